This is an optimization exercise on Yosys and OpenROAD, whose aim is small area, not a production implementation.
RTL that was checked went through simulation tests only; none was proved equivalent to the original.
The runs stand in the order in which they began. Some may have run side by side, so a run need not build on the results above it, and the first need not be the original design.
Not every run is shown, and edits may drop behaviour that the tests do not exercise.
Function not checked in runs 5 and 20: the RTL went through the layout flow alone.

==> design/flow/design.v <==
`default_nettype none
package sxp_pkg;
  typedef logic [32-1:0] data_t;      
  typedef logic [32-1:0] inst_t;      
  typedef logic [4-1:0]   rf_addr_t;   
  typedef logic [16-1:0]  imm_t;       
  typedef logic [3:0]             cvnz_t;      
  typedef enum logic [1:0] {
    DEST_REG   = 2'b00,
    DEST_JUMP  = 2'b01,
    DEST_STORE = 2'b10,
    DEST_NONE  = 2'b11    
  } dest_cfg_e;
  typedef enum logic [2:0] {
    SRC_RR = 3'b000,   
    SRC_RI = 3'b001,   
    SRC_PR = 3'b010,   
    SRC_PI = 3'b011    
  } src_cfg_e;
  typedef enum logic [2:0] {
    ALU_ADD, ALU_SUB, ALU_AND, ALU_OR, ALU_XOR, ALU_SHL, ALU_SHR, ALU_PASSB
  } alu_op_e;
  typedef enum logic [3:0] {
    WB_RESULT = 4'b0000,
    WB_Z      = 4'b0100,
    WB_N      = 4'b0101,
    WB_V      = 4'b0110,
    WB_C      = 4'b0111
  } wb_cfg_e;
endpackage
`default_nettype wire
`default_nettype none
import sxp_pkg::*;
module sxp_alu
(
  input  wire sxp_pkg::alu_op_e op,
  input  wire sxp_pkg::data_t   a,
  input  wire sxp_pkg::data_t   b,
  output sxp_pkg::data_t        y,
  output sxp_pkg::cvnz_t        cvnz    
);
  localparam int MSB = 32 - 1;
  logic [32:0] sum;    
  logic [32:0] diff;   
  logic v_add;
  logic v_sub;
  logic c;
  logic v;
  assign sum   = {1'b0, a} + {1'b0, b};
  assign diff  = {1'b0, a} - {1'b0, b};
  assign v_add = (a[MSB] == b[MSB]) & (sum[MSB] != a[MSB]);   
  assign v_sub = (a[MSB] != b[MSB]) & (diff[MSB] != a[MSB]);
  always_comb
  begin
    c = 1'b0;
    v = 1'b0;
    case (op)
      ALU_ADD:
      begin
        y = sum[MSB:0];
        c = sum[32];
        v = v_add;
      end
      ALU_SUB:
      begin
        y = diff[MSB:0];
        c = ~diff[32];   
        v = v_sub;
      end
      ALU_AND: y = a & b;
      ALU_OR:  y = a | b;
      ALU_XOR: y = a ^ b;
      ALU_SHL: y = a << b[4:0];
      ALU_SHR: y = a >> b[4:0];   
      default: y = b;             
    endcase
  end
  assign cvnz = {c, v, y[MSB], (y == '0)};
endmodule
`default_nettype wire
`default_nettype none
import sxp_pkg::*;
module sxp_regf
(
  input  wire                  clk,
  input  wire                  reset_b,
  input  wire sxp_pkg::rf_addr_t addra,
  input  wire sxp_pkg::rf_addr_t addrb,
  input  wire sxp_pkg::rf_addr_t addrc,   
  input  wire                  a_en,
  input  wire                  b_en,
  input  wire                  wec,
  input  wire sxp_pkg::data_t  dc,
  output sxp_pkg::data_t       qra,       
  output sxp_pkg::data_t       qrb        
);
  sxp_pkg::data_t regs [0:16-1];
  always_ff @(posedge clk or negedge reset_b)
  begin
    if (!reset_b)
    begin
      for (int i = 0; i < 16; i++)
        regs[i] <= '0;
    end
    else if (wec)
      regs[addrc] <= dc;
  end
  always_ff @(posedge clk or negedge reset_b)
  begin
    if (!reset_b)
    begin
      qra <= '0;
      qrb <= '0;
    end
    else
    begin
      if (a_en)
        qra <= (wec && addrc == addra) ? dc : regs[addra];
      if (b_en)
        qrb <= (wec && addrc == addrb) ? dc : regs[addrb];
    end
  end
endmodule
`default_nettype wire
`default_nettype none
module sxp_regf_status
(
  input  wire                    clk,
  input  wire                    reset_b,
  input  wire                    dest_en,          
  input  wire sxp_pkg::rf_addr_t dest_addr,
  input  wire sxp_pkg::rf_addr_t addra,
  input  wire sxp_pkg::rf_addr_t addrb,
  input  wire sxp_pkg::rf_addr_t addrc,            
  input  wire                    a_en,
  input  wire                    b_en,
  input  wire                    wec,              
  input  wire                    flush_pipeline,   
  output logic                   stall             
);
  logic [16-1:0] pending;   
  logic [16-1:0] clr_mask;
  logic [16-1:0] set_mask;
  logic [16-1:0] busy;      
  assign clr_mask = {{(16-1){1'b0}}, wec} << addrc;
  assign busy     = pending & ~clr_mask;   
  assign stall = (a_en & busy[addra]) |
                 (b_en & busy[addrb]) |
                 (dest_en & busy[dest_addr]);
  assign set_mask = {{(16-1){1'b0}}, dest_en & ~stall} << dest_addr;
  always_ff @(posedge clk or negedge reset_b)
  begin
    if (!reset_b)
      pending <= '0;
    else if (flush_pipeline)
      pending <= '0;                   
    else
      pending <= busy | set_mask;      
  end
endmodule
`default_nettype wire
`default_nettype none
import sxp_pkg::*;
module sxp_fetch
(
  input  wire                      clk,
  input  wire                      reset_b,
  input  wire                      stall,       
  input  wire                      set_pc,      
  input  wire sxp_pkg::data_t      pc_init,     
  input  wire sxp_pkg::inst_t      mem_inst,    
  output sxp_pkg::data_t           mem_pc,
  output sxp_pkg::data_t           pcn,         
  output logic                     inst_vld,
  output sxp_pkg::dest_cfg_e       dest_cfg,
  output sxp_pkg::src_cfg_e        src_cfg,
  output sxp_pkg::alu_op_e         alu_op,
  output sxp_pkg::wb_cfg_e         wb_cfg,
  output sxp_pkg::rf_addr_t        dest_addr,
  output sxp_pkg::rf_addr_t        addra,
  output sxp_pkg::rf_addr_t        addrb,
  output sxp_pkg::imm_t            imm,
  output logic                     cond_jump,
  output logic                     jz,
  output logic                     a_en,        
  output logic                     b_en,
  output logic                     dest_en      
);
  sxp_pkg::data_t pc;         
  sxp_pkg::inst_t inst;       
  sxp_pkg::inst_t inst_r;     
  logic  held;       
  logic  redir_1;    
  logic  redir_2;    
  always_ff @(posedge clk or negedge reset_b)
  begin
    if (!reset_b)
    begin
      pc      <= '0;
      held    <= 1'b0;
      redir_1 <= 1'b1;
      redir_2 <= 1'b1;
    end
    else
    begin
      redir_1 <= set_pc;
      redir_2 <= redir_1;
      held    <= stall & ~set_pc;
      if (set_pc)
        pc <= pc_init;
      else if (!stall && !redir_1)   
        pc <= pc + sxp_pkg::data_t'(1);
    end
  end
  always_ff @(posedge clk)
  begin
    if (stall)
      inst_r <= inst;
  end
  assign inst     = held ? inst_r : mem_inst;
  assign inst_vld = ~redir_1 & ~redir_2;
  assign mem_pc   = pc;
  assign pcn      = pc;   
  assign dest_cfg  = sxp_pkg::dest_cfg_e'(inst[31:30]);
  assign src_cfg   = sxp_pkg::src_cfg_e'(inst[29:27]);
  assign alu_op    = sxp_pkg::alu_op_e'(inst[26:24]);
  assign wb_cfg    = sxp_pkg::wb_cfg_e'(inst[23:20]);
  assign dest_addr = inst[19:16];
  assign addra     = (src_cfg == SRC_RI) ? dest_addr : inst[15:12];
  assign addrb     = inst[11:8];
  assign imm       = inst[15:0];
  assign jz        = inst[1];
  assign cond_jump = inst[0] & b_en;   
  always_comb
  begin
    a_en = 1'b0;
    b_en = 1'b0;
    if (inst_vld)
    begin
      case (src_cfg)
        SRC_RR:  {a_en, b_en} = 2'b11;
        SRC_RI:  a_en = 1'b1;
        SRC_PR:  b_en = 1'b1;
        default: {a_en, b_en} = 2'b00;   
      endcase
    end
  end
  assign dest_en = inst_vld & (dest_cfg == DEST_REG) & ~src_cfg[2];
endmodule
`default_nettype wire
`default_nettype none
import sxp_pkg::*;
module sxp_execute
(
  input  wire                     clk,
  input  wire                     reset_b,
  input  wire                     stall,        
  input  wire                     inst_vld,
  input  wire sxp_pkg::dest_cfg_e dest_cfg,
  input  wire sxp_pkg::src_cfg_e  src_cfg,
  input  wire sxp_pkg::alu_op_e   alu_op,
  input  wire sxp_pkg::wb_cfg_e   wb_cfg,
  input  wire sxp_pkg::rf_addr_t  dest_addr,
  input  wire sxp_pkg::imm_t      imm,
  input  wire sxp_pkg::data_t     pcn,
  input  wire                     cond_jump,
  input  wire                     jz,
  input  wire sxp_pkg::data_t     qra,          
  input  wire sxp_pkg::data_t     qrb,
  input  wire sxp_pkg::data_t     y,            
  input  wire sxp_pkg::cvnz_t     cvnz,
  output sxp_pkg::alu_op_e        alu_op_3,
  output sxp_pkg::data_t          a_3,
  output sxp_pkg::data_t          b_3,
  output logic                    wec,
  output sxp_pkg::rf_addr_t       addrc,
  output sxp_pkg::data_t          wb_data,
  output logic                    set_pc,
  output logic                    flush_pipeline,
  output logic                    spw_we,
  output sxp_pkg::data_t          spw_addr,
  output sxp_pkg::data_t          spw_data
);
  logic      vld_2;
  sxp_pkg::dest_cfg_e dest_cfg_2;
  sxp_pkg::src_cfg_e  src_cfg_2;
  sxp_pkg::alu_op_e   alu_op_2;
  sxp_pkg::wb_cfg_e   wb_cfg_2;
  sxp_pkg::rf_addr_t  dest_addr_2;
  sxp_pkg::imm_t      imm_2;
  sxp_pkg::data_t     pcn_2;
  logic      cond_jump_2;
  logic      jz_2;
  sxp_pkg::data_t     a_2;
  sxp_pkg::data_t     b_2;
  logic      vld_3;
  sxp_pkg::dest_cfg_e dest_cfg_3;
  sxp_pkg::wb_cfg_e   wb_cfg_3;
  sxp_pkg::rf_addr_t  dest_addr_3;
  sxp_pkg::data_t     pcn_3;
  logic      cond_jump_3;
  logic      jz_3;
  logic      vld_4;
  sxp_pkg::dest_cfg_e dest_cfg_4;
  sxp_pkg::wb_cfg_e   wb_cfg_4;
  sxp_pkg::data_t     pcn_4;
  logic      cond_jump_4;
  logic      jz_4;
  sxp_pkg::data_t     y_4;
  sxp_pkg::data_t     b_4;
  sxp_pkg::cvnz_t     cvnz_4;
  logic      take;       
  always_ff @(posedge clk or negedge reset_b)
  begin
    if (!reset_b)
    begin
      vld_2 <= 1'b0;
      vld_3 <= 1'b0;
      vld_4 <= 1'b0;
    end
    else if (flush_pipeline)
    begin
      vld_2 <= 1'b0;
      vld_3 <= 1'b0;
      vld_4 <= 1'b0;
    end
    else
    begin
      vld_2 <= inst_vld & ~stall;
      vld_3 <= vld_2 & ~src_cfg_2[2];   
      vld_4 <= vld_3;
    end
  end
  always_ff @(posedge clk)
  begin
    if (inst_vld && !stall)
    begin
      dest_cfg_2  <= dest_cfg;
      src_cfg_2   <= src_cfg;
      alu_op_2    <= alu_op;
      wb_cfg_2    <= wb_cfg;
      dest_addr_2 <= dest_addr;
      imm_2       <= imm;
      pcn_2       <= pcn;
      cond_jump_2 <= cond_jump;
      jz_2        <= jz;
    end
    if (vld_2)
    begin
      a_3         <= a_2;
      b_3         <= b_2;
      alu_op_3    <= alu_op_2;
      dest_cfg_3  <= dest_cfg_2;
      wb_cfg_3    <= wb_cfg_2;
      dest_addr_3 <= dest_addr_2;
      pcn_3       <= pcn_2;
      cond_jump_3 <= cond_jump_2;
      jz_3        <= jz_2;
    end
    if (vld_3)
    begin
      y_4         <= y;
      cvnz_4      <= cvnz;
      b_4         <= b_3;
      dest_cfg_4  <= dest_cfg_3;
      wb_cfg_4    <= wb_cfg_3;
      addrc       <= dest_addr_3;
      pcn_4       <= pcn_3;
      cond_jump_4 <= cond_jump_3;
      jz_4        <= jz_3;
    end
  end
  always_comb
  begin
    case (src_cfg_2)
      SRC_RR:  {a_2, b_2} = {qra, qrb};
      SRC_RI:  {a_2, b_2} = {qra, sxp_pkg::data_t'(imm_2)};
      SRC_PR:  {a_2, b_2} = {pcn_2, qrb};
      SRC_PI:  {a_2, b_2} = {pcn_2, sxp_pkg::data_t'(imm_2)};
      default: {a_2, b_2} = '0;   
    endcase
  end
  always_comb
  begin
    case (wb_cfg_4)
      WB_Z:    wb_data = sxp_pkg::data_t'(cvnz_4[0]);
      WB_N:    wb_data = sxp_pkg::data_t'(cvnz_4[1]);
      WB_V:    wb_data = sxp_pkg::data_t'(cvnz_4[2]);
      WB_C:    wb_data = sxp_pkg::data_t'(cvnz_4[3]);
      default: wb_data = y_4;   
    endcase
  end
  always_comb
  begin
    wec    = 1'b0;
    spw_we = 1'b0;
    take   = 1'b0;
    if (vld_4)
    begin
      case (dest_cfg_4)
        DEST_REG:   wec = 1'b1;
        DEST_JUMP:  take = cond_jump_4 ? (b_4[0] ^ jz_4) : 1'b1;
        DEST_STORE: spw_we = 1'b1;
        default:    take = 1'b0;   
      endcase
    end
  end
  assign set_pc         = take & (wb_data != pcn_4);   
  assign flush_pipeline = set_pc;
  assign spw_addr       = b_4;
  assign spw_data       = wb_data;
endmodule
`default_nettype wire
`default_nettype none
import sxp_pkg::*;
module sxp
(
  input  wire                 clk,
  input  wire                 reset_b,
  input  wire sxp_pkg::inst_t mem_inst,   
  output sxp_pkg::data_t      mem_pc,     
  output logic                spw_we,     
  output sxp_pkg::data_t      spw_addr,
  output sxp_pkg::data_t      spw_data
);
  logic      inst_vld;
  sxp_pkg::dest_cfg_e dest_cfg;
  sxp_pkg::src_cfg_e  src_cfg;
  sxp_pkg::alu_op_e   alu_op;
  sxp_pkg::wb_cfg_e   wb_cfg;
  sxp_pkg::rf_addr_t  dest_addr;
  sxp_pkg::rf_addr_t  addra;
  sxp_pkg::rf_addr_t  addrb;
  sxp_pkg::imm_t      imm;
  sxp_pkg::data_t     pcn;
  logic      cond_jump;
  logic      jz;
  logic      a_en;
  logic      b_en;
  logic      dest_en;
  logic      stall;
  sxp_pkg::data_t     qra;
  sxp_pkg::data_t     qrb;
  logic      wec;
  sxp_pkg::rf_addr_t  addrc;
  sxp_pkg::data_t     wb_data;
  sxp_pkg::alu_op_e   alu_op_3;
  sxp_pkg::data_t     a_3;
  sxp_pkg::data_t     b_3;
  sxp_pkg::data_t     y;
  sxp_pkg::cvnz_t     cvnz;
  logic      set_pc;
  logic      flush_pipeline;
  sxp_fetch i_fetch (
    .clk(clk), .reset_b(reset_b), .stall(stall), .set_pc(set_pc),
    .pc_init(wb_data), .mem_inst(mem_inst), .mem_pc(mem_pc), .pcn(pcn),
    .inst_vld(inst_vld), .dest_cfg(dest_cfg), .src_cfg(src_cfg), .alu_op(alu_op),
    .wb_cfg(wb_cfg), .dest_addr(dest_addr), .addra(addra), .addrb(addrb), .imm(imm),
    .cond_jump(cond_jump), .jz(jz), .a_en(a_en), .b_en(b_en), .dest_en(dest_en)
  );
  sxp_regf i_regf (
    .clk(clk), .reset_b(reset_b), .addra(addra), .addrb(addrb), .addrc(addrc),
    .a_en(a_en), .b_en(b_en), .wec(wec), .dc(wb_data), .qra(qra), .qrb(qrb)
  );
  sxp_regf_status i_regf_status (
    .clk(clk), .reset_b(reset_b), .dest_en(dest_en), .dest_addr(dest_addr),
    .addra(addra), .addrb(addrb), .addrc(addrc), .a_en(a_en), .b_en(b_en),
    .wec(wec), .flush_pipeline(flush_pipeline), .stall(stall)
  );
  sxp_alu i_alu (
    .op(alu_op_3), .a(a_3), .b(b_3), .y(y), .cvnz(cvnz)
  );
  sxp_execute i_execute (
    .clk(clk), .reset_b(reset_b), .stall(stall), .inst_vld(inst_vld),
    .dest_cfg(dest_cfg), .src_cfg(src_cfg), .alu_op(alu_op), .wb_cfg(wb_cfg),
    .dest_addr(dest_addr), .imm(imm), .pcn(pcn), .cond_jump(cond_jump), .jz(jz),
    .qra(qra), .qrb(qrb), .y(y), .cvnz(cvnz), .alu_op_3(alu_op_3), .a_3(a_3),
    .b_3(b_3), .wec(wec), .addrc(addrc), .wb_data(wb_data), .set_pc(set_pc),
    .flush_pipeline(flush_pipeline), .spw_we(spw_we), .spw_addr(spw_addr),
    .spw_data(spw_data)
  );
endmodule
`default_nettype wire
==> design/flow/run.sh <==
#!/bin/bash
# synth_recipe.tcl (not shown) runs the flow's synth.tcl, then flattens the netlist and writes it again
# the make line also repeats each setting of config.mk as NAME=value (left out here)
make -C /OpenROAD-flow-scripts/flow DESIGN_CONFIG=/design/flow/config.mk WORK_HOME=/design/flow/orfs CLKGATE_MAP_FILE= SYNTH_SCRIPT=/design/flow/synth_recipe.tcl finish
==> design/flow/config.mk <==
export PLATFORM = sky130hd
export DESIGN_NAME = sxp
export DESIGN_NICKNAME = sxp
export VERILOG_FILES = /design/flow/design.v
export SDC_FILE = /design/flow/constraint.sdc
export NUM_CORES = 4
export LEC_CHECK = 0
export CAP_MARGIN = 20
export CORE_MARGIN = 2
export CORE_UTILIZATION = 40
export SLEW_MARGIN = 20
==> design/flow/constraint.sdc <==
create_clock -name core_clock -period 10.0 [get_ports {clk}]
set_input_delay 2.0000 -clock core_clock [delete_from_list [all_inputs] [get_ports {clk}]]
set_output_delay 2.0000 -clock core_clock [all_outputs]
set_load 0.01 [all_outputs]
==> metrics.md, run 1 <==
| Metric | Value |
|---|---|
| Core Box Area | `127,000 µm²` |
| Setup crit end kind | `register` |
| Share of cells above drive strength 1 | `8.80%` |
| Worst-Margin Slew | `1070 ps` |
| Drt first pass iters | `6` |
| CTS max path bufs | `3` |
| Chip height | `361 µm` |
| First-pass GRT wire length | `304,000 µm` |
| Final Hold Fails | `0` |
| Per-cell routed wire length | `29.9 µm` |
| DR iter-0 viols | `6,267` |
| Net Count, Synth | `5,440` |
| Layout net count | `5,366` |
| Tot GR Track Use | `31.4%` |
| Number of flops mapped to enable cells by yosys | `319` |
| Ys flop type | `dfrtp_1` |
| YS warnings | `6` |
| RD Place Congestion | `0.994` |
| Fin crit share | `64.1%` |
| Worst R2R Path Depth | `13` |
| Setup CP Type | `register to register` |
| Antenna violations before repair | `5` |
| Asr flop ratio synth | `66.4%` |
| Syn avg cell area | `9.64 µm²` |
| Run status | `no timing/DRC/antenna violations` |
| Clock Skew | `35.1 ps` |
| Root buffer cell | `clkbuf_16` |
| Starting Density | `40.2%` |
| Req. time, crit path | `10,510 ps` |
| Rows | `131` |
| Synth Register Bits | `949` |
| Yosys top cell area share | `30.8%` |
| H-tree levels | `3` |
| Cells on Worst Hold Path | `0` |
| Synth-to-Final Area Change | `12.3%` |
| Largest area contributor in the netlist | `dfrtp_1` |
| Crit path max fanout | `20` |
| Post-CTS sizing | `0` |
| CTS tree | `built` |
| RSZ-0062 raised after global routing | `no` |
| Register area share after synthesis | `49.7%` |
| Post-CTS setup buffers | `0` |
| Via count | `45,000` |
| Slew HR | `26.4%` |
| Routed WL | `209,000 µm` |
| Synth area leaders | `dfrtp_1 31%, edfxtp_1 19%, o21ai_0 7.0%, nand2_1 6.1%, a22oi_1 5.1%` |
| CTS sink cnt | `949` |
| Unique masters post-synth | `103` |
| Highest clock rate | `156 MHz` |
| Synth Cell Area | `51,000 µm²` |
| Mapped Cells | `5,297` |
| Fillers | `12,000` |
| Largest net degree at the start of global routing | `154` |
| Minimum clock period after layout | `6410 ps` |
| Most frequent cells after synthesis | `831 x nand2_1, 714 x o21ai_0, 628 x dfrtp_1` |
| MaxCap Viol Count | `0` |
| DRT antenna net count | `0` |
| Setup TNS | `0 ps` |
| Data arrival, critical path | `6920 ps` |
| IO Pins | `131` |
| Hold Path Class | `register to register` |
| Vias in the first global route | `43,200` |
| Clk latency of the worst-skew pair | `720 ps` |
| GR Overflow Total | `0` |
| Clk pin slew, worst setup/hold paths | `60 ps` |
| Fin. max-slew vios | `0` |
| CTS hold repair buffers | `0` |
| Die Width | `361 µm` |
| Endpoints failing setup | `0` |
| Detail-routed via count per cell | `6.45` |
| Die area | `130,000 µm²` |
| Most frequent cell after synthesis | `nand2_1` |
| Total clock buffers created by CTS | `102` |
| I/O Buffers | `130` |
| Worst Setup Start Kind | `register` |
| Dpl hpwl | `130,000 µm` |
| # DRC | `0` |
[critical path, stage by stage (launching register included)]
cell and delay, ps:
edfxtp_1 1070, inv_1 600, ha_1 500, o21ba_2 250, nor4_1 520, nor3_1 210
a221o_1 390, a211oi_1 410, o2111ai_1 240, nor4b_1 420, nand4_1 330, or4_1 610
or4_1 490, nor4_2 170
[cell families (layout without fill, tap and decap cells)]
family | after synthesis | count (layout) | synth area share [%]
flops | 949 | 949 | 49.7
simple gates | 1543 | 1543 | 13.4
fa+ha+maj | 109 | 109 | 2.70
xor+xnor | 81 | 81 | 1.39
mux | 229 | 229 | 5.93
other cells | 0 | 2 | 0
compound gates | 1806 | 1806 | 22.4
buf+inv | 580 | 587 | 4.51
[final cells by class]
type	instances	area (µm²)	area share, %
Antenna cell	2	5.00	0.00873
Clock buffer	149	2920	5.09
Clock inverter	36	395	0.690
Inverter	161	604	1.05
Multi-Input combinational cell	3768	23800	41.6
Sequential cell	949	25400	44.2
Tap cell	1662	2080	3.63
Timing Repair Buffer	241	2150	3.75
[layout by cell type (no fill, tap or decap), types with 110 or more instances in the layout]
master / count
nand2_1: 831
o21ai_0: 714
dfrtp_1: 625
a22oi_1: 348
edfxtp_1: 319
a21oi_1: 258
nor2_1: 222
inv_1: 155
clkdlybuf4s50_1: 129
mux2i_1: 125
buf_4: 110
[path summary, 6_finish.rpt]
| path | start | to | slack [ps] |
|---|---|---|---|
| min | i_execute.pcn_3[27]$_DFFE_PP_ | i_execute.pcn_4[27]$_DFFE_PP_ | 420 |
| min reg2reg | i_execute.pcn_3[27]$_DFFE_PP_ | i_execute.pcn_4[27]$_DFFE_PP_ | 420 |
| max reg2reg | i_execute.b_3[1]$_DFFE_PP_ | i_execute.cvnz_4[0]$_DFFE_PP_ | 3590 |
| max | i_execute.b_3[1]$_DFFE_PP_ | i_execute.cvnz_4[0]$_DFFE_PP_ | 3590 |
| max in group asynchronous | reset_b | i_regf.regs[1][7]$_DFFE_PN0P_ | 6350 |
| min in group asynchronous | reset_b | i_regf.regs[15][19]$_DFFE_PN0P_ | 1360 |
[registers in the layout, indices dropped and copies added, names as in the netlist, 3 cells and up]
signal,cells
i_execute.a_3,32
i_execute.addrc,4
i_execute.alu_op_2,3
i_execute.alu_op_3,3
i_execute.b_3,32
i_execute.b_4,32
i_execute.cvnz_4,4
i_execute.dest_addr_2,4
i_execute.dest_addr_3,4
i_execute.imm_2,16
i_execute.pcn_2,32
i_execute.pcn_3,32
i_execute.pcn_4,32
i_execute.src_cfg_2,3
i_execute.wb_cfg_2,4
i_execute.wb_cfg_3,4
i_execute.wb_cfg_4,4
i_execute.y_4,31
i_fetch.inst_r,32
i_fetch.pc,32
i_regf.qra,32
i_regf.qrb,32
i_regf.regs,512
i_regf_status.pending,16
[metrics by stage]
stage / setup WS, ps / instance area, µm² / std cells / hold WS, ps / utilization, %
after CTS: 3740 / 57300 / 6966 / 416 / 45.1
final: 3590 / 57300 / 6968 / 417 / 45.1
after global placement: 3170 / 54000 / 6781 / 400 / 42.5
after floorplan: 241 / 51000 / 5297 / 384 / -
after global routing: 3350 / 57300 / 6966 / 416 / 45.1
after detailed placement: 3130 / 54000 / 6781 / 405 / 42.5
[per-layer routing]
layer	track usage, %	wire, µm	vias up
met5	0	27	-
met4	14.4	11400	4
met3	8.78	24900	716
met2	48.0	91100	2941
met1	41.5	81200	21900
li1	-	-	19400
Power of run 1 is not shown: the default activity estimate is doubtful for this run.
==> run 2: changes to the inputs <==
==> design/flow/design.v (replaced) <==
`default_nettype none
package sxp_pkg;
  typedef logic [32-1:0] data_t;      
  typedef logic [32-1:0] inst_t;      
  typedef logic [4-1:0]   rf_addr_t;   
  typedef logic [16-1:0]  imm_t;       
  typedef logic [3:0]             cvnz_t;      
  typedef enum logic [1:0] {
    DEST_REG   = 2'b00,
    DEST_JUMP  = 2'b01,
    DEST_STORE = 2'b10,
    DEST_NONE  = 2'b11    
  } dest_cfg_e;
  typedef enum logic [2:0] {
    SRC_RR = 3'b000,   
    SRC_RI = 3'b001,   
    SRC_PR = 3'b010,   
    SRC_PI = 3'b011    
  } src_cfg_e;
  typedef enum logic [2:0] {
    ALU_ADD, ALU_SUB, ALU_AND, ALU_OR, ALU_XOR, ALU_SHL, ALU_SHR, ALU_PASSB
  } alu_op_e;
  typedef enum logic [3:0] {
    WB_RESULT = 4'b0000,
    WB_Z      = 4'b0100,
    WB_N      = 4'b0101,
    WB_V      = 4'b0110,
    WB_C      = 4'b0111
  } wb_cfg_e;
endpackage
`default_nettype wire
`default_nettype none
module sxp
(
  input  wire        clk,
  input  wire        reset_b,
  input  wire [31:0] mem_inst,
  output wire [31:0] mem_pc,
  output wire        spw_we,
  output wire [31:0] spw_addr,
  output wire [31:0] spw_data
);
  reg  [4:0] cnt;       
  reg        clr;       
  reg        pend;      
  wire [2:0] ph = cnt[2:0];
  wire       p0 = (cnt[4:3] == 2'd0);
  wire       p1 = (cnt[4:3] == 2'd1);
  wire       p2 = (cnt[4:3] == 2'd2);
  wire       p3 = (cnt[4:3] == 2'd3);
  wire [1:0] dest    = mem_inst[31:30];
  wire       src_pc  = mem_inst[28];      
  wire       src_imm = mem_inst[27];      
  wire [2:0] op      = mem_inst[26:24];
  wire [3:0] wb      = mem_inst[23:20];
  wire [3:0] rd      = mem_inst[19:16];
  wire [3:0] ra      = mem_inst[15:12];
  wire [3:0] rb      = mem_inst[11:8];
  wire       vld     = ~mem_inst[29] & ~clr;
  wire       wb_flag = (wb[3:2] == 2'b01);
  wire       is_reg  = vld & (dest == 2'b00);
  wire       is_jmp  = vld & (dest == 2'b01);
  wire       is_st   = vld & (dest == 2'b10);
  wire       sub     = (op == 3'd1);
  wire       addsub  = (op[2:1] == 2'b00);
  wire       shl     = (op == 3'd5);
  reg  [31:0] pc;
  reg  [31:0] sa;       
  reg  [31:0] sd;       
  reg  [4:0]  s;        
  reg  [3:0]  prev;     
  reg         ac;       
  reg         pcc;      
  reg         zacc;     
  reg         f;        
  reg         tk;       
  wire [3:0]  raddr = p1 ? (src_imm ? rd : ra) : rb;
  wire [63:0] heads;
  wire [3:0]  rport = heads[4*raddr +: 4];
  wire        wclr  = clr & p3;
  wire        wen   = is_reg & (p2 | (p3 & (ph == 3'd0) & wb_flag));
  wire [3:0]  v;
  wire [3:0]  wdata = wclr ? 4'd0 : (p2 ? v : {3'b000, f});
  genvar g;
  generate
    for (g = 0; g < 16; g = g + 1)
    begin : rf
      reg  [31:0] q;
      wire        we = wclr | (wen & (rd == g));
      always @(posedge clk)
        q <= {(we ? wdata : q[3:0]), q[31:4]};
      assign heads[4*g +: 4] = q[3:0];
    end
  endgenerate
  wire [3:0] imm_dig = ph[2] ? 4'd0 : mem_inst[4*ph[1:0] +: 4];
  wire [3:0] b_t     = src_imm ? imm_dig : rport;
  wire [2:0] pidx = p1 ? ph : ph + 3'd1;
  wire [3:0] pdig = pc[4*pidx +: 4];
  wire [4:0] pinc = {1'b0, pdig} + {4'd0, ((pidx == 3'd0) | pcc)};
  wire [3:0] a_t  = src_pc ? pinc[3:0] : rport;
  wire [2:0] d  = s[4:2];
  wire [1:0] r  = s[1:0];
  wire [2:0] j  = shl ? (3'd0 - d) : (d + 3'd1);      
  wire [3:0] tapv = (j == 3'd0) ? a_t : sa[4*j +: 4];
  wire [3:0] ph_d = {1'b0, ph} + {1'b0, d};
  wire       tvld = shl ? (p1 & (ph >= d))
                        : ((p1 & (ph == 3'd7)) | (p2 & (ph_d <= 4'd6)));
  wire [3:0] newd = tapv & {4{tvld}};
  wire [7:0] win  = {newd, prev};
  wire [2:0] fo   = shl ? (3'd4 - {1'b0, r}) : {1'b0, r};
  wire [7:0] wsh  = win >> fo;
  wire [3:0] ysh  = wsh[3:0];
  wire [3:0] a2  = sa[3:0];
  wire [3:0] bx  = b_t ^ {4{sub}};
  wire       aci = (ph == 3'd0) ? sub : ac;
  wire [4:0] sum = {1'b0, a2} + {1'b0, bx} + {4'd0, aci};
  reg  [3:0] y;
  always @(*)
  begin
    case (op)
      3'd0, 3'd1: y = sum[3:0];
      3'd2:       y = a2 & b_t;
      3'd3:       y = a2 | b_t;
      3'd4:       y = a2 ^ b_t;
      3'd5:       y = sd[3:0];
      3'd6:       y = ysh;
      default:    y = b_t;
    endcase
  end
  assign v = wb_flag ? 4'd0 : y;
  wire zrun = ((ph == 3'd0) | zacc) & (y == 4'd0);
  wire fz   = zrun;
  wire fn   = y[3];
  wire fv   = addsub & (a2[3] == bx[3]) & (sum[3] != a2[3]);
  wire fc   = addsub & sum[4];
  reg  fsel;
  always @(*)
  begin
    case (wb[1:0])
      2'd0:    fsel = fz;
      2'd1:    fsel = fn;
      2'd2:    fsel = fv;
      default: fsel = fc;
    endcase
  end
  wire take_c = is_jmp & ((mem_inst[0] & ~src_imm) ? (s[0] ^ mem_inst[1]) : 1'b1);
  wire last2  = (cnt == 5'd23);
  wire take   = last2 ? take_c : tk;
  wire [3:0] tgt  = (last2 & wb_flag) ? {3'b000, fsel} : sd[7:4];
  wire [3:0] pnew = clr ? 4'd0 : (take ? tgt : pinc[3:0]);
  wire [3:0] sa_in = p1 ? a_t : (p2 ? b_t : sa[3:0]);
  wire [3:0] sd_in = (p1 & shl) ? ysh :
                     p2 ? v :
                     (p3 & (ph == 3'd0) & wb_flag) ? {3'b000, f} : sd[3:0];
  always @(posedge clk)
  begin
    sa   <= {sa_in, sa[31:4]};
    sd   <= {sd_in, sd[31:4]};
    prev <= newd;
    ac   <= sum[4];
    pcc  <= pinc[4];
    zacc <= zrun;
    f    <= fsel;
    if (last2)
      tk <= take_c;
    if (cnt == 5'd0)
      s[3:0] <= b_t;
    if (cnt == 5'd1)
      s[4] <= b_t[0];
  end
  genvar k;
  generate
    for (k = 0; k < 8; k = k + 1)
    begin : pcd
      always @(posedge clk)
        if (cnt == 5'd23 + k)
          pc[4*k +: 4] <= pnew;
    end
  endgenerate
  always @(posedge clk or negedge reset_b)
  begin
    if (!reset_b)
    begin
      cnt  <= 5'd23;
      clr  <= 1'b1;
      pend <= 1'b0;
    end
    else
    begin
      cnt <= cnt + 5'd1;
      if (cnt == 5'd31)
        clr <= 1'b0;
      if (cnt == 5'd24)
        pend <= is_st;
    end
  end
  assign mem_pc   = pc;
  assign spw_we   = pend & (cnt == 5'd0);
  assign spw_addr = sa;
  assign spw_data = sd;
endmodule
`default_nettype wire
==> run 2 against run 1 <==
Still clean. Critical endpoint is now sd[30]$_DFF_P_. Worst hold slack worse by 100 ps. First-iteration DRC count fell by 90%. Register-to-register slack hardly changed. Clock-buffer cell count decreased by 66. Highest routed layer is now met4.
==> metrics.md, run 2 <==
| Metric | Value |
|---|---|
| Run status | `no timing/DRC/antenna violations (unchanged)` |
| Crit path max fanout | `17 (was 20)` |
| Most frequent cells after synthesis | `585 x dfxtp_1, 73 x nor2_1, 67 x nand2_1 (was 831 x nand2_1, 714 x o21ai_0, 628 x dfrtp_1)` |
| Asr flop ratio synth | `1.11% (was 66.4%)` |
| Minimum clock period after layout | `7680 ps (was 6410 ps)` |
| Clk pin slew, worst setup/hold paths | `60 ps (about the same)` |
| Top reg by flops | `rf.q (was i_regf.regs)` |
| Synth-to-Final Area Change | `21.1% (was 12.3%)` |
| GR Overflow Total | `0 (unchanged)` |
| Tot GR Track Use | `17.1% (was 31.4%)` |
| Syn avg cell area | `13.7 µm² (was 9.64 µm²)` |
| Dpl hpwl | `28,600 µm (was 130,000 µm)` |
| Flip-flop and latch area | `13,000 µm² (was 25,400 µm²)` |
| Die area | `46,500 µm² (was 130,000 µm²)` |
| RSZ-0062 raised after global routing | `no (unchanged)` |
| Critical path, cell by cell | `clkdlybuf4s50_1 -> mux2_4 -> mux2i_2 -> mux2i_1 -> o221ai_1 -> o22ai_2 -> o21ai_0 -> xnor2_1 -> fa_1 -> fa_1 -> xnor2_1 -> nor2_1 -> a31oi_1 -> o21ai_0 -> o22ai_1 -> a211oi_4 -> a211oi_1 -> a21oi_1 (was inv_1 -> ha_1 -> o21ba_2 -> nor4_1 -> nor3_1 -> a221o_1 -> a211oi_1 -> o2111ai_1 -> nor4b_1 -> nand4_1 -> or4_1 -> or4_1 -> nor4_2)` |
| Setup CP Type | `primary input to register (was register to register)` |
| Antenna violations before repair | `0 (was 5)` |
| Net Count, Synth | `1,375 (was 5,440)` |
| Rows | `77 (was 131)` |
| CTS sink cnt | `629 (was 949)` |
| I/O Buffers | `130 (unchanged)` |
| Layout net count | `1,527 (was 5,366)` |
| Via count | `10,100 (was 45,000)` |
| Highest-delay cell along the critical path | `clkdlybuf4s50_1 (was edfxtp_1)` |
| Routed WL | `40,100 µm (was 209,000 µm)` |
| Number of flops mapped to enable cells by yosys | `37 (was 319)` |
| Fin crit share | `76.8% (was 64.1%)` |
| Vias in the first global route | `9,839 (was 43,200)` |
| Unique masters post-synth | `82 (was 103)` |
| Post-CTS setup buffers | `0 (unchanged)` |
| Ys flop type | `dfxtp_1 (was dfrtp_1)` |
| Chip height | `216 µm (was 361 µm)` |
| ANT cells | `0 (was 2)` |
| Reg2reg setup slack | `3600 ps (was 3590 ps)` |
| Setup TNS | `0 ps (unchanged)` |
| Register area share after synthesis | `72.6% (was 49.7%)` |
| Most frequent cell after synthesis | `dfxtp_1 (was nand2_1)` |
| Most frequent cells in the layout | `585 x dfxtp_1, 130 x clkdlybuf4s50_1, 73 x nor2_1 (was 831 x nand2_1, 714 x o21ai_0, 625 x dfrtp_1)` |
| Data arrival, critical path | `8190 ps (was 6920 ps)` |
| Largest net degree at the start of global routing | `38 (was 154)` |
| # DRC | `0 (unchanged)` |
| Clk latency of the worst-skew pair | `610 ps (was 720 ps)` |
| Per-cell routed wire length | `19.1 µm (was 29.9 µm)` |
| IO Pins | `131 (unchanged)` |
| Worst Setup Start Kind | `primary input (was register)` |
| Detail-routed via count per cell | `4.79 (was 6.45)` |
| Share of cells above drive strength 1 | `12.7% (was 8.80%)` |
| Fin util | `49.1% (was 45.1%)` |
| Setup crit end kind | `register (unchanged)` |
| Fin. max-slew vios | `0 (unchanged)` |
| Place WS | `1690 ps (was 3130 ps)` |
| Max incr delay on CP | `950 ps (was 1070 ps)` |
| Total clock buffers created by CTS | `57 (was 102)` |
| Endpoints failing setup | `0 (unchanged)` |
| Synth area leaders | `dfxtp_1 65%, edfxtp_1 6.2%, mux2_2 3.9%, mux2i_1 2.6%, ha_1 2.0% (was dfrtp_1 31%, edfxtp_1 19%, o21ai_0 7.0%, nand2_1 6.1%, a22oi_1 5.1%)` |
| Req. time, crit path | `10,510 ps (about the same)` |
| Slew HR | `22.5% (was 26.4%)` |
| YS warnings | `1 (was 6)` |
| CTS hold repair buffers | `0 (unchanged)` |
| Commonest non-fill, non-tap cell in the layout | `dfxtp_1 (was nand2_1)` |
| Worst-Margin Slew | `1150 ps (was 1070 ps)` |
| RD Place Congestion | `0.926 (was 0.994)` |
| Fillers | `3,792 (was 12,000)` |
| First-pass GRT wire length | `60,700 µm (was 304,000 µm)` |
| Mapped Cells | `1,310 (was 5,297)` |
| Synth Cell Area | `17,900 µm² (was 51,000 µm²)` |
| Max FFs per register | `512 (unchanged)` |
| DRT antenna net count | `0 (unchanged)` |
| Post-CTS sizing | `0 (unchanged)` |
| CTS tree | `built (unchanged)` |
| Root buffer cell | `clkbuf_16 (unchanged)` |
| Core Box Area | `44,200 µm² (was 127,000 µm²)` |
| Highest clock rate | `130 MHz (was 156 MHz)` |
| DR iter-0 viols | `651 (was 6,267)` |
| MaxCap Viol Count | `0 (unchanged)` |
| Clock Skew | `32.1 ps (was 35.1 ps)` |
| Drt first pass iters | `5 (was 6)` |
| Yosys top cell area share | `65.3% (was 30.8%)` |
| Final Hold Fails | `0 (unchanged)` |
| Largest area contributor in the netlist | `dfxtp_1 (was dfrtp_1)` |
| Hold Path Class | `register to register (unchanged)` |
| Starting Density | `40.5% (was 40.2%)` |
| Setup ws final | `2320 ps (was 3590 ps)` |
| Multi-input logic area | `4580 µm² (was 23,800 µm²)` |
| Synth Register Bits | `629 (was 949)` |
| H-tree levels | `2 (was 3)` |
| Die Width | `216 µm (was 361 µm)` |
| CTS max path bufs | `3 (unchanged)` |
[run 2: cell count changes in the layout (fill, tap and decap cells not counted), sizes merged, moves of 183 or more]
cell / before / now
a22oi: 349 / 4
nand2: 831 / 67
a21oi: 260 / 35
o21ai: 723 / 42
nor2: 256 / 73
dfrtp: 628 / 2
edfxtp: 319 / 37
dfxtp: 0 / 585
[run 2: final timing paths]
check,endpoint,start,cells past startpoint
max in group asynchronous,clr$_DFFE_PN1N_,reset_b,1
min in group asynchronous,cnt[3]$_DFF_PN0_,reset_b,1
worst max-delay path,sd[30]$_DFF_P_,mem_inst[27],18
worst min-delay path,rf[8].q[22]$_DFF_P_,rf[8].q[26]$_DFF_P_,0
worst max register to register,sd[30]$_DFF_P_,cnt[3]$_DFF_PN0_,19
worst min register to register,rf[8].q[22]$_DFF_P_,rf[8].q[26]$_DFF_P_,0
[run 2: worst max-delay path, delay by kind of cell]
kind                     cells  cell delay [ps]
AO/OA/AOI/OAI                9             2670
XOR/XNOR                     2              310
adder cells (fa/ha/maj)      2              890
buffers and inverters        1              950
multiplexers                 3             1260
AND/OR/NAND/NOR              1               80
[run 2: logic make-up after synthesis]
logic type | share of synthesized area [%]
xor+xnor | 0.922
mux | 8.21
simple gates | 6.58
fa+ha+maj | 2.29
buf+inv | 1.93
flops | 72.6
compound gates | 7.50
[run 2: cell type report]
type | instances | share of cell area, %
Sequential cell | 629 | 59.9
Multi-Input combinational cell | 607 | 21.1
Clock buffer | 83 | 7.45
Timing Repair Buffer | 135 | 6.17
Tap cell | 592 | 3.41
Clock inverter | 24 | 1.37
Inverter | 32 | 0.554
[run 2: routing by layer]
layer	track usage (%)	wire length, µm	vias up
met4	5.08	909	0
li1	-	-	4862
met5	0	0	-
met1	24.8	19800	4859
met2	25.7	17200	278
met3	3.72	2190	60
[run 2: per-stage QoR]
stage | area (µm²) | hold WS, ps | std cells
6_report | 21700 | 316 | 2102
5_1_grt | 21700 | 325 | 2102
4_1_cts | 21700 | 319 | 2102
3_5_place_dp | 19800 | 312 | 1995
3_3_place_gp | 19800 | 310 | 1995
2_1_floorplan | 17900 | 310 | 1310
Power of run 2 is not shown: the default activity estimate is doubtful for this run.
==> run 3: changes to the inputs <==
--- a/design/flow/config.mk
+++ b/design/flow/config.mk
@@ -7,5 +7,7 @@
 export LEC_CHECK = 0
+export ABC_AREA = 1
 export CAP_MARGIN = 20
 export CORE_MARGIN = 2
-export CORE_UTILIZATION = 40
+export CORE_UTILIZATION = 70
+export CTS_BUF_LIST = sky130_fd_sc_hd__clkbuf_4
 export SLEW_MARGIN = 20
==> run 3 against run 2 <==
Critical path depth up 8. Sequential share of layout area up 2.4 points. Worst setup slack better by 1200 ps. Area after synthesis down 1.6%. Register-to-register slack better by 880 ps. Critical endpoint is now pc[0]$_DFFE_PN_.
==> metrics.md, run 3 <==
| Metric | Value |
|---|---|
| Synth Register Bits | `629 (unchanged)` |
| First-pass GRT wire length | `67,400 µm (was 60,700 µm)` |
| Top reg by flops | `rf.q (unchanged)` |
| Rows | `58 (was 77)` |
| Per-cell routed wire length | `20.3 µm (was 19.1 µm)` |
| Antenna violations before repair | `3 (was 0)` |
| Routed WL | `44,500 µm (was 40,100 µm)` |
| H-tree levels | `4 (was 2)` |
| Via count | `12,200 (was 10,100)` |
| Data arrival, critical path | `7090 ps (was 8190 ps)` |
| Top cell by count, worst path | `nand2_1` |
| Fin. max-slew vios | `0 (unchanged)` |
| Share of cells above drive strength 1 | `15.9% (was 12.7%)` |
| Largest area contributor in the netlist | `dfxtp_1 (unchanged)` |
| Die area | `26,500 µm² (was 46,500 µm²)` |
| Highest clock rate | `154 MHz (was 130 MHz)` |
| Max incr delay on CP | `530 ps (was 950 ps)` |
| Vias in the first global route | `12,200 (was 9,839)` |
| CTS tree | `built (unchanged)` |
| Most frequent cells after synthesis | `585 x dfxtp_1, 311 x nand2_1, 136 x nand3_1 (was 585 x dfxtp_1, 73 x nor2_1, 67 x nand2_1)` |
| Post-CTS sizing | `0 (unchanged)` |
| Crit path max fanout | `31 (was 17)` |
| Register area share after synthesis | `73.8% (was 72.6%)` |
| Layout net count | `1,835 (was 1,527)` |
| Worst-Margin Slew | `776 ps (was 1150 ps)` |
| Synth area leaders | `dfxtp_1 66%, nand2_1 6.6%, edfxtp_1 6.3%, nand3_1 3.9%, ha_1 2.0% (was dfxtp_1 65%, edfxtp_1 6.2%, mux2_2 3.9%, mux2i_1 2.6%, ha_1 2.0%)` |
| Slew HR | `47.9% (was 22.5%)` |
| Most frequent cell after synthesis | `dfxtp_1 (unchanged)` |
| Endpoints failing setup | `0 (unchanged)` |
| Worst Setup Start Kind | `primary input (unchanged)` |
| Post-route cell area | `20,800 µm² (was 21,700 µm²)` |
| Critical path startpoint | `mem_inst[27] (unchanged)` |
| Detail-routed via count per cell | `5.54 (was 4.79)` |
| Run status | `no timing/DRC/antenna violations (unchanged)` |
| Root buffer cell | `clkbuf_4 (was clkbuf_16)` |
| Number of flops mapped to enable cells by yosys | `37 (unchanged)` |
| Total clock buffers created by CTS | `140 (was 57)` |
| Unique masters post-synth | `53 (was 82)` |
| Area of placed instances | `19,200 µm² (was 19,800 µm²)` |
| CTS sink cnt | `629 (unchanged)` |
| Core Box Area | `25,000 µm² (was 44,200 µm²)` |
| Asr flop ratio synth | `1.11% (unchanged)` |
| Hold path start | `rf[9].q[23]$_DFF_P_ (was rf[8].q[26]$_DFF_P_)` |
| Starting Density | `70.6% (was 40.5%)` |
| Die Width | `163 µm (was 216 µm)` |
| Highest-delay cell along the critical path | `nand2_2 (was clkdlybuf4s50_1)` |
| Yosys top cell area share | `66.4% (was 65.3%)` |
| Largest net degree at the start of global routing | `32 (was 38)` |
| Ys flop type | `dfxtp_1 (unchanged)` |
| Synth Cell Area | `17,600 µm² (was 17,900 µm²)` |
| Clock Skew | `53.3 ps (was 32.1 ps)` |
| Setup TNS | `0 ps (unchanged)` |
| Tot GR Track Use | `34.0% (was 17.1%)` |
| Post-CTS setup buffers | `0 (unchanged)` |
| Setup CP Type | `primary input to register (unchanged)` |
| Final Hold Fails | `0 (unchanged)` |
| Net Count, Synth | `1,588 (was 1,375)` |
| MaxCap Viol Count | `0 (unchanged)` |
| CTS max path bufs | `3 (unchanged)` |
| M1 WL | `17,100 µm (was 19,800 µm)` |
| GR Overflow Total | `0 (unchanged)` |
| Clk pin slew, worst setup/hold paths | `70 ps (was 60 ps)` |
| Setup crit end kind | `register (unchanged)` |
| RSZ-0062 raised after global routing | `no (unchanged)` |
| CTS hold repair buffers | `0 (unchanged)` |
| I/O Buffers | `130 (unchanged)` |
| Crit Reg-Reg Startpoint | `cnt[3]$_DFF_PN0_ (unchanged)` |
| Mapped Cells | `1,523 (was 1,310)` |
| RD Place Congestion | `1.01 (was 0.926)` |
| Hold slack | `302 ps (was 316 ps)` |
| DRT antenna net count | `0 (unchanged)` |
| Most frequent cells in the layout | `585 x dfxtp_1, 311 x nand2_1, 196 x clkbuf_4 (was 585 x dfxtp_1, 130 x clkdlybuf4s50_1, 73 x nor2_1)` |
| Fin crit share | `64.8% (was 76.8%)` |
| Met3 WL post-DR | `3620 µm (was 2190 µm)` |
| Dpl hpwl | `28,100 µm (was 28,600 µm)` |
| DR iter-0 viols | `1,254 (was 651)` |
| Max FFs per register | `512 (unchanged)` |
| # DRC | `0 (unchanged)` |
| Req. time, crit path | `10,610 ps (was 10,510 ps)` |
| Syn avg cell area | `11.6 µm² (was 13.7 µm²)` |
| DR WL met2 | `21,600 µm (was 17,200 µm)` |
| Chip height | `163 µm (was 216 µm)` |
| Minimum clock period after layout | `6480 ps (was 7680 ps)` |
| Commonest non-fill, non-tap cell in the layout | `dfxtp_1 (unchanged)` |
| Clk latency of the worst-skew pair | `810 ps (was 610 ps)` |
| Highest Signal Layer | `met4 (unchanged)` |
| Hold Path Class | `register to register (unchanged)` |
| Synth-to-Final Area Change | `18.3% (was 21.1%)` |
| Drt first pass iters | `6 (was 5)` |
| IO Pins | `131 (unchanged)` |
| YS warnings | `1 (unchanged)` |
[run 3: cells by family after synthesis]
kind of cell,Yosys count,synth area share [%]
flip-flops,629,73.8
buffers and inverters,130,3.36
XOR/XNOR,9,0.447
AO/OA/AOI/OAI,163,5.81
AND/OR/NAND/NOR,561,14.3
adder cells (fa/ha/maj),31,2.33
[run 3: stage by stage]
stage	utilization, %	instances	worst slack, ps
CTS	83.5	2188	3660
detailed placement	76.7	1958	2910
global placement	76.7	1958	3100
finish	83.5	2194	3520
global route	83.5	2192	3100
floorplan	-	1523	4370
[run 3: worst paths after layout]
kind / to / slack, ps / cells past startpoint
setup / recovery: pc[0]$_DFFE_PN_ / 3520 / 26
hold / removal: rf[9].q[19]$_DFF_P_ / 300 / 0
setup reg to reg: pc[0]$_DFFE_PN_ / 4480 / 25
hold reg to reg: rf[9].q[19]$_DFF_P_ / 300 / 0
max in group asynchronous: clr$_DFFE_PN1N_ / 8180 / 1
min in group asynchronous: cnt[3]$_DFF_PN0_ / 1510 / 1
[run 3: per-layer routing]
layer  track usage, %  vias up
li1                 -     5523
met1             41.6     5714
met2             56.4      748
met3             7.94      165
met4             17.8        0
met5                0        -
[run 3: worst max-delay path, delay by kind of cell]
family                   cells  cell delay, ps
AND/OR/NAND/NOR             18            2630
AO/OA/AOI/OAI                2             500
adder cells (fa/ha/maj)      2             840
XOR/XNOR                     1             190
buffers and inverters        3             900
[run 3: final cells by class]
class | count | area [µm²]
diodes | 6 | 15.0
clock buffers | 196 | 1470
clock inverters | 34 | 206
fillers | 1247 | 4120
inverters | 103 | 389
multi-input cells | 764 | 4030
flip-flops and latches | 629 | 13000
well taps | 330 | 413
repair buffers | 132 | 1320
Power of run 3 is not shown: the default activity estimate is doubtful for this run.
==> run 4: changes to the inputs <==
--- a/design/flow/config.mk
+++ b/design/flow/config.mk
@@ -10,4 +10,5 @@
 export CORE_MARGIN = 2
-export CORE_UTILIZATION = 70
-export CTS_BUF_LIST = sky130_fd_sc_hd__clkbuf_4
+export CORE_UTILIZATION = 60
+export CTS_BUF_LIST = sky130_fd_sc_hd__clkbuf_2
+export CTS_CLUSTER_SIZE = 10
 export SLEW_MARGIN = 20
==> run 4 against run 3 <==
Final cell count increased by 2.7%. Worst hold slack got worse by 36 ps. Sequential cell count unchanged. Clock skew increased by 36 ps. Sequential share of layout area increased by 1.1 points. Register-to-register slack about the same. Non-clock buffer count unchanged. Clock-buffer cell count increased by 7. Worst setup slack improved by 220 ps. Die area increased by 16%. Synthesized cell count unchanged. Final area decreased by 1.7%.
==> metrics.md, run 4 <==
| Metric | Value |
|---|---|
| Run status | `no timing/DRC/antenna violations (unchanged)` |
| Largest net degree at the start of global routing | `32 (unchanged)` |
| Mux contribution to synthesized area | `0% (unchanged)` |
| Met2 Track Usage GR | `39.1% (was 56.4%)` |
| Hold endpoint | `rf[7].q[24]$_DFF_P_ (was rf[9].q[19]$_DFF_P_)` |
| Most frequent cell after synthesis | `dfxtp_1 (unchanged)` |
| Setup CP Type | `primary input to register (unchanged)` |
| Hold Path Class | `register to register (unchanged)` |
| First-pass GRT wire length | `58,700 µm (was 67,400 µm)` |
| Reg2reg end | `pc[12]$_DFFE_PN_ (was pc[0]$_DFFE_PN_)` |
| Final Hold Fails | `0 (unchanged)` |
| Worst-Margin Slew | `919 ps (was 776 ps)` |
| Crit Reg-Reg Startpoint | `cnt[3]$_DFF_PN0_ (unchanged)` |
| Via count | `11,200 (was 12,200)` |
| Setup crit end kind | `register (unchanged)` |
| Endpoints failing setup | `0 (unchanged)` |
| Xor and xnor area share after synthesis | `0.447% (unchanged)` |
| Synth area leaders | `dfxtp_1 66%, nand2_1 6.6%, edfxtp_1 6.3%, nand3_1 3.9%, ha_1 2.0% (unchanged)` |
| Hold path start | `rf[7].q[28]$_DFF_P_ (was rf[9].q[23]$_DFF_P_)` |
| CTS hold repair buffers | `0 (unchanged)` |
| Minimum clock period after layout | `6260 ps (was 6480 ps)` |
| Slew HR | `38.3% (was 47.9%)` |
| Global-route track usage on met1 | `33.4% (was 41.6%)` |
| Total clock buffers created by CTS | `139 (was 140)` |
| Post-synthesis simple-gate area fraction | `14.3% (unchanged)` |
| Clk pin slew, worst setup/hold paths | `110 ps (was 70 ps)` |
| Top reg by flops | `rf.q (unchanged)` |
| RSZ-0062 raised after global routing | `no (unchanged)` |
| Compound-gate portion of the synthesized area | `5.81% (unchanged)` |
| Setup TNS | `0 ps (unchanged)` |
| Root buffer cell | `clkbuf_2 (was clkbuf_4)` |
| Die Width | `175 µm (was 163 µm)` |
| Layout net count | `1,834 (was 1,835)` |
| Post-CTS sizing | `0 (unchanged)` |
| GR Overflow Total | `0 (unchanged)` |
| Drt first pass iters | `5 (was 6)` |
| # DRC | `0 (unchanged)` |
| Max FFs per register | `512 (unchanged)` |
| Most frequent cells after synthesis | `585 x dfxtp_1, 311 x nand2_1, 136 x nand3_1 (unchanged)` |
| CTS tree | `built (unchanged)` |
| DRT antenna net count | `0 (unchanged)` |
| Fin. max-slew vios | `0 (unchanged)` |
| Number of flops mapped to enable cells by yosys | `37 (unchanged)` |
| Cells on Worst Hold Path | `0 (unchanged)` |
| Yosys top cell area share | `66.4% (unchanged)` |
| Worst R2R Path Depth | `25 (unchanged)` |
| Net Count, Synth | `1,588 (unchanged)` |
| Highest clock rate | `160 MHz (was 154 MHz)` |
| GRT met3 Usage | `6.39% (was 7.94%)` |
| Synth Cell Area | `17,600 µm² (unchanged)` |
| Worst Setup Start Kind | `primary input (unchanged)` |
| Share of cells above drive strength 1 | `16.2% (was 15.9%)` |
| Asr flop ratio synth | `1.11% (unchanged)` |
| Mapped Cells | `1,523 (unchanged)` |
| Antenna violations before repair | `1 (was 3)` |
| Clk latency of the worst-skew pair | `1020 ps (was 810 ps)` |
| Fin crit share | `62.6% (was 64.8%)` |
| Dpl hpwl | `26,500 µm (was 28,100 µm)` |
| Gr busiest metal | `met2 (unchanged)` |
| Chip height | `175 µm (was 163 µm)` |
| Synth-to-Final Area Change | `16.2% (was 18.3%)` |
| Per-cell routed wire length | `16.7 µm (was 20.3 µm)` |
| Ys flop type | `dfxtp_1 (unchanged)` |
| Syn avg cell area | `11.6 µm² (unchanged)` |
| RD Place Congestion | `0.941 (was 1.01)` |
| Post-CTS setup buffers | `0 (unchanged)` |
| Unique masters post-synth | `53 (unchanged)` |
| Reg2reg setup slack | `4490 ps (was 4480 ps)` |
| Most frequent cells in the layout | `585 x dfxtp_1, 311 x nand2_1, 203 x clkbuf_2 (was 585 x dfxtp_1, 311 x nand2_1, 196 x clkbuf_4)` |
| Tot GR Track Use | `24.9% (was 34.0%)` |
| Main combinational cell family by area after synthesis | `simple AND/OR/NAND/NOR gates (unchanged)` |
| H-tree levels | `4 (unchanged)` |
| Req. time, crit path | `10,780 ps (was 10,610 ps)` |
| IO Pins | `131 (unchanged)` |
| Largest area contributor in the netlist | `dfxtp_1 (unchanged)` |
| I/O Buffers | `130 (unchanged)` |
| MaxCap Viol Count | `0 (unchanged)` |
| Detail-routed via count per cell | `4.99 (was 5.54)` |
| DR iter-0 viols | `920 (was 1,254)` |
| CTS max path bufs | `3 (unchanged)` |
| Placed cells | `2,012 (was 1,958)` |
| Rows | `62 (was 58)` |
| Adder-cell area share of the yosys netlist | `2.33% (unchanged)` |
| Starting Density | `61.3% (was 70.6%)` |
| CTS sink cnt | `629 (unchanged)` |
| Core Box Area | `28,800 µm² (was 25,000 µm²)` |
| Clock Skew | `88.9 ps (was 53.3 ps)` |
| Die area | `30,800 µm² (was 26,500 µm²)` |
| Vias in the first global route | `11,000 (was 12,200)` |
| YS warnings | `1 (unchanged)` |
| Register area share after synthesis | `73.8% (unchanged)` |
| Routed WL | `37,700 µm (was 44,500 µm)` |
| Commonest non-fill, non-tap cell in the layout | `dfxtp_1 (unchanged)` |
| Hold slack | `266 ps (was 302 ps)` |
| Synth Register Bits | `629 (unchanged)` |
| Post-route insts no fill | `2,254 (was 2,194)` |
| Crit path max fanout | `31 (unchanged)` |
| Data arrival, critical path | `7040 ps (was 7090 ps)` |
[run 4: cell types whose count changed in the layout (fill, tap and decap cells not counted), moves of 3 or more]
cell | before | now
clkbuf_2 | 0 | 203
clkbuf_4 | 196 | 0
clkinv_1 | 19 | 23
clkinv_8 | 0 | 3
diode_2 | 6 | 2
inv_8 | 1 | 4
[run 4: worst max-delay path by stage]
stage,startpoint,end,cells past startpoint
2_1_floorplan,mem_inst[27],pc[0]$_DFFE_PN_,25
3_3_place_gp,mem_inst[27],pc[16]$_DFFE_PN_,26
3_5_place_dp,mem_inst[27],pc[24]$_DFFE_PN_,26
4_1_cts,mem_inst[27],pc[12]$_DFFE_PN_,26
5_1_grt,mem_inst[27],pc[12]$_DFFE_PN_,26
6_report,mem_inst[27],pc[12]$_DFFE_PN_,26
[run 4: cells by family (layout without fill, tap and decap cells)]
kind of cell / after synthesis / count (layout)
flops: 629 / 629
simple gates: 561 / 561
compound gates: 163 / 163
buf+inv: 130 / 475
fa+ha+maj: 31 / 31
xor+xnor: 9 / 9
other cells: 0 / 2
[run 4: per-stage QoR]
step                      area, µm²  setup WS, ps  util [%]
after floorplan               17600          4370         -
after global placement        19200          3030      66.8
after detailed placement      19200          2870      66.8
after CTS                     20500          3860      71.2
after global routing          20500          3410      71.2
final                         20500          3740      71.2
[run 4: cell type report]
| cell class | instances | area [µm²] |
|---|---|---|
| Timing Repair Buffer | 132 | 1320 |
| Antenna cell | 2 | 5.00 |
| Sequential cell | 629 | 13000 |
| Clock inverter | 37 | 241 |
| Tap cell | 384 | 480 |
| Clock buffer | 203 | 1020 |
| Fill cell | 2115 | 8300 |
| Multi-Input combinational cell | 764 | 4030 |
| Inverter | 103 | 389 |
[run 4: worst max-delay path: stages]
cell and delay (ps):
clkdlybuf4s50_1 530, inv_1 200, nand2_1 160, nand3_2 170, nand2_2 500, nand2_1 110, nand3_1 120, nand3_1 80
nand3_1 160, nand2_1 70, nand2_1 60, nand2_1 140, xor2_1 190, fa_1 450, fa_1 400, or2_2 280
a32o_1 210, a2111oi_0 280, nand2_1 150, nand2_1 80, nand2_1 80, nor2_1 130, nand3_1 100, nand4_1 90
nand2_1 100, inv_1 170
[run 4: layer usage]
metal	vias up	wire length, µm
met5	-	0
met4	0	1080
met3	92	2510
met2	425	17200
met1	5192	17000
li1	5539	-
Power of run 4 is not shown: the default activity estimate is doubtful for this run.
==> run 5: changes to the inputs <==
--- a/design/flow/design.v
+++ b/design/flow/design.v
@@ -44,3 +44,2 @@
   reg        clr;       
-  reg        pend;      
   wire [2:0] ph = cnt[2:0];
@@ -73,4 +72,4 @@
   reg         pcc;      
+  reg         ncc;      
   reg         zacc;     
-  reg         f;        
   reg         tk;       
@@ -82,3 +81,3 @@
   wire [3:0]  v;
-  wire [3:0]  wdata = wclr ? 4'd0 : (p2 ? v : {3'b000, f});
+  wire [3:0]  wdata = wclr ? 4'd0 : (p2 ? v : sd[3:0]);
   genvar g;
@@ -96,6 +95,7 @@
   wire [3:0] b_t     = src_imm ? imm_dig : rport;
-  wire [2:0] pidx = p1 ? ph : ph + 3'd1;
-  wire [3:0] pdig = pc[4*pidx +: 4];
-  wire [4:0] pinc = {1'b0, pdig} + {4'd0, ((pidx == 3'd0) | pcc)};
-  wire [3:0] a_t  = src_pc ? pinc[3:0] : rport;
+  wire       last2 = (cnt == 5'd23);
+  wire       pshift = (cnt >= 5'd23) & (cnt <= 5'd30);
+  wire [4:0] pinc = {1'b0, pc[3:0]} + {4'd0, (last2 | pcc)};
+  wire [4:0] ninc = {1'b0, pc[31:28]} + {4'd0, ((cnt == 5'd24) | ncc)};
+  wire [3:0] a_t  = src_pc ? sa[3:0] : rport;
   wire [2:0] d  = s[4:2];
@@ -146,3 +146,2 @@
   wire take_c = is_jmp & ((mem_inst[0] & ~src_imm) ? (s[0] ^ mem_inst[1]) : 1'b1);
-  wire last2  = (cnt == 5'd23);
   wire take   = last2 ? take_c : tk;
@@ -150,6 +149,4 @@
   wire [3:0] pnew = clr ? 4'd0 : (take ? tgt : pinc[3:0]);
-  wire [3:0] sa_in = p1 ? a_t : (p2 ? b_t : sa[3:0]);
-  wire [3:0] sd_in = (p1 & shl) ? ysh :
-                     p2 ? v :
-                     (p3 & (ph == 3'd0) & wb_flag) ? {3'b000, f} : sd[3:0];
+  wire [3:0] sa_in = p1 ? a_t : (p2 ? b_t : (p3 ? ninc[3:0] : sa[3:0]));
+  wire [3:0] sd_in = (p1 & shl) ? ysh : (p2 ? v : sd[3:0]);
   always @(posedge clk)
@@ -157,3 +154,5 @@
     sa   <= {sa_in, sa[31:4]};
-    sd   <= {sd_in, sd[31:4]};
+    sd   <= {sd_in, sd[31:5], ((last2 & wb_flag) ? fsel : sd[4])};
+    if (pshift)
+      pc <= {pnew, pc[31:4]};
     prev <= newd;
@@ -161,4 +160,4 @@
     pcc  <= pinc[4];
+    ncc  <= ninc[4];
     zacc <= zrun;
-    f    <= fsel;
     if (last2)
@@ -170,11 +169,2 @@
   end
-  genvar k;
-  generate
-    for (k = 0; k < 8; k = k + 1)
-    begin : pcd
-      always @(posedge clk)
-        if (cnt == 5'd23 + k)
-          pc[4*k +: 4] <= pnew;
-    end
-  endgenerate
   always @(posedge clk or negedge reset_b)
@@ -185,3 +175,2 @@
       clr  <= 1'b1;
-      pend <= 1'b0;
     end
@@ -192,4 +181,2 @@
         clr <= 1'b0;
-      if (cnt == 5'd24)
-        pend <= is_st;
     end
@@ -197,3 +184,3 @@
   assign mem_pc   = pc;
-  assign spw_we   = pend & (cnt == 5'd0);
+  assign spw_we   = is_st & (cnt == 5'd24);
   assign spw_addr = sa;
==> design/flow/flow/run.sh (new file) <==
#!/bin/bash
# Standard layout, with the port buffers made of the smallest buffer cell.
cp standard.sh standard_sh_copy.log
export BUFFER_PORTS_ARGS="-buffer_cell sky130_fd_sc_hd__buf_1"
bash standard.sh > standard.log 2>&1
==> design/flow/standard.sh (new file) <==
#!/bin/bash
# synth_recipe.tcl (not shown) runs the flow's synth.tcl, then flattens the netlist and writes it again
# the make line also repeats each setting of config.mk as NAME=value (left out here)
make -C /OpenROAD-flow-scripts/flow DESIGN_CONFIG=/design/flow/config.mk WORK_HOME=/design/flow/orfs CLKGATE_MAP_FILE= SYNTH_SCRIPT=/design/flow/synth_recipe.tcl "${@:-finish}"
--- a/design/flow/config.mk
+++ b/design/flow/config.mk
@@ -10,5 +10,6 @@
 export CORE_MARGIN = 2
-export CORE_UTILIZATION = 60
-export CTS_BUF_LIST = sky130_fd_sc_hd__clkbuf_2
-export CTS_CLUSTER_SIZE = 10
+export CORE_UTILIZATION = 70
+export CTS_BUF_LIST = sky130_fd_sc_hd__clkbuf_8
+export CTS_CLUSTER_DIAMETER = 40
+export CTS_CLUSTER_SIZE = 18
 export SLEW_MARGIN = 20
removed: design/flow/run.sh
==> run 5 against run 4 <==
Worst hold slack improved by 38 ps. Sequential cell count fell by 1. Routed wire length up 3.9%. Sequential share of layout area is 5.8 points higher. Die area is 16% lower. Via count decreased by 5.3%. Clock-buffer cell count is 153 lower. First-iteration DRC count grew 29%. Synthesized cell count fell by 5.6%. Largest cell class unchanged. Clock skew fell by 35 ps. Non-clock buffer count unchanged.
==> metrics.md, run 5 <==
| Metric | Value |
|---|---|
| Run status | `no timing/DRC/antenna violations (unchanged)` |
| CTS max path bufs | `3 (unchanged)` |
| Xor and xnor area share after synthesis | `0.510% (was 0.447%)` |
| DRT antenna net count | `0 (unchanged)` |
| Detail-routed via count per cell | `5.49 (was 4.99)` |
| Post-route cell area | `18,700 µm² (was 20,500 µm²)` |
| Setup crit end kind | `register (unchanged)` |
| Synth-to-Final Area Change | `9.15% (was 16.2%)` |
| Worst-Margin Slew | `1160 ps (was 919 ps)` |
| Flip-flop and latch area | `13,000 µm² (about the same)` |
| Hold slack | `305 ps (was 266 ps)` |
| First-pass GRT wire length | `60,300 µm (was 58,700 µm)` |
| Syn avg cell area | `11.9 µm² (was 11.6 µm²)` |
| Unique masters post-synth | `47 (was 53)` |
| Clk pin slew, worst setup/hold paths | `120 ps (was 110 ps)` |
| Adder-cell area share of the yosys netlist | `2.54% (was 2.33%)` |
| Number of flops mapped to enable cells by yosys | `37 (unchanged)` |
| H-tree levels | `2 (was 4)` |
| Register area share after synthesis | `75.6% (was 73.8%)` |
| Fin. max-slew vios | `0 (unchanged)` |
| Vias in the first global route | `10,500 (was 11,000)` |
| Root buffer cell | `clkbuf_8 (was clkbuf_2)` |
| Main combinational cell family by area after synthesis | `simple AND/OR/NAND/NOR gates (unchanged)` |
| DR iter-0 viols | `1,188 (was 920)` |
| Hold Path Class | `register to register (unchanged)` |
| CTS hold repair buffers | `0 (unchanged)` |
| Endpoints failing setup | `0 (unchanged)` |
| Rows | `57 (was 62)` |
| Post-CTS sizing | `0 (unchanged)` |
| Max FFs per register | `512 (unchanged)` |
| MaxCap Viol Count | `0 (unchanged)` |
| Total clock buffers created by CTS | `46 (was 139)` |
| Routed WL | `39,200 µm (was 37,700 µm)` |
| Commonest non-fill, non-tap cell in the layout | `dfxtp_1 (unchanged)` |
| Post-synthesis simple-gate area fraction | `12.6% (was 14.3%)` |
| Fillers | `1,400 (was 2,115)` |
| Setup TNS | `0 ps (unchanged)` |
| Ys flop type | `dfxtp_1 (unchanged)` |
| Slew HR | `22.4% (was 38.3%)` |
| Minimum clock period after layout | `6190 ps (was 6260 ps)` |
| Synth area leaders | `dfxtp_1 68%, edfxtp_1 6.5%, nand2_1 6.2%, nand3_1 3.4%, ha_1 2.2% (was dfxtp_1 66%, nand2_1 6.6%, edfxtp_1 6.3%, nand3_1 3.9%, ha_1 2.0%)` |
| RSZ-0062 raised after global routing | `no (unchanged)` |
| Most frequent cell after synthesis | `dfxtp_1 (unchanged)` |
| Per-cell routed wire length | `20.2 µm (was 16.7 µm)` |
| Fin crit share | `61.9% (was 62.6%)` |
| Worst Setup Start Kind | `primary input (unchanged)` |
| Highest clock rate | `161 MHz (was 160 MHz)` |
| Largest net degree at the start of global routing | `33 (was 32)` |
| Antenna violations before repair | `2 (was 1)` |
| Setup CP Type | `primary input to register (unchanged)` |
| Clk latency of the worst-skew pair | `630 ps (was 1020 ps)` |
| Top reg by flops | `rf.q (unchanged)` |
| Clock Skew | `53.8 ps (was 88.9 ps)` |
| IO Pins | `131 (unchanged)` |
| GR Overflow Total | `0 (unchanged)` |
| Share of cells above drive strength 1 | `8.31% (was 16.2%)` |
| Chip height | `161 µm (was 175 µm)` |
| Dpl hpwl | `26,200 µm (was 26,500 µm)` |
| Data arrival, critical path | `6730 ps (was 7040 ps)` |
| YS warnings | `1 (unchanged)` |
| Die Width | `161 µm (was 175 µm)` |
| Final Hold Fails | `0 (unchanged)` |
| Via count | `10,600 (was 11,200)` |
| CTS sink cnt | `628 (was 629)` |
| Layout net count | `1,660 (was 1,834)` |
| Drt first pass iters | `5 (unchanged)` |
| Net Count, Synth | `1,504 (was 1,588)` |
| Synth Register Bits | `628 (was 629)` |
| Largest area contributor in the netlist | `dfxtp_1 (unchanged)` |
| Compound-gate portion of the synthesized area | `5.81% (about the same)` |
| Asr flop ratio synth | `0.955% (was 1.11%)` |
| Yosys top cell area share | `68.2% (was 66.4%)` |
| Die area | `25,800 µm² (was 30,800 µm²)` |
| I/O Buffers | `130 (unchanged)` |
| # DRC | `0 (unchanged)` |
| Post-CTS setup buffers | `0 (unchanged)` |
| Starting Density | `71.0% (was 61.3%)` |
| RD Place Congestion | `0.931 (was 0.941)` |
| Most frequent cells in the layout | `585 x dfxtp_1, 285 x nand2_1, 130 x buf_1 (was 585 x dfxtp_1, 311 x nand2_1, 203 x clkbuf_2)` |
| Core Box Area | `24,200 µm² (was 28,800 µm²)` |
| Most frequent cells after synthesis | `585 x dfxtp_1, 285 x nand2_1, 117 x nand3_1 (was 585 x dfxtp_1, 311 x nand2_1, 136 x nand3_1)` |
| Crit path max fanout | `16 (was 31)` |
| Synth Cell Area | `17,200 µm² (was 17,600 µm²)` |
| CTS tree | `built (unchanged)` |
| Area of placed instances | `17,900 µm² (was 19,200 µm²)` |
| Multi-input logic area | `3690 µm² (was 4030 µm²)` |
| Tot GR Track Use | `30.8% (was 24.9%)` |
| Req. time, crit path | `10,540 ps (was 10,780 ps)` |
| Mux contribution to synthesized area | `0% (unchanged)` |
| Mapped Cells | `1,437 (was 1,523)` |
-- run 5: changes by cell type after synthesis, moves of 7 or more --
cell,before,now
a21oi_1,27,13
nand2_1,311,285
nand2_4,8,1
nor2_1,51,44
nand3_1,136,117
o21ai_1,24,38
o21ai_0,57,48
-- run 5: cell families after synthesis --
logic type | after synthesis
adder cells (fa/ha/maj) | 33
flip-flops | 628
AO/OA/AOI/OAI | 159
XOR/XNOR | 10
AND/OR/NAND/NOR | 489
buffers and inverters | 118
-- run 5: routing by layer --
layer / up-vias / global-route usage, % / share of wire (%)
met1: 4997 / 40.3 / 42
met3: 145 / 5.40 / 7.1
met2: 529 / 50.6 / 47
met4: 0 / 14.1 / 4.7
met5: - / 0 / 0
li1: 4976 / - / -
-- run 5: layout make-up --
type,instances,share of cell area [%]
Clock buffer,50,3.67
Sequential cell,628,69.2
Tap cell,324,2.16
Multi-Input combinational cell,691,19.7
Timing Repair Buffer,132,2.68
Inverter,94,1.88
Antenna cell,1,0.0134
Clock inverter,18,0.648
-- run 5: critical path, cell delays in order --
cell	delay, ps
buf_1	180
inv_2	180
nand2_1	80
nand3_2	80
nor2b_1	910
nand3_1	180
nand3_1	150
nand3_1	110
nand2_1	100
nand2_1	60
nand2_1	180
xor2_1	120
fa_1	440
fa_1	390
nand2_1	90
nand2_1	60
nor2_1	130
a221oi_1	60
o21ai_0	110
a211oi_1	60
nand2_1	110
nand2_1	80
o21ai_2	200
nand2_2	320
o21ai_1	320
-- run 5: final timing paths --
path / start / endpoint / slack, ps / cells past startpoint
worst max-delay path: mem_inst[27] / rf[7].q[30]$_DFF_P_ / 3810 / 25
worst min-delay path: rf[7].q[16]$_DFF_P_ / rf[7].q[12]$_DFF_P_ / 300 / 0
worst max register to register: cnt[3]$_DFF_PN0_ / rf[7].q[30]$_DFF_P_ / 4770 / 24
worst min register to register: rf[7].q[16]$_DFF_P_ / rf[7].q[12]$_DFF_P_ / 300 / 0
max in group asynchronous: reset_b / cnt[2]$_DFF_PN1_ / 8320 / 1
min in group asynchronous: reset_b / cnt[3]$_DFF_PN0_ / 1300 / 1
-- run 5: stage by stage --
stage | std cells | util (%) | setup WS (ps)
CTS | 1937 | 77.5 | 3930
finish | 1938 | 77.5 | 3810
detailed placement | 1869 | 74.2 | 3400
floorplan | 1437 | - | 4430
global placement | 1869 | 74.2 | 3530
global route | 1938 | 77.5 | 3340
Power of run 5 is not shown: the default activity estimate is doubtful for this run.
==> run 6: changes to the inputs <==
--- a/design/flow/design.v
+++ b/design/flow/design.v
@@ -72,3 +72,2 @@
   reg         pcc;      
-  reg         ncc;      
   reg         zacc;     
@@ -98,20 +97,32 @@
   wire [4:0] pinc = {1'b0, pc[3:0]} + {4'd0, (last2 | pcc)};
-  wire [4:0] ninc = {1'b0, pc[31:28]} + {4'd0, ((cnt == 5'd24) | ncc)};
-  wire [3:0] a_t  = src_pc ? sa[3:0] : rport;
-  wire [2:0] d  = s[4:2];
-  wire [1:0] r  = s[1:0];
-  wire [2:0] j  = shl ? (3'd0 - d) : (d + 3'd1);      
-  wire [3:0] tapv = (j == 3'd0) ? a_t : sa[4*j +: 4];
-  wire [3:0] ph_d = {1'b0, ph} + {1'b0, d};
-  wire       tvld = shl ? (p1 & (ph >= d))
-                        : ((p1 & (ph == 3'd7)) | (p2 & (ph_d <= 4'd6)));
+  wire [3:0] a_t;       
+  wire [2:0] dd   = s[4:2] ^ {3{shl}};
+  wire [1:0] rr   = s[1:0] ^ {2{shl}};
+  reg  [3:0] tapv;
+  always @(*)
+  begin
+    case (dd)
+      3'd0:    tapv = sa[7:4];
+      3'd1:    tapv = sa[11:8];
+      3'd2:    tapv = sa[15:12];
+      3'd3:    tapv = sa[19:16];
+      3'd4:    tapv = sa[23:20];
+      3'd5:    tapv = sa[27:24];
+      3'd6:    tapv = sa[31:28];
+      default: tapv = a_t;
+    endcase
+  end
+  wire [3:0] ph_d = {1'b0, ph} + {1'b0, dd};
+  wire       ge7  = (ph_d >= 4'd7);
+  wire       tvld = shl ? (p1 & ge7) : ((p1 & (ph == 3'd7)) | (p2 & ~ge7));
   wire [3:0] newd = tapv & {4{tvld}};
   wire [7:0] win  = {newd, prev};
-  wire [2:0] fo   = shl ? (3'd4 - {1'b0, r}) : {1'b0, r};
-  wire [7:0] wsh  = win >> fo;
+  wire [6:0] win1 = shl ? win[7:1] : win[6:0];
+  wire [6:0] wsh  = win1 >> rr;
   wire [3:0] ysh  = wsh[3:0];
   wire [3:0] a2  = sa[3:0];
-  wire [3:0] bx  = b_t ^ {4{sub}};
-  wire       aci = (ph == 3'd0) ? sub : ac;
+  wire [3:0] bx  = p1 ? 4'd0 : (b_t ^ {4{sub}});
+  wire       aci = (ph == 3'd0) ? (sub | p1) : ac;
   wire [4:0] sum = {1'b0, a2} + {1'b0, bx} + {4'd0, aci};
+  assign a_t = src_pc ? sum[3:0] : rport;
   reg  [3:0] y;
@@ -149,3 +160,3 @@
   wire [3:0] pnew = clr ? 4'd0 : (take ? tgt : pinc[3:0]);
-  wire [3:0] sa_in = p1 ? a_t : (p2 ? b_t : (p3 ? ninc[3:0] : sa[3:0]));
+  wire [3:0] sa_in = p1 ? a_t : (p2 ? b_t : (p3 ? pc[31:28] : sa[3:0]));
   wire [3:0] sd_in = (p1 & shl) ? ysh : (p2 ? v : sd[3:0]);
@@ -160,3 +171,2 @@
     pcc  <= pinc[4];
-    ncc  <= ninc[4];
     zacc <= zrun;
==> run 6 against run 5 <==
Still clean on timing, DRC and antenna. Sequential cell count decreased by 1. Clock skew is 16 ps lower. Register-to-register slack lost 650 ps. Final cell count shrank 1.7%. Final area hardly changed. Sequential share of layout area shrank 0.12 points. Worst setup slack lost 580 ps. Synthesized cell count down 2.8%. Non-clock buffer count is 2 lower.
==> metrics.md, run 6 <==
| Metric | Value |
|---|---|
| RSZ-0062 raised after global routing | `no (unchanged)` |
| Net Count, Synth | `1,456 (was 1,504)` |
| Data arrival, critical path | `7270 ps (was 6730 ps)` |
| Clk latency of the worst-skew pair | `610 ps (was 630 ps)` |
| GR Overflow Total | `0 (unchanged)` |
| Root buffer cell | `clkbuf_8 (unchanged)` |
| Highest-delay cell along the critical path | `nand2_2 (was nor2b_1)` |
| Fillers | `1,433 (was 1,400)` |
| H-tree levels | `2 (unchanged)` |
| Setup CP Type | `primary input to register (unchanged)` |
| Worst-Margin Slew | `1060 ps (was 1160 ps)` |
| Most frequent cells in the layout | `584 x dfxtp_1, 280 x nand2_1, 130 x buf_1 (was 585 x dfxtp_1, 285 x nand2_1, 130 x buf_1)` |
| Largest area contributor in the netlist | `dfxtp_1 (unchanged)` |
| Synth Cell Area | `17,000 µm² (was 17,200 µm²)` |
| DR iter-0 viols | `1,156 (was 1,188)` |
| Die Width | `160 µm (was 161 µm)` |
| CTS hold repair buffers | `0 (unchanged)` |
| Endpoints failing setup | `0 (unchanged)` |
| Asr flop ratio synth | `0.957% (was 0.955%)` |
| Clk pin slew, worst setup/hold paths | `100 ps (was 120 ps)` |
| Top cell by count, worst path | `nand2_1 (unchanged)` |
| Synth area leaders | `dfxtp_1 69%, edfxtp_1 6.5%, nand2_1 6.2%, nand3_1 3.3%, inv_1 1.7% (was dfxtp_1 68%, edfxtp_1 6.5%, nand2_1 6.2%, nand3_1 3.4%, ha_1 2.2%)` |
| I/O Buffers | `130 (unchanged)` |
| Crit path max fanout | `31 (was 16)` |
| # DRC | `0 (unchanged)` |
| Detail-routed via count per cell | `5.44 (was 5.49)` |
| Register area share after synthesis | `76.2% (was 75.6%)` |
| Dpl hpwl | `26,500 µm (was 26,200 µm)` |
| Fin. max-slew vios | `0 (unchanged)` |
| YS warnings | `1 (unchanged)` |
| Ys flop type | `dfxtp_1 (unchanged)` |
| Syn avg cell area | `12.2 µm² (was 11.9 µm²)` |
| Commonest non-fill, non-tap cell in the layout | `dfxtp_1 (unchanged)` |
| Vias in the first global route | `10,100 (was 10,500)` |
| Via count | `10,400 (was 10,600)` |
| CTS max path bufs | `3 (unchanged)` |
| Clock Skew | `38.2 ps (was 53.8 ps)` |
| Post-CTS sizing | `0 (unchanged)` |
| Share of cells above drive strength 1 | `9.17% (was 8.31%)` |
| Top reg by flops | `rf.q (unchanged)` |
| Yosys top cell area share | `68.8% (was 68.2%)` |
| Multi-input logic area | `3580 µm² (was 3690 µm²)` |
| Worst Setup Start Kind | `primary input (unchanged)` |
| Per-cell routed wire length | `19.7 µm (was 20.2 µm)` |
| Hold Path Class | `register to register (unchanged)` |
| IO Pins | `131 (unchanged)` |
| Max incr delay on CP | `500 ps (was 910 ps)` |
| Setup TNS | `0 ps (unchanged)` |
| Antenna violations before repair | `1 (was 2)` |
| Largest net degree at the start of global routing | `33 (unchanged)` |
| Run status | `no timing/DRC/antenna violations (unchanged)` |
| Slew HR | `29.1% (was 22.4%)` |
| First-pass GRT wire length | `56,800 µm (was 60,300 µm)` |
| CTS tree | `built (unchanged)` |
| Routed WL | `37,500 µm (was 39,200 µm)` |
| CTS sink cnt | `627 (was 628)` |
| Minimum clock period after layout | `6770 ps (was 6190 ps)` |
| Total clock buffers created by CTS | `48 (was 46)` |
| DRT antenna net count | `0 (unchanged)` |
| ANT cells | `0 (was 1)` |
| Unique masters post-synth | `55 (was 47)` |
| Final Hold Fails | `0 (unchanged)` |
| RD Place Congestion | `0.983 (was 0.931)` |
| Rows | `57 (unchanged)` |
| MaxCap Viol Count | `0 (unchanged)` |
| Flip-flop and latch area | `13,000 µm² (about the same)` |
| Starting Density | `70.5% (was 71.0%)` |
| Number of flops mapped to enable cells by yosys | `37 (unchanged)` |
| Chip height | `160 µm (was 161 µm)` |
| Synth Register Bits | `627 (was 628)` |
| Max FFs per register | `512 (unchanged)` |
| Most frequent cells after synthesis | `584 x dfxtp_1, 280 x nand2_1, 111 x nand3_1 (was 585 x dfxtp_1, 285 x nand2_1, 117 x nand3_1)` |
| Fin crit share | `67.7% (was 61.9%)` |
| Die area | `25,600 µm² (was 25,800 µm²)` |
| Synth-to-Final Area Change | `10.3% (was 9.15%)` |
| Mapped Cells | `1,397 (was 1,437)` |
| Core Box Area | `24,100 µm² (was 24,200 µm²)` |
| Most frequent cell after synthesis | `dfxtp_1 (unchanged)` |
| Layout net count | `1,617 (was 1,660)` |
| Highest clock rate | `148 MHz (was 161 MHz)` |
| Tot GR Track Use | `29.4% (was 30.8%)` |
| Post-CTS setup buffers | `0 (unchanged)` |
| Setup crit end kind | `register (unchanged)` |
| Req. time, crit path | `10,500 ps (was 10,540 ps)` |
| Drt first pass iters | `6 (was 5)` |
## run 6: path summary, 6_finish.rpt
path	slack, ps	to	depth (start not counted)	from
hold / removal	310	rf[4].q[6]$_DFF_P_	0	rf[4].q[10]$_DFF_P_
setup / recovery	3230	rf[10].q[31]$_DFF_P_	31	mem_inst[27]
min in group asynchronous	1330	cnt[3]$_DFF_PN0_	1	reset_b
setup reg to reg	4120	rf[10].q[31]$_DFF_P_	30	cnt[3]$_DFF_PN0_
hold reg to reg	310	rf[4].q[6]$_DFF_P_	0	rf[4].q[10]$_DFF_P_
max in group asynchronous	8260	cnt[2]$_DFF_PN1_	1	reset_b
## run 6: routing by layer
layer	part of all wire, %	global-route usage (%)	vias up
met1	42	40.6	4848
li1	-	-	4852
met2	46	47.5	542
met4	4.3	12.1	2
met3	7.4	4.44	132
met5	0.035	0	-
## run 6: final cells by class
cell class	instances	share of cell area, %
multi-input combinational	663	19.1
sequential	627	69.1
clock inverter	21	1.35
tap	324	2.16
inverter	88	1.78
clock buffer	53	3.89
timing repair buffer	130	2.60
## run 6: per-stage QoR
| stage | worst slack [ps] | util (%) | hold WS, ps | instance area (µm²) | cells |
|---|---|---|---|---|---|
| floorplan | 4200 | - | 310 | 17000 | 1397 |
| global placement | 3200 | 73.7 | 309 | 17800 | 1832 |
| detailed placement | 2870 | 73.7 | 312 | 17800 | 1832 |
| CTS | 3400 | 77.8 | 311 | 18700 | 1906 |
| global route | 2860 | 77.8 | 320 | 18700 | 1906 |
| finish | 3230 | 77.8 | 309 | 18700 | 1906 |
## run 6: critical path, delay by kind of cell
kind,cells,cell delay (ps)
fa+ha+maj,2,830
simple gates,22,3070
buf+inv,5,830
compound gates,2,520
## run 6: kinds of logic after synthesis
family	after synthesis	synth area share, %
xor+xnor	11	1.05
buf+inv	107	2.80
fa+ha+maj	25	1.97
compound gates	144	5.32
flops	627	76.2
simple gates	483	12.6
Power of run 6 is not shown: the default activity estimate is doubtful for this run.
==> run 7: changes to the inputs <==
==> design/flow/flow/run.sh (replaced) <==
#!/bin/bash
# Standard layout with two changes: the port buffers are the smallest buffer
# cell, and every combinational cell of the synthesized netlist starts at its
# smallest drive strength (downsize.tcl, run at the end of the synthesis step).
set -e
cp standard.sh standard_sh_copy.log
export BUFFER_PORTS_ARGS="-buffer_cell sky130_fd_sc_hd__buf_1"
export POST_SYNTH_TCL=$PWD/flow/downsize.tcl
bash standard.sh > standard.log 2>&1
==> design/flow/flow/downsize.tcl (new file) <==
# Swap every combinational cell of the synthesized netlist to the smallest
# drive strength of its kind; the placement and CTS repair steps that follow
# size up whatever needs it.
set block [ord::get_db_block]
set db [ord::get_db]
set dont_use [split [string trim $::env(DONT_USE_CELLS)]]
set swapped 0
foreach inst [$block getInsts] {
  set master [$inst getMaster]
  set name [$master getName]
  if { ![regexp {^(sky130_fd_sc_hd__[a-z0-9]+(?:_[a-z0-9]+)*?)_([0-9]+)$} $name -> base size] } {
    continue
  }
  if { [regexp {__(df|edf|sdf|dl|sedf|conb|tap|fill|decap|diode)} $base] } {
    continue
  }
  set best $master
  set best_w [$master getWidth]
  foreach size {0 1 2 4} {
    set cand [$db findMaster ${base}_$size]
    if { $cand eq "NULL" || $cand eq "" } { continue }
    if { [lsearch -exact $dont_use ${base}_$size] >= 0 } { continue }
    set w [$cand getWidth]
    if { $w < $best_w || ($w == $best_w && $size == 1 && [$best getName] ne ${base}_1 && $best ne $master) } {
      set best $cand
      set best_w $w
    }
  }
  if { $best ne $master } {
    $inst swapMaster $best
    incr swapped
  }
}
puts "downsize: swapped $swapped instances"
==> run 7 against run 6 <==
The run now fails in netlist read-in after synthesis.
==> metrics.md, run 7 <==
| Metric | Value |
|---|---|
| Error | `Error: synth_odb.tcl, 7 invalid character "_"` |
| Stop stage | `netlist read-in after synthesis` |
| YS warnings | `1 (unchanged)` |
| Run status | `did not finish (was no timing/DRC/antenna violations)` |
==> run 8: changes to the inputs <==
--- a/design/flow/flow/downsize.tcl
+++ b/design/flow/flow/downsize.tcl
@@ -18,3 +18,3 @@
   set best_w [$master getWidth]
-  foreach size {0 1 2 4} {
+  foreach size {1 0 2 4} {
     set cand [$db findMaster ${base}_$size]
@@ -23,3 +23,3 @@
     set w [$cand getWidth]
-    if { $w < $best_w || ($w == $best_w && $size == 1 && [$best getName] ne ${base}_1 && $best ne $master) } {
+    if { $w < $best_w } {
       set best $cand
==> run 8 against run 7 <==
Now clean on timing, DRC and antenna.
==> metrics.md, run 8 <==
| Metric | Value |
|---|---|
| Reg2reg setup slack | `3510 ps` |
| Worst R2R Path Depth | `30` |
| Synth Cell Area | `16,600 µm²` |
| Total clock buffers created by CTS | `50` |
| Hold path start | `rf[3].q[13]$_DFF_P_` |
| I/O Buffers | `130` |
| DR iter-0 viols | `1,166` |
| Hold endpoint | `rf[3].q[9]$_DFF_P_` |
| Endpoints failing setup | `0` |
| Core Box Area | `23,400 µm²` |
| Share of cells above drive strength 1 | `5.79%` |
| Top reg by flops | `rf.q` |
| Final Hold Fails | `0` |
| Tot GR Track Use | `30.3%` |
| Setup crit end kind | `register` |
| Antenna violations before repair | `1` |
| Per-cell routed wire length | `19.8 µm` |
| Drt first pass iters | `6` |
| Fin. max-slew vios | `0` |
| ANT cells | `0` |
| CTS sink cnt | `627` |
| Setup TNS | `0 ps` |
| Dpl hpwl | `25,900 µm` |
| # DRC | `0` |
| GR Overflow Total | `0` |
| Routed WL | `37,800 µm` |
| H-tree levels | `2` |
| RD Place Congestion | `0.931` |
| Fin util | `78.8%` |
| Run status | `no timing/DRC/antenna violations (was did not finish)` |
| Fin crit share | `73.9%` |
| Net Count, Synth | `1,456` |
| Crit path max fanout | `31` |
| Req. time, crit path | `10,470 ps` |
| MaxCap Viol Count | `0` |
| Root buffer cell | `clkbuf_8` |
| Minimum clock period after layout | `7390 ps` |
| Clk latency of the worst-skew pair | `600 ps` |
| Detail-routed via count per cell | `5.48` |
| Die area | `25,000 µm²` |
| YS warnings | `1 (unchanged)` |
| Via count | `10,500` |
| Hold Path Class | `register to register` |
| Cells on Worst Hold Path | `0` |
| CTS hold repair buffers | `0` |
| Die Width | `158 µm` |
| Vias in the first global route | `10,100` |
| CTS max path bufs | `3` |
| Worst Setup Start Kind | `primary input` |
| Setup CP Type | `primary input to register` |
| Clk pin slew, worst setup/hold paths | `110 ps` |
| Starting Density | `71.0%` |
| Max FFs per register | `512` |
| Syn avg cell area | `11.9 µm²` |
| Post-CTS setup buffers | `0` |
| Highest-delay cell along the critical path | `nand2_1` |
| Mapped Cells | `1,397` |
| Reg2reg end | `rf[15].q[31]$_DFF_P_` |
| RSZ-0062 raised after global routing | `no` |
| Commonest non-fill, non-tap cell in the layout | `dfxtp_1` |
| IO Pins | `131` |
| CTS tree | `built` |
| First-pass GRT wire length | `56,400 µm` |
| Chip height | `158 µm` |
| Clock Skew | `24.5 ps` |
| Worst-Margin Slew | `1040 ps` |
| Area of placed instances | `17,500 µm²` |
| Data arrival, critical path | `7860 ps` |
| Largest net degree at the start of global routing | `33` |
| Max incr delay on CP | `810 ps` |
| Most frequent cells in the layout | `584 x dfxtp_1, 291 x nand2_1, 130 x buf_1` |
| Synth-to-Final Area Change | `11.0%` |
| Highest clock rate | `135 MHz` |
| Slew HR | `30.6%` |
| Hold slack | `316 ps` |
| Layout net count | `1,621` |
| DRT antenna net count | `0` |
| Rows | `56` |
| Post-route cell area | `18,400 µm²` |
| Post-CTS sizing | `0` |
| Top cell by count, worst path | `nand2_1` |
| Crit Reg-Reg Startpoint | `cnt[3]$_DFF_PN0_` |
-- run 8: through the flow --
stage | std cells | worst slack [ps]
floorplan | 1397 | 3750
global placement | 1829 | 2650
detailed placement | 1829 | 2280
CTS | 1909 | 2800
global route | 1909 | 2080
finish | 1909 | 2610
-- run 8: worst max-delay path, delay by kind of cell --
kind	cells	cell delay (ps)
AOI/OAI and AO/OA	2	680
and+or+nand+nor	22	3550
adders and majority gates	2	850
buffers and inverters	5	730
-- run 8: layout make-up --
class | count | area, µm²
Inverter | 88 | 330
Fill cell | 1343 | 4970
Clock buffer | 50 | 688
Clock inverter | 30 | 292
Timing Repair Buffer | 132 | 503
Multi-Input combinational cell | 663 | 3260
Sequential cell | 627 | 13000
Tap cell | 319 | 399
-- run 8: how the worst max path moves through the flow --
stage | start | end | slack, ps
final | mem_inst[27] | rf[15].q[31]$_DFF_P_ | 2610
after global routing | mem_inst[27] | rf[15].q[31]$_DFF_P_ | 2080
after CTS | mem_inst[27] | rf[2].q[30]$_DFF_P_ | 2800
after detailed placement | mem_inst[27] | rf[1].q[29]$_DFF_P_ | 2280
after global placement | mem_inst[27] | rf[4].q[30]$_DFF_P_ | 2650
after floorplan | mem_inst[27] | rf[10].q[30]$_DFF_P_ | 3750
-- run 8: metal layers --
layer  vias up  GRT usage (%)  share of wire, %
met2       582           51.0                47
met3       128           4.87               7.0
li1       4856              -                 -
met1      4893           39.5                42
met4         0           12.2               4.3
met5         -              0                 0
Power of run 8 is not shown: the default activity estimate is doubtful for this run.
==> run 9: changes to the inputs <==
--- a/design/flow/design.v
+++ b/design/flow/design.v
@@ -76,3 +76,4 @@
   wire [63:0] heads;
-  wire [3:0]  rport = heads[4*raddr +: 4];
+  wire       pol   = cnt[3];                
+  wire [3:0]  rport = heads[4*raddr +: 4] ^ {4{pol}};
   wire        wclr  = clr & p3;
@@ -81,2 +82,3 @@
   wire [3:0]  wdata = wclr ? 4'd0 : (p2 ? v : sd[3:0]);
+  wire [3:0]  wx    = wdata ^ {4{pol}};
   genvar g;
@@ -88,3 +90,3 @@
       always @(posedge clk)
-        q <= {(we ? wdata : q[3:0]), q[31:4]};
+        q <= {~(we ? wx : q[3:0]), q[31:4]};
       assign heads[4*g +: 4] = q[3:0];
==> design/flow/flow/run.sh (replaced) <==
#!/bin/bash
# Standard layout with two changes: the port buffers are the smallest buffer
# cell, and the synthesized logic is re-mapped for area and started at the
# smallest drive strengths (post_synth.tcl, run at the end of the synthesis
# step); CTS adds no dummy loads. Each tool's output goes to standard.log.
set -e
cp standard.sh standard_sh_copy.log
export BUFFER_PORTS_ARGS="-buffer_cell sky130_fd_sc_hd__buf_1"
export POST_SYNTH_TCL=$PWD/flow/post_synth.tcl
export CTS_ARGS="-sink_clustering_enable -repair_clock_nets -sink_clustering_size 15 -sink_clustering_max_diameter 35 -buf_list sky130_fd_sc_hd__clkbuf_8 -dont_use_dummy_load"
bash standard.sh > standard.log 2>&1
==> design/flow/flow/filter_lib.py (new file) <==
#!/usr/bin/env python3
"""Copy a liberty file without the cells named on the command line
(fnmatch patterns), so that restructure cannot pick a don't-use cell."""
import fnmatch
import re
import sys

src, dst = sys.argv[1], sys.argv[2]
pats = sys.argv[3:]
out = []
skip = 0
depth = 0
dropped = 0
with open(src) as f:
    for line in f:
        if skip:
            depth += line.count('{') - line.count('}')
            if depth <= 0:
                skip = 0
            continue
        m = re.match(r'\s*cell\s*\(\s*"?([\w]+)"?\s*\)', line)
        if m and any(fnmatch.fnmatch(m.group(1), p) for p in pats):
            depth = line.count('{') - line.count('}')
            skip = 1 if depth > 0 else 0
            dropped += 1
            continue
        out.append(line)
with open(dst, 'w') as f:
    f.writelines(out)
print(f"filter_lib: dropped {dropped} cells")
==> design/flow/flow/post_synth.tcl (new file) <==
# Run at the end of the synthesis step (POST_SYNTH_TCL): re-map the
# combinational logic between the registers for area with OpenROAD's
# restructure (ABC), then start every combinational cell at its smallest
# drive strength; the later repair steps size up what needs it.
set flow_dir [file dirname [info script]]
set rmp_dir [file join $::env(OBJECTS_DIR) rmp]
file mkdir $rmp_dir
set lib [file join $rmp_dir lib_no_dont_use.lib]
exec python3 [file join $flow_dir filter_lib.py] [lindex $::env(LIB_FILES) 0] $lib \
  {*}[split [string trim $::env(DONT_USE_CELLS)]] >@ stdout
source [file join $flow_dir downsize.tcl]
restructure -target area -liberty_file $lib \
  -tielo_port sky130_fd_sc_hd__conb_1/LO -tiehi_port sky130_fd_sc_hd__conb_1/HI \
  -work_dir $rmp_dir -abc_logfile [file join $rmp_dir abc.log]
source [file join $flow_dir downsize.tcl]

# nothing the platform marks don't-use may be left
foreach inst [[ord::get_db_block] getInsts] {
  set m [[$inst getMaster] getName]
  if { [lsearch -exact [split [string trim $::env(DONT_USE_CELLS)]] $m] >= 0 } {
    error "post_synth: don't-use cell $m left on [$inst getName]"
  }
}
--- a/design/flow/config.mk
+++ b/design/flow/config.mk
@@ -10,6 +10,7 @@
 export CORE_MARGIN = 2
-export CORE_UTILIZATION = 70
+export CORE_UTILIZATION = 75
 export CTS_BUF_LIST = sky130_fd_sc_hd__clkbuf_8
-export CTS_CLUSTER_DIAMETER = 40
-export CTS_CLUSTER_SIZE = 18
+export CTS_CLUSTER_DIAMETER = 35
+export CTS_CLUSTER_SIZE = 15
+export SETUP_SLACK_MARGIN = 1.5
 export SLEW_MARGIN = 20
==> run 9 against run 8 <==
Critical path type unchanged. Via count rose by 1.6%. Still clean on timing, DRC and antenna. Fmax fell by 13%. Die area fell by 11%. Highest routed layer is now met5. Worst hold slack got worse by 56 ps. Clock-buffer cell count rose by 4. Routed wire length rose by 24%.
==> metrics.md, run 9 <==
| Metric | Value |
|---|---|
| Vias in the first global route | `10,100 (about the same)` |
| IO Pins | `131 (unchanged)` |
| Top reg by flops | `rf.q (unchanged)` |
| CTS max path bufs | `3 (unchanged)` |
| Antenna violations before repair | `5 (was 1)` |
| Syn avg cell area | `14.3 µm² (was 11.9 µm²)` |
| Share of cells above drive strength 1 | `7.10% (was 5.79%)` |
| Chip height | `149 µm (was 158 µm)` |
| Worst Setup Start Kind | `primary input (unchanged)` |
| Rows | `52 (was 56)` |
| Worst-Margin Slew | `1150 ps (was 1040 ps)` |
| Core Box Area | `20,400 µm² (was 23,400 µm²)` |
| Minimum clock period after layout | `8530 ps (was 7390 ps)` |
| Drt first pass iters | `14 (was 6)` |
| Clock Skew | `113 ps (was 24.5 ps)` |
| Hold Path Class | `register to register (unchanged)` |
| RD Place Congestion | `1.04 (was 0.931)` |
| Clk pin slew, worst setup/hold paths | `100 ps (was 110 ps)` |
| Crit path max fanout | `17 (was 31)` |
| Net Count, Synth | `1,134 (was 1,456)` |
| Max FFs per register | `512 (unchanged)` |
| Req. time, crit path | `10,430 ps (was 10,470 ps)` |
| Setup TNS | `0 ps (unchanged)` |
| Highest clock rate | `117 MHz (was 135 MHz)` |
| Slew HR | `22.5% (was 30.6%)` |
| Via count | `10,600 (was 10,500)` |
| First-pass GRT wire length | `63,900 µm (was 56,400 µm)` |
| Most frequent cells in the layout | `584 x dfxtp_1, 129 x buf_1, 127 x o22ai_1 (was 584 x dfxtp_1, 291 x nand2_1, 130 x buf_1)` |
| Die Width | `149 µm (was 158 µm)` |
| CTS sink cnt | `627 (unchanged)` |
| MaxCap Viol Count | `0 (unchanged)` |
| Placed cells | `1,512 (was 1,829)` |
| Max incr delay on CP | `640 ps (was 810 ps)` |
| Total clock buffers created by CTS | `54 (was 50)` |
| Commonest non-fill, non-tap cell in the layout | `dfxtp_1 (unchanged)` |
| DRT antenna net count | `0 (unchanged)` |
| YS warnings | `1 (unchanged)` |
| CTS tree | `built (unchanged)` |
| Endpoints failing setup | `0 (unchanged)` |
| Layout net count | `1,332 (was 1,621)` |
| RSZ-0062 raised after global routing | `no (unchanged)` |
| DR iter-0 viols | `1,716 (was 1,166)` |
| # DRC | `0 (unchanged)` |
| I/O Buffers | `130 (unchanged)` |
| Setup CP Type | `primary input to register (unchanged)` |
| Largest net degree at the start of global routing | `34 (was 33)` |
| Mapped Cells | `1,100 (was 1,397)` |
| Fin crit share | `85.3% (was 73.9%)` |
| Per-cell routed wire length | `29.7 µm (was 19.8 µm)` |
| Top cell by count, worst path | `o22ai_1 (was nand2_1)` |
| Synth Cell Area | `15,700 µm² (was 16,600 µm²)` |
| Clk latency of the worst-skew pair | `660 ps (was 600 ps)` |
| Starting Density | `77.0% (was 71.0%)` |
| Setup crit end kind | `register (unchanged)` |
| Fin. max-slew vios | `0 (unchanged)` |
| Tot GR Track Use | `39.7% (was 30.3%)` |
| Synth-to-Final Area Change | `11.5% (was 11.0%)` |
| Fillers | `791 (was 1,343)` |
| GR Overflow Total | `0 (unchanged)` |
| Data arrival, critical path | `8960 ps (was 7860 ps)` |
| H-tree levels | `2 (unchanged)` |
| Dpl hpwl | `28,000 µm (was 25,900 µm)` |
| Root buffer cell | `clkbuf_8 (unchanged)` |
| Setup ws final | `1470 ps (was 2610 ps)` |
| Post-route insts no fill | `1,570 (was 1,909)` |
| Run status | `no timing/DRC/antenna violations (unchanged)` |
| Highest-delay cell along the critical path | `o22ai_1 (was nand2_1)` |
| Final Hold Fails | `0 (unchanged)` |
| Die area | `22,100 µm² (was 25,000 µm²)` |
| Routed WL | `46,600 µm (was 37,800 µm)` |
| Place WS | `484 ps (was 2280 ps)` |
| Detail-routed via count per cell | `6.77 (was 5.48)` |
[run 9: timing repair]
item / 4_1_cts / 5_1_grt
hold buffers: 0 / 0
endpoints found under the setup margin: 67 / 52
resized for setup: 6 / 22
setup buffers: 0 / 0
[run 9: stage by stage]
stage / hold slack [ps] / cell area [µm²] / utilization [%]
after floorplan: 310 / 15700 / -
after global placement: 309 / 16600 / 81.5
after detailed placement: 312 / 16600 / 81.5
after CTS: 259 / 17400 / 85.2
after global routing: 261 / 17500 / 85.8
final: 260 / 17500 / 85.8
[run 9: final timing paths]
kind	from	to	slack, ps	cells past startpoint
setup / recovery	mem_inst[27]	rf[2].q[31]$_DFF_P_	1470	30
hold / removal	rf[6].q[15]$_DFF_P_	rf[6].q[11]$_DFF_P_	260	0
setup reg to reg	cnt[3]$_DFF_PN0_	rf[2].q[31]$_DFF_P_	1630	33
hold reg to reg	rf[6].q[15]$_DFF_P_	rf[6].q[11]$_DFF_P_	260	0
max in group asynchronous	reset_b	cnt[4]$_DFF_PN1_	8380	1
min in group asynchronous	reset_b	cnt[3]$_DFF_PN0_	1300	1
[run 9: layer usage]
metal / wire, µm / GRT usage (%) / up-vias / share of wire, %
met5: 27 / 0 / - / 0.058
met3: 5640 / 9.76 / 330 / 12
met1: 15500 / 46.7 / 4868 / 33
li1: - / - / 4306 / -
met4: 4030 / 24.5 / 6 / 8.6
met2: 21400 / 66.3 / 1115 / 46
[run 9: critical path: cells and delay by family]
kind,cells,cell delay (ps)
compound gates,18,4370
xor+xnor,2,410
buf+inv,6,1660
simple gates,4,480
[run 9: cell type report]
| type | count | area, µm² | share of cell area [%] |
|---|---|---|---|
| diodes | 4 | 10.0 | 0.0571 |
| clock buffers | 54 | 743 | 4.24 |
| inverters | 75 | 292 | 1.66 |
| multi-input cells | 398 | 2590 | 14.8 |
| flip-flops and latches | 627 | 13000 | 73.9 |
| well taps | 270 | 338 | 1.93 |
| repair buffers | 142 | 594 | 3.39 |
Power of run 9 is not shown: the default activity estimate is doubtful for this run.
==> run 10: changes to the inputs <==
--- a/design/flow/config.mk
+++ b/design/flow/config.mk
@@ -14,3 +14,3 @@
 export CTS_CLUSTER_SIZE = 15
-export SETUP_SLACK_MARGIN = 1.5
+export SETUP_SLACK_MARGIN = 0.7
 export SLEW_MARGIN = 20
==> run 10 against run 9 <==
Synthesized cell count is the same. Clock skew shrank 10 ps. Clock-buffer cell count is the same. Final area shrank 0.53%. Sequential cell count is the same. Largest cell class unchanged. Sequential share of layout area grew 0.39 points. Still clean.
==> metrics.md, run 10 <==
| Metric | Value |
|---|---|
| Via count | `10,500 (was 10,600)` |
| Mapped Cells | `1,100 (unchanged)` |
| First-pass GRT wire length | `65,300 µm (was 63,900 µm)` |
| Synth-to-Final Area Change | `10.9% (was 11.5%)` |
| Reg2reg setup slack | `990 ps (was 1630 ps)` |
| Worst-Margin Slew | `1120 ps (was 1150 ps)` |
| Endpoints failing setup | `0 (unchanged)` |
| Syn avg cell area | `14.3 µm² (unchanged)` |
| Worst Setup Start Kind | `primary input (unchanged)` |
| Tot GR Track Use | `40.7% (was 39.7%)` |
| Data arrival, critical path | `9720 ps (was 8960 ps)` |
| Run status | `no timing/DRC/antenna violations (unchanged)` |
| RSZ-0062 raised after global routing | `no (unchanged)` |
| Vias in the first global route | `10,400 (was 10,100)` |
| Clock Skew | `103 ps (was 113 ps)` |
| Post-route cell area | `17,400 µm² (was 17,500 µm²)` |
| DR iter-0 viols | `1,413 (was 1,716)` |
| Most frequent cells in the layout | `584 x dfxtp_1, 131 x o22ai_1, 129 x buf_1 (was 584 x dfxtp_1, 129 x buf_1, 127 x o22ai_1)` |
| CTS max path bufs | `3 (unchanged)` |
| Slew HR | `24.5% (was 22.5%)` |
| H-tree levels | `2 (unchanged)` |
| Fillers | `846 (was 791)` |
| Post-route insts no fill | `1,568 (was 1,570)` |
| Max incr delay on CP | `520 ps (was 640 ps)` |
| Final Hold Fails | `0 (unchanged)` |
| Root buffer cell | `clkbuf_8 (unchanged)` |
| Hold Path Class | `register to register (unchanged)` |
| Core Box Area | `20,400 µm² (unchanged)` |
| Highest-delay cell along the critical path | `o22ai_1 (unchanged)` |
| Worst R2R Path Depth | `35 (was 33)` |
| Reg2reg end | `rf[1].q[31]$_DFF_P_ (was rf[2].q[31]$_DFF_P_)` |
| Largest net degree at the start of global routing | `33 (was 34)` |
| Drt first pass iters | `8 (was 14)` |
| Synth Cell Area | `15,700 µm² (unchanged)` |
| Max FFs per register | `512 (unchanged)` |
| Setup crit end kind | `register (unchanged)` |
| Commonest non-fill, non-tap cell in the layout | `dfxtp_1 (unchanged)` |
| Detail-routed via count per cell | `6.70 (was 6.77)` |
| Per-cell routed wire length | `29.2 µm (was 29.7 µm)` |
| Crit Reg-Reg Startpoint | `cnt[3]$_DFF_PN0_ (unchanged)` |
| Layout net count | `1,333 (was 1,332)` |
| Post-CTS sizing | `0 (was 6)` |
| Placed cells | `1,513 (was 1,512)` |
| CTS tree | `built (unchanged)` |
| Area of placed instances | `16,700 µm² (was 16,600 µm²)` |
| Die Width | `149 µm (unchanged)` |
| Fin crit share | `93.0% (was 85.3%)` |
| Hold path start | `rf[3].q[5]$_DFF_P_ (was rf[6].q[15]$_DFF_P_)` |
| Clk latency of the worst-skew pair | `650 ps (was 660 ps)` |
| Share of cells above drive strength 1 | `6.40% (was 7.10%)` |
| Rows | `52 (unchanged)` |
| Minimum clock period after layout | `9300 ps (was 8530 ps)` |
| CTS sink cnt | `627 (unchanged)` |
| Highest clock rate | `108 MHz (was 117 MHz)` |
| Fin. max-slew vios | `0 (unchanged)` |
| Net Count, Synth | `1,134 (unchanged)` |
| IO Pins | `131 (unchanged)` |
| Crit path max fanout | `17 (unchanged)` |
| Post-CTS setup buffers | `0 (unchanged)` |
| YS warnings | `1 (unchanged)` |
| Top reg by flops | `rf.q (unchanged)` |
| Die area | `22,100 µm² (unchanged)` |
| CTS hold repair buffers | `0 (unchanged)` |
| Routed WL | `45,700 µm (was 46,600 µm)` |
| RD Place Congestion | `0.998 (was 1.04)` |
| Clk pin slew, worst setup/hold paths | `100 ps (about the same)` |
| Req. time, crit path | `10,430 ps (about the same)` |
| Total clock buffers created by CTS | `54 (unchanged)` |
| # DRC | `0 (unchanged)` |
| Top cell by count, worst path | `o22ai_1 (unchanged)` |
| DRT antenna net count | `0 (unchanged)` |
| Cells on Worst Hold Path | `0 (unchanged)` |
| Dpl hpwl | `28,200 µm (was 28,000 µm)` |
| Setup CP Type | `primary input to register (unchanged)` |
| Starting Density | `77.0% (unchanged)` |
| Fin util | `85.4% (was 85.8%)` |
| Hold endpoint | `rf[3].q[1]$_DFF_P_ (was rf[6].q[11]$_DFF_P_)` |
| Chip height | `149 µm (unchanged)` |
| Setup TNS | `0 ps (unchanged)` |
| MaxCap Viol Count | `0 (unchanged)` |
| GR Overflow Total | `0 (unchanged)` |
| I/O Buffers | `130 (unchanged)` |
| Antenna violations before repair | `2 (was 5)` |
## run 10: worst max-delay path, delay by kind of cell
family | cells | cell delay, ps
and+or+nand+nor | 6 | 850
buffers and inverters | 7 | 2010
AOI/OAI and AO/OA | 20 | 4540
xor gates and xnor gates | 1 | 270
## run 10: final cells by class
cell class	count	area [µm²]	area share, %
Sequential cell	627	13000	74.3
Multi-Input combinational cell	398	2510	14.4
Clock buffer	54	743	4.26
Timing Repair Buffer	143	587	3.37
Tap cell	270	338	1.94
Inverter	75	293	1.68
Antenna cell	1	2.50	0.0144
## run 10: worst max path at each step
stage,cells after the start,startpoint,to,slack [ps]
floorplan,29,mem_inst[27],rf[10].q[31]$_DFF_P_,1360
global placement,29,mem_inst[27],rf[1].q[31]$_DFF_P_,1130
detailed placement,30,mem_inst[27],rf[10].q[31]$_DFF_P_,650
CTS,29,mem_inst[27],rf[1].q[31]$_DFF_P_,730
global route,34,mem_inst[27],rf[1].q[31]$_DFF_P_,520
finish,34,mem_inst[27],rf[1].q[31]$_DFF_P_,700
## run 10: layer usage
metal / global-route usage [%] / share of wire [%] / vias to the layer above
met5: 0 / 0 / -
met4: 25.6 / 8.4 / 0
met3: 11.6 / 12 / 306
met2: 66.3 / 46 / 1011
met1: 48.2 / 34 / 4879
li1: - / - / 4312
## run 10: stage by stage
step                      worst slack, ps  hold slack [ps]
after floorplan                      1360              310
after global placement               1130              310
after detailed placement              649              312
after CTS                             728              289
after global routing                  517              289
final                                 704              291
Power of run 10 is not shown: the default activity estimate is doubtful for this run.
==> run 11: changes to the inputs <==
--- a/design/flow/flow/run.sh
+++ b/design/flow/flow/run.sh
@@ -9,3 +9,3 @@
 export POST_SYNTH_TCL=$PWD/flow/post_synth.tcl
-export CTS_ARGS="-sink_clustering_enable -repair_clock_nets -sink_clustering_size 15 -sink_clustering_max_diameter 35 -buf_list sky130_fd_sc_hd__clkbuf_8 -dont_use_dummy_load"
+export CTS_ARGS="-sink_clustering_enable -repair_clock_nets -sink_clustering_size 15 -sink_clustering_max_diameter 35 -buf_list {sky130_fd_sc_hd__clkbuf_4 sky130_fd_sc_hd__clkbuf_8} -dont_use_dummy_load"
 bash standard.sh > standard.log 2>&1
--- a/design/flow/config.mk
+++ b/design/flow/config.mk
@@ -11,3 +11,3 @@
 export CORE_UTILIZATION = 75
-export CTS_BUF_LIST = sky130_fd_sc_hd__clkbuf_8
+export CTS_BUF_LIST = sky130_fd_sc_hd__clkbuf_4 sky130_fd_sc_hd__clkbuf_8
 export CTS_CLUSTER_DIAMETER = 35
==> run 11 against run 10 <==
Still clean. Final cell count stayed put. Routed wire length stayed put. Fmax stayed put. Non-clock buffer count stayed put. Critical path depth stayed put. First-iteration DRC count stayed put.
==> metrics.md, run 11 <==
| Metric | Value |
|---|---|
| Run status | `no timing/DRC/antenna violations (unchanged)` |
| Commonest non-fill, non-tap cell in the layout | `dfxtp_1 (unchanged)` |
| Antenna violations before repair | `2 (unchanged)` |
| Via count | `10,500 (unchanged)` |
| Clock Skew | `103 ps (unchanged)` |
| Final Hold Fails | `0 (unchanged)` |
| IO Pins | `131 (unchanged)` |
| RSZ-0062 raised after global routing | `no (unchanged)` |
| GR Overflow Total | `0 (unchanged)` |
| Max FFs per register | `512 (unchanged)` |
| Mapped Cells | `1,100 (unchanged)` |
| I/O Buffers | `130 (unchanged)` |
| Fillers | `846 (unchanged)` |
| Post-CTS setup buffers | `0 (unchanged)` |
| Most frequent cells in the layout | `584 x dfxtp_1, 131 x o22ai_1, 129 x buf_1 (unchanged)` |
| First-pass GRT wire length | `65,300 µm (unchanged)` |
| Worst Setup Start Kind | `primary input (unchanged)` |
| Vias in the first global route | `10,400 (unchanged)` |
| Setup CP Type | `primary input to register (unchanged)` |
| Total clock buffers created by CTS | `54 (unchanged)` |
| Worst-Margin Slew | `1120 ps (unchanged)` |
| Largest net degree at the start of global routing | `33 (unchanged)` |
| Net Count, Synth | `1,134 (unchanged)` |
| Top cell by count, worst path | `o22ai_1 (unchanged)` |
| Minimum clock period after layout | `9300 ps (unchanged)` |
| # DRC | `0 (unchanged)` |
| MaxCap Viol Count | `0 (unchanged)` |
| Top reg by flops | `rf.q (unchanged)` |
| Setup crit end kind | `register (unchanged)` |
| Crit path max fanout | `17 (unchanged)` |
| Place WS | `649 ps (unchanged)` |
| Synth Cell Area | `15,700 µm² (unchanged)` |
| Max incr delay on CP | `520 ps (about the same)` |
| CTS tree | `built (unchanged)` |
| Starting Density | `77.0% (unchanged)` |
| Fin. max-slew vios | `0 (unchanged)` |
| Fin util | `85.4% (unchanged)` |
| Area of placed instances | `16,700 µm² (unchanged)` |
| Dpl hpwl | `28,200 µm (unchanged)` |
| Routed WL | `45,700 µm (unchanged)` |
| Chip height | `149 µm (unchanged)` |
| Clk latency of the worst-skew pair | `650 ps (about the same)` |
| Slew HR | `24.5% (unchanged)` |
| Layout net count | `1,333 (unchanged)` |
| Core Box Area | `20,400 µm² (unchanged)` |
| Share of cells above drive strength 1 | `6.40% (unchanged)` |
| CTS max path bufs | `3 (unchanged)` |
| Post-route cell area | `17,400 µm² (unchanged)` |
| Highest clock rate | `108 MHz (unchanged)` |
| Fin crit share | `93.0% (unchanged)` |
| Per-cell routed wire length | `29.2 µm (unchanged)` |
| Endpoints failing setup | `0 (unchanged)` |
| Setup ws final | `704 ps (unchanged)` |
| H-tree levels | `2 (unchanged)` |
| YS warnings | `1 (unchanged)` |
| Data arrival, critical path | `9720 ps (about the same)` |
| Syn avg cell area | `14.3 µm² (unchanged)` |
| Die area | `22,100 µm² (unchanged)` |
| Tot GR Track Use | `40.7% (unchanged)` |
| Clk pin slew, worst setup/hold paths | `100 ps (about the same)` |
| Highest-delay cell along the critical path | `o22ai_1 (unchanged)` |
| Detail-routed via count per cell | `6.70 (unchanged)` |
| Hold Path Class | `register to register (unchanged)` |
| DR iter-0 viols | `1,413 (unchanged)` |
| CTS sink cnt | `627 (unchanged)` |
| Root buffer cell | `clkbuf_8 (unchanged)` |
| Die Width | `149 µm (unchanged)` |
| DRT antenna net count | `0 (unchanged)` |
| RD Place Congestion | `0.998 (unchanged)` |
| Synth-to-Final Area Change | `10.9% (unchanged)` |
| Req. time, crit path | `10,430 ps (about the same)` |
| Setup TNS | `0 ps (unchanged)` |
| Rows | `52 (unchanged)` |
| Drt first pass iters | `8 (unchanged)` |
==> run 11: critical path: cells and delay by family <==
kind / cells / cell delay, ps
AO/OA/AOI/OAI: 20 / 4540
buffers and inverters: 7 / 2010
AND/OR/NAND/NOR: 6 / 850
XOR/XNOR: 1 / 270
==> run 11: per-layer routing <==
metal  vias up  track usage [%]  share of wire [%]
met5         -                0                  0
met4         0             25.6                8.4
met3       306             11.6                 12
met2      1011             66.3                 46
met1      4879             48.2                 34
li1       4312                -                  -
==> run 11: layout make-up <==
type / count / area [µm²] / share of cell area (%)
Multi-Input combinational cell: 398 / 2510 / 14.4
Inverter: 75 / 293 / 1.68
Clock buffer: 54 / 743 / 4.26
Timing Repair Buffer: 143 / 587 / 3.37
Antenna cell: 1 / 2.50 / 0.0144
Sequential cell: 627 / 13000 / 74.3
Tap cell: 270 / 338 / 1.94
==> run 11: metrics by stage <==
stage	instances	hold slack, ps
floorplan	1100	310
finish	1568	291
global route	1568	289
global placement	1513	310
detailed placement	1513	312
CTS	1567	289
==> run 11: worst paths after layout <==
path                               startpoint  slack [ps]                   to  cells after the start
setup / recovery                 mem_inst[27]         700  rf[1].q[31]$_DFF_P_                     34
hold / removal             rf[3].q[5]$_DFF_P_         290   rf[3].q[1]$_DFF_P_                      0
min in group asynchronous             reset_b        1340     cnt[3]$_DFF_PN0_                      1
max in group asynchronous             reset_b        8270     cnt[0]$_DFF_PN1_                      1
setup reg to reg             cnt[3]$_DFF_PN0_         990  rf[1].q[31]$_DFF_P_                     35
hold reg to reg            rf[3].q[5]$_DFF_P_         290   rf[3].q[1]$_DFF_P_                      0
==> run 11: repair_timing <==
item,4_1_cts,5_1_grt
endpoints found under the setup margin,0,51
hold buffers,0,0
resized for setup,0,9
Power of run 11 is not shown: the default activity estimate is doubtful for this run.
==> run 12: changes to the inputs <==
--- a/design/flow/flow/run.sh
+++ b/design/flow/flow/run.sh
@@ -9,3 +9,3 @@
 export POST_SYNTH_TCL=$PWD/flow/post_synth.tcl
-export CTS_ARGS="-sink_clustering_enable -repair_clock_nets -sink_clustering_size 15 -sink_clustering_max_diameter 35 -buf_list {sky130_fd_sc_hd__clkbuf_4 sky130_fd_sc_hd__clkbuf_8} -dont_use_dummy_load"
+export CTS_ARGS="-sink_clustering_enable -repair_clock_nets -sink_clustering_size 15 -sink_clustering_max_diameter 35 -buf_list sky130_fd_sc_hd__clkbuf_8 -dont_use_dummy_load"
 bash standard.sh > standard.log 2>&1
--- a/design/flow/config.mk
+++ b/design/flow/config.mk
@@ -10,4 +10,4 @@
 export CORE_MARGIN = 2
-export CORE_UTILIZATION = 75
-export CTS_BUF_LIST = sky130_fd_sc_hd__clkbuf_4 sky130_fd_sc_hd__clkbuf_8
+export CORE_UTILIZATION = 85
+export CTS_BUF_LIST = sky130_fd_sc_hd__clkbuf_8
 export CTS_CLUSTER_DIAMETER = 35
==> run 12 against run 11 <==
The flow now stops in clock tree synthesis. Area after synthesis did not move. Synthesized cell count stayed put.
==> metrics.md, run 12 <==
| Metric | Value |
|---|---|
| CTS max path bufs | `3 (unchanged)` |
| IO Pins | `131 (unchanged)` |
| Stop stage | `clock tree synthesis` |
| Rows | `49 (was 52)` |
| Post-CTS sizing | `22 (was 0)` |
| Starting Density | `86.9% (was 77.0%)` |
| I/O Buffers | `130 (unchanged)` |
| Net Count, Synth | `1,134 (unchanged)` |
| Die Width | `140 µm (was 149 µm)` |
| H-tree levels | `2 (unchanged)` |
| Syn avg cell area | `14.3 µm² (unchanged)` |
| YS warnings | `1 (unchanged)` |
| Synth Cell Area | `15,700 µm² (unchanged)` |
| Mapped Cells | `1,100 (unchanged)` |
| Area of placed instances | `16,600 µm² (was 16,700 µm²)` |
| Dpl hpwl | `33,700 µm (was 28,200 µm)` |
| RD Place Congestion | `1.11 (was 0.998)` |
| Total clock buffers created by CTS | `52 (was 54)` |
| Run status | `did not finish (was no timing/DRC/antenna violations)` |
| CTS hold repair buffers | `0 (unchanged)` |
| Chip height | `140 µm (was 149 µm)` |
| Post-CTS setup buffers | `0 (unchanged)` |
| Error | `[ERROR DPL-0033] detailed placement checks failed during check placement.` |
| Root buffer cell | `clkbuf_8 (unchanged)` |
## run 12: worst max path at each step
stage | start | end | slack, ps
after floorplan | mem_inst[27] | rf[10].q[31]$_DFF_P_ | 1360
after global placement | mem_inst[27] | rf[3].q[31]$_DFF_P_ | 1050
after detailed placement | mem_inst[27] | rf[15].q[31]$_DFF_P_ | -700
## run 12: per-stage QoR
stage                     TNS (ps)  instances  hold slack (ps)  utilization, %  worst slack [ps]
after floorplan                  0       1100              310               -              1360
after global placement           0       1469              309            91.7              1050
after detailed placement    -24570       1469              312            91.7              -696
==> run 13: changes to the inputs <==
--- a/design/flow/config.mk
+++ b/design/flow/config.mk
@@ -10,3 +10,3 @@
 export CORE_MARGIN = 2
-export CORE_UTILIZATION = 85
+export CORE_UTILIZATION = 75
 export CTS_BUF_LIST = sky130_fd_sc_hd__clkbuf_8
@@ -14,3 +14,3 @@
 export CTS_CLUSTER_SIZE = 15
-export SETUP_SLACK_MARGIN = 0.7
+export SETUP_SLACK_MARGIN = 0.4
 export SLEW_MARGIN = 20
==> run 13 against run 12 <==
Now clean on timing, DRC and antenna. Area after synthesis stayed put. Synthesized cell count stayed put.
==> metrics.md, run 13 <==
| Metric | Value |
|---|---|
| Run status | `no timing/DRC/antenna violations (was did not finish)` |
| Largest net degree at the start of global routing | `34` |
| Syn avg cell area | `14.3 µm² (unchanged)` |
| Most frequent cells in the layout | `584 x dfxtp_1, 131 x o22ai_1, 130 x buf_1` |
| Via count | `10,500` |
| Clk pin slew, worst setup/hold paths | `90 ps` |
| Reg2reg setup slack | `650 ps` |
| DRT antenna net count | `0` |
| Drt first pass iters | `8` |
| Critical path startpoint | `mem_inst[27]` |
| Area of placed instances | `16,700 µm² (was 16,600 µm²)` |
| CTS sink cnt | `627` |
| # DRC | `0` |
| Commonest non-fill, non-tap cell in the layout | `dfxtp_1` |
| Post-route cell area | `17,400 µm²` |
| Die area | `22,100 µm²` |
| Placed cells | `1,513 (was 1,469)` |
| Fin. max-slew vios | `0` |
| Endpoints failing setup | `0` |
| Crit Reg-Reg Startpoint | `cnt[3]$_DFF_PN0_` |
| Antenna violations before repair | `3` |
| I/O Buffers | `130 (unchanged)` |
| Fin crit share | `93.7%` |
| Per-cell routed wire length | `28.8 µm` |
| Synth-to-Final Area Change | `10.5%` |
| Max FFs per register | `512` |
| Net Count, Synth | `1,134 (unchanged)` |
| IO Pins | `131 (unchanged)` |
| Highest-delay cell along the critical path | `clkinv_1` |
| Total clock buffers created by CTS | `52 (unchanged)` |
| MaxCap Viol Count | `0` |
| Slew HR | `31.1%` |
| Dpl hpwl | `29,000 µm (was 33,700 µm)` |
| Top reg by flops | `rf.q` |
| Tot GR Track Use | `40.9%` |
| Setup CP Type | `primary input to register` |
| Top cell by count, worst path | `o22ai_1` |
| Chip height | `149 µm (was 140 µm)` |
| Setup crit end kind | `register` |
| Routed WL | `45,100 µm` |
| Mapped Cells | `1,100 (unchanged)` |
| Worst R2R Path Depth | `34` |
| Hold Path Class | `register to register` |
| DR iter-0 viols | `1,542` |
| CTS tree | `built` |
| Rows | `52 (was 49)` |
| Max incr delay on CP | `580 ps` |
| Req. time, crit path | `10,350 ps` |
| Minimum clock period after layout | `9370 ps` |
| Crit path max fanout | `17` |
| CTS max path bufs | `3 (unchanged)` |
| RSZ-0062 raised after global routing | `no` |
| Synth Cell Area | `15,700 µm² (unchanged)` |
| H-tree levels | `2 (unchanged)` |
| Setup TNS | `0 ps` |
| Clock Skew | `76.6 ps` |
| Share of cells above drive strength 1 | `5.64%` |
| GR Overflow Total | `0` |
| Worst Setup Start Kind | `primary input` |
| Layout net count | `1,331` |
| Worst-Margin Slew | `1020 ps` |
| Highest clock rate | `107 MHz` |
| Die Width | `149 µm (was 140 µm)` |
| Worst setup path end | `rf[6].q[30]$_DFF_P_` |
| Vias in the first global route | `10,400` |
| Post-route insts no fill | `1,568` |
| Post-CTS setup buffers | `0 (unchanged)` |
| Reg2reg end | `rf[6].q[30]$_DFF_P_` |
| Root buffer cell | `clkbuf_8 (unchanged)` |
| Final Hold Fails | `0` |
| Detail-routed via count per cell | `6.72` |
| First-pass GRT wire length | `65,000 µm` |
| Starting Density | `77.0% (was 86.9%)` |
| RD Place Congestion | `1.00 (was 1.11)` |
| YS warnings | `1 (unchanged)` |
| Data arrival, critical path | `9720 ps` |
| Clk latency of the worst-skew pair | `630 ps` |
| CTS hold repair buffers | `0 (unchanged)` |
| Hold path start | `rf[5].q[20]$_DFF_P_` |
| Core Box Area | `20,400 µm²` |
| Cells on Worst Hold Path | `0` |
run 13: critical path: cells and delay by family:
kind                   cells  cell delay, ps
AO/OA/AOI/OAI             17            4070
XOR/XNOR                   1             510
buffers and inverters      8            2470
AND/OR/NAND/NOR            5             630
run 13: final cells by class:
cell class | instances | area (µm²)
sequential | 627 | 13000
fill | 839 | 3050
multi-input combinational | 398 | 2490
clock buffer | 52 | 716
timing repair buffer | 143 | 586
tap | 270 | 338
inverter | 75 | 282
antenna | 3 | 7.51
run 13: per-stage QoR:
| step | hold slack, ps | util (%) | setup slack [ps] |
|---|---|---|---|
| after CTS | 292 | 85.0 | 957 |
| final | 285 | 85.1 | 630 |
| after global placement | 310 | 81.5 | 1530 |
| after global routing | 295 | 85.1 | 355 |
| after detailed placement | 312 | 81.5 | 1040 |
| after floorplan | 310 | - | 487 |
run 13: timing repair:
action / in CTS / in global routing
endpoints found under the setup margin: 0 / 37
gates resized for setup: 0 / 1
endpoints found under the hold margin: 0 / 0
run 13: worst min path at each step:
| stage | endpoint | slack [ps] |
|---|---|---|
| 6_report | rf[5].q[16]$_DFF_P_ | 280 |
| 5_1_grt | rf[9].q[22]$_DFF_P_ | 300 |
| 4_1_cts | rf[5].q[16]$_DFF_P_ | 290 |
| 3_5_place_dp | rf[14].q[1]$_DFF_P_ | 310 |
| 3_3_place_gp | rf[0].q[6]$_DFF_P_ | 310 |
| 2_1_floorplan | rf[0].q[0]$_DFF_P_ | 310 |
run 13: routing by layer:
layer  wire length, µm  GRT usage, %  up-vias  share of wire, %
li1                  -             -     4294                 -
met1             15500          48.3     4901                34
met2             20500          66.0     1005                46
met3              5010          10.3      333                11
met4              4010          28.7        2               8.9
met5                13             0        -             0.029
Power of run 13 is not shown: the default activity estimate is doubtful for this run.
==> run 14: changes to the inputs <==
--- a/design/flow/flow/run.sh
+++ b/design/flow/flow/run.sh
@@ -9,3 +9,3 @@
 export POST_SYNTH_TCL=$PWD/flow/post_synth.tcl
-export CTS_ARGS="-sink_clustering_enable -repair_clock_nets -sink_clustering_size 15 -sink_clustering_max_diameter 35 -buf_list sky130_fd_sc_hd__clkbuf_8 -dont_use_dummy_load"
+export CTS_ARGS="-sink_clustering_enable -repair_clock_nets -sink_clustering_size 18 -sink_clustering_max_diameter 40 -buf_list sky130_fd_sc_hd__clkbuf_8 -root_buf sky130_fd_sc_hd__clkbuf_16 -dont_use_dummy_load"
 bash standard.sh > standard.log 2>&1
==> run 14 against run 13 <==
Non-clock buffer count unchanged. Worst hold slack improved by 18 ps. Register-to-register slack got worse by 270 ps.
==> metrics.md, run 14 <==
| Metric | Value |
|---|---|
| Mapped Cells | `1,100 (unchanged)` |
| # DRC | `0 (unchanged)` |
| Drt first pass iters | `6 (was 8)` |
| Post-CTS sizing | `0 (unchanged)` |
| Largest net degree at the start of global routing | `34 (unchanged)` |
| Per-cell routed wire length | `29.3 µm (was 28.8 µm)` |
| Delay-heaviest family, CP | `compound AO/OA/AOI/OAI gates (unchanged)` |
| Crit path buffers/inverters | `9 (was 8)` |
| Starting Density | `77.0% (unchanged)` |
| Die Width | `149 µm (unchanged)` |
| Setup TNS | `0 ps (unchanged)` |
| Run status | `no timing/DRC/antenna violations (unchanged)` |
| Tot GR Track Use | `41.6% (was 40.9%)` |
| Syn avg cell area | `14.3 µm² (unchanged)` |
| Detail-routed via count per cell | `6.76 (was 6.72)` |
| IO Pins | `131 (unchanged)` |
| Total clock buffers created by CTS | `44 (was 52)` |
| Highest-delay cell along the critical path | `dfrtp_1 (was clkinv_1)` |
| Chip height | `149 µm (unchanged)` |
| Hold Path Class | `register to register (unchanged)` |
| RSZ-0062 raised after global routing | `no (unchanged)` |
| Clock Skew | `58.5 ps (was 76.6 ps)` |
| YS warnings | `1 (unchanged)` |
| CTS max path bufs | `3 (unchanged)` |
| RD Place Congestion | `1.00 (unchanged)` |
| Max FFs per register | `512 (unchanged)` |
| Post-CTS setup buffers | `0 (unchanged)` |
| Clk pin slew, worst setup/hold paths | `90 ps (about the same)` |
| DRT antenna net count | `0 (unchanged)` |
| Final Hold Fails | `0 (unchanged)` |
| Most frequent cells in the layout | `584 x dfxtp_1, 130 x buf_1, 130 x o22ai_1 (was 584 x dfxtp_1, 131 x o22ai_1, 130 x buf_1)` |
| Net Count, Synth | `1,134 (unchanged)` |
| Layout net count | `1,323 (was 1,331)` |
| Antenna violations before repair | `3 (unchanged)` |
| Worst-Margin Slew | `1020 ps (about the same)` |
| Setup CP Type | `register to register (was primary input to register)` |
| MaxCap Viol Count | `0 (unchanged)` |
| GR Overflow Total | `0 (unchanged)` |
| Core Box Area | `20,400 µm² (unchanged)` |
| Routed WL | `45,600 µm (was 45,100 µm)` |
| Dpl hpwl | `29,000 µm (unchanged)` |
| Share of cells above drive strength 1 | `5.13% (was 5.64%)` |
| CTS tree | `built (unchanged)` |
| Rows | `52 (unchanged)` |
| Data arrival, critical path | `9890 ps (was 9720 ps)` |
| Synth-to-Final Area Change | `10.2% (was 10.5%)` |
| Setup crit end kind | `register (unchanged)` |
| Slew HR | `31.3% (was 31.1%)` |
| Root buffer cell | `clkbuf_16 (was clkbuf_8)` |
| Synth Cell Area | `15,700 µm² (unchanged)` |
| Fin crit share | `96.2% (was 93.7%)` |
| DR iter-0 viols | `1,618 (was 1,542)` |
| Top reg by flops | `rf.q (unchanged)` |
| Die area | `22,100 µm² (unchanged)` |
| H-tree levels | `2 (unchanged)` |
| Clk latency of the worst-skew pair | `540 ps (was 630 ps)` |
| Vias in the first global route | `10,400 (about the same)` |
| Commonest non-fill, non-tap cell in the layout | `dfxtp_1 (unchanged)` |
| Max incr delay on CP | `760 ps (was 580 ps)` |
| CTS hold repair buffers | `0 (unchanged)` |
| Worst Setup Start Kind | `register (was primary input)` |
| Minimum clock period after layout | `9620 ps (was 9370 ps)` |
| Top cell by count, worst path | `o22ai_1 (unchanged)` |
| Endpoints failing setup | `0 (unchanged)` |
| Crit path max fanout | `33 (was 17)` |
| Req. time, crit path | `10,270 ps (was 10,350 ps)` |
| Via count | `10,500 (about the same)` |
| I/O Buffers | `130 (unchanged)` |
| First-pass GRT wire length | `66,000 µm (was 65,000 µm)` |
| Highest clock rate | `104 MHz (was 107 MHz)` |
| Fin. max-slew vios | `0 (unchanged)` |
| CTS sink cnt | `627 (unchanged)` |
-- run 14: path summary, 6_finish.rpt --
| path | startpoint | endpoint | slack (ps) | cells past startpoint |
|---|---|---|---|---|
| setup reg to reg | cnt[3]$_DFF_PN0_ | rf[6].q[30]$_DFF_P_ | 380 | 34 |
| hold reg to reg | rf[6].q[22]$_DFF_P_ | rf[6].q[18]$_DFF_P_ | 300 | 0 |
| hold / removal | rf[6].q[22]$_DFF_P_ | rf[6].q[18]$_DFF_P_ | 300 | 0 |
| max in group asynchronous | reset_b | cnt[2]$_DFF_PN1_ | 8300 | 1 |
| min in group asynchronous | reset_b | cnt[3]$_DFF_PN0_ | 1390 | 1 |
| setup / recovery | cnt[3]$_DFF_PN0_ | rf[6].q[30]$_DFF_P_ | 380 | 34 |
-- run 14: metrics by stage --
stage	cell area [µm²]	utilization, %	setup slack (ps)	instances	hold WS, ps
6_report	17300	84.8	381	1560	303
3_3_place_gp	16700	81.5	1530	1513	310
5_1_grt	17300	84.8	369	1559	300
3_5_place_dp	16700	81.5	1040	1513	312
4_1_cts	17300	84.8	704	1557	298
2_1_floorplan	15700	-	487	1100	310
-- run 14: area by class of cell --
type | instances | area [µm²]
sequential | 627 | 13000
fill | 835 | 3100
multi-input combinational | 398 | 2500
clock buffer | 44 | 662
timing repair buffer | 143 | 586
tap | 270 | 338
inverter | 75 | 282
antenna | 3 | 7.51
-- run 14: routing by layer --
metal	up-vias	track usage, %	routed length (µm)
li1	4278	-	-
met1	4909	49.9	15500
met2	1027	68.2	21100
met3	327	9.88	5130
met4	2	26.0	3870
met5	-	0.227	11
Power of run 14 is not shown: the default activity estimate is doubtful for this run.
==> run 15: changes to the inputs <==
--- a/design/flow/flow/run.sh
+++ b/design/flow/flow/run.sh
@@ -9,3 +9,3 @@
 export POST_SYNTH_TCL=$PWD/flow/post_synth.tcl
-export CTS_ARGS="-sink_clustering_enable -repair_clock_nets -sink_clustering_size 18 -sink_clustering_max_diameter 40 -buf_list sky130_fd_sc_hd__clkbuf_8 -root_buf sky130_fd_sc_hd__clkbuf_16 -dont_use_dummy_load"
+export CTS_ARGS="-sink_clustering_enable -repair_clock_nets -sink_clustering_size 20 -sink_clustering_max_diameter 40 -buf_list sky130_fd_sc_hd__clkbuf_8 -root_buf sky130_fd_sc_hd__clkbuf_16 -dont_use_dummy_load"
 bash standard.sh > standard.log 2>&1
==> run 15 against run 14 <==
Via count down 0.76%. Area after synthesis did not move. Critical path depth increased by 1. Final cell count barely moved. Final area barely moved. Sequential share of layout area about the same. Sequential cell count did not move. Worst setup slack improved by 230 ps. Clock-buffer cell count is the same. Non-clock buffer count unchanged. Fmax is 2.5% higher. Register-to-register slack improved by 290 ps. Largest cell class unchanged.
==> metrics.md, run 15 <==
| Metric | Value |
|---|---|
| Most frequent cells in the layout | `584 x dfxtp_1, 131 x o22ai_1, 130 x buf_1 (was 584 x dfxtp_1, 130 x buf_1, 130 x o22ai_1)` |
| Post-CTS setup buffers | `0 (unchanged)` |
| Synth Cell Area | `15,700 µm² (unchanged)` |
| Core Box Area | `20,400 µm² (unchanged)` |
| RD Place Congestion | `1.00 (unchanged)` |
| Placed cells | `1,513 (unchanged)` |
| Data arrival, critical path | `9780 ps (was 9890 ps)` |
| Total clock buffers created by CTS | `44 (unchanged)` |
| Clk pin slew, worst setup/hold paths | `120 ps (was 90 ps)` |
| Final Hold Fails | `0 (unchanged)` |
| Area of placed instances | `16,700 µm² (unchanged)` |
| H-tree levels | `2 (unchanged)` |
| Per-cell routed wire length | `28.9 µm (was 29.3 µm)` |
| Fin crit share | `93.9% (was 96.2%)` |
| Highest-delay cell along the critical path | `o22ai_1 (was dfrtp_1)` |
| Minimum clock period after layout | `9390 ps (was 9620 ps)` |
| Hold endpoint | `rf[12].q[18]$_DFF_P_ (was rf[6].q[18]$_DFF_P_)` |
| # DRC | `0 (unchanged)` |
| CTS tree | `built (unchanged)` |
| DRT antenna net count | `0 (unchanged)` |
| Drt first pass iters | `8 (was 6)` |
| Setup CP Type | `primary input to register (was register to register)` |
| IO Pins | `131 (unchanged)` |
| Tot GR Track Use | `41.1% (was 41.6%)` |
| CTS sink cnt | `627 (unchanged)` |
| Starting Density | `77.0% (unchanged)` |
| Top reg by flops | `rf.q (unchanged)` |
| Mapped Cells | `1,100 (unchanged)` |
| First-pass GRT wire length | `65,200 µm (was 66,000 µm)` |
| Worst-Margin Slew | `987 ps (was 1020 ps)` |
| Reg2reg setup slack | `670 ps (was 380 ps)` |
| Vias in the first global route | `10,300 (was 10,400)` |
| Run status | `no timing/DRC/antenna violations (unchanged)` |
| Top cell by count, worst path | `o22ai_1 (unchanged)` |
| Rows | `52 (unchanged)` |
| Die area | `22,100 µm² (unchanged)` |
| I/O Buffers | `130 (unchanged)` |
| Dpl hpwl | `29,000 µm (unchanged)` |
| Syn avg cell area | `14.3 µm² (unchanged)` |
| Largest net degree at the start of global routing | `34 (unchanged)` |
| Chip height | `149 µm (unchanged)` |
| Max incr delay on CP | `460 ps (was 760 ps)` |
| Synth-to-Final Area Change | `10.2% (about the same)` |
| Die Width | `149 µm (unchanged)` |
| Worst Setup Start Kind | `primary input (was register)` |
| Setup TNS | `0 ps (unchanged)` |
| Crit path max fanout | `33 (unchanged)` |
| Setup crit end kind | `register (unchanged)` |
| Reg2reg end | `rf[11].q[31]$_DFF_P_ (was rf[6].q[30]$_DFF_P_)` |
| Post-route insts no fill | `1,559 (was 1,560)` |
| Root buffer cell | `clkbuf_16 (unchanged)` |
| Endpoints failing setup | `0 (unchanged)` |
| Fin. max-slew vios | `0 (unchanged)` |
| Via count | `10,500 (about the same)` |
| Net Count, Synth | `1,134 (unchanged)` |
| RSZ-0062 raised after global routing | `no (unchanged)` |
| Req. time, crit path | `10,400 ps (was 10,270 ps)` |
| Layout net count | `1,323 (unchanged)` |
| Clock Skew | `74.2 ps (was 58.5 ps)` |
| Slew HR | `33.5% (was 31.3%)` |
| Crit Reg-Reg Startpoint | `cnt[3]$_DFF_PN0_ (unchanged)` |
| Hold Path Class | `register to register (unchanged)` |
| Cells on Worst Hold Path | `0 (unchanged)` |
| Crit path buffers/inverters | `8 (was 9)` |
| GR Overflow Total | `0 (unchanged)` |
| DR iter-0 viols | `1,485 (was 1,618)` |
| Worst R2R Path Depth | `35 (was 34)` |
| Antenna violations before repair | `2 (was 3)` |
| Hold path start | `rf[12].q[22]$_DFF_P_ (was rf[6].q[22]$_DFF_P_)` |
| Detail-routed via count per cell | `6.71 (was 6.76)` |
| Post-route cell area | `17,300 µm² (about the same)` |
| Clk latency of the worst-skew pair | `550 ps (was 540 ps)` |
| Highest clock rate | `107 MHz (was 104 MHz)` |
| Delay-heaviest family, CP | `compound AO/OA/AOI/OAI gates (unchanged)` |
| Max FFs per register | `512 (unchanged)` |
| Share of cells above drive strength 1 | `5.05% (was 5.13%)` |
| CTS max path bufs | `3 (unchanged)` |
| YS warnings | `1 (unchanged)` |
| Routed WL | `45,100 µm (was 45,600 µm)` |
| MaxCap Viol Count | `0 (unchanged)` |
| Commonest non-fill, non-tap cell in the layout | `dfxtp_1 (unchanged)` |
run 15: metrics by stage:
step / hold slack (ps) / worst slack, ps / util (%)
after floorplan: 310 / 487 / -
after global placement: 310 / 1530 / 81.5
after detailed placement: 312 / 1040 / 81.5
after CTS: 286 / 1030 / 84.8
after global routing: 287 / 561 / 84.8
final: 286 / 614 / 84.8
run 15: area by class of cell:
type | instances | area (µm²)
timing repair buffer | 143 | 586
fill | 841 | 3100
sequential | 627 | 13000
inverter | 75 | 282
antenna | 2 | 5.00
clock buffer | 44 | 662
tap | 270 | 338
multi-input combinational | 398 | 2490
run 15: worst max path at each step:
stage | depth (start not counted) | slack, ps | startpoint | end
floorplan | 29 | 490 | mem_inst[27] | rf[10].q[31]$_DFF_P_
global placement | 32 | 1530 | mem_inst[27] | rf[13].q[29]$_DFF_P_
detailed placement | 34 | 1040 | mem_inst[27] | rf[11].q[31]$_DFF_P_
CTS | 34 | 1030 | cnt[3]$_DFF_PN0_ | rf[6].q[30]$_DFF_P_
global route | 34 | 560 | mem_inst[27] | rf[11].q[29]$_DFF_P_
finish | 35 | 610 | mem_inst[27] | rf[11].q[31]$_DFF_P_
run 15: per-layer routing:
metal	up-vias	routed length, µm	share of wire [%]	GRT usage [%]
met5	-	52	0.12	1.36
met4	2	3850	8.5	26.2
met3	314	5190	12	12.1
met2	958	20800	46	66.7
met1	4915	15200	34	48.2
li1	4274	-	-	-
run 15: repair_timing:
item / CTS / global route
gates resized for setup: 0 / 1
endpoints found under the setup margin: 0 / 2
hold buffers: 0 / 0
endpoints found under the hold margin: 0 / 0
Power of run 15 is not shown: the default activity estimate is doubtful for this run.
==> run 16: changes to the inputs <==
--- a/design/flow/flow/run.sh
+++ b/design/flow/flow/run.sh
@@ -9,3 +9,3 @@
 export POST_SYNTH_TCL=$PWD/flow/post_synth.tcl
-export CTS_ARGS="-sink_clustering_enable -repair_clock_nets -sink_clustering_size 20 -sink_clustering_max_diameter 40 -buf_list sky130_fd_sc_hd__clkbuf_8 -root_buf sky130_fd_sc_hd__clkbuf_16 -dont_use_dummy_load"
+export CTS_ARGS="-sink_clustering_enable -repair_clock_nets -sink_clustering_size 18 -sink_clustering_max_diameter 40 -buf_list sky130_fd_sc_hd__clkbuf_8 -root_buf sky130_fd_sc_hd__clkbuf_16 -dont_use_dummy_load"
 bash standard.sh > standard.log 2>&1
--- a/design/flow/config.mk
+++ b/design/flow/config.mk
@@ -12,5 +12,5 @@
 export CTS_BUF_LIST = sky130_fd_sc_hd__clkbuf_8
-export CTS_CLUSTER_DIAMETER = 35
-export CTS_CLUSTER_SIZE = 15
-export SETUP_SLACK_MARGIN = 0.4
+export CTS_CLUSTER_DIAMETER = 40
+export CTS_CLUSTER_SIZE = 18
+export SETUP_SLACK_MARGIN = 0.7
 export SLEW_MARGIN = 20
==> run 16 against run 15 <==
Via count decreased by 0.44%. Worst setup slack improved by 470 ps. Fmax increased by 5.3%. Sequential cell count unchanged. Clock skew increased by 11 ps. Global-route usage decreased by 1.7 points. Non-clock buffer count unchanged. Final area increased by 0.22%. Die area unchanged. Register-to-register slack improved by 420 ps. Critical endpoint is now rf[10].q[31]$_DFF_P_. Highest routed layer unchanged.
==> metrics.md, run 16 <==
| Metric | Value |
|---|---|
| Run status | `no timing/DRC/antenna violations (unchanged)` |
| Cells on Worst Hold Path | `0 (unchanged)` |
| Dpl hpwl | `28,200 µm (was 29,000 µm)` |
| Layout net count | `1,325 (was 1,323)` |
| CTS tree | `built (unchanged)` |
| Met2 Track Usage GR | `65.4% (was 66.7%)` |
| # DRC | `0 (unchanged)` |
| Multi-input logic area | `2500 µm² (was 2490 µm²)` |
| Net Count, Synth | `1,134 (unchanged)` |
| Tot GR Track Use | `39.4% (was 41.1%)` |
| Rows | `52 (unchanged)` |
| Flip-flop and latch area | `13,000 µm² (unchanged)` |
| Fin. max-slew vios | `0 (unchanged)` |
| IO Pins | `131 (unchanged)` |
| Die Width | `149 µm (unchanged)` |
| Worst R2R Path Depth | `33 (was 35)` |
| Antenna violations before repair | `3 (was 2)` |
| Req. time, crit path | `10,340 ps (was 10,400 ps)` |
| Gr busiest metal | `met2 (unchanged)` |
| Highest-delay cell along the critical path | `o22ai_1 (unchanged)` |
| Top cell by count, worst path | `o22ai_1 (unchanged)` |
| Endpoints failing setup | `0 (unchanged)` |
| CTS max path bufs | `3 (unchanged)` |
| WP depth | `33 (was 35)` |
| Fin crit share | `89.1% (was 93.9%)` |
| MaxCap Viol Count | `0 (unchanged)` |
| Setup crit end kind | `register (unchanged)` |
| Slew HR | `33.6% (was 33.5%)` |
| Share of cells above drive strength 1 | `5.43% (was 5.05%)` |
| DRT antenna net count | `0 (unchanged)` |
| Top reg by flops | `rf.q (unchanged)` |
| Data arrival, critical path | `9250 ps (was 9780 ps)` |
| Fillers | `852 (was 841)` |
| Via count | `10,400 (was 10,500)` |
| Worst-Margin Slew | `986 ps (was 987 ps)` |
| GRT met3 Usage | `8.75% (was 12.1%)` |
| Die area | `22,100 µm² (unchanged)` |
| Highest clock rate | `112 MHz (was 107 MHz)` |
| Largest net degree at the start of global routing | `33 (was 34)` |
| RD Place Congestion | `0.998 (was 1.00)` |
| Mapped Cells | `1,100 (unchanged)` |
| Total clock buffers created by CTS | `46 (was 44)` |
| Clk pin slew, worst setup/hold paths | `110 ps (was 120 ps)` |
| Syn avg cell area | `14.3 µm² (unchanged)` |
| Synth-to-Final Area Change | `10.4% (was 10.2%)` |
| Root buffer cell | `clkbuf_16 (unchanged)` |
| H-tree levels | `2 (unchanged)` |
| YS warnings | `1 (unchanged)` |
| Chip height | `149 µm (unchanged)` |
| Synth Cell Area | `15,700 µm² (unchanged)` |
| RSZ-0062 raised after global routing | `no (unchanged)` |
| Vias in the first global route | `10,100 (was 10,300)` |
| GR Overflow Total | `0 (unchanged)` |
| First-pass GRT wire length | `63,200 µm (was 65,200 µm)` |
| Per-cell routed wire length | `28.1 µm (was 28.9 µm)` |
| Clock Skew | `85.1 ps (was 74.2 ps)` |
| Final Hold Fails | `0 (unchanged)` |
| Hold Path Class | `register to register (unchanged)` |
| Post-CTS setup buffers | `0 (unchanged)` |
| Most frequent cells in the layout | `584 x dfxtp_1, 131 x o22ai_1, 129 x buf_1 (was 584 x dfxtp_1, 131 x o22ai_1, 130 x buf_1)` |
| Commonest non-fill, non-tap cell in the layout | `dfxtp_1 (unchanged)` |
| Routed WL | `43,800 µm (was 45,100 µm)` |
| Clk latency of the worst-skew pair | `560 ps (was 550 ps)` |
| Drt first pass iters | `6 (was 8)` |
| Max FFs per register | `512 (unchanged)` |
| Setup CP Type | `register to register (was primary input to register)` |
| Detail-routed via count per cell | `6.68 (was 6.71)` |
| Worst Setup Start Kind | `register (was primary input)` |
| DR iter-0 viols | `1,528 (was 1,485)` |
| Crit path buffers/inverters | `7 (was 8)` |
| I/O Buffers | `130 (unchanged)` |
| Max incr delay on CP | `810 ps (was 460 ps)` |
| Core Box Area | `20,400 µm² (unchanged)` |
| Delay-heaviest family, CP | `compound AO/OA/AOI/OAI gates (unchanged)` |
| CTS sink cnt | `627 (unchanged)` |
| Minimum clock period after layout | `8910 ps (was 9390 ps)` |
| Crit path max fanout | `16 (was 33)` |
| Setup TNS | `0 ps (unchanged)` |
| Starting Density | `77.0% (unchanged)` |
| Global-route track usage on met1 | `48.1% (was 48.2%)` |
[run 16: worst register-to-register path: cells and delay by family, from the launching register on]
| family | cells | cell delay (ps) |
|---|---|---|
| AND/OR/NAND/NOR | 7 | 1350 |
| AO/OA/AOI/OAI | 18 | 4580 |
| buffers and inverters | 7 | 2320 |
| XOR/XNOR | 1 | 110 |
| flip-flops | 1 | 350 |
[run 16: through the flow]
| step | setup WS [ps] | hold WS (ps) | area, µm² | util [%] | std cells |
|---|---|---|---|---|---|
| after global routing | 914 | 301 | 17400 | 85.0 | 1560 |
| after floorplan | 1360 | 310 | 15700 | - | 1100 |
| after CTS | 1080 | 298 | 17300 | 84.9 | 1559 |
| after detailed placement | 649 | 312 | 16700 | 81.5 | 1513 |
| after global placement | 1130 | 310 | 16700 | 81.5 | 1513 |
| final | 1090 | 293 | 17400 | 85.0 | 1560 |
[run 16: cell type report]
type / count / share of cell area, %
Clock buffer: 46 / 3.97
Sequential cell: 627 / 74.6
Antenna cell: 1 / 0.0144
Inverter: 75 / 1.66
Timing Repair Buffer: 143 / 3.38
Multi-Input combinational cell: 398 / 14.4
Tap cell: 270 / 1.95
[run 16: what timing repair did]
item / in CTS / in global routing
hold buffers: 0 / 0
gates resized for setup: 0 / 3
setup endpoints to repair: 0 / 33
endpoints found under the hold margin: 0 / 0
[run 16: metal layers]
metal	vias to the layer above	wire length [µm]
met5	-	13
met4	2	3130
met3	257	4750
met2	947	20600
met1	4929	15300
li1	4282	-
[run 16: path summary, 6_finish.rpt]
kind                                         to  slack, ps                 from
max reg2reg                rf[10].q[31]$_DFF_P_       1090     cnt[3]$_DFF_PN0_
max                        rf[10].q[31]$_DFF_P_       1090     cnt[3]$_DFF_PN0_
min in group asynchronous      cnt[3]$_DFF_PN0_       1380              reset_b
min                         rf[9].q[17]$_DFF_P_        290  rf[9].q[21]$_DFF_P_
max in group asynchronous      cnt[0]$_DFF_PN1_       8230              reset_b
min reg2reg                 rf[9].q[17]$_DFF_P_        290  rf[9].q[21]$_DFF_P_
Power of run 16 is not shown: the default activity estimate is doubtful for this run.
==> run 17: changes to the inputs <==
==> design/flow/flow/run.sh (replaced) <==
#!/bin/bash
# Standard layout with two changes: the port buffers are the smallest buffer
# cell, and the synthesized logic is re-mapped for area and started at the
# smallest drive strengths (post_synth.tcl, run at the end of the synthesis
# step); CTS adds no dummy loads. The make run's full output (yosys and
# openroad) goes to standard.log; ORFS keeps each step's log under orfs/logs.
set -e
export BUFFER_PORTS_ARGS="-buffer_cell sky130_fd_sc_hd__buf_1"
export POST_SYNTH_TCL=$PWD/flow/post_synth.tcl
export CTS_ARGS="-sink_clustering_enable -repair_clock_nets -sink_clustering_size 15 -sink_clustering_max_diameter 35 -buf_list sky130_fd_sc_hd__clkbuf_8 -dont_use_dummy_load"
bash standard.sh > standard.log 2>&1
--- a/design/flow/config.mk
+++ b/design/flow/config.mk
@@ -12,5 +12,5 @@
 export CTS_BUF_LIST = sky130_fd_sc_hd__clkbuf_8
-export CTS_CLUSTER_DIAMETER = 40
-export CTS_CLUSTER_SIZE = 18
-export SETUP_SLACK_MARGIN = 0.7
+export CTS_CLUSTER_DIAMETER = 35
+export CTS_CLUSTER_SIZE = 15
+export SETUP_SLACK_MARGIN = 0.4
 export SLEW_MARGIN = 20
==> run 17 against run 16 <==
Still clean. Utilization grew 0.086 points. Via count grew 1.1%. Global-route usage grew 1.4 points. Area after synthesis is the same. Fmax shrank 4.9%. Critical path depth shrank 2. Clock-buffer cell count grew 6. Worst hold slack lost 8.5 ps. Die area is the same. Routed wire length grew 3.0%. Synthesized cell count is the same. Final area grew 0.10%.
==> metrics.md, run 17 <==
| Metric | Value |
|---|---|
| Run status | `no timing/DRC/antenna violations (unchanged)` |
| Net Count, Synth | `1,134 (unchanged)` |
| DRT antenna net count | `0 (unchanged)` |
| Dpl hpwl | `29,000 µm (was 28,200 µm)` |
| Slew HR | `31.1% (was 33.6%)` |
| Total clock buffers created by CTS | `52 (was 46)` |
| YS warnings | `1 (unchanged)` |
| IO Pins | `131 (unchanged)` |
| Max FFs per register | `512 (unchanged)` |
| Hold Path Class | `register to register (unchanged)` |
| CTS sink cnt | `627 (unchanged)` |
| Top reg by flops | `rf.q (unchanged)` |
| RSZ-0062 raised after global routing | `no (unchanged)` |
| Worst R2R Path Depth | `34 (was 33)` |
| Reg2reg setup slack | `650 ps (was 1090 ps)` |
| Tot GR Track Use | `40.9% (was 39.4%)` |
| Fin. max-slew vios | `0 (unchanged)` |
| Synth-to-Final Area Change | `10.5% (was 10.4%)` |
| Per-cell routed wire length | `28.8 µm (was 28.1 µm)` |
| Worst Setup Start Kind | `primary input (was register)` |
| Delay-heaviest family, CP | `compound AO/OA/AOI/OAI gates (unchanged)` |
| GR Overflow Total | `0 (unchanged)` |
| Endpoints failing setup | `0 (unchanged)` |
| Core Box Area | `20,400 µm² (unchanged)` |
| Worst-Margin Slew | `1020 ps (was 986 ps)` |
| Rows | `52 (unchanged)` |
| Clk pin slew, worst setup/hold paths | `90 ps (was 110 ps)` |
| RD Place Congestion | `1.00 (was 0.998)` |
| Placed cells | `1,513 (unchanged)` |
| CTS tree | `built (unchanged)` |
| Setup TNS | `0 ps (unchanged)` |
| Commonest non-fill, non-tap cell in the layout | `dfxtp_1 (unchanged)` |
| Syn avg cell area | `14.3 µm² (unchanged)` |
| DR iter-0 viols | `1,542 (was 1,528)` |
| Largest net degree at the start of global routing | `34 (was 33)` |
| Hold path start | `rf[5].q[20]$_DFF_P_ (was rf[9].q[21]$_DFF_P_)` |
| Crit path buffers/inverters | `8 (was 7)` |
| Die Width | `149 µm (unchanged)` |
| Minimum clock period after layout | `9370 ps (was 8910 ps)` |
| Highest clock rate | `107 MHz (was 112 MHz)` |
| Clock Skew | `76.6 ps (was 85.1 ps)` |
| Most frequent cells in the layout | `584 x dfxtp_1, 131 x o22ai_1, 130 x buf_1 (was 584 x dfxtp_1, 131 x o22ai_1, 129 x buf_1)` |
| Setup crit end kind | `register (unchanged)` |
| Cells on Worst Hold Path | `0 (unchanged)` |
| Reg2reg end | `rf[6].q[30]$_DFF_P_ (was rf[10].q[31]$_DFF_P_)` |
| Setup CP Type | `primary input to register (was register to register)` |
| Data arrival, critical path | `9720 ps (was 9250 ps)` |
| Vias in the first global route | `10,400 (was 10,100)` |
| Layout net count | `1,331 (was 1,325)` |
| CTS max path bufs | `3 (unchanged)` |
| Share of cells above drive strength 1 | `5.64% (was 5.43%)` |
| Highest-delay cell along the critical path | `clkinv_1 (was o22ai_1)` |
| Antenna violations before repair | `3 (unchanged)` |
| First-pass GRT wire length | `65,000 µm (was 63,200 µm)` |
| Detail-routed via count per cell | `6.72 (was 6.68)` |
| Starting Density | `77.0% (unchanged)` |
| Crit Reg-Reg Startpoint | `cnt[3]$_DFF_PN0_ (unchanged)` |
| Routed WL | `45,100 µm (was 43,800 µm)` |
| Drt first pass iters | `8 (was 6)` |
| Max incr delay on CP | `580 ps (was 810 ps)` |
| Post-route insts no fill | `1,568 (was 1,560)` |
| CTS hold repair buffers | `0 (unchanged)` |
| Root buffer cell | `clkbuf_8 (was clkbuf_16)` |
| Top cell by count, worst path | `o22ai_1 (unchanged)` |
| Clk latency of the worst-skew pair | `630 ps (was 560 ps)` |
| # DRC | `0 (unchanged)` |
| Hold endpoint | `rf[5].q[16]$_DFF_P_ (was rf[9].q[17]$_DFF_P_)` |
| Chip height | `149 µm (unchanged)` |
| Die area | `22,100 µm² (unchanged)` |
| Fin crit share | `93.7% (was 89.1%)` |
| Mapped Cells | `1,100 (unchanged)` |
| I/O Buffers | `130 (unchanged)` |
| Req. time, crit path | `10,350 ps (was 10,340 ps)` |
| H-tree levels | `2 (unchanged)` |
| MaxCap Viol Count | `0 (unchanged)` |
| Final Hold Fails | `0 (unchanged)` |
| Via count | `10,500 (was 10,400)` |
| Crit path max fanout | `17 (was 16)` |
| Synth Cell Area | `15,700 µm² (unchanged)` |
==> run 17: metal layers <==
layer  vias up  wire length [µm]  global-route usage, %
li1       4294                 -                      -
met1      4901             15500                   48.3
met2      1005             20500                   66.0
met3       333              5010                   10.3
met4         2              4010                   28.7
met5         -                13                      0
==> run 17: timing repair <==
action                                  4_1_cts  5_1_grt
endpoints found under the setup margin        0       37
setup buffers                                 0        0
resized for setup                             0        1
==> run 17: worst max path at each step <==
stage	slack, ps	start	to	depth (start not counted)
after global placement	1530	mem_inst[27]	rf[13].q[29]$_DFF_P_	32
after CTS	960	cnt[3]$_DFF_PN0_	rf[6].q[30]$_DFF_P_	30
after global routing	350	mem_inst[27]	rf[11].q[31]$_DFF_P_	33
after detailed placement	1040	mem_inst[27]	rf[11].q[31]$_DFF_P_	34
final	630	mem_inst[27]	rf[6].q[30]$_DFF_P_	31
after floorplan	490	mem_inst[27]	rf[10].q[31]$_DFF_P_	29
==> run 17: area by class of cell <==
| type | instances | area (µm²) |
|---|---|---|
| sequential | 627 | 13000 |
| fill | 839 | 3050 |
| multi-input combinational | 398 | 2490 |
| clock buffer | 52 | 716 |
| timing repair buffer | 143 | 586 |
| tap | 270 | 338 |
| inverter | 75 | 282 |
| antenna | 3 | 7.51 |
==> run 17: worst reg2reg max path, delay by kind of cell, from the launching register on <==
| family | cells | cell delay [ps] |
|---|---|---|
| AO/OA/AOI/OAI | 17 | 4110 |
| XOR/XNOR | 1 | 210 |
| buffers and inverters | 9 | 2750 |
| flip-flops | 1 | 770 |
| AND/OR/NAND/NOR | 7 | 1310 |
==> run 17: through the flow <==
step	worst slack, ps	hold WS (ps)	utilization [%]	area, µm²
after global placement	1530	310	81.5	16700
after global routing	355	295	85.1	17400
final	630	285	85.1	17400
after floorplan	487	310	-	15700
after detailed placement	1040	312	81.5	16700
after CTS	957	292	85.0	17400
Power of run 17 is not shown: the default activity estimate is doubtful for this run.
==> run 18: changes to the inputs <==
--- a/design/flow/flow/run.sh
+++ b/design/flow/flow/run.sh
@@ -9,3 +9,3 @@
 export POST_SYNTH_TCL=$PWD/flow/post_synth.tcl
-export CTS_ARGS="-sink_clustering_enable -repair_clock_nets -sink_clustering_size 15 -sink_clustering_max_diameter 35 -buf_list sky130_fd_sc_hd__clkbuf_8 -dont_use_dummy_load"
+export CTS_ARGS="-sink_clustering_enable -repair_clock_nets -sink_clustering_size 15 -sink_clustering_max_diameter 50 -buf_list sky130_fd_sc_hd__clkbuf_8 -dont_use_dummy_load"
 bash standard.sh > standard.log 2>&1
--- a/design/flow/config.mk
+++ b/design/flow/config.mk
@@ -12,3 +12,3 @@
 export CTS_BUF_LIST = sky130_fd_sc_hd__clkbuf_8
-export CTS_CLUSTER_DIAMETER = 35
+export CTS_CLUSTER_DIAMETER = 50
 export CTS_CLUSTER_SIZE = 15
==> run 18 against run 17 <==
Critical path type unchanged. Critical endpoint is now rf[11].q[31]$_DFF_P_. Still clean on timing, DRC and antenna. Via count grew 1.1%. Critical path depth increased by 3. Routed wire length is 0.40% lower.
==> metrics.md, run 18 <==
| Metric | Value |
|---|---|
| RSZ-0062 raised after global routing | `no (unchanged)` |
| Post-CTS sizing | `0 (unchanged)` |
| First-pass GRT wire length | `64,900 µm (was 65,000 µm)` |
| YS warnings | `1 (unchanged)` |
| Total clock buffers created by CTS | `47 (was 52)` |
| Commonest non-fill, non-tap cell in the layout | `dfxtp_1 (unchanged)` |
| Req. time, crit path | `10,400 ps (was 10,350 ps)` |
| Clk latency of the worst-skew pair | `610 ps (was 630 ps)` |
| Die area | `22,100 µm² (unchanged)` |
| Per-cell routed wire length | `28.8 µm (about the same)` |
| Setup CP Type | `primary input to register (unchanged)` |
| Post-CTS setup buffers | `0 (unchanged)` |
| Routed WL | `44,900 µm (was 45,100 µm)` |
| Setup crit end kind | `register (unchanged)` |
| Net Count, Synth | `1,134 (unchanged)` |
| Slew HR | `32.7% (was 31.1%)` |
| Minimum clock period after layout | `9420 ps (was 9370 ps)` |
| Largest net degree at the start of global routing | `34 (unchanged)` |
| RD Place Congestion | `1.00 (unchanged)` |
| Share of cells above drive strength 1 | `5.35% (was 5.64%)` |
| Clk pin slew, worst setup/hold paths | `90 ps (about the same)` |
| Highest-delay cell along the critical path | `clkinv_1 (unchanged)` |
| Detail-routed via count per cell | `6.81 (was 6.72)` |
| Synth Cell Area | `15,700 µm² (unchanged)` |
| Worst-Margin Slew | `999 ps (was 1020 ps)` |
| Mapped Cells | `1,100 (unchanged)` |
| Clock Skew | `75.4 ps (was 76.6 ps)` |
| Most frequent cells in the layout | `584 x dfxtp_1, 131 x o22ai_1, 130 x buf_1 (unchanged)` |
| Final Hold Fails | `0 (unchanged)` |
| Vias in the first global route | `10,300 (was 10,400)` |
| DRT antenna net count | `0 (unchanged)` |
| Run status | `no timing/DRC/antenna violations (unchanged)` |
| Hold Path Class | `register to register (unchanged)` |
| Root buffer cell | `clkbuf_8 (unchanged)` |
| Chip height | `149 µm (unchanged)` |
| Data arrival, critical path | `9820 ps (was 9720 ps)` |
| Top cell by count, worst path | `o22ai_1 (unchanged)` |
| Crit path max fanout | `33 (was 17)` |
| Max FFs per register | `512 (unchanged)` |
| CTS sink cnt | `627 (unchanged)` |
| Max incr delay on CP | `430 ps (was 580 ps)` |
| # DRC | `0 (unchanged)` |
| Top reg by flops | `rf.q (unchanged)` |
| Starting Density | `77.0% (unchanged)` |
| Highest clock rate | `106 MHz (was 107 MHz)` |
| Die Width | `149 µm (unchanged)` |
| Syn avg cell area | `14.3 µm² (unchanged)` |
| Worst Setup Start Kind | `primary input (unchanged)` |
| Drt first pass iters | `7 (was 8)` |
| DR iter-0 viols | `1,564 (was 1,542)` |
| Rows | `52 (unchanged)` |
| Antenna violations before repair | `3 (unchanged)` |
| Dpl hpwl | `29,000 µm (unchanged)` |
| Core Box Area | `20,400 µm² (unchanged)` |
| Fin. max-slew vios | `0 (unchanged)` |
| CTS hold repair buffers | `0 (unchanged)` |
| GR Overflow Total | `0 (unchanged)` |
| Via count | `10,600 (was 10,500)` |
| MaxCap Viol Count | `0 (unchanged)` |
| Setup TNS | `0 ps (unchanged)` |
| Synth-to-Final Area Change | `10.1% (was 10.5%)` |
| Tot GR Track Use | `40.8% (was 40.9%)` |
| I/O Buffers | `130 (unchanged)` |
| H-tree levels | `2 (unchanged)` |
| Fin crit share | `94.2% (was 93.7%)` |
| CTS max path bufs | `3 (unchanged)` |
| IO Pins | `131 (unchanged)` |
| Endpoints failing setup | `0 (unchanged)` |
| CTS tree | `built (unchanged)` |
| Layout net count | `1,326 (was 1,331)` |
[run 18: cell type report]
type / instances / area, µm²
Sequential cell: 627 / 13000
Antenna cell: 3 / 7.51
Tap cell: 270 / 338
Multi-Input combinational cell: 398 / 2490
Timing Repair Buffer: 143 / 586
Clock buffer: 47 / 647
Inverter: 75 / 285
Fill cell: 842 / 3110
[run 18: path summary, 6_finish.rpt]
path                            slack [ps]                   end  depth (start not counted)                 from
worst max-delay path                   580  rf[11].q[31]$_DFF_P_                         34         mem_inst[27]
worst min-delay path                   290    rf[4].q[6]$_DFF_P_                          0  rf[4].q[10]$_DFF_P_
worst max register to register         620  rf[11].q[31]$_DFF_P_                         34     cnt[3]$_DFF_PN0_
worst min register to register         290    rf[4].q[6]$_DFF_P_                          0  rf[4].q[10]$_DFF_P_
max in group asynchronous             8360      cnt[2]$_DFF_PN1_                          1              reset_b
min in group asynchronous             1300      cnt[3]$_DFF_PN0_                          1              reset_b
[run 18: stage by stage]
step / hold slack (ps) / area (µm²) / utilization (%) / cells / setup WS (ps)
global route: 300 / 17300 / 84.7 / 1561 / 415
detailed placement: 312 / 16700 / 81.5 / 1513 / 1040
floorplan: 310 / 15700 / - / 1100 / 487
CTS: 281 / 17300 / 84.7 / 1560 / 870
finish: 293 / 17300 / 84.8 / 1563 / 580
global placement: 310 / 16700 / 81.5 / 1513 / 1530
[run 18: metal layers]
layer,share of wire [%],wire [µm],global-route usage (%)
met1,33,14800,47.8
met2,46,20700,66.6
met3,13,5760,11.6
met4,8.1,3650,25.9
met5,0.069,31,0
[run 18: worst max-delay path: cells and delay by family]
kind | cells | cell delay [ps]
xor+xnor | 1 | 220
compound gates | 20 | 4610
simple gates | 5 | 680
buf+inv | 8 | 2290
Power of run 18 is not shown: the default activity estimate is doubtful for this run.
==> run 19: changes to the inputs <==
--- a/design/flow/config.mk
+++ b/design/flow/config.mk
@@ -10,3 +10,3 @@
 export CORE_MARGIN = 2
-export CORE_UTILIZATION = 75
+export CORE_UTILIZATION = 78
 export CTS_BUF_LIST = sky130_fd_sc_hd__clkbuf_8
==> run 19 against run 18 <==
Final cell count fell by 0.32%. Non-clock buffer count fell by 1. Via count increased by 2.9%. Global-route usage grew 5.1 points. Die area fell by 3.7%. Synthesized cell count stayed put. Largest cell class unchanged. Highest routed layer unchanged.
==> metrics.md, run 19 <==
| Metric | Value |
|---|---|
| Run status | `no timing/DRC/antenna violations (unchanged)` |
| Setup TNS | `0 ps (unchanged)` |
| MaxCap Viol Count | `0 (unchanged)` |
| Setup CP Type | `primary input to register (unchanged)` |
| Commonest non-fill, non-tap cell in the layout | `dfxtp_1 (unchanged)` |
| First-pass GRT wire length | `71,200 µm (was 64,900 µm)` |
| Synth Cell Area | `15,700 µm² (unchanged)` |
| Post-route cell area | `17,300 µm² (about the same)` |
| CTS tree | `built (unchanged)` |
| Worst R2R Path Depth | `30 (was 34)` |
| Layout net count | `1,325 (was 1,326)` |
| I/O Buffers | `130 (unchanged)` |
| Vias in the first global route | `11,000 (was 10,300)` |
| Max FFs per register | `512 (unchanged)` |
| Syn avg cell area | `14.3 µm² (unchanged)` |
| Hold Path Class | `register to register (unchanged)` |
| Area of placed instances | `16,600 µm² (was 16,700 µm²)` |
| Per-cell routed wire length | `31.6 µm (was 28.8 µm)` |
| # DRC | `0 (unchanged)` |
| Top cell by count, worst path | `o22ai_1 (unchanged)` |
| Minimum clock period after layout | `9390 ps (was 9420 ps)` |
| Crit path max fanout | `32 (was 33)` |
| Chip height | `146 µm (was 149 µm)` |
| Final Hold Fails | `0 (unchanged)` |
| CTS max path bufs | `3 (unchanged)` |
| Drt first pass iters | `9 (was 7)` |
| Via count | `11,000 (was 10,600)` |
| Max incr delay on CP | `540 ps (was 430 ps)` |
| Worst setup path end | `rf[15].q[31]$_DFF_P_ (was rf[11].q[31]$_DFF_P_)` |
| Starting Density | `80.0% (was 77.0%)` |
| Reg2reg end | `rf[15].q[31]$_DFF_P_ (was rf[11].q[31]$_DFF_P_)` |
| Worst-Margin Slew | `1050 ps (was 999 ps)` |
| Share of cells above drive strength 1 | `5.43% (was 5.35%)` |
| Clk pin slew, worst setup/hold paths | `110 ps (was 90 ps)` |
| GR Overflow Total | `0 (unchanged)` |
| Clock Skew | `49.2 ps (was 75.4 ps)` |
| Fillers | `676 (was 842)` |
| Endpoints failing setup | `0 (unchanged)` |
| Total clock buffers created by CTS | `47 (unchanged)` |
| Tot GR Track Use | `45.8% (was 40.8%)` |
| Reg2reg setup slack | `700 ps (was 620 ps)` |
| Antenna violations before repair | `8 (was 3)` |
| Synth-to-Final Area Change | `10.1% (about the same)` |
| Data arrival, critical path | `9800 ps (was 9820 ps)` |
| CTS sink cnt | `627 (unchanged)` |
| IO Pins | `131 (unchanged)` |
| CTS hold repair buffers | `0 (unchanged)` |
| Flip-flop and latch area | `13,000 µm² (unchanged)` |
| Worst Setup Start Kind | `primary input (unchanged)` |
| DR iter-0 viols | `2,141 (was 1,564)` |
| Req. time, crit path | `10,420 ps (was 10,400 ps)` |
| H-tree levels | `2 (unchanged)` |
| Multi-input logic area | `2510 µm² (was 2490 µm²)` |
| Clk latency of the worst-skew pair | `620 ps (was 610 ps)` |
| Root buffer cell | `clkbuf_8 (unchanged)` |
| Fin util | `88.1% (was 84.8%)` |
| Rows | `51 (was 52)` |
| Net Count, Synth | `1,134 (unchanged)` |
| RD Place Congestion | `1.03 (was 1.00)` |
| Routed WL | `49,200 µm (was 44,900 µm)` |
| Die Width | `146 µm (was 149 µm)` |
| YS warnings | `1 (unchanged)` |
| DRT antenna net count | `0 (unchanged)` |
| Die area | `21,300 µm² (was 22,100 µm²)` |
| Highest clock rate | `107 MHz (was 106 MHz)` |
| Mapped Cells | `1,100 (unchanged)` |
| Fin crit share | `93.9% (was 94.2%)` |
| Post-CTS setup buffers | `0 (unchanged)` |
| Most frequent cells in the layout | `584 x dfxtp_1, 131 x o22ai_1, 130 x buf_1 (unchanged)` |
| Crit Reg-Reg Startpoint | `cnt[3]$_DFF_PN0_ (unchanged)` |
| Setup crit end kind | `register (unchanged)` |
| Core Box Area | `19,700 µm² (was 20,400 µm²)` |
| Fin. max-slew vios | `0 (unchanged)` |
| Dpl hpwl | `29,900 µm (was 29,000 µm)` |
| Hold slack | `298 ps (was 293 ps)` |
| Detail-routed via count per cell | `7.03 (was 6.81)` |
| Top reg by flops | `rf.q (unchanged)` |
| Critical path startpoint | `mem_inst[27] (unchanged)` |
| Slew HR | `29.0% (was 32.7%)` |
| Largest net degree at the start of global routing | `33 (was 34)` |
| Highest-delay cell along the critical path | `clkinv_2 (was clkinv_1)` |
| RSZ-0062 raised after global routing | `no (unchanged)` |
==> run 19: metrics by stage <==
stage | std cells | worst slack, ps
2_1_floorplan | 1100 | 487
3_3_place_gp | 1507 | 983
3_5_place_dp | 1507 | 247
4_1_cts | 1554 | 751
5_1_grt | 1556 | 447
6_report | 1558 | 611
==> run 19: layout make-up <==
type                       count  share of cell area (%)
clock buffer                  47                    3.74
timing repair buffer         142                    3.34
multi-input combinational    398                    14.5
tap                          265                    1.91
inverter                      75                    1.65
antenna                        4                  0.0578
sequential                   627                    74.8
==> run 19: worst min-delay path by stage <==
stage                        startpoint                  end  cells after the start
floorplan            rf[0].q[4]$_DFF_P_   rf[0].q[0]$_DFF_P_                      0
global placement    rf[14].q[6]$_DFF_P_  rf[14].q[2]$_DFF_P_                      0
detailed placement  rf[0].q[18]$_DFF_P_  rf[0].q[14]$_DFF_P_                      0
CTS                  rf[5].q[7]$_DFF_P_   rf[5].q[3]$_DFF_P_                      0
global route         rf[5].q[7]$_DFF_P_   rf[5].q[3]$_DFF_P_                      0
finish               rf[5].q[7]$_DFF_P_   rf[5].q[3]$_DFF_P_                      0
==> run 19: repair_timing <==
action / CTS / global route
setup endpoints to repair: 12 / 51
cloned: 0 / 0
endpoints found under the hold margin: 0 / 0
gates resized for setup: 1 / 3
==> run 19: metal layers <==
metal  global-route usage (%)  share of wire, %  vias to the layer above
met5                        0             0.045                        -
met4                     31.5               9.3                        6
met3                     16.2                14                      394
met2                     73.2                45                     1218
met1                     52.0                32                     5058
li1                         -                 -                     4283
==> run 19: worst max-delay path, delay by kind of cell <==
kind,cells,cell delay [ps]
AOI/OAI and AO/OA,20,4900
xor gates and xnor gates,1,220
buffers and inverters,5,1970
and+or+nand+nor,5,680
Power of run 19 is not shown: the default activity estimate is doubtful for this run.
==> run 20: changes to the inputs <==
--- a/design/flow/design.v
+++ b/design/flow/design.v
@@ -70,6 +70,4 @@
   reg  [3:0]  prev;     
-  reg         ac;       
-  reg         pcc;      
+  reg         cy;       
   reg         zacc;     
-  reg         tk;       
   wire [3:0]  raddr = p1 ? (src_imm ? rd : ra) : rb;
@@ -98,3 +96,3 @@
   wire       pshift = (cnt >= 5'd23) & (cnt <= 5'd30);
-  wire [4:0] pinc = {1'b0, pc[3:0]} + {4'd0, (last2 | pcc)};
+  wire [4:0] pinc = {1'b0, pc[3:0]} + {4'd0, (last2 | cy)};
   wire [3:0] a_t;       
@@ -126,3 +124,3 @@
   wire [3:0] bx  = p1 ? 4'd0 : (b_t ^ {4{sub}});
-  wire       aci = (ph == 3'd0) ? (sub | p1) : ac;
+  wire       aci = (ph == 3'd0) ? (sub | p1) : cy;
   wire [4:0] sum = {1'b0, a2} + {1'b0, bx} + {4'd0, aci};
@@ -159,3 +157,3 @@
   wire take_c = is_jmp & ((mem_inst[0] & ~src_imm) ? (s[0] ^ mem_inst[1]) : 1'b1);
-  wire take   = last2 ? take_c : tk;
+  wire take   = last2 ? take_c : zacc;
   wire [3:0] tgt  = (last2 & wb_flag) ? {3'b000, fsel} : sd[7:4];
@@ -171,7 +169,4 @@
     prev <= newd;
-    ac   <= sum[4];
-    pcc  <= pinc[4];
-    zacc <= zrun;
-    if (last2)
-      tk <= take_c;
+    cy   <= pshift ? pinc[4] : sum[4];
+    zacc <= last2 ? take_c : (p3 ? zacc : zrun);
     if (cnt == 5'd0)
--- a/design/flow/config.mk
+++ b/design/flow/config.mk
@@ -10,3 +10,3 @@
 export CORE_MARGIN = 2
-export CORE_UTILIZATION = 78
+export CORE_UTILIZATION = 75
 export CTS_BUF_LIST = sky130_fd_sc_hd__clkbuf_8
==> run 20 against run 19 <==
Worst setup slack lost 130 ps. Synthesized cell count shrank 0.64%. Fmax shrank 1.3%. Via count shrank 2.2%. Still clean on timing, DRC and antenna.
==> metrics.md, run 20 <==
| Metric | Value |
|---|---|
| Tot GR Track Use | `43.6% (was 45.8%)` |
| Synth-to-Final Area Change | `10.3% (was 10.1%)` |
| Highest clock rate | `105 MHz (was 107 MHz)` |
| Req. time, crit path | `10,400 ps (was 10,420 ps)` |
| Fin. max-slew vios | `0 (unchanged)` |
| Crit path max fanout | `17 (was 32)` |
| Fillers | `830 (was 676)` |
| Final Hold Fails | `0 (unchanged)` |
| Worst Setup Start Kind | `primary input (unchanged)` |
| Flip-flop and latch area | `12,900 µm² (was 13,000 µm²)` |
| Clk pin slew, worst setup/hold paths | `90 ps (was 110 ps)` |
| Post-CTS setup buffers | `0 (unchanged)` |
| Met3 WL post-DR | `6730 µm (was 6840 µm)` |
| Routed WL | `47,700 µm (was 49,200 µm)` |
| Critical path startpoint | `mem_inst[27] (unchanged)` |
| Root buffer cell | `clkbuf_8 (unchanged)` |
| Antenna violations before repair | `4 (was 8)` |
| Dpl hpwl | `29,100 µm (was 29,900 µm)` |
| Place WS | `-219 ps (was 247 ps)` |
| DR WL met2 | `20,800 µm (was 22,200 µm)` |
| Run status | `no timing/DRC/antenna violations (unchanged)` |
| Crit path buffers/inverters | `7 (was 5)` |
| Synth Cell Area | `15,700 µm² (about the same)` |
| Hold Path Class | `register to register (unchanged)` |
| Minimum clock period after layout | `9520 ps (was 9390 ps)` |
| Vias in the first global route | `10,600 (was 11,000)` |
| Net Count, Synth | `1,127 (was 1,134)` |
| Max incr delay on CP | `580 ps (was 540 ps)` |
| Clock Skew | `75.2 ps (was 49.2 ps)` |
| WP depth | `29 (was 31)` |
| Highest Signal Layer | `met5 (unchanged)` |
| Commonest non-fill, non-tap cell in the layout | `dfxtp_1 (unchanged)` |
| Setup crit end kind | `register (unchanged)` |
| Setup CP Type | `primary input to register (unchanged)` |
| Worst setup path end | `rf[3].q[31]$_DFF_P_ (was rf[15].q[31]$_DFF_P_)` |
| YS warnings | `1 (unchanged)` |
| Rows | `52 (was 51)` |
| Setup ws final | `485 ps (was 611 ps)` |
| Detail-routed via count per cell | `6.90 (was 7.03)` |
| Top cell by count, worst path | `o22ai_1 (unchanged)` |
| M1 WL | `15,500 µm (was 15,600 µm)` |
| Delay-heaviest family, CP | `compound AO/OA/AOI/OAI gates (unchanged)` |
| Multi-input logic area | `2580 µm² (was 2510 µm²)` |
| # DRC | `0 (unchanged)` |
| Highest-delay cell along the critical path | `o21ai_0 (was clkinv_2)` |
| Fin crit share | `95.2% (was 93.9%)` |
| Data arrival, critical path | `9920 ps (was 9800 ps)` |
| IO Pins | `131 (unchanged)` |
| DR iter-0 viols | `1,968 (was 2,141)` |
| Via count | `10,700 (was 11,000)` |
| Slew HR | `17.1% (was 29.0%)` |
| Layout net count | `1,315 (was 1,325)` |
| Share of cells above drive strength 1 | `5.71% (was 5.43%)` |
| Top reg by flops | `rf.q (unchanged)` |
| Core Box Area | `20,400 µm² (was 19,700 µm²)` |
| Worst R2R Path Depth | `30 (unchanged)` |
| Die Width | `149 µm (was 146 µm)` |
| Mapped Cells | `1,093 (was 1,100)` |
| Drt first pass iters | `9 (unchanged)` |
| Max FFs per register | `512 (unchanged)` |
| Largest net degree at the start of global routing | `34 (was 33)` |
| Clk latency of the worst-skew pair | `620 ps (about the same)` |
| Worst-Margin Slew | `1240 ps (was 1050 ps)` |
| Reg2reg setup slack | `510 ps (was 700 ps)` |
| CTS max path bufs | `3 (unchanged)` |
| I/O Buffers | `130 (unchanged)` |
| Most frequent cells in the layout | `581 x dfxtp_1, 129 x buf_1, 121 x o22ai_1 (was 584 x dfxtp_1, 131 x o22ai_1, 130 x buf_1)` |
| Total clock buffers created by CTS | `48 (was 47)` |
| Syn avg cell area | `14.4 µm² (was 14.3 µm²)` |
| CTS tree | `built (unchanged)` |
| RD Place Congestion | `0.946 (was 1.03)` |
| Reg2reg end | `rf[3].q[31]$_DFF_P_ (was rf[15].q[31]$_DFF_P_)` |
| Starting Density | `77.1% (was 80.0%)` |
| Per-cell routed wire length | `30.7 µm (was 31.6 µm)` |
| Die area | `22,100 µm² (was 21,300 µm²)` |
| Crit Reg-Reg Startpoint | `cnt[3]$_DFF_PN0_ (unchanged)` |
| Chip height | `149 µm (was 146 µm)` |
| GR Overflow Total | `0 (unchanged)` |
| CTS sink cnt | `625 (was 627)` |
| H-tree levels | `2 (unchanged)` |
| RSZ-0062 raised after global routing | `no (unchanged)` |
| DRT antenna net count | `0 (unchanged)` |
| Endpoints failing setup | `0 (unchanged)` |
| MaxCap Viol Count | `0 (unchanged)` |
| First-pass GRT wire length | `68,700 µm (was 71,200 µm)` |
## run 20: stage by stage
step	TNS, ps	instance area (µm²)	utilization [%]	std cells	hold WS [ps]
2_1_floorplan	0	15700	-	1093	310
3_3_place_gp	0	16600	81.6	1501	309
3_5_place_dp	-4840	16600	81.6	1501	312
4_1_cts	0	17300	84.9	1549	286
5_1_grt	0	17300	85.1	1549	294
6_report	0	17300	85.1	1552	283
## run 20: worst reg2reg max path: cells and delay by family, from the launching register on
kind | cells | cell delay [ps]
AO/OA/AOI/OAI | 19 | 5270
buffers and inverters | 8 | 2510
flip-flops | 1 | 780
AND/OR/NAND/NOR | 3 | 740
## run 20: how the worst min path moves through the flow
stage                         startpoint  cells after the start              endpoint
floorplan             rf[0].q[4]$_DFF_P_                      0    rf[0].q[0]$_DFF_P_
global placement    rf[11].q[20]$_DFF_P_                      0  rf[11].q[16]$_DFF_P_
finish              rf[12].q[23]$_DFF_P_                      0  rf[12].q[19]$_DFF_P_
CTS                 rf[12].q[23]$_DFF_P_                      0  rf[12].q[19]$_DFF_P_
detailed placement   rf[11].q[7]$_DFF_P_                      0   rf[11].q[3]$_DFF_P_
global route        rf[15].q[27]$_DFF_P_                      0  rf[15].q[23]$_DFF_P_
## run 20: repair_timing
item | 4_1_cts | 5_1_grt
setup endpoints to repair | 68 | 68
gates resized for setup | 3 | 8
hold buffers | 0 | 0
hold endpoints to repair | 0 | 0
## run 20: per-layer routing
layer | GRT usage [%] | up-vias
li1 | - | 4265
met1 | 50.9 | 4878
met2 | 66.8 | 1143
met3 | 17.2 | 422
met4 | 29.8 | 6
met5 | 0.455 | -
## run 20: cell type report
class / count / share of cell area (%)
Inverter: 67 / 1.51
Tap cell: 270 / 1.95
Sequential cell: 625 / 74.6
Multi-Input combinational cell: 401 / 14.9
Clock buffer: 48 / 3.81
Timing Repair Buffer: 138 / 3.17
Antenna cell: 3 / 0.0433
Power of run 20 is not shown: the default activity estimate is doubtful for this run.

static timing again, ports no longer ideal:
Ports are ideal in the flow. The routed layouts listed here were re-timed in OpenROAD.
Step 1, drivers: a clkbuf_16 drives clk and a buf_2 each remaining input, both assumed.
Step 2 adds t to the input delays and takes it off the output delays; t is the mean of the earliest and latest rising clock arrival at the registers after step 1. Input paths then give back, and output paths get back, about the clock's delay inside the block.
Three values: ideal ports, drivers, drivers and shift; two values: the first two.
| run | shift t [ns] | setup WS [ns] | hold slack, ns | worst setup path after step 2 | worst slew at a driven data input, ns |
|---|---|---|---|---|---|
| run 1 | 0.772 | 3.593 / 3.593 / 3.135 | 0.417 / 0.417 / 0.417 | input to register | 0.05 |
| run 2 | 0.649 | 2.321 / 2.318 / 1.668 | 0.316 / 0.316 / 0.316 | input to register | 0.06 |
| run 3 | 0.832 | 3.515 / 3.461 / 2.629 | 0.302 / 0.302 / 0.302 | input to register | 0.10 |
| run 4 | 1.017 | 3.735 / 3.691 / 2.674 | 0.266 / 0.266 / 0.266 | input to register | 0.08 |
| run 5 | 0.647 | 3.806 / 3.800 / 3.153 | 0.305 / 0.305 / 0.305 | input to register | 0.06 |
| run 6 | 0.633 | 3.231 / 3.194 / 2.561 | 0.309 / 0.309 / 0.309 | input to register | 0.08 |
| run 8 | 0.632 | 2.614 / 2.615 / 1.983 | 0.316 / 0.316 / 0.316 | input to register | 0.08 |
| run 9 | 0.649 | 1.467 / 1.403 / 0.753 | 0.260 / 0.260 / 0.260 | input to register | 0.13 |
| run 10 | 0.641 | 0.704 / 0.661 / 0.019 | 0.291 / 0.291 / 0.291 | input to register | 0.09 |
| run 11 | 0.641 | 0.704 / 0.661 / 0.019 | 0.291 / 0.291 / 0.291 | input to register | 0.09 |
| run 13 | 0.633 | 0.630 / 0.571 / -0.062 | 0.285 / 0.285 / 0.285 | input to register | 0.10 |
| run 14 | 0.564 | 0.381 / 0.381 / -0.132 | 0.303 / 0.303 / 0.303 | input to register | 0.12 |
| run 15 | 0.569 | 0.614 / 0.569 / 0.000 | 0.286 / 0.286 / 0.286 | input to register | 0.09 |
| run 16 | 0.568 | 1.089 / 1.089 / 0.563 | 0.293 / 0.293 / 0.293 | input to register | 0.09 |
| run 17 | 0.633 | 0.630 / 0.571 / -0.062 | 0.285 / 0.285 / 0.285 | input to register | 0.10 |
| run 18 | 0.621 | 0.580 / 0.517 / -0.104 | 0.293 / 0.293 / 0.293 | input to register | 0.11 |
| run 19 | 0.637 | 0.611 / 0.524 / -0.112 | 0.298 / 0.298 / 0.298 | input to register | 0.13 |
| run 20 | 0.633 | 0.485 / 0.425 / -0.207 | 0.283 / 0.283 / 0.283 | input to register | 0.10 |
Met with ideal ports but missed after step 2: setup timing in 6 of these runs. For run 4, which loses most, drivers alone change the setup slack by -0.044 ns; drivers and shift together by -1.061 ns.
